From an optimization exercise on the open Yosys and OpenROAD flow, aimed at small area, a short achievable clock period and few clock cycles per item; shortcuts taken in it are not production practice. At most, simulation tests tie the RTL to the original design; equivalence was not proved. Order is by start time. A run may have started before the one above it ended, and the first run may already hold edits. Not every run is shown, and edits may drop behaviour that the tests do not exercise. Only the layout flow was run in runs 1 to 8, 10 to 13, 16, 18, 20, 21 and 23; the RTL was not checked for function there.

==> flow/design.v <==
module cordic_engine #(
  parameter int WIDTH       = 16,
  parameter int ANGLE_WIDTH = 16,
  parameter int STAGES      = 14,
  parameter int GUARD       = 2,
  parameter int TAG_WIDTH   = 8
) (
  input  logic                   clock,
  input  logic                   reset,
  input  logic                   in_valid,
  output logic                   in_ready,
  input  logic                   mode_in,
  input  logic signed [WIDTH-1:0] x_in,
  input  logic signed [WIDTH-1:0] y_in,
  input  logic [ANGLE_WIDTH-1:0] angle_in,
  input  logic [TAG_WIDTH-1:0]   tag_in,
  output logic                   out_valid,
  input  logic                   out_ready,
  output logic signed [WIDTH+1:0] x_out,
  output logic signed [WIDTH+1:0] y_out,
  output logic [ANGLE_WIDTH-1:0] angle_out,
  output logic                   mode_out,
  output logic [TAG_WIDTH-1:0]   tag_out
);
  localparam int IW = WIDTH + 2 + GUARD;
  localparam int AW = ANGLE_WIDTH;
  localparam logic [AW-1:0] HALF = {1'b1, {(AW-1){1'b0}}};
  function automatic logic [AW-1:0] atan_lut(input int i);
    logic [32:0] a;
    logic [32:0] r;
    case (i)
      0:  a = 33'h20000000;
      1:  a = 33'h12E4051E;
      2:  a = 33'h09FB385B;
      3:  a = 33'h051111D4;
      4:  a = 33'h028B0D43;
      5:  a = 33'h0145D7E1;
      6:  a = 33'h00A2F61E;
      7:  a = 33'h00517C55;
      8:  a = 33'h0028BE53;
      9:  a = 33'h00145F2F;
      10: a = 33'h000A2F98;
      11: a = 33'h000517CC;
      12: a = 33'h00028BE6;
      13: a = 33'h000145F3;
      14: a = 33'h0000A2FA;
      15: a = 33'h0000517D;
      16: a = 33'h000028BE;
      17: a = 33'h0000145F;
      18: a = 33'h00000A30;
      19: a = 33'h00000518;
      20: a = 33'h0000028C;
      21: a = 33'h00000146;
      22: a = 33'h000000A3;
      23: a = 33'h00000051;
      24: a = 33'h00000029;
      25: a = 33'h00000014;
      26: a = 33'h0000000A;
      27: a = 33'h00000005;
      28: a = 33'h00000003;
      29: a = 33'h00000001;
      30: a = 33'h00000001;
      default: a = 33'h0;
    endcase
    r = (a + ((33'd1 << 32) >> (AW + 1))) >> (32 - AW);
    atan_lut = r[AW-1:0];
  endfunction
  logic                 v  [0:STAGES];
  logic                 m  [0:STAGES];
  logic signed [IW-1:0] xs [0:STAGES];
  logic signed [IW-1:0] ys [0:STAGES];
  logic [AW-1:0]        zs [0:STAGES];
  logic [TAG_WIDTH-1:0] ts [0:STAGES];
  logic advance;
  assign out_valid = v[STAGES];
  assign advance   = ~v[STAGES] | out_ready;
  assign in_ready  = advance;
  logic signed [IW-1:0] x_ext;
  logic signed [IW-1:0] y_ext;
  logic signed [IW-1:0] x_pre;
  logic signed [IW-1:0] y_pre;
  logic [AW-1:0]        z_pre;
  logic                 flip;
  always_comb begin
    x_ext = {{(IW-WIDTH){x_in[WIDTH-1]}}, x_in} <<< GUARD;
    y_ext = {{(IW-WIDTH){y_in[WIDTH-1]}}, y_in} <<< GUARD;
    if (mode_in) begin
      flip = x_in[WIDTH-1];
    end else begin
      flip = angle_in[AW-1] ^ angle_in[AW-2];
    end
    x_pre = flip ? -x_ext : x_ext;
    y_pre = flip ? -y_ext : y_ext;
    if (mode_in) begin
      z_pre = flip ? HALF : '0;
    end else begin
      z_pre = flip ? angle_in + HALF : angle_in;
    end
  end
  always_ff @(posedge clock or posedge reset) begin
    if (reset) begin
      v[0]  <= 1'b0;
      m[0]  <= 1'b0;
      xs[0] <= '0;
      ys[0] <= '0;
      zs[0] <= '0;
      ts[0] <= '0;
    end else if (advance) begin
      v[0]  <= in_valid;
      m[0]  <= mode_in;
      xs[0] <= x_pre;
      ys[0] <= y_pre;
      zs[0] <= z_pre;
      ts[0] <= tag_in;
    end
  end
  for (genvar k = 1; k <= STAGES; k++) begin : g_iter
    localparam int I = k - 1;
    localparam logic [AW-1:0] ATAN = atan_lut(I);
    logic signed [IW-1:0] xsh;
    logic signed [IW-1:0] ysh;
    logic signed [IW-1:0] xn;
    logic signed [IW-1:0] yn;
    logic [AW-1:0]        zn;
    logic                 dpos;
    always_comb begin
      xsh  = xs[k-1] >>> I;
      ysh  = ys[k-1] >>> I;
      dpos = m[k-1] ? ys[k-1][IW-1] : ~zs[k-1][AW-1];
      if (dpos) begin
        xn = xs[k-1] - ysh;
        yn = ys[k-1] + xsh;
        zn = zs[k-1] - ATAN;
      end else begin
        xn = xs[k-1] + ysh;
        yn = ys[k-1] - xsh;
        zn = zs[k-1] + ATAN;
      end
    end
    always_ff @(posedge clock or posedge reset) begin
      if (reset) begin
        v[k]  <= 1'b0;
        m[k]  <= 1'b0;
        xs[k] <= '0;
        ys[k] <= '0;
        zs[k] <= '0;
        ts[k] <= '0;
      end else if (advance) begin
        v[k]  <= v[k-1];
        m[k]  <= m[k-1];
        xs[k] <= xn;
        ys[k] <= yn;
        zs[k] <= zn;
        ts[k] <= ts[k-1];
      end
    end
  end
  assign x_out     = xs[STAGES][IW-1:GUARD];
  assign y_out     = ys[STAGES][IW-1:GUARD];
  assign angle_out = zs[STAGES];
  assign mode_out  = m[STAGES];
  assign tag_out   = ts[STAGES];
  if (GUARD > 0) begin : g_guard
    logic unused_guard;
    assign unused_guard = ^{xs[STAGES][GUARD-1:0], ys[STAGES][GUARD-1:0]};
  end
endmodule
==> flow/run.sh <==
#!/bin/bash
# synth_recipe.tcl (not shown) runs the flow's synth.tcl, then flattens the netlist and writes it again
# the make line also repeats each setting of config.mk as NAME=value (left out here)
make -C /OpenROAD-flow-scripts/flow DESIGN_CONFIG=/design/flow/config.mk WORK_HOME=/design/flow/orfs CLKGATE_MAP_FILE= SYNTH_SCRIPT=/design/flow/synth_recipe.tcl finish
==> flow/config.mk <==
export PLATFORM = sky130hd
export DESIGN_NAME = cordic_engine
export DESIGN_NICKNAME = cordic_engine
export VERILOG_FILES = /design/flow/design.v
export SDC_FILE = /design/flow/constraint.sdc
export NUM_CORES = 4
export LEC_CHECK = 0
export CAP_MARGIN = 20
export CORE_MARGIN = 2
export CORE_UTILIZATION = 45
export PLACE_DENSITY = 0.6
export SLEW_MARGIN = 20
==> flow/constraint.sdc <==
create_clock -name core_clock -period 5.0 [get_ports {clock}]
set_input_delay 1.0000 -clock core_clock [delete_from_list [all_inputs] [get_ports {clock}]]
set_output_delay 1.0000 -clock core_clock [all_outputs]
set_load 0.01 [all_outputs]
==> results of run 1 <==
-- routing by layer --
metal	track usage, %	vias to the layer above	wire [um]
met4	7.63	0	6240
met2	40.3	1009	95800
met1	30.5	29700	90700
met3	2.15	293	6220
li1	-	31600	-
met5	0	-	0
-- registers in the layout, summed over array words and instances (netlist names) --
name	flops
ys	292
m	15
v	15
zs	240
xs	292
ts	120
-- layout make-up --
cell class                      count  share of cell area (%)
Sequential cell                   974                    29.6
Tap cell                         2189                    3.33
Timing Repair Buffer              223                    2.64
Clock inverter                     53                   0.960
Inverter                          360                    1.65
Clock buffer                      160                    4.04
Multi-Input combinational cell   7388                    57.8
-- critical path, cell delays in order, from the launching register on --
cell	delay, ns
dfrtp_1	0.48
nor2_1	0.10
a21oi_2	0.14
clkinv_1	0.20
buf_4	0.26
ha_1	0.29
a21o_1	0.18
a21oi_1	0.21
o21ai_0	0.15
a31o_2	0.29
a41oi_1	0.46
a211oi_1	0.14
o21a_1	0.21
o21ai_0	0.31
a21oi_1	0.12
a211oi_1	0.62
-- worst min path at each step --
stage | from | endpoint | slack, ns | cells past startpoint
4_1_cts | ts[4][0]$_DFFE_PP0P_ | ts[5][0]$_DFFE_PP0P_ | 0.46 | 2
3_3_place_gp | ts[9][6]$_DFFE_PP0P_ | ts[9][6]$_DFFE_PP0P_ | 0.45 | 2
6_report | ts[11][6]$_DFFE_PP0P_ | ts[11][6]$_DFFE_PP0P_ | 0.46 | 2
5_1_grt | ts[8][6]$_DFFE_PP0P_ | ts[8][6]$_DFFE_PP0P_ | 0.48 | 2
3_5_place_dp | ts[1][2]$_DFFE_PP0P_ | ts[2][2]$_DFFE_PP0P_ | 0.45 | 2
2_1_floorplan | v[13]$_DFFE_PP0P_ | v[13]$_DFFE_PP0P_ | 0.43 | 2
-- cells by family after synthesis --
| kind of cell | count (synthesis) | synth area share (%) |
|---|---|---|
| mux | 54 | 0.762 |
| simple gates | 3172 | 18.6 |
| buf+inv | 666 | 3.36 |
| xor+xnor | 894 | 10.5 |
| flops | 974 | 32.7 |
| compound gates | 2462 | 20.1 |
| fa+ha+maj | 806 | 13.9 |
-- synth_stat cells (all sizes together) (44+ instances only) --
cell type and count:
a211oi 92, a21boi 46, a21o 175, a21oi 958, a31oi 65, and3 46
clkbuf 265, dfrtp 974, ha 768, inv 356, nand2 1405, nand2b 96
nand3 148, nor2 892, nor2b 68, nor3 239, nor4 44, o21a 81
o21ai 586, o21bai 93, o31ai 129, or3 67, xnor2 487, xor2 407
-- per-stage QoR --
stage | utilization (%) | hold WS (ns) | worst slack [ns]
after floorplan | - | 0.430 | -9.41
after global placement | 47.5 | 0.449 | 0.582
after detailed placement | 47.5 | 0.454 | 0.587
after CTS | 50.0 | 0.464 | 0.531
after global routing | 50.0 | 0.484 | 0.285
final | 50.0 | 0.463 | 0.615
==> notes.md, run 1 <==
Post-synth EDFFs -> 0
remaining antenna violation count -> 0
share of layout cells above drive strength 1 -> 4.39%
multi-input logic area -> 47600 um^2
Critical Path RT -> 5.55 ns
Worst slew margin -> 29.1%
endpoints failing setup -> 0
Cell Area, Placed -> 78200 um^2
drt wl/cell -> 17.5 um
clock sinks -> 974
CTS tree -> built
depth of the CTS H-tree -> 3
final wirelength -> 199000 um
CP Class -> flop to flop
Detail Placement HPWL -> 152000 um
# rows -> 149
post-CTS setup buffers -> 0
Num CTS Buffers -> 114
Final Hold Vio Count -> 0
most common cell after layout, fill and taps aside -> nand2_1
non-filler cells in the finished layout -> 11300
synthesis-to-layout area growth -> 10.6%
Yosys reg bits -> 974
first-iteration detailed-routing DRC count -> 4171
crit path to -> zs[9][15]$_DFFE_PP0P_
I/O Buffers -> 123
Post-Synthesis Cell Area -> 74400 um^2
Synth area leaders -> dfrtp_1 (33%), ha_1 (13%), nand2_1 (7.1%), a21oi_1 (6.4%), xnor2_1 (5.7%)
Residual DRC -> 0
worst-margin pin slew -> 1.05 ns
worst setup path startpoint -> zs[8][15]$_DFFE_PP0P_
Initial Utilization -> 45.2%
design area -> 82300 um^2
placer's final routability congestion estimate -> 0.918
area share of the largest cell type after synthesis -> 32.7%
Post-CTS Resized -> 0
worst reg-to-reg setup slack -> 0.61 ns
Fmax achieved -> 228 MHz
Core Region -> 165000 um^2
vias in the first global route -> 60300
Syn Inst Count -> 9028
status -> timing/DRC/antenna clean
total grt overflow -> 0
CTS max path bufs -> 3
Die Y -> 411 um
startpoint types -> flop
DR vias -> 62600
Synth Flop Type -> dfrtp_1
worst r2r src -> zs[8][15]$_DFFE_PP0P_
Root Driver -> clkbuf_16
min Tclk post-route -> 4.39 ns
Unique masters post-synth -> 94
global-route wire length before repair -> 323000 um
n_diodes -> 0
Clock transition at path regs -> 0.06 ns
Clock Latency Late Sink -> 0.76 ns
sequential area share after synthesis -> 32.7%
Via density -> 5.52
Inst Count DP -> 11100
Final Max Tran Viols -> 0
setup TNS -> 0 ns
largest net degree at the start of global routing -> 195
most frequent cells in the layout -> nand2_1 (1405), dfrtp_1 (974), a21oi_1 (951), nor2_1 (892), ha_1 (768)
Total Routing Usage GR -> 23.3%
Post-CTS Hold Buffers -> 0
die area -> 169000 um^2
fill cell count -> 16000
1st-pass router iterations -> 7
max-cap violations -> 0
io pins -> 124
kind of end point of the critical path -> flop
Clock Skews -> 0.0446 ns
antenna violations before repair -> 0
Final period util -> 87.7%
r2r worst-path depth -> 15
worst hold path type -> flop to flop
CP max FO -> 12
cell taking the most area after synthesis -> dfrtp_1
Worst R2R End -> zs[9][15]$_DFFE_PP0P_
RSZ-0062 raised after global routing -> no
Die X -> 411 um
mean post-synth cell area -> 8.24 um^2
register area -> 24400 um^2
Synth Warn # -> 7
crit path DAT -> 4.94 ns
share of flip-flops with an asynchronous set or reset -> 100%
nets@finish -> 9928
Power of run 1 is left out: the tool's default activity adds up to more than one toggle a clock period on the data nets, which glitch-free logic cannot reach.
==> inputs of run 2 (changes only) <==
==> flow/design.v (replaced) <==
module cordic_engine #(
  parameter int WIDTH       = 16,
  parameter int ANGLE_WIDTH = 16,
  parameter int STAGES      = 14,
  parameter int GUARD       = 2,
  parameter int TAG_WIDTH   = 8
) (
  input  logic                   clock,
  input  logic                   reset,
  input  logic                   in_valid,
  output logic                   in_ready,
  input  logic                   mode_in,
  input  logic signed [WIDTH-1:0] x_in,
  input  logic signed [WIDTH-1:0] y_in,
  input  logic [ANGLE_WIDTH-1:0] angle_in,
  input  logic [TAG_WIDTH-1:0]   tag_in,
  output logic                   out_valid,
  input  logic                   out_ready,
  output logic signed [WIDTH+1:0] x_out,
  output logic signed [WIDTH+1:0] y_out,
  output logic [ANGLE_WIDTH-1:0] angle_out,
  output logic                   mode_out,
  output logic [TAG_WIDTH-1:0]   tag_out
);
  localparam int IW = WIDTH + 2 + GUARD;
  localparam int AW = ANGLE_WIDTH;
  localparam int OW = WIDTH + 2;
  localparam logic [AW-1:0] HALF = {1'b1, {(AW-1){1'b0}}};
  function automatic logic [AW-1:0] atan_lut(input int i);
    logic [32:0] a;
    logic [32:0] r;
    case (i)
      0:  a = 33'h20000000;
      1:  a = 33'h12E4051E;
      2:  a = 33'h09FB385B;
      3:  a = 33'h051111D4;
      4:  a = 33'h028B0D43;
      5:  a = 33'h0145D7E1;
      6:  a = 33'h00A2F61E;
      7:  a = 33'h00517C55;
      8:  a = 33'h0028BE53;
      9:  a = 33'h00145F2F;
      10: a = 33'h000A2F98;
      11: a = 33'h000517CC;
      12: a = 33'h00028BE6;
      13: a = 33'h000145F3;
      14: a = 33'h0000A2FA;
      15: a = 33'h0000517D;
      16: a = 33'h000028BE;
      17: a = 33'h0000145F;
      18: a = 33'h00000A30;
      19: a = 33'h00000518;
      20: a = 33'h0000028C;
      21: a = 33'h00000146;
      22: a = 33'h000000A3;
      23: a = 33'h00000051;
      24: a = 33'h00000029;
      25: a = 33'h00000014;
      26: a = 33'h0000000A;
      27: a = 33'h00000005;
      28: a = 33'h00000003;
      29: a = 33'h00000001;
      30: a = 33'h00000001;
      default: a = 33'h0;
    endcase
    r = (a + ((33'd1 << 32) >> (AW + 1))) >> (32 - AW);
    atan_lut = r[AW-1:0];
  endfunction
  function automatic int lo_bit(input int k);
    if (k <= 1)      lo_bit = GUARD;
    else if (k == 2) lo_bit = GUARD - 1;
    else             lo_bit = 0;
    if (lo_bit < 0) lo_bit = 0;
  endfunction
  function automatic int hi_bit(input int k);
    hi_bit = (k == 0) ? WIDTH + GUARD : IW - 1;
  endfunction
  logic en;                        
  logic v [0:STAGES];              
  logic kv;                        
  logic take;                      
  logic arrive;                    
  assign in_ready  = en;
  assign out_valid = v[STAGES];
  assign take      = ~v[STAGES] | out_ready;
  assign arrive    = en & v[STAGES-1];
  always_ff @(posedge clock or posedge reset) begin
    if (reset) begin
      en <= 1'b1;
      kv <= 1'b0;
      v[STAGES] <= 1'b0;
    end else begin
      if (take) v[STAGES] <= kv | arrive;
      kv <= take ? 1'b0 : (kv | arrive);
      en <= take | ~(kv | arrive);
    end
  end
  logic signed [IW-1:0] xs [0:STAGES];
  logic signed [IW-1:0] ys [0:STAGES];
  logic [AW-1:0]        zs [0:STAGES];
  logic                 m  [0:STAGES];
  logic [TAG_WIDTH-1:0] ts [0:STAGES];
  logic signed [IW-1:0] x_ext, y_ext, x_pre, y_pre;
  logic [AW-1:0]        z_pre;
  logic                 flip;
  always_comb begin
    x_ext = {{(IW-WIDTH){x_in[WIDTH-1]}}, x_in} <<< GUARD;
    y_ext = {{(IW-WIDTH){y_in[WIDTH-1]}}, y_in} <<< GUARD;
    flip  = mode_in ? x_in[WIDTH-1] : (angle_in[AW-1] ^ angle_in[AW-2]);
    x_pre = flip ? -x_ext : x_ext;
    y_pre = flip ? -y_ext : y_ext;
    if (mode_in) z_pre = flip ? HALF : '0;
    else         z_pre = flip ? angle_in + HALF : angle_in;
  end
  for (genvar k = 0; k <= STAGES; k++) begin : g_st
    localparam int LO = lo_bit(k);
    localparam int HI = hi_bit(k);
    logic signed [IW-1:0] xd, yd;    
    logic [AW-1:0]        zd;
    logic                 md;
    logic [TAG_WIDTH-1:0] td;
    logic                 ld;        
    logic [HI:LO]         xr, yr;
    logic [AW-1:0]        zr;
    logic                 mr;
    logic [TAG_WIDTH-1:0] tr;
    if (k == 0) begin : g_in
      assign xd = x_pre;
      assign yd = y_pre;
      assign zd = z_pre;
      assign md = mode_in;
      assign td = tag_in;
      assign ld = en;
      always_ff @(posedge clock or posedge reset) begin
        if (reset) v[0] <= 1'b0;
        else if (en) v[0] <= in_valid;
      end
    end else begin : g_it
      localparam int I = k - 1;
      localparam logic [AW-1:0] ATAN = atan_lut(I);
      localparam logic [AW-1:0] NATAN = -atan_lut(I);
      logic signed [IW-1:0] xsh, ysh;
      logic [IW:0]          xa, ya;
      logic                 d;
      logic [AW-1:0]        zn;
      always_comb begin
        xsh = xs[k-1] >>> I;
        ysh = ys[k-1] >>> I;
        d   = m[k-1] ? ys[k-1][IW-1] : ~zs[k-1][AW-1];
        xa  = {xs[k-1], 1'b1} + {ysh ^ {IW{d}}, d};
        ya  = {ys[k-1], 1'b1} + {xsh ^ {IW{~d}}, ~d};
        zn  = zs[k-1] + (d ? NATAN : ATAN);
      end
      if (k < STAGES) begin : g_mid
        assign xd = xa[IW:1];
        assign yd = ya[IW:1];
        assign zd = zn;
        assign md = m[k-1];
        assign td = ts[k-1];
        assign ld = en;
        always_ff @(posedge clock or posedge reset) begin
          if (reset) v[k] <= 1'b0;
          else if (en) v[k] <= v[k-1];
        end
      end else begin : g_out
        logic [OW-1:0]        kx, ky;
        logic [AW-1:0]        kz;
        logic                 km;
        logic [TAG_WIDTH-1:0] kt;
        always_ff @(posedge clock) begin
          if (~kv) begin
            kx <= xa[IW:GUARD+1];
            ky <= ya[IW:GUARD+1];
            kz <= zn;
            km <= m[k-1];
            kt <= ts[k-1];
          end
        end
        assign xd = kv ? {kx, {GUARD{1'b0}}} : xa[IW:1];
        assign yd = kv ? {ky, {GUARD{1'b0}}} : ya[IW:1];
        assign zd = kv ? kz : zn;
        assign md = kv ? km : m[k-1];
        assign td = kv ? kt : ts[k-1];
        assign ld = take;
      end
    end
    always_ff @(posedge clock) begin
      if (ld) begin
        xr <= xd[HI:LO];
        yr <= yd[HI:LO];
        zr <= zd;
        mr <= md;
        tr <= td;
      end
    end
    assign xs[k] = {{(IW-1-HI){xr[HI]}}, xr, {LO{1'b0}}};
    assign ys[k] = {{(IW-1-HI){yr[HI]}}, yr, {LO{1'b0}}};
    assign zs[k] = zr;
    assign m[k]  = mr;
    assign ts[k] = tr;
  end
  assign x_out     = xs[STAGES][IW-1:GUARD];
  assign y_out     = ys[STAGES][IW-1:GUARD];
  assign angle_out = zs[STAGES];
  assign mode_out  = m[STAGES];
  assign tag_out   = ts[STAGES];
endmodule
==> run 2 against run 1 <==
  * Clock-buffer cell count is 15 lower
  * Die area fell by 8.4%
  * Flip-flop and latch count increased by 62
  * Worst setup slack lost 0.25 ns
  * First-iteration DRC count down 30%
  * Cell count shrank 25%
  * Sequential share of layout area is 11 points higher
  * Hold slack worse by 0.056 ns
  * Critical path type unchanged
  * Largest cell class unchanged
  * Highest routed layer unchanged
==> notes.md, run 2 <==
status -> timing/DRC/antenna clean
top flop regs -> g_st.yr (292), g_st.xr (291), g_st.zr (240)
most frequent CP cell -> buf_4
io pins -> 124
nets@finish -> 7192
Worst slew margin -> 27.5%
max FFs per register -> 292
Final Hold Vio Count -> 0
Post-Synthesis Cell Area -> 68100 um^2
Residual DRC -> 0
depth of the CTS H-tree -> 3
Num CTS Buffers -> 115
Die Y -> 393 um
CTS tree -> built
Syn Inst Count -> 6184
mean post-synth cell area -> 11.0 um^2
Synth area leaders -> edfxtp_1 (44%), ha_1 (13%), xnor2_1 (10%), xor2_1 (3.5%), a21oi_1 (3.3%)
Worst Hold Path EP -> g_st[11].zr[0]$_DFFE_PP_
Synth top cells by count -> edfxtp_1 (994), xnor2_1 (782), ha_1 (703)
share of flip-flops with an asynchronous set or reset -> 1.64%
post-synthesis adder-cell area fraction -> 13.3%
most frequent cells in the layout -> edfxtp_1 (994), xnor2_1 (781), ha_1 (703), a21oi_1 (453), nor2_1 (341)
endpoints failing setup -> 0
startpoint types -> flop
RSZ-0062 raised after global routing -> no
Post-synth EDFFs -> 994
crit-path cells -> nand2b_1 -> nand2_2 -> buf_4 -> buf_4 -> xor2_1 -> ha_1 -> a21o_1 -> a21oi_1 -> o21bai_1 -> nor4_1 -> or3_1 -> nand3_1 -> o41ai_1 -> xnor2_1
global-route wire length before repair -> 251000 um
post-synthesis simple-gate area fraction -> 10.5%
min Tclk post-route -> 4.63 ns
worst-margin pin slew -> 1.09 ns
setup slack after layout -> 0.367 ns
Total Routing Usage GR -> 20.5%
kind of end point of the critical path -> flop
XOR/XNOR Fraction of Synth Area -> 13.5%
Post-CTS Hold Buffers -> 0
crit path max-delay cell type -> nor4_1
largest net degree at the start of global routing -> 154
Yosys reg bits -> 1036
max incr delay on CP -> 0.72 ns
Critical Path Stages -> 14
total grt overflow -> 0
remaining antenna violation count -> 0
drt wl/cell -> 18.6 um
Clock Latency Late Sink -> 0.76 ns
top-count cell post-synth -> edfxtp_1
1st-pass router iterations -> 6
Compound-Gate Fraction of Synth Area -> 15.0%
Via density -> 5.52
Initial Utilization -> 45.4%
Final period util -> 92.7%
Hold Crit Depth -> 0
design area -> 76400 um^2
vias in the first global route -> 46200
Cell Area, Placed -> 72200 um^2
Reg with most FFs -> g_st.yr
crit path DAT -> 5.11 ns
max-cap violations -> 0
largest family of logic cells by synthesized area -> compound AO/OA/AOI/OAI gates
cell taking the most area after synthesis -> edfxtp_1
share of layout cells above drive strength 1 -> 5.92%
synthesis-to-layout area growth -> 12.1%
post-synthesis mux area share -> 0.940%
Synth Warn # -> 7
Clock transition at path regs -> 0.06 ns
Layout Utilization -> 50.9%
CP max FO -> 21
first-iteration detailed-routing DRC count -> 2908
hold path start -> g_st[10].zr[0]$_DFFE_PP_
Final Max Tran Viols -> 0
area share of the largest cell type after synthesis -> 43.8%
Worst R2R End -> g_st[4].yr[18]$_DFFE_PP_
final wirelength -> 159000 um
sequential area share after synthesis -> 45.2%
crit path buf inv count -> 2
post-CTS setup buffers -> 0
fill cell count -> 13300
Die X -> 393 um
Detail Placement HPWL -> 124000 um
# rows -> 142
Root Driver -> clkbuf_16
antenna violations before repair -> 0
Fmax achieved -> 216 MHz
Post-CTS Resized -> 0
clock sinks -> 1036
I/O Buffers -> 123
Unique masters post-synth -> 86
worst r2r src -> g_st[3].mr$_DFFE_PP_
die area -> 155000 um^2
worst hold path type -> flop to flop
Core Region -> 150000 um^2
Critical Path RT -> 5.48 ns
r2r worst-path depth -> 14
CP Class -> flop to flop
DR vias -> 47100
Clock Skews -> 0.0628 ns
Synth Flop Type -> edfxtp_1
dpl ws -> 0.461 ns
delay-heaviest family, CP -> simple AND/OR/NAND/NOR gates
placer's final routability congestion estimate -> 0.873
CTS max path bufs -> 3
worst reg-to-reg setup slack -> 0.37 ns
most common cell after layout, fill and taps aside -> edfxtp_1
run 2: cell types whose count changed after synthesis, sizes merged, moves of 295 or more:
| cell | previous run | this run |
|---|---|---|
| xnor2 | 487 | 782 |
| a21oi | 958 | 453 |
| edfxtp | 0 | 994 |
| dfrtp | 974 | 16 |
| o21ai | 586 | 278 |
| nand2 | 1405 | 336 |
| nor2 | 892 | 349 |
run 2: logic make-up (layout without fill, tap and decap cells):
kind of cell               count (synthesis)  count (layout)
AOI/OAI and AO/OA                       1568            1568
and+or+nand+nor                         1457            1457
xor gates and xnor gates                1051            1051
DFF                                     1036            1036
adders and majority gates                716             716
buffers and inverters                    298             630
muxes                                     58              58
other                                      0               1
run 2: routing by layer:
| layer | routed length (um) | track usage, % |
|---|---|---|
| met1 | 69600 | 25.8 |
| met2 | 79800 | 37.0 |
| met3 | 5860 | 2.32 |
| met4 | 3530 | 5.28 |
| met5 | 0 | 0 |
run 2: worst max path at each step:
stage / from / to / slack [ns]
after floorplan: en$_DFF_PP1_ / v[10]$_DFFE_PP0P_ / -1.75
after global placement: g_st[3].mr$_DFFE_PP_ / g_st[4].yr[18]$_DFFE_PP_ / 0.44
after detailed placement: g_st[3].mr$_DFFE_PP_ / g_st[4].yr[18]$_DFFE_PP_ / 0.46
after CTS: g_st[3].mr$_DFFE_PP_ / g_st[4].yr[18]$_DFFE_PP_ / 0.43
after global routing: g_st[3].mr$_DFFE_PP_ / g_st[4].yr[18]$_DFFE_PP_ / 0.06
final: g_st[3].mr$_DFFE_PP_ / g_st[4].yr[18]$_DFFE_PP_ / 0.37
run 2: worst register-to-register path, delay by kind of cell (launching register included):
kind	cells	cell delay, ns
xor gates and xnor gates	2	0.34
AOI/OAI and AO/OA	4	0.85
adders and majority gates	1	0.34
buffers and inverters	2	0.73
and+or+nand+nor	5	1.54
DFF	1	0.55
run 2: cell type report:
type | instances | area (um^2) | share of cell area (%)
clock inverter | 73 | 1000 | 1.31
inverter | 233 | 877 | 1.15
timing repair buffer | 179 | 1730 | 2.26
sequential | 1036 | 30800 | 40.3
antenna | 1 | 2.50 | 0.00328
tap | 2016 | 2520 | 3.30
multi-input combinational | 4850 | 36300 | 47.5
clock buffer | 145 | 3160 | 4.14
run 2: per-stage QoR:
step	hold slack, ns	setup TNS, ns	instances
3_5_place_dp	0.405	0	8314
2_1_floorplan	0.400	-1213.70	6184
4_1_cts	0.409	0	8532
3_3_place_gp	0.400	0	8314
6_report	0.407	0	8533
5_1_grt	0.418	0	8532
Power of run 2 is left out for the same reason.
==> inputs of run 3 (changes only) <==
--- a/flow/design.v
+++ b/flow/design.v
@@ -25,6 +25,8 @@
   localparam int IW = WIDTH + 2 + GUARD;
   localparam int AW = ANGLE_WIDTH;
   localparam int OW = WIDTH + 2;
+  localparam int ADD  = 1;
+  localparam int ADDZ = 1;
   localparam logic [AW-1:0] HALF = {1'b1, {(AW-1){1'b0}}};
   function automatic logic [AW-1:0] atan_lut(input int i);
     logic [32:0] a;
@@ -77,29 +79,15 @@
   endfunction
   logic en;                        
   logic v [0:STAGES];              
-  logic kv;                        
-  logic take;                      
-  logic arrive;                    
+  assign out_valid = v[STAGES];
+  assign en        = ~v[STAGES] | out_ready;
   assign in_ready  = en;
-  assign out_valid = v[STAGES];
-  assign take      = ~v[STAGES] | out_ready;
-  assign arrive    = en & v[STAGES-1];
-  always_ff @(posedge clock or posedge reset) begin
-    if (reset) begin
-      en <= 1'b1;
-      kv <= 1'b0;
-      v[STAGES] <= 1'b0;
-    end else begin
-      if (take) v[STAGES] <= kv | arrive;
-      kv <= take ? 1'b0 : (kv | arrive);
-      en <= take | ~(kv | arrive);
-    end
-  end
   logic signed [IW-1:0] xs [0:STAGES];
   logic signed [IW-1:0] ys [0:STAGES];
   logic [AW-1:0]        zs [0:STAGES];
   logic                 m  [0:STAGES];
   logic [TAG_WIDTH-1:0] ts [0:STAGES];
+  logic                 ds [0:STAGES];     
   logic signed [IW-1:0] x_ext, y_ext, x_pre, y_pre;
   logic [AW-1:0]        z_pre;
   logic                 flip;
@@ -118,17 +106,20 @@
     logic signed [IW-1:0] xd, yd;    
     logic [AW-1:0]        zd;
     logic                 md;
+    logic                 dd;
     logic [TAG_WIDTH-1:0] td;
     logic                 ld;        
     logic [HI:LO]         xr, yr;
     logic [AW-1:0]        zr;
     logic                 mr;
+    logic                 dr;
     logic [TAG_WIDTH-1:0] tr;
     if (k == 0) begin : g_in
       assign xd = x_pre;
       assign yd = y_pre;
       assign zd = z_pre;
       assign md = mode_in;
+      assign dd = mode_in ? ((|y_in) & (y_in[WIDTH-1] ^ x_in[WIDTH-1])) : ~angle_in[AW-2];
       assign td = tag_in;
       assign ld = en;
       always_ff @(posedge clock or posedge reset) begin
@@ -143,45 +134,24 @@
       logic [IW:0]          xa, ya;
       logic                 d;
       logic [AW-1:0]        zn;
-      always_comb begin
-        xsh = xs[k-1] >>> I;
-        ysh = ys[k-1] >>> I;
-        d   = m[k-1] ? ys[k-1][IW-1] : ~zs[k-1][AW-1];
-        xa  = {xs[k-1], 1'b1} + {ysh ^ {IW{d}}, d};
-        ya  = {ys[k-1], 1'b1} + {xsh ^ {IW{~d}}, ~d};
-        zn  = zs[k-1] + (d ? NATAN : ATAN);
-      end
-      if (k < STAGES) begin : g_mid
-        assign xd = xa[IW:1];
-        assign yd = ya[IW:1];
-        assign zd = zn;
-        assign md = m[k-1];
-        assign td = ts[k-1];
-        assign ld = en;
-        always_ff @(posedge clock or posedge reset) begin
-          if (reset) v[k] <= 1'b0;
-          else if (en) v[k] <= v[k-1];
-        end
-      end else begin : g_out
-        logic [OW-1:0]        kx, ky;
-        logic [AW-1:0]        kz;
-        logic                 km;
-        logic [TAG_WIDTH-1:0] kt;
-        always_ff @(posedge clock) begin
-          if (~kv) begin
-            kx <= xa[IW:GUARD+1];
-            ky <= ya[IW:GUARD+1];
-            kz <= zn;
-            km <= m[k-1];
-            kt <= ts[k-1];
-          end
-        end
-        assign xd = kv ? {kx, {GUARD{1'b0}}} : xa[IW:1];
-        assign yd = kv ? {ky, {GUARD{1'b0}}} : ya[IW:1];
-        assign zd = kv ? kz : zn;
-        assign md = kv ? km : m[k-1];
-        assign td = kv ? kt : ts[k-1];
-        assign ld = take;
+      assign xsh = xs[k-1] >>> I;
+      assign ysh = ys[k-1] >>> I;
+      assign d   = ds[k-1];
+      cordic_add #(.W(IW), .KIND(ADD)) u_x (.a(xs[k-1]), .b(ysh ^ {IW{d}}), .ci(d), .s(xa[IW:1]));
+      cordic_add #(.W(IW), .KIND(ADD)) u_y (.a(ys[k-1]), .b(xsh ^ {IW{~d}}), .ci(~d), .s(ya[IW:1]));
+      cordic_add #(.W(AW), .KIND(ADDZ)) u_z (.a(zs[k-1]), .b(d ? NATAN : ATAN), .ci(1'b0), .s(zn));
+      assign xa[0] = 1'b0;
+      assign ya[0] = 1'b0;
+      assign xd = xa[IW:1];
+      assign yd = ya[IW:1];
+      assign zd = zn;
+      assign md = m[k-1];
+      assign dd = (k < STAGES) ? (m[k-1] ? ya[IW] : ~zn[AW-1]) : 1'b0;
+      assign td = ts[k-1];
+      assign ld = en;
+      always_ff @(posedge clock or posedge reset) begin
+        if (reset) v[k] <= 1'b0;
+        else if (en) v[k] <= v[k-1];
       end
     end
     always_ff @(posedge clock) begin
@@ -190,6 +160,7 @@
         yr <= yd[HI:LO];
         zr <= zd;
         mr <= md;
+        dr <= dd;
         tr <= td;
       end
     end
@@ -197,6 +168,7 @@
     assign ys[k] = {{(IW-1-HI){yr[HI]}}, yr, {LO{1'b0}}};
     assign zs[k] = zr;
     assign m[k]  = mr;
+    assign ds[k] = dr;
     assign ts[k] = tr;
   end
   assign x_out     = xs[STAGES][IW-1:GUARD];
@@ -205,3 +177,73 @@
   assign mode_out  = m[STAGES];
   assign tag_out   = ts[STAGES];
 endmodule
+module cordic_add #(
+  parameter int W    = 20,
+  parameter int KIND = 1
+) (
+  input  logic [W-1:0] a,
+  input  logic [W-1:0] b,
+  input  logic         ci,
+  output logic [W-1:0] s
+);
+  localparam int L = $clog2(W);
+  if (KIND == 0) begin : g_op
+    assign s = a + b + {{(W-1){1'b0}}, ci};
+  end else if (KIND == 4) begin : g_rip
+    logic [W:0] c;
+    assign c[0] = ci;
+    for (genvar i = 0; i < W; i++) begin : g_b
+      assign s[i]   = a[i] ^ b[i] ^ c[i];
+      assign c[i+1] = (a[i] & b[i]) | (c[i] & (a[i] ^ b[i]));
+    end
+  end else begin : g_pre
+    logic [W-1:0] p, g;
+    logic [W-1:0] gg [0:L];
+    logic [W-1:0] pp [0:L];
+    assign p = a ^ b;
+    assign g = a & b;
+    assign gg[0] = {g[W-1:1], g[0] | (p[0] & ci)};
+    assign pp[0] = p;
+    for (genvar l = 0; l < L; l++) begin : g_lv
+      for (genvar i = 0; i < W; i++) begin : g_b
+        localparam int SK = ((i >> l) << l) - 1;    
+        localparam int KS = i - (1 << l);           
+        localparam int BK = i - (1 << l);           
+        if (KIND == 1 && ((i >> l) & 1)) begin : g_sk
+          assign gg[l+1][i] = gg[l][i] | (pp[l][i] & gg[l][SK]);
+          assign pp[l+1][i] = pp[l][i] & pp[l][SK];
+        end else if (KIND == 2 && KS >= 0) begin : g_ks
+          assign gg[l+1][i] = gg[l][i] | (pp[l][i] & gg[l][KS]);
+          assign pp[l+1][i] = pp[l][i] & pp[l][KS];
+        end else if (KIND == 3 && ((i + 1) % (2 << l)) == 0) begin : g_bk
+          assign gg[l+1][i] = gg[l][i] | (pp[l][i] & gg[l][BK]);
+          assign pp[l+1][i] = pp[l][i] & pp[l][BK];
+        end else begin : g_pass
+          assign gg[l+1][i] = gg[l][i];
+          assign pp[l+1][i] = pp[l][i];
+        end
+      end
+    end
+    logic [W:0] c;
+    assign c[0] = ci;
+    if (KIND == 3) begin : g_bkdown
+      logic [W-1:0] gd [0:L];
+      assign gd[L] = gg[L];
+      for (genvar l = L - 1; l >= 0; l--) begin : g_lv
+        for (genvar i = 0; i < W; i++) begin : g_b
+          localparam int J = i - (1 << l);
+          if (J >= 0 && ((i + 1) % (1 << l)) == 0 && ((i + 1) % (2 << l)) != 0
+              && ((J + 1) % (2 << l)) == 0) begin : g_f
+            assign gd[l][i] = gd[l+1][i] | (pp[l][i] & gd[l+1][J]);
+          end else begin : g_p
+            assign gd[l][i] = gd[l+1][i];
+          end
+        end
+      end
+      assign c[W:1] = gd[0];
+    end else begin : g_c
+      assign c[W:1] = gg[L];
+    end
+    assign s = p ^ c[W-1:0];
+  end
+endmodule
==> run 3 against run 2 <==
  * Still clean
  * Non-clock buffer count unchanged
  * Die area decreased by 10%
  * Synthesized cell count decreased by 19%
  * Critical path type unchanged
==> notes.md, run 3 <==
status -> timing/DRC/antenna clean
largest net degree at the start of global routing -> 188
Post-Synthesis Cell Area -> 61200 um^2
Fmax achieved -> 221 MHz
1st-pass router iterations -> 5
nets@finish -> 6128
XOR/XNOR Fraction of Synth Area -> 12.7%
Worst slew margin -> 28.2%
Compound-Gate Fraction of Synth Area -> 8.60%
r2r worst-path depth -> 11
crit path DAT -> 4.93 ns
worst-margin pin slew -> 1.08 ns
io pins -> 124
Final Max Tran Viols -> 0
max incr delay on CP -> 0.66 ns
cell taking the most area after synthesis -> edfxtp_1
clock sinks -> 988
hold path start -> g_st[10].tr[6]$_DFFE_PP_
# rows -> 135
Post-CTS Resized -> 0
CTS tree -> built
Final period util -> 90.5%
Clock transition at path regs -> 0.06 ns
crit-path cells -> buf_4 -> xnor2_1 -> ha_1 -> or4_1 -> o21ai_0 -> a21boi_0 -> o41a_1 -> a31o_2 -> a211oi_1 -> xor2_1 -> mux2i_1
Post-CTS Hold Buffers -> 0
most common cell after layout, fill and taps aside -> edfxtp_1
Post-synth EDFFs -> 973
Yosys reg bits -> 988
final wirelength -> 110000 um
share of flip-flops with an asynchronous set or reset -> 1.52%
Final Hold Vio Count -> 0
area share of the largest cell type after synthesis -> 47.7%
kind of end point of the critical path -> flop
Total Routing Usage GR -> 16.2%
Clock Latency Late Sink -> 0.73 ns
Root Driver -> clkbuf_16
Via density -> 5.05
placer's final routability congestion estimate -> 0.860
max-cap violations -> 0
RSZ-0062 raised after global routing -> no
remaining antenna violation count -> 0
CP max FO -> 41
vias in the first global route -> 37100
Synth area leaders -> edfxtp_1 (48%), ha_1 (13%), xnor2_1 (7.4%), fa_1 (5.9%), xor2_1 (5.4%)
synthesis-to-layout area growth -> 12.3%
Synth Flop Type -> edfxtp_1
total grt overflow -> 0
worst hold path type -> flop to flop
drt wl/cell -> 15.5 um
first-iteration detailed-routing DRC count -> 1403
largest family of logic cells by synthesized area -> adder cells
Critical Path RT -> 5.41 ns
top-count cell post-synth -> edfxtp_1
Synth Warn # -> 21
DR vias -> 35900
Residual DRC -> 0
post-synthesis adder-cell area fraction -> 19.2%
global-route wire length before repair -> 183000 um
die area -> 139000 um^2
Core Region -> 135000 um^2
Unique masters post-synth -> 69
share of layout cells above drive strength 1 -> 5.16%
crit path max-delay cell type -> xor2_1
antenna violations before repair -> 0
Worst R2R End -> g_st[6].dr$_DFFE_PP_
endpoints failing setup -> 0
Initial Utilization -> 45.2%
Hold Crit Depth -> 0
I/O Buffers -> 123
post-CTS setup buffers -> 0
setup TNS -> 0 ns
sequential area share after synthesis -> 48.3%
Clock Skews -> 0.0516 ns
n_diodes -> 0
startpoint types -> flop
top flop regs -> g_st.xr (292), g_st.yr (292), g_st.zr (240)
Die X -> 373 um
worst r2r src -> g_st[5].dr$_DFFE_PP_
Synth top cells by count -> edfxtp_1 (973), ha_1 (649), xnor2_1 (516)
most frequent cells in the layout -> edfxtp_1 (973), ha_1 (649), xnor2_1 (516), inv_1 (500), xor2_1 (374)
CP Class -> flop to flop
post-synthesis mux area share -> 0.656%
CTS max path bufs -> 3
Detail Placement HPWL -> 85200 um
post-synthesis simple-gate area fraction -> 7.07%
Num CTS Buffers -> 113
min Tclk post-route -> 4.52 ns
Syn Inst Count -> 4995
Die Y -> 373 um
mean post-synth cell area -> 12.3 um^2
worst reg-to-reg setup slack -> 0.48 ns
Worst Hold Path EP -> g_st[11].tr[6]$_DFFE_PP_
depth of the CTS H-tree -> 3
## run 3: changes by cell type in the layout (fill, tap and decap cells not counted), moves of 67 or more
| cell | delta |
|---|---|
| xor2_1 | +105 |
| o21bai_1 | -67 |
| a21oi_1 | -181 |
| nand2_1 | -187 |
| a21o_1 | -120 |
| fa_1 | +168 |
| xnor2_1 | -265 |
| inv_1 | +276 |
| nand3_1 | -79 |
| o21ai_0 | -123 |
## run 3: layout make-up
class	instances	area [um^2]
Clock buffer	136	2980
Clock inverter	70	727
Fill cell	11900	66600
Inverter	500	1880
Multi-Input combinational cell	3455	29500
Sequential cell	988	29600
Tap cell	1781	2230
Timing Repair Buffer	179	1770
## run 3: stage by stage
step                utilization (%)  cell area [um^2]  cells  setup slack, ns  hold WS (ns)
floorplan                         -             61200   4995            0.173         0.400
CTS                            50.8             68700   7108            0.343         0.415
global placement               48.0             65000   6902            0.330         0.400
detailed placement             48.0             65000   6902            0.335         0.405
finish                         50.8             68700   7109            0.477         0.415
global route                   50.8             68700   7109            0.181         0.419
## run 3: worst max-delay path: cells and delay by family (launching register included)
family                   cells  cell delay, ns
AO/OA/AOI/OAI                5            1.43
adder cells (fa/ha/maj)      1            0.22
flip-flops                   1            0.35
AND/OR/NAND/NOR              1            0.53
multiplexers                 1            0.26
buffers and inverters        1            0.52
XOR/XNOR                     2            0.85
## run 3: logic make-up (layout without fill, tap and decap cells)
group,Yosys count,count (layout)
buffers and inverters,552,885
AOI/OAI and AO/OA,813,813
xor gates and xnor gates,890,890
muxes,38,38
DFF,988,988
and+or+nand+nor,884,884
adders and majority gates,830,830
## run 3: metal layers
metal  vias to the layer above  track usage (%)  share of wire, %  wire length [um]
met2                       392             30.8                53             58600
met1                     17100             18.3                41             45400
li1                      18200                -                 -                 -
met5                         -                0                 0                 0
met3                       195             2.17               2.8              3120
met4                         0             5.72               3.0              3280
## run 3: worst max-delay path by stage
| stage | startpoint | to | cells past startpoint |
|---|---|---|---|
| 6_report | g_st[5].dr$_DFFE_PP_ | g_st[6].dr$_DFFE_PP_ | 11 |
| 5_1_grt | g_st[5].dr$_DFFE_PP_ | g_st[6].dr$_DFFE_PP_ | 11 |
| 4_1_cts | g_st[5].dr$_DFFE_PP_ | g_st[6].dr$_DFFE_PP_ | 11 |
| 3_5_place_dp | g_st[5].dr$_DFFE_PP_ | g_st[6].dr$_DFFE_PP_ | 11 |
| 3_3_place_gp | g_st[5].dr$_DFFE_PP_ | g_st[6].dr$_DFFE_PP_ | 11 |
| 2_1_floorplan | out_ready | in_ready | 3 |
Power of run 3 is left out for the same reason.
==> inputs of run 4 (changes only) <==
--- a/flow/config.mk
+++ b/flow/config.mk
@@ -9,4 +9,5 @@
 export CORE_MARGIN = 2
 export CORE_UTILIZATION = 45
 export PLACE_DENSITY = 0.6
+export SETUP_SLACK_MARGIN = 2.7
 export SLEW_MARGIN = 20
==> run 4 against run 3 <==
  * Utilization is 11 points higher
  * Die area stayed put
  * Design area is 22% higher
  * Clock-buffer cell count is 1 higher
  * Area after synthesis stayed put
  * Global-route usage is 2.4 points higher
  * Fmax is 31% higher
  * Flip-flop and latch count stayed put
  * Largest cell class is now multi-input gates
  * Highest routed layer unchanged
  * First-iteration DRC count is 34% higher
  * Routed wire length is 23% higher
  * Worst setup slack better by 1.1 ns
  * Clock skew is 0.015 ns lower
==> notes.md, run 4 <==
die area -> 139000 um^2
placer's final routability congestion estimate -> 0.866
Worst slew margin -> 24.4%
CP max FO -> 8
nets@finish -> 6899
Initial Utilization -> 45.2%
Root Driver -> clkbuf_16
Core Region -> 135000 um^2
Final Max Tran Viols -> 0
global-route wire length before repair -> 209000 um
Total Routing Usage GR -> 18.5%
endpoints failing setup -> 0
share of flip-flops with an asynchronous set or reset -> 1.52%
Yosys reg bits -> 988
final wirelength -> 135000 um
Num CTS Buffers -> 112
top-count cell post-synth -> edfxtp_1
Clock Latency Late Sink -> 0.73 ns
Residual DRC -> 0
1st-pass router iterations -> 6
synthesis-to-layout area growth -> 37.1%
most frequent cells in the layout -> edfxtp_1 (973), ha_1 (525), buf_4 (469), inv_1 (432), xnor2_1 (408)
vias in the first global route -> 41800
Clock transition at path regs -> 0.06 ns
DR vias -> 40400
remaining antenna violation count -> 0
Syn Inst Count -> 4995
Clock Skews -> 0.0363 ns
I/O Buffers -> 123
most common cell after layout, fill and taps aside -> edfxtp_1
depth of the CTS H-tree -> 3
Post-synth EDFFs -> 973
Post-Synthesis Cell Area -> 61200 um^2
Synth area leaders -> edfxtp_1 (48%), ha_1 (13%), xnor2_1 (7.4%), fa_1 (5.9%), xor2_1 (5.4%)
Critical Path RT -> 5.49 ns
CTS tree -> built
worst hold path type -> flop to flop
Post-CTS Hold Buffers -> 0
crit path DAT -> 3.94 ns
share of layout cells above drive strength 1 -> 37.4%
cell taking the most area after synthesis -> edfxtp_1
min Tclk post-route -> 3.45 ns
RSZ-0062 raised after global routing -> yes
Fmax achieved -> 289 MHz
Final period util -> 69.1%
startpoint types -> flop
Synth Flop Type -> edfxtp_1
Synth Warn # -> 21
# rows -> 135
kind of end point of the critical path -> flop
Unique masters post-synth -> 69
CP Class -> flop to flop
Die X -> 373 um
worst-margin pin slew -> 1.13 ns
Detail Placement HPWL -> 84400 um
Layout Utilization -> 62.0%
mean post-synth cell area -> 12.3 um^2
Die Y -> 373 um
first-iteration detailed-routing DRC count -> 1874
area share of the largest cell type after synthesis -> 47.7%
Via density -> 5.13
setup TNS -> 0 ns
Synth top cells by count -> edfxtp_1 (973), ha_1 (649), xnor2_1 (516)
status -> timing/DRC/antenna clean
Final Hold Vio Count -> 0
drt wl/cell -> 17.2 um
CTS max path bufs -> 3
largest net degree at the start of global routing -> 188
total grt overflow -> 0
clock sinks -> 988
antenna violations before repair -> 1
sequential area share after synthesis -> 48.3%
top flop regs -> g_st.xr (292), g_st.yr (292), g_st.zr (240)
max-cap violations -> 0
io pins -> 124
-- run 4: cell counts after synthesis --
Identical to the previous run, type by type.
-- run 4: repair_timing --
action,in CTS,in global routing
setup buffers,486,271
gates resized for setup,1476,723
cloned,11,4
pin swaps,535,551
endpoints found under the setup margin,1301,601
-- run 4: layout make-up --
cell class                      instances  area, um^2
Timing Repair Buffer                  951        9260
Sequential cell                       988       29600
Tap cell                             1781        2230
Inverter                              500        1920
Antenna cell                            1        2.50
Clock inverter                         73         696
Multi-Input combinational cell       3455       37200
Fill cell                            9956       51400
Clock buffer                          137        2980
-- run 4: path summary, 6_finish.rpt --
kind                            cells after the start                       end                startpoint  slack [ns]
max in group asynchronous                           2         v[12]$_DFFE_PP0P_                     reset        4.01
min in group asynchronous                           2          v[0]$_DFFE_PP0P_                     reset        0.63
worst min register to register                      0  g_st[11].zr[0]$_DFFE_PP_  g_st[10].zr[0]$_DFFE_PP_        0.41
worst max-delay path                               16  g_st[7].xr[16]$_DFFE_PP_      g_st[6].dr$_DFFE_PP_        1.55
worst max register to register                     16  g_st[7].xr[16]$_DFFE_PP_      g_st[6].dr$_DFFE_PP_        1.55
worst min-delay path                                0  g_st[11].zr[0]$_DFFE_PP_  g_st[10].zr[0]$_DFFE_PP_        0.41
-- run 4: per-stage QoR --
step	worst slack (ns)	cell area, um^2	cells	hold slack [ns]
floorplan	0.372	61700	4995	0.400
global placement	0.713	65200	6902	0.400
detailed placement	0.672	65200	6903	0.405
CTS	1.55	78200	7610	0.417
global route	1.43	83900	7886	0.416
finish	1.55	83900	7886	0.412
-- run 4: worst max-delay path, stage by stage, from the launching register on --
cell and delay, ns:
edfxtp_1 0.41, buf_6 0.14, buf_12 0.14, buf_6 0.12
buf_8 0.11, buf_12 0.12, xnor2_4 0.14, fa_2 0.43
nor2b_4 0.16, o2111ai_4 0.17, nand3_4 0.16, a31oi_4 0.11
a21boi_2 0.20, o21a_1 0.17, nor2_1 0.07, fa_2 0.52
inv_1 0.04
-- run 4: logic make-up after synthesis --
kind of cell,after synthesis,share of synthesized area [%]
adder cells (fa/ha/maj),830,19.2
XOR/XNOR,890,12.7
multiplexers,38,0.656
buffers and inverters,552,3.40
AO/OA/AOI/OAI,813,8.60
flip-flops,988,48.3
AND/OR/NAND/NOR,884,7.07
-- run 4: metal layers --
metal  global-route usage, %  vias up  share of wire, %
met5                       0        -                 0
met4                    6.55        0               3.5
met3                    2.24      269               3.0
met2                    36.2      601                55
met1                    20.4    19800                38
li1                        -    19700                 -
Power of run 4 is left out for the same reason.
==> inputs of run 5 (changes only) <==
--- a/flow/design.v
+++ b/flow/design.v
@@ -137,9 +137,9 @@
       assign xsh = xs[k-1] >>> I;
       assign ysh = ys[k-1] >>> I;
       assign d   = ds[k-1];
-      cordic_add #(.W(IW), .KIND(ADD)) u_x (.a(xs[k-1]), .b(ysh ^ {IW{d}}), .ci(d), .s(xa[IW:1]));
-      cordic_add #(.W(IW), .KIND(ADD)) u_y (.a(ys[k-1]), .b(xsh ^ {IW{~d}}), .ci(~d), .s(ya[IW:1]));
-      cordic_add #(.W(AW), .KIND(ADDZ)) u_z (.a(zs[k-1]), .b(d ? NATAN : ATAN), .ci(1'b0), .s(zn));
+      cordic_add #(.W(IW), .KIND(ADD)) u_x (.a(xs[k-1]), .b(ysh), .inv(d), .ci(d), .s(xa[IW:1]));
+      cordic_add #(.W(IW), .KIND(ADD)) u_y (.a(ys[k-1]), .b(xsh), .inv(~d), .ci(~d), .s(ya[IW:1]));
+      assign zn = zs[k-1] + (d ? NATAN : ATAN);
       assign xa[0] = 1'b0;
       assign ya[0] = 1'b0;
       assign xd = xa[IW:1];
@@ -179,71 +179,121 @@
 endmodule
 module cordic_add #(
   parameter int W    = 20,
-  parameter int KIND = 1
+  parameter int KIND = 2
 ) (
   input  logic [W-1:0] a,
   input  logic [W-1:0] b,
+  input  logic         inv,
   input  logic         ci,
   output logic [W-1:0] s
 );
   localparam int L = $clog2(W);
-  if (KIND == 0) begin : g_op
-    assign s = a + b + {{(W-1){1'b0}}, ci};
-  end else if (KIND == 4) begin : g_rip
-    logic [W:0] c;
-    assign c[0] = ci;
+  function automatic bit comp(input int l, input int i);
+    comp = (KIND == 1) ? (((i >> l) & 1) == 1) : (i >= (1 << l));
+  endfunction
+  function automatic int partner(input int l, input int i);
+    partner = (KIND == 1) ? ((i >> l) << l) - 1 : i - (1 << l);
+  endfunction
+  function automatic bit pol(input int l, input int i);
+    pol = 1'b0;
+    for (int m = 0; m < l; m++) if (comp(m, i)) pol = ~pol;
+  endfunction
+  function automatic bit needx(input int l, input int j);
+    needx = 1'b0;
+    for (int i = 0; i < W; i++)
+      if (comp(l, i) && partner(l, i) == j && pol(l, i) != pol(l, j)) needx = 1'b1;
+  endfunction
+  logic [W-1:0] bb, p, g;
+  logic [W-1:0] gg [0:L];
+  logic [W-1:0] pp [0:L];
+  logic [W-1:0] gx [0:L];    
+  logic [W-1:0] px [0:L];
+  assign bb = b ^ {W{inv}};
+  assign p  = a ^ bb;
+  assign g  = a & bb;
+  assign gg[0] = {g[W-1:1], g[0] | (p[0] & ci)};
+  assign pp[0] = p;
+  for (genvar l = 0; l < L; l++) begin : g_lv
     for (genvar i = 0; i < W; i++) begin : g_b
-      assign s[i]   = a[i] ^ b[i] ^ c[i];
-      assign c[i+1] = (a[i] & b[i]) | (c[i] & (a[i] ^ b[i]));
-    end
-  end else begin : g_pre
-    logic [W-1:0] p, g;
-    logic [W-1:0] gg [0:L];
-    logic [W-1:0] pp [0:L];
-    assign p = a ^ b;
-    assign g = a & b;
-    assign gg[0] = {g[W-1:1], g[0] | (p[0] & ci)};
-    assign pp[0] = p;
-    for (genvar l = 0; l < L; l++) begin : g_lv
-      for (genvar i = 0; i < W; i++) begin : g_b
-        localparam int SK = ((i >> l) << l) - 1;    
-        localparam int KS = i - (1 << l);           
-        localparam int BK = i - (1 << l);           
-        if (KIND == 1 && ((i >> l) & 1)) begin : g_sk
-          assign gg[l+1][i] = gg[l][i] | (pp[l][i] & gg[l][SK]);
-          assign pp[l+1][i] = pp[l][i] & pp[l][SK];
-        end else if (KIND == 2 && KS >= 0) begin : g_ks
-          assign gg[l+1][i] = gg[l][i] | (pp[l][i] & gg[l][KS]);
-          assign pp[l+1][i] = pp[l][i] & pp[l][KS];
-        end else if (KIND == 3 && ((i + 1) % (2 << l)) == 0) begin : g_bk
-          assign gg[l+1][i] = gg[l][i] | (pp[l][i] & gg[l][BK]);
-          assign pp[l+1][i] = pp[l][i] & pp[l][BK];
-        end else begin : g_pass
-          assign gg[l+1][i] = gg[l][i];
-          assign pp[l+1][i] = pp[l][i];
+      localparam int  J  = partner(l, i);
+      localparam bit  PI = pol(l, i);
+      localparam bit  DO = comp(l, i);
+      localparam bit  FIN = (J < (1 << l));    
+      localparam bit  PJ = (DO && J >= 0) ? pol(l, J) : 1'b0;
+      if (DO && J >= 0) begin : g_c
+        logic gl, pl;
+        if (PJ == PI) begin : g_same
+          assign gl = gg[l][J];
+          assign pl = pp[l][J];
+        end else begin : g_flip
+          assign gl = gx[l][J];
+          assign pl = px[l][J];
         end
-      end
-    end
-    logic [W:0] c;
-    assign c[0] = ci;
-    if (KIND == 3) begin : g_bkdown
-      logic [W-1:0] gd [0:L];
-      assign gd[L] = gg[L];
-      for (genvar l = L - 1; l >= 0; l--) begin : g_lv
-        for (genvar i = 0; i < W; i++) begin : g_b
-          localparam int J = i - (1 << l);
-          if (J >= 0 && ((i + 1) % (1 << l)) == 0 && ((i + 1) % (2 << l)) != 0
-              && ((J + 1) % (2 << l)) == 0) begin : g_f
-            assign gd[l][i] = gd[l+1][i] | (pp[l][i] & gd[l+1][J]);
-          end else begin : g_p
-            assign gd[l][i] = gd[l+1][i];
+        if (FIN) begin : g_gray
+          if (PI) begin : g_o
+            cordic_goai u_c (.gh(gg[l][i]), .ph(pp[l][i]), .gl(gl), .g(gg[l+1][i]));
+          end else begin : g_a
+            cordic_gaoi u_c (.gh(gg[l][i]), .ph(pp[l][i]), .gl(gl), .g(gg[l+1][i]));
+          end
+          assign pp[l+1][i] = 1'b0;
+        end else begin : g_black
+          if (PI) begin : g_o
+            cordic_boai u_c (.gh(gg[l][i]), .ph(pp[l][i]), .gl(gl), .pl(pl),
+                             .g(gg[l+1][i]), .p(pp[l+1][i]));
+          end else begin : g_a
+            cordic_baoi u_c (.gh(gg[l][i]), .ph(pp[l][i]), .gl(gl), .pl(pl),
+                             .g(gg[l+1][i]), .p(pp[l+1][i]));
           end
         end
-      end
-      assign c[W:1] = gd[0];
-    end else begin : g_c
-      assign c[W:1] = gg[L];
+      end else begin : g_pass
+        assign gg[l+1][i] = gg[l][i];
+        assign pp[l+1][i] = pp[l][i];
+      end
+      if (needx(l, i)) begin : g_x
+        cordic_inv u_gx (.a(gg[l][i]), .y(gx[l][i]));
+        cordic_inv u_px (.a(pp[l][i]), .y(px[l][i]));
+      end else begin : g_nx
+        assign gx[l][i] = 1'b0;
+        assign px[l][i] = 1'b0;
+      end
     end
-    assign s = p ^ c[W-1:0];
-  end
-endmodule
+  end
+  logic [W-1:0] c, cp;
+  assign c = {gg[L][W-2:0], ci};
+  for (genvar i = 0; i < W; i++) begin : g_s
+    localparam bit PC = (i == 0) ? 1'b0 : pol(L, i - 1);
+    assign s[i] = p[i] ^ c[i] ^ PC;
+  end
+endmodule
+module cordic_baoi (
+  input  logic gh, ph, gl, pl,
+  output logic g, p
+);
+  assign g = ~(gh | (ph & gl));
+  assign p = ~(ph & pl);
+endmodule
+module cordic_boai (
+  input  logic gh, ph, gl, pl,
+  output logic g, p
+);
+  assign g = ~(gh & (ph | gl));
+  assign p = ~(ph | pl);
+endmodule
+module cordic_gaoi (
+  input  logic gh, ph, gl,
+  output logic g
+);
+  assign g = ~(gh | (ph & gl));
+endmodule
+module cordic_goai (
+  input  logic gh, ph, gl,
+  output logic g
+);
+  assign g = ~(gh & (ph | gl));
+endmodule
+module cordic_inv (
+  input  logic a,
+  output logic y
+);
+  assign y = ~a;
+endmodule
--- a/flow/config.mk
+++ b/flow/config.mk
@@ -9,5 +9,7 @@
 export CORE_MARGIN = 2
 export CORE_UTILIZATION = 45
 export PLACE_DENSITY = 0.6
-export SETUP_SLACK_MARGIN = 2.7
+export SETUP_SLACK_MARGIN = 2.6
 export SLEW_MARGIN = 20
+export SYNTH_HIERARCHICAL = 1
+export SYNTH_MINIMUM_KEEP_SIZE = 0
==> run 5 against run 4 <==
  * Utilization increased by 1.5 points
  * Critical path depth unchanged
  * Largest cell class unchanged
  * Die area increased by 11%
  * Sequential share of layout area decreased by 4.2 points
  * Hold slack got worse by 0.0077 ns
  * Area after synthesis increased by 11%
  * Via count increased by 22%
  * Register-to-register slack improved by 0.53 ns
  * First-iteration DRC count increased by 4.4%
  * Fmax increased by 18%
  * Cell count increased by 21%
  * Synthesized cell count increased by 21%
==> notes.md, run 5 <==
Initial Utilization -> 45.4%
Die X -> 393 um
Clock transition at path regs -> 0.06 ns
most common cell after layout, fill and taps aside -> edfxtp_1
CP max FO -> 8
Total Routing Usage GR -> 21.2%
top flop regs -> g_st.xr (292), g_st.yr (292), g_st.zr (240)
kind of end point of the critical path -> flop
min Tclk post-route -> 2.93 ns
Clock Skews -> 0.0745 ns
vias in the first global route -> 49600
n_diodes -> 0
worst reg-to-reg setup slack -> 2.07 ns
CTS tree -> built
placer's final routability congestion estimate -> 0.833
global-route wire length before repair -> 260000 um
CP Class -> flop to flop
# rows -> 142
Num CTS Buffers -> 116
worst hold path type -> flop to flop
status -> timing/DRC/antenna clean
fill cell count -> 10900
startpoint types -> flop
endpoints failing setup -> 0
Worst R2R End -> g_st[2].dr$_DFFE_PP_
1st-pass router iterations -> 5
remaining antenna violation count -> 0
max incr delay on CP -> 0.38 ns
Critical Path RT -> 5.49 ns
setup TNS -> 0 ns
Residual DRC -> 0
clock sinks -> 988
die area -> 155000 um^2
most frequent cells in the layout -> edfxtp_1 (973), buf_4 (768), xor2_1 (734), a21oi_2 (545), ha_1 (534)
Via density -> 5.15
delay-heaviest family, CP -> compound AO/OA/AOI/OAI gates
mean post-synth cell area -> 11.3 um^2
Worst slew margin -> 43.8%
Detail Placement HPWL -> 99100 um
Root Driver -> clkbuf_16
RSZ-0062 raised after global routing -> yes
synthesis-to-layout area growth -> 39.9%
CTS max path bufs -> 3
largest net degree at the start of global routing -> 112
share of layout cells above drive strength 1 -> 44.3%
hold path start -> g_st[9].zr[1]$_DFFE_PP_
Fmax achieved -> 342 MHz
nets@finish -> 8223
final wirelength -> 175000 um
crit path buf inv count -> 5
crit path DAT -> 3.42 ns
total grt overflow -> 0
r2r worst-path depth -> 16
Post-CTS Hold Buffers -> 0
Clock Latency Late Sink -> 0.75 ns
depth of the CTS H-tree -> 3
Final Max Tran Viols -> 0
Synth Warn # -> 30
Syn Inst Count -> 6037
Worst Hold Path EP -> g_st[10].zr[1]$_DFFE_PP_
io pins -> 124
first-iteration detailed-routing DRC count -> 1956
crit-path cells -> buf_6 -> clkinvlp_4 -> buf_12 -> buf_12 -> xor2_1 -> ha_1 -> a21oi_2 -> o21ai_2 -> a21oi_4 -> o21ai_4 -> inv_2 -> o21ai_2 -> xor2_2 -> xnor2_2 -> nand2_1 -> o21ai_1
Hold Crit Depth -> 0
Die Y -> 393 um
max-cap violations -> 0
worst r2r src -> g_st[1].dr$_DFFE_PP_
DR vias -> 49200
Final period util -> 58.5%
Final Hold Vio Count -> 0
worst-margin pin slew -> 0.843 ns
I/O Buffers -> 123
Layout Utilization -> 63.5%
antenna violations before repair -> 0
drt wl/cell -> 18.3 um
Post-Synthesis Cell Area -> 68100 um^2
Core Region -> 150000 um^2
crit path max-delay cell type -> edfxtp_1
[run 5: routing by layer]
layer / track usage (%) / wire (um) / vias to the layer above
li1: - / - / 23900
met1: 23.6 / 67700 / 24100
met2: 41.0 / 94600 / 782
met3: 2.48 / 5260 / 377
met4: 7.27 / 7400 / 0
met5: 0 / 0 / -
[run 5: worst max-delay path by stage]
stage | startpoint | end | slack, ns | cells after the start
2_1_floorplan | out_ready | in_ready | 0.37 | 3
3_3_place_gp | g_st[11].dr$_DFFE_PP_ | g_st[12].dr$_DFFE_PP_ | 1.22 | 14
3_5_place_dp | g_st[11].dr$_DFFE_PP_ | g_st[12].dr$_DFFE_PP_ | 1.21 | 14
4_1_cts | g_st[4].dr$_DFFE_PP_ | g_st[5].xr[19]$_DFFE_PP_ | 2.09 | 13
5_1_grt | g_st[1].dr$_DFFE_PP_ | g_st[2].dr$_DFFE_PP_ | 1.93 | 16
6_report | g_st[1].dr$_DFFE_PP_ | g_st[2].dr$_DFFE_PP_ | 2.07 | 16
[run 5: repair_timing]
item | in CTS | in global routing
gates cloned | 62 | 9
setup buffers | 655 | 456
endpoints found under the hold margin | 0 | 0
resized for setup | 1382 | 844
setup endpoints to repair | 1427 | 706
pin swaps | 686 | 760
[run 5: per-stage QoR]
stage	hold slack (ns)	setup slack [ns]	instances	instance area, um^2
floorplan	0.400	0.372	6052	68700
global placement	0.400	1.22	8153	72100
detailed placement	0.405	1.21	8154	72100
CTS	0.401	2.09	9087	87800
global route	0.406	1.93	9552	95300
finish	0.404	2.07	9552	95300
[run 5: layout make-up]
type                    instances  area, um^2  area share, %
repair inverters               21         294          0.308
well taps                    2016        2520           2.65
clock buffers                 136        2990           3.13
flip-flops and latches        988       29600           31.0
clock inverters                80         933          0.979
repair buffers               1314       13000           13.6
inverters                     572        2430           2.55
multi-input cells            4425       43600           45.7
Power of run 5 is left out for the same reason.
==> inputs of run 6 (changes only) <==
--- a/flow/config.mk
+++ b/flow/config.mk
@@ -9,7 +9,7 @@
 export CORE_MARGIN = 2
 export CORE_UTILIZATION = 45
 export PLACE_DENSITY = 0.6
-export SETUP_SLACK_MARGIN = 2.6
+export SETUP_SLACK_MARGIN = 2.2
 export SLEW_MARGIN = 20
 export SYNTH_HIERARCHICAL = 1
 export SYNTH_MINIMUM_KEEP_SIZE = 0
==> run 6 against run 5 <==
  * Non-clock buffer count shrank 618
  * Critical path type unchanged
  * Synthesized cell count is the same
  * First-iteration DRC count shrank 15%
  * Critical path depth shrank 2
  * Sequential share of layout area grew 4.2 points
  * Fmax shrank 0.85%
  * Cell count shrank 6.5%
  * Worst setup slack lost 0.025 ns
  * Via count shrank 7.8%
  * Highest routed layer unchanged
  * Clock-buffer cell count is the same
  * Utilization shrank 7.5 points
  * Critical endpoint is now g_st[5].dr$_DFFE_PP_
  * Flip-flop and latch count is the same
  * Still clean
==> notes.md, run 6 <==
status -> timing/DRC/antenna clean
worst hold path type -> flop to flop
depth of the CTS H-tree -> 3
most frequent cells in the layout -> edfxtp_1 (973), xor2_1 (793), ha_1 (652), a21oi_2 (585), inv_1 (516)
min Tclk post-route -> 2.95 ns
Detail Placement HPWL -> 99100 um
crit path max-delay cell type -> edfxtp_1
RSZ-0062 raised after global routing -> yes
Root Driver -> clkbuf_16
Synth Warn # -> 30
Die Y -> 393 um
Total Routing Usage GR -> 18.5%
endpoints failing setup -> 0
share of layout cells above drive strength 1 -> 29.2%
antenna violations before repair -> 0
mean post-synth cell area -> 11.3 um^2
synthesis-to-layout area growth -> 23.4%
Clock Skews -> 0.0674 ns
Post-CTS Hold Buffers -> 0
Num CTS Buffers -> 116
setup TNS -> 0 ns
Worst slew margin -> 32.3%
nets@finish -> 7604
Critical Path RT -> 5.46 ns
n_diodes -> 0
Inst Count DP -> 8154
Final period util -> 59.0%
max incr delay on CP -> 0.53 ns
most frequent CP cell -> o21ai_4
first-iteration detailed-routing DRC count -> 1667
startpoint types -> flop
I/O Buffers -> 123
Initial Utilization -> 45.4%
most common cell after layout, fill and taps aside -> edfxtp_1
# rows -> 142
crit-path cells -> bufinv_16 -> xor2_1 -> ha_1 -> a21oi_2 -> o21ai_4 -> a21oi_4 -> o21ai_4 -> inv_2 -> o21ai_4 -> xor2_2 -> xnor2_2 -> buf_6 -> nand2_1 -> o21ai_1
1st-pass router iterations -> 5
die area -> 155000 um^2
total grt overflow -> 0
final wirelength -> 149000 um
Final Hold Vio Count -> 0
clock sinks -> 988
Fmax achieved -> 339 MHz
fill cell count -> 12400
CTS tree -> built
Post-Synthesis Cell Area -> 68100 um^2
max-cap violations -> 0
CTS max path bufs -> 3
remaining antenna violation count -> 0
drt wl/cell -> 16.7 um
kind of end point of the critical path -> flop
dpl ws -> 1.21 ns
Layout Utilization -> 56.0%
Clock Latency Late Sink -> 0.74 ns
vias in the first global route -> 45600
top flop regs -> g_st.xr (292), g_st.yr (292), g_st.zr (240)
Residual DRC -> 0
crit path DAT -> 3.41 ns
largest net degree at the start of global routing -> 175
Final Max Tran Viols -> 0
global-route wire length before repair -> 231000 um
Die X -> 393 um
Syn Inst Count -> 6037
non-filler cells in the finished layout -> 8933
io pins -> 124
setup slack after layout -> 2.05 ns
Core Region -> 150000 um^2
Clock transition at path regs -> 0.06 ns
CP Class -> flop to flop
Via density -> 5.08
placer's final routability congestion estimate -> 0.833
CP max FO -> 7
DR vias -> 45400
worst-margin pin slew -> 1.02 ns
==> run 6: cell types whose count changed in the layout (fill, tap and decap cells not counted), sizes merged <==
| cell | change |
|---|---|
| dlymetal6s2s | -2 |
| inv | +8 |
| clkbuf | -19 |
| bufbuf | -4 |
| clkinv | -4 |
| clkdlybuf4s15 | -10 |
| clkdlybuf4s50 | +72 |
| clkinvlp | -4 |
| bufinv | -1 |
| buf | -654 |
| dlygate4sd2 | -1 |
==> run 6: area by class of cell <==
class | instances | area [um^2] | area share (%)
clock buffer | 136 | 2990 | 3.55
timing repair inverter | 20 | 238 | 0.283
sequential | 988 | 29600 | 35.2
timing repair buffer | 696 | 6560 | 7.81
multi-input combinational | 4425 | 38900 | 46.3
clock inverter | 80 | 933 | 1.11
tap | 2016 | 2520 | 3.00
inverter | 572 | 2340 | 2.79
==> run 6: metal layers <==
metal | share of wire (%) | GRT usage [%] | vias up
met5 | 0 | 0 | -
met4 | 3.3 | 5.15 | 0
met3 | 2.7 | 2.41 | 259
met2 | 53 | 35.3 | 566
met1 | 41 | 21.4 | 21800
li1 | - | - | 22700
==> run 6: worst paths after layout <==
kind	end	slack, ns	from	cells after the start
min	g_st[6].tr[3]$_DFFE_PP_	0.41	g_st[5].tr[3]$_DFFE_PP_	0
min reg2reg	g_st[6].tr[3]$_DFFE_PP_	0.41	g_st[5].tr[3]$_DFFE_PP_	0
max in group asynchronous	v[11]$_DFFE_PP0P_	4.01	reset	2
max reg2reg	g_st[5].dr$_DFFE_PP_	2.05	g_st[4].dr$_DFFE_PP_	14
min in group asynchronous	v[1]$_DFFE_PP0P_	0.63	reset	2
max	g_st[5].dr$_DFFE_PP_	2.05	g_st[4].dr$_DFFE_PP_	14
==> run 6: worst max-delay path: cells and delay by family (launching register included) <==
family                     cells  cell delay (ns)
adders and majority gates      1             0.37
and+or+nand+nor                1             0.05
AOI/OAI and AO/OA              6             0.75
DFF                            1             0.53
xor gates and xnor gates       3             0.49
buffers and inverters          3             0.48
==> run 6: timing repair <==
item	in CTS	in global routing
setup buffers	254	270
gates resized for setup	392	345
pin swaps	213	361
gates cloned	23	16
setup endpoints to repair	282	139
==> run 6: per-stage QoR <==
step	area, um^2	hold slack, ns
4_1_cts	80100	0.401
2_1_floorplan	68700	0.400
3_3_place_gp	72100	0.400
6_report	84100	0.406
5_1_grt	84100	0.409
3_5_place_dp	72100	0.405
Power of run 6 is left out for the same reason.
==> inputs of run 7 (changes only) <==
--- a/flow/design.v
+++ b/flow/design.v
@@ -88,6 +88,7 @@
   logic                 m  [0:STAGES];
   logic [TAG_WIDTH-1:0] ts [0:STAGES];
   logic                 ds [0:STAGES];     
+  logic                 dn [0:STAGES];     
   logic signed [IW-1:0] x_ext, y_ext, x_pre, y_pre;
   logic [AW-1:0]        z_pre;
   logic                 flip;
@@ -112,7 +113,7 @@
     logic [HI:LO]         xr, yr;
     logic [AW-1:0]        zr;
     logic                 mr;
-    logic                 dr;
+    logic                 dr, nr;
     logic [TAG_WIDTH-1:0] tr;
     if (k == 0) begin : g_in
       assign xd = x_pre;
@@ -130,16 +131,14 @@
       localparam int I = k - 1;
       localparam logic [AW-1:0] ATAN = atan_lut(I);
       localparam logic [AW-1:0] NATAN = -atan_lut(I);
-      logic signed [IW-1:0] xsh, ysh;
       logic [IW:0]          xa, ya;
       logic                 d;
       logic [AW-1:0]        zn;
-      assign xsh = xs[k-1] >>> I;
-      assign ysh = ys[k-1] >>> I;
       assign d   = ds[k-1];
-      cordic_add #(.W(IW), .KIND(ADD)) u_x (.a(xs[k-1]), .b(ysh), .inv(d), .ci(d), .s(xa[IW:1]));
-      cordic_add #(.W(IW), .KIND(ADD)) u_y (.a(ys[k-1]), .b(xsh), .inv(~d), .ci(~d), .s(ya[IW:1]));
-      assign zn = zs[k-1] + (d ? NATAN : ATAN);
+      cordic_add #(.W(IW), .KIND(ADD), .SH(I)) u_x (.a(xs[k-1]), .b(ys[k-1]), .inv(d), .ci(d), .s(xa[IW:1]));
+      cordic_add #(.W(IW), .KIND(ADD), .SH(I)) u_y (.a(ys[k-1]), .b(xs[k-1]), .inv(dn[k-1]), .ci(dn[k-1]), .s(ya[IW:1]));
+      cordic_add #(.W(AW), .KIND(ADD), .KON(1'b1), .K0(ATAN), .K1(NATAN))
+        u_z (.a(zs[k-1]), .b('0), .inv(d), .ci(1'b0), .s(zn));
       assign xa[0] = 1'b0;
       assign ya[0] = 1'b0;
       assign xd = xa[IW:1];
@@ -161,6 +160,7 @@
         zr <= zd;
         mr <= md;
         dr <= dd;
+        nr <= ~dd;
         tr <= td;
       end
     end
@@ -169,6 +169,7 @@
     assign zs[k] = zr;
     assign m[k]  = mr;
     assign ds[k] = dr;
+    assign dn[k] = nr;
     assign ts[k] = tr;
   end
   assign x_out     = xs[STAGES][IW-1:GUARD];
@@ -179,7 +180,11 @@
 endmodule
 module cordic_add #(
   parameter int W    = 20,
-  parameter int KIND = 2
+  parameter int KIND = 2,
+  parameter int SH   = 0,                
+  parameter bit KON  = 1'b0,             
+  parameter logic [W-1:0] K0 = '0,       
+  parameter logic [W-1:0] K1 = '0        
 ) (
   input  logic [W-1:0] a,
   input  logic [W-1:0] b,
@@ -195,23 +200,59 @@
     partner = (KIND == 1) ? ((i >> l) << l) - 1 : i - (1 << l);
   endfunction
   function automatic bit pol(input int l, input int i);
-    pol = 1'b0;
-    for (int m = 0; m < l; m++) if (comp(m, i)) pol = ~pol;
+    if (KIND == 1) pol = $countones(i & ((1 << l) - 1)) % 2 == 1;
+    else           pol = ((i == 0) ? 0 : (($clog2(i + 1) < l) ? $clog2(i + 1) : l)) % 2 == 1;
   endfunction
-  function automatic bit needx(input int l, input int j);
-    needx = 1'b0;
-    for (int i = 0; i < W; i++)
-      if (comp(l, i) && partner(l, i) == j && pol(l, i) != pol(l, j)) needx = 1'b1;
+  function automatic bit isp(input int l, input int j);
+    if (KIND == 1) isp = ((j + 1) % (1 << l) == 0) && ((((j + 1) >> l) & 1) == 1) && (j + 1 < W);
+    else           isp = j + (1 << l) < W;
   endfunction
   logic [W-1:0] bb, p, g;
   logic [W-1:0] gg [0:L];
   logic [W-1:0] pp [0:L];
   logic [W-1:0] gx [0:L];    
   logic [W-1:0] px [0:L];
-  assign bb = b ^ {W{inv}};
-  assign p  = a ^ bb;
-  assign g  = a & bb;
-  assign gg[0] = {g[W-1:1], g[0] | (p[0] & ci)};
+  if (KON) begin : g_k
+    for (genvar i = 0; i < W; i++) begin : g_b
+      if (K0[i] == K1[i]) begin : g_c
+        assign bb[i] = K0[i];
+      end else if (K1[i]) begin : g_t
+        assign bb[i] = inv;
+      end else begin : g_f
+        assign bb[i] = ~inv;
+      end
+    end
+  end else begin : g_v
+    logic [W-1:0] bs;
+    assign bs = $signed(b) >>> SH;
+    for (genvar i = 0; i < W; i++) begin : g_b
+      if (i > W - 1 - SH) begin : g_s
+        assign bb[i] = bb[W-1-SH];
+      end else begin : g_d
+        cordic_xor u_x (.a(bs[i]), .b(inv), .y(bb[i]));
+      end
+    end
+  end
+  for (genvar i = 0; i < W; i++) begin : g_pg
+    if (KON && K0[i] == K1[i] && !K0[i]) begin : g_z
+      assign p[i] = a[i];
+      assign g[i] = 1'b0;
+    end else if (KON && K0[i] == K1[i]) begin : g_o
+      cordic_inv u_p (.a(a[i]), .y(p[i]));
+      assign g[i] = a[i];
+    end else begin : g_v
+      cordic_xor u_p (.a(a[i]), .b(bb[i]), .y(p[i]));
+      cordic_and u_g (.a(a[i]), .b(bb[i]), .y(g[i]));
+    end
+  end
+  if (KON) begin : g_c0
+    assign gg[0][0] = g[0];                  
+  end else begin : g_c0
+    logic b0;
+    assign b0 = b[SH];
+    cordic_cy0 u_c (.a(a[0]), .b(b0), .inv(inv), .g(gg[0][0]));
+  end
+  assign gg[0][W-1:1] = g[W-1:1];
   assign pp[0] = p;
   for (genvar l = 0; l < L; l++) begin : g_lv
     for (genvar i = 0; i < W; i++) begin : g_b
@@ -249,7 +290,7 @@
         assign gg[l+1][i] = gg[l][i];
         assign pp[l+1][i] = pp[l][i];
       end
-      if (needx(l, i)) begin : g_x
+      if (isp(l, i)) begin : g_x
         cordic_inv u_gx (.a(gg[l][i]), .y(gx[l][i]));
         cordic_inv u_px (.a(pp[l][i]), .y(px[l][i]));
       end else begin : g_nx
@@ -262,7 +303,11 @@
   assign c = {gg[L][W-2:0], ci};
   for (genvar i = 0; i < W; i++) begin : g_s
     localparam bit PC = (i == 0) ? 1'b0 : pol(L, i - 1);
-    assign s[i] = p[i] ^ c[i] ^ PC;
+    if (PC) begin : g_n
+      cordic_xnor u_s (.a(p[i]), .b(c[i]), .y(s[i]));
+    end else begin : g_p
+      cordic_xor u_s (.a(p[i]), .b(c[i]), .y(s[i]));
+    end
   end
 endmodule
 module cordic_baoi (
@@ -297,3 +342,32 @@
 );
   assign y = ~a;
 endmodule
+module cordic_and (
+  input  logic a,
+  input  logic b,
+  output logic y
+);
+  assign y = a & b;
+endmodule
+module cordic_xor (
+  input  logic a,
+  input  logic b,
+  output logic y
+);
+  assign y = a ^ b;
+endmodule
+module cordic_xnor (
+  input  logic a,
+  input  logic b,
+  output logic y
+);
+  assign y = ~(a ^ b);
+endmodule
+module cordic_cy0 (
+  input  logic a,
+  input  logic b,
+  input  logic inv,
+  output logic g
+);
+  assign g = inv ? (a | ~b) : (a & b);
+endmodule
--- a/flow/config.mk
+++ b/flow/config.mk
@@ -9,7 +9,8 @@
 export CORE_MARGIN = 2
 export CORE_UTILIZATION = 45
 export PLACE_DENSITY = 0.6
-export SETUP_SLACK_MARGIN = 2.2
+export SETUP_SLACK_MARGIN = 2.5
 export SLEW_MARGIN = 20
 export SYNTH_HIERARCHICAL = 1
 export SYNTH_MINIMUM_KEEP_SIZE = 0
+export TNS_END_PERCENT = 10
==> run 7 against run 6 <==
  * Design area up 9.5%
  * Sequential share of layout area down 2.6 points
  * Global-route usage up 0.71 points
  * Routed wire length down 0.48%
  * Register-to-register slack better by 0.24 ns
  * Clock skew down 0.047 ns
  * Clock-buffer cell count up 19
  * Area after synthesis up 0.80%
  * Hold slack better by 0.0097 ns
  * Utilization up 4.7 points
  * Critical endpoint is now in_ready
  * Non-clock buffer count up 242
  * First-iteration DRC count down 11%
==> notes.md, run 7 <==
share of layout cells above drive strength 1 -> 38.4%
Synth Warn # -> 275
I/O Buffers -> 123
Fmax achieved -> 361 MHz
Final period util -> 55.4%
most common cell after layout, fill and taps aside -> xor2_1
status -> timing/DRC/antenna clean
DR vias -> 47300
Die X -> 395 um
Total Routing Usage GR -> 19.2%
placer's final routability congestion estimate -> 0.821
1st-pass router iterations -> 6
worst-margin pin slew -> 1.07 ns
Post-Synthesis Cell Area -> 68700 um^2
setup TNS -> 0 ns
min Tclk post-route -> 2.77 ns
synthesis-to-layout area growth -> 34.1%
worst hold path type -> flop to flop
CP max FO -> 2
kind of end point of the critical path -> primary output
global-route wire length before repair -> 246000 um
max incr delay on CP -> 0.35 ns
mean post-synth cell area -> 10.5 um^2
Clock Skews -> 0.0205 ns
multi-input logic area -> 44300 um^2
Clock transition at path regs -> 0.06 ns
first-iteration detailed-routing DRC count -> 1484
largest net degree at the start of global routing -> 205
top sig layer -> met4
Root Driver -> clkbuf_16
Num CTS Buffers -> 119
CTS tree -> built
die area -> 156000 um^2
n_diodes -> 0
antenna violations before repair -> 0
Initial Utilization -> 45.3%
CP Class -> flop to primary output
Critical Path RT -> 4.00 ns
Syn Inst Count -> 6513
final wirelength -> 149000 um
top flop regs -> g_st.xr (292), g_st.yr (292), g_st.zr (240)
total grt overflow -> 0
drt wl/cell -> 15.2 um
Layout Utilization -> 60.7%
depth of the CTS H-tree -> 3
Core Region -> 152000 um^2
register area -> 30000 um^2
most frequent cells in the layout -> xor2_1 (1015), edfxtp_1 (987), a21oi_2 (814), and2_1 (667), buf_4 (666)
Residual DRC -> 0
max-cap violations -> 0
RSZ-0062 raised after global routing -> yes
Via density -> 4.85
CTS max path bufs -> 3
# rows -> 143
remaining antenna violation count -> 0
crit path max-delay cell type -> dfrtp_1
Die Y -> 395 um
Clock Latency Late Sink -> 0.74 ns
crit path DAT -> 1.77 ns
Worst slew margin -> 28.8%
nets@finish -> 7690
Final Max Tran Viols -> 0
fill cell count -> 12000
Final Hold Vio Count -> 0
vias in the first global route -> 50400
startpoint types -> flop
clock sinks -> 1002
Detail Placement HPWL -> 95900 um
endpoints failing setup -> 0
metal2 WL -> 85000 um
io pins -> 124
WL met3 -> 3370 um
crit-path cells -> nor2b_4 -> buf_6 -> clkinvlp_4 -> buf_12
metal1 wirelength -> 53900 um
## run 7: area by class of cell
| cell class | instances | share of cell area [%] |
|---|---|---|
| timing repair buffer | 938 | 9.68 |
| clock inverter | 70 | 0.777 |
| tap | 2030 | 2.76 |
| clock buffer | 155 | 3.53 |
| inverter | 604 | 2.50 |
| timing repair inverter | 1 | 0.00544 |
| multi-input combinational | 4961 | 48.1 |
| sequential | 1002 | 32.6 |
## run 7: repair_timing
item	CTS	global route
pin swaps	537	17
hold endpoints to repair	0	0
setup buffers	710	18
endpoints found under the setup margin	1440	1079
hold buffers	0	0
cloned	34	1
gates resized for setup	1310	42
## run 7: per-layer routing
layer | global-route usage, % | vias up
met5 | 0 | -
met4 | 7.71 | 0
met3 | 2.32 | 305
met2 | 39.1 | 535
met1 | 19.3 | 22900
li1 | - | 23500
## run 7: per-stage QoR
| step | hold WS (ns) | cell area, um^2 | setup slack, ns | std cells |
|---|---|---|---|---|
| after floorplan | 0.400 | 68900 | -11.75 | 6573 |
| after global placement | 0.400 | 73200 | 1.05 | 8773 |
| after detailed placement | 0.405 | 73200 | 1.08 | 8773 |
| after CTS | 0.417 | 91600 | 2.11 | 9742 |
| after global routing | 0.419 | 92100 | 2.10 | 9761 |
| final | 0.416 | 92100 | 2.23 | 9761 |
## run 7: final timing paths
kind | from | end | slack, ns | depth (start not counted)
max | v[14]$_DFFE_PP0P_ | in_ready | 2.23 | 4
min | g_st[10].tr[2]$_DFFE_PP_ | g_st[11].tr[2]$_DFFE_PP_ | 0.42 | 0
max reg2reg | g_st[1].nr$_DFFE_PP_ | g_st[2].yr[19]$_DFFE_PP_ | 2.29 | 15
min reg2reg | g_st[10].tr[2]$_DFFE_PP_ | g_st[11].tr[2]$_DFFE_PP_ | 0.42 | 0
max in group asynchronous | reset | v[6]$_DFFE_PP0P_ | 4.03 | 2
min in group asynchronous | reset | v[14]$_DFFE_PP0P_ | 0.61 | 2
## run 7: critical path, delay by kind of cell, from the launching register on
family / cells / cell delay [ns]
buffers and inverters: 3 / 0.53
flip-flops: 1 / 0.35
AND/OR/NAND/NOR: 1 / 0.14
Power of run 7 is left out for the same reason.
==> inputs of run 8 (changes only) <==
--- a/flow/config.mk
+++ b/flow/config.mk
@@ -9,8 +9,7 @@
 export CORE_MARGIN = 2
 export CORE_UTILIZATION = 45
 export PLACE_DENSITY = 0.6
-export SETUP_SLACK_MARGIN = 2.5
+export SETUP_SLACK_MARGIN = 2.3
 export SLEW_MARGIN = 20
 export SYNTH_HIERARCHICAL = 1
 export SYNTH_MINIMUM_KEEP_SIZE = 0
-export TNS_END_PERCENT = 10
==> run 8 against run 7 <==
  * Still clean on timing, DRC and antenna
  * Clock-buffer cell count shrank 13
  * Global-route usage is 1.8 points lower
  * Hold slack worse by 0.0044 ns
  * Utilization fell by 0.63 points
  * Area after synthesis is the same
  * Die area is the same
  * Critical path depth grew 12
  * Worst setup slack got worse by 0.021 ns
  * Design area is 1.0% lower
  * Via count is 2.0% lower
  * Register-to-register slack got worse by 0.08 ns
  * Critical path type is now flop to flop
  * Critical endpoint is now g_st[7].yr[7]$_DFFE_PP_
  * Largest cell class unchanged
==> notes.md, run 8 <==
placer's final routability congestion estimate -> 0.821
delay-heaviest family, CP -> buffers and inverters
total grt overflow -> 0
Clock Latency Late Sink -> 0.74 ns
vias in the first global route -> 46700
Die X -> 395 um
max incr delay on CP -> 0.47 ns
share of layout cells above drive strength 1 -> 38.2%
Clock Skews -> 0.0406 ns
Core Region -> 152000 um^2
Fmax achieved -> 358 MHz
depth of the CTS H-tree -> 3
global-route wire length before repair -> 225000 um
status -> timing/DRC/antenna clean
antenna violations before repair -> 0
kind of end point of the critical path -> flop
Initial Utilization -> 45.3%
# rows -> 143
min Tclk post-route -> 2.79 ns
n_diodes -> 0
Via density -> 4.84
clock sinks -> 1002
Root Driver -> clkbuf_16
Clock transition at path regs -> 0.06 ns
crit path DAT -> 3.28 ns
Num CTS Buffers -> 114
mean post-synth cell area -> 10.5 um^2
first-iteration detailed-routing DRC count -> 1433
Die Y -> 395 um
top flop regs -> g_st.xr (292), g_st.yr (292), g_st.zr (240)
crit path buf inv count -> 10
crit path max-delay cell type -> edfxtp_1
1st-pass router iterations -> 5
startpoint types -> flop
setup TNS -> 0 ns
Critical Path RT -> 5.49 ns
CTS max path bufs -> 3
Residual DRC -> 0
DR vias -> 46400
Worst slew margin -> 35.4%
io pins -> 124
most common cell after layout, fill and taps aside -> edfxtp_1
largest net degree at the start of global routing -> 171
max-cap violations -> 0
Final Max Tran Viols -> 0
Final period util -> 55.8%
RSZ-0062 raised after global routing -> yes
endpoints failing setup -> 0
Detail Placement HPWL -> 95800 um
nets@finish -> 7527
most frequent cells in the layout -> edfxtp_1 (987), xor2_1 (904), a21oi_2 (826), and2_1 (679), inv_1 (557)
Total Routing Usage GR -> 17.4%
remaining antenna violation count -> 0
crit-path cells -> buf_12 -> buf_6 -> xor2_4 -> xor2_2 -> nand2_2 -> buf_4 -> buf_4 -> buf_4 -> buf_4 -> buf_4 -> buf_4 -> buf_4 -> inv_1 -> nand2_1 -> o21ai_2 -> xor2_1
worst hold path type -> flop to flop
final wirelength -> 145000 um
fill cell count -> 12100
Synth Warn # -> 275
die area -> 156000 um^2
CTS tree -> built
most frequent CP cell -> buf_4
CP Class -> flop to flop
worst-margin pin slew -> 0.968 ns
drt wl/cell -> 15.2 um
CP max FO -> 6
Final Hold Vio Count -> 0
synthesis-to-layout area growth -> 32.7%
I/O Buffers -> 123
Post-Synthesis Cell Area -> 68700 um^2
Syn Inst Count -> 6513
[run 8: stage by stage]
step | area [um^2] | utilization [%] | std cells | setup WS, ns | hold slack, ns
2_1_floorplan | 69400 | - | 6573 | -11.75 | 0.400
3_3_place_gp | 73500 | 48.5 | 8764 | 0.974 | 0.400
3_5_place_dp | 73500 | 48.5 | 8764 | 1.00 | 0.405
4_1_cts | 84100 | 55.4 | 9337 | 2.17 | 0.411
5_1_grt | 91100 | 60.0 | 9588 | 2.12 | 0.416
6_report | 91100 | 60.0 | 9588 | 2.21 | 0.412
[run 8: worst paths after layout]
kind                       slack (ns)                  endpoint  cells after the start                     start
max reg2reg                      2.21   g_st[7].yr[7]$_DFFE_PP_                     16      g_st[6].nr$_DFFE_PP_
max in group asynchronous        4.00          v[4]$_DFFE_PP0P_                      2                     reset
max                              2.21   g_st[7].yr[7]$_DFFE_PP_                     16      g_st[6].nr$_DFFE_PP_
min in group asynchronous        0.63         v[12]$_DFFE_PP0P_                      2                     reset
min reg2reg                      0.41  g_st[12].tr[0]$_DFFE_PP_                      0  g_st[11].tr[0]$_DFFE_PP_
min                              0.41  g_st[12].tr[0]$_DFFE_PP_                      0  g_st[11].tr[0]$_DFFE_PP_
[run 8: per-layer routing]
| layer | up-vias | global-route usage [%] | routed length (um) |
|---|---|---|---|
| met5 | - | 0 | 0 |
| met1 | 22500 | 18.2 | 53600 |
| met2 | 542 | 35.2 | 83400 |
| met3 | 257 | 2.14 | 3720 |
| li1 | 23100 | - | - |
| met4 | 0 | 5.92 | 4610 |
[run 8: worst register-to-register path, cell delays in order (launching register included)]
cell and delay, ns:
edfxtp_1 0.47, buf_12 0.20, buf_6 0.14, xor2_4 0.18
xor2_2 0.26, nand2_2 0.12, buf_4 0.15, buf_4 0.12
buf_4 0.12, buf_4 0.12, buf_4 0.13, buf_4 0.12
buf_4 0.12, inv_1 0.04, nand2_1 0.05, o21ai_2 0.12
xor2_1 0.08
[run 8: timing repair]
| item | in CTS | in global routing |
|---|---|---|
| resized for setup | 587 | 734 |
| endpoints found under the setup margin | 1165 | 511 |
| setup buffers | 352 | 233 |
| pin swaps | 210 | 281 |
| gates cloned | 11 | 18 |
| hold buffers | 0 | 0 |
[run 8: area by class of cell]
cell class | count | area (um^2) | area share, %
Clock inverter | 68 | 763 | 0.838
Clock buffer | 142 | 2980 | 3.27
Sequential cell | 1002 | 30000 | 32.9
Inverter | 604 | 2290 | 2.52
Multi-Input combinational cell | 4964 | 45100 | 49.5
Tap cell | 2030 | 2540 | 2.79
Timing Repair Buffer | 778 | 7380 | 8.10
Power of run 8 is left out for the same reason.
==> inputs of run 9 (changes only) <==
--- a/flow/design.v
+++ b/flow/design.v
@@ -88,7 +88,6 @@
   logic                 m  [0:STAGES];
   logic [TAG_WIDTH-1:0] ts [0:STAGES];
   logic                 ds [0:STAGES];     
-  logic                 dn [0:STAGES];     
   logic signed [IW-1:0] x_ext, y_ext, x_pre, y_pre;
   logic [AW-1:0]        z_pre;
   logic                 flip;
@@ -113,7 +112,7 @@
     logic [HI:LO]         xr, yr;
     logic [AW-1:0]        zr;
     logic                 mr;
-    logic                 dr, nr;
+    logic                 dr;
     logic [TAG_WIDTH-1:0] tr;
     if (k == 0) begin : g_in
       assign xd = x_pre;
@@ -131,14 +130,16 @@
       localparam int I = k - 1;
       localparam logic [AW-1:0] ATAN = atan_lut(I);
       localparam logic [AW-1:0] NATAN = -atan_lut(I);
+      logic signed [IW-1:0] xsh, ysh;
       logic [IW:0]          xa, ya;
       logic                 d;
       logic [AW-1:0]        zn;
+      assign xsh = xs[k-1] >>> I;
+      assign ysh = ys[k-1] >>> I;
       assign d   = ds[k-1];
-      cordic_add #(.W(IW), .KIND(ADD), .SH(I)) u_x (.a(xs[k-1]), .b(ys[k-1]), .inv(d), .ci(d), .s(xa[IW:1]));
-      cordic_add #(.W(IW), .KIND(ADD), .SH(I)) u_y (.a(ys[k-1]), .b(xs[k-1]), .inv(dn[k-1]), .ci(dn[k-1]), .s(ya[IW:1]));
-      cordic_add #(.W(AW), .KIND(ADD), .KON(1'b1), .K0(ATAN), .K1(NATAN))
-        u_z (.a(zs[k-1]), .b('0), .inv(d), .ci(1'b0), .s(zn));
+      cordic_add #(.W(IW), .KIND(ADD)) u_x (.a(xs[k-1]), .b(ysh), .inv(d), .ci(d), .s(xa[IW:1]));
+      cordic_add #(.W(IW), .KIND(ADD)) u_y (.a(ys[k-1]), .b(xsh), .inv(~d), .ci(~d), .s(ya[IW:1]));
+      assign zn = zs[k-1] + (d ? NATAN : ATAN);
       assign xa[0] = 1'b0;
       assign ya[0] = 1'b0;
       assign xd = xa[IW:1];
@@ -160,7 +161,6 @@
         zr <= zd;
         mr <= md;
         dr <= dd;
-        nr <= ~dd;
         tr <= td;
       end
     end
@@ -169,7 +169,6 @@
     assign zs[k] = zr;
     assign m[k]  = mr;
     assign ds[k] = dr;
-    assign dn[k] = nr;
     assign ts[k] = tr;
   end
   assign x_out     = xs[STAGES][IW-1:GUARD];
@@ -180,11 +179,7 @@
 endmodule
 module cordic_add #(
   parameter int W    = 20,
-  parameter int KIND = 2,
-  parameter int SH   = 0,                
-  parameter bit KON  = 1'b0,             
-  parameter logic [W-1:0] K0 = '0,       
-  parameter logic [W-1:0] K1 = '0        
+  parameter int KIND = 2
 ) (
   input  logic [W-1:0] a,
   input  logic [W-1:0] b,
@@ -192,7 +187,11 @@
   input  logic         ci,
   output logic [W-1:0] s
 );
-  localparam int L = $clog2(W);
+  function automatic int clog2(input int n);
+    clog2 = 0;
+    while ((1 << clog2) < n) clog2++;
+  endfunction
+  localparam int L = clog2(W);
   function automatic bit comp(input int l, input int i);
     comp = (KIND == 1) ? (((i >> l) & 1) == 1) : (i >= (1 << l));
   endfunction
@@ -200,59 +199,23 @@
     partner = (KIND == 1) ? ((i >> l) << l) - 1 : i - (1 << l);
   endfunction
   function automatic bit pol(input int l, input int i);
-    if (KIND == 1) pol = $countones(i & ((1 << l) - 1)) % 2 == 1;
-    else           pol = ((i == 0) ? 0 : (($clog2(i + 1) < l) ? $clog2(i + 1) : l)) % 2 == 1;
+    pol = 1'b0;
+    for (int m = 0; m < l; m++) if (comp(m, i)) pol = ~pol;
   endfunction
-  function automatic bit isp(input int l, input int j);
-    if (KIND == 1) isp = ((j + 1) % (1 << l) == 0) && ((((j + 1) >> l) & 1) == 1) && (j + 1 < W);
-    else           isp = j + (1 << l) < W;
+  function automatic bit needx(input int l, input int j);
+    needx = 1'b0;
+    for (int i = 0; i < W; i++)
+      if (comp(l, i) && partner(l, i) == j && pol(l, i) != pol(l, j)) needx = 1'b1;
   endfunction
   logic [W-1:0] bb, p, g;
   logic [W-1:0] gg [0:L];
   logic [W-1:0] pp [0:L];
   logic [W-1:0] gx [0:L];    
   logic [W-1:0] px [0:L];
-  if (KON) begin : g_k
-    for (genvar i = 0; i < W; i++) begin : g_b
-      if (K0[i] == K1[i]) begin : g_c
-        assign bb[i] = K0[i];
-      end else if (K1[i]) begin : g_t
-        assign bb[i] = inv;
-      end else begin : g_f
-        assign bb[i] = ~inv;
-      end
-    end
-  end else begin : g_v
-    logic [W-1:0] bs;
-    assign bs = $signed(b) >>> SH;
-    for (genvar i = 0; i < W; i++) begin : g_b
-      if (i > W - 1 - SH) begin : g_s
-        assign bb[i] = bb[W-1-SH];
-      end else begin : g_d
-        cordic_xor u_x (.a(bs[i]), .b(inv), .y(bb[i]));
-      end
-    end
-  end
-  for (genvar i = 0; i < W; i++) begin : g_pg
-    if (KON && K0[i] == K1[i] && !K0[i]) begin : g_z
-      assign p[i] = a[i];
-      assign g[i] = 1'b0;
-    end else if (KON && K0[i] == K1[i]) begin : g_o
-      cordic_inv u_p (.a(a[i]), .y(p[i]));
-      assign g[i] = a[i];
-    end else begin : g_v
-      cordic_xor u_p (.a(a[i]), .b(bb[i]), .y(p[i]));
-      cordic_and u_g (.a(a[i]), .b(bb[i]), .y(g[i]));
-    end
-  end
-  if (KON) begin : g_c0
-    assign gg[0][0] = g[0];                  
-  end else begin : g_c0
-    logic b0;
-    assign b0 = b[SH];
-    cordic_cy0 u_c (.a(a[0]), .b(b0), .inv(inv), .g(gg[0][0]));
-  end
-  assign gg[0][W-1:1] = g[W-1:1];
+  assign bb = b ^ {W{inv}};
+  assign p  = a ^ bb;
+  assign g  = a & bb;
+  assign gg[0] = {g[W-1:1], g[0] | (p[0] & ci)};
   assign pp[0] = p;
   for (genvar l = 0; l < L; l++) begin : g_lv
     for (genvar i = 0; i < W; i++) begin : g_b
@@ -290,7 +253,7 @@
         assign gg[l+1][i] = gg[l][i];
         assign pp[l+1][i] = pp[l][i];
       end
-      if (isp(l, i)) begin : g_x
+      if (needx(l, i)) begin : g_x
         cordic_inv u_gx (.a(gg[l][i]), .y(gx[l][i]));
         cordic_inv u_px (.a(pp[l][i]), .y(px[l][i]));
       end else begin : g_nx
@@ -303,11 +266,7 @@
   assign c = {gg[L][W-2:0], ci};
   for (genvar i = 0; i < W; i++) begin : g_s
     localparam bit PC = (i == 0) ? 1'b0 : pol(L, i - 1);
-    if (PC) begin : g_n
-      cordic_xnor u_s (.a(p[i]), .b(c[i]), .y(s[i]));
-    end else begin : g_p
-      cordic_xor u_s (.a(p[i]), .b(c[i]), .y(s[i]));
-    end
+    assign s[i] = p[i] ^ c[i] ^ PC;
   end
 endmodule
 module cordic_baoi (
@@ -342,32 +301,3 @@
 );
   assign y = ~a;
 endmodule
-module cordic_and (
-  input  logic a,
-  input  logic b,
-  output logic y
-);
-  assign y = a & b;
-endmodule
-module cordic_xor (
-  input  logic a,
-  input  logic b,
-  output logic y
-);
-  assign y = a ^ b;
-endmodule
-module cordic_xnor (
-  input  logic a,
-  input  logic b,
-  output logic y
-);
-  assign y = ~(a ^ b);
-endmodule
-module cordic_cy0 (
-  input  logic a,
-  input  logic b,
-  input  logic inv,
-  output logic g
-);
-  assign g = inv ? (a | ~b) : (a & b);
-endmodule
--- a/flow/config.mk
+++ b/flow/config.mk
@@ -9,7 +9,7 @@
 export CORE_MARGIN = 2
 export CORE_UTILIZATION = 45
 export PLACE_DENSITY = 0.6
-export SETUP_SLACK_MARGIN = 2.3
+export SETUP_SLACK_MARGIN = 2.2
 export SLEW_MARGIN = 20
 export SYNTH_HIERARCHICAL = 1
 export SYNTH_MINIMUM_KEEP_SIZE = 0
==> run 9 against run 8 <==
  * Fmax is 5.5% lower
  * Still clean
  * Design area is 7.7% lower
  * Die area is 0.79% lower
  * Clock skew is 0.027 ns higher
  * Cell count is 6.8% lower
  * Synthesized cell count is 7.3% lower
  * Global-route usage is 1.1 points higher
==> notes.md, run 9 <==
synthesis-to-layout area growth -> 23.4%
min Tclk post-route -> 2.95 ns
remaining antenna violation count -> 0
mean post-synth cell area -> 11.3 um^2
delay-heaviest family, CP -> compound AO/OA/AOI/OAI gates
Post-Synthesis Cell Area -> 68100 um^2
Residual DRC -> 0
first-iteration detailed-routing DRC count -> 1667
die area -> 155000 um^2
Synth Warn # -> 30
CTS max path bufs -> 3
most frequent CP cell -> o21ai_4
crit-path cells -> bufinv_16 -> xor2_1 -> ha_1 -> a21oi_2 -> o21ai_4 -> a21oi_4 -> o21ai_4 -> inv_2 -> o21ai_4 -> xor2_2 -> xnor2_2 -> buf_6 -> nand2_1 -> o21ai_1
worst-margin pin slew -> 1.02 ns
worst r2r src -> g_st[4].dr$_DFFE_PP_
Via density -> 5.08
hold path start -> g_st[5].tr[3]$_DFFE_PP_
metal2 WL -> 79800 um
final wirelength -> 149000 um
Die Y -> 393 um
depth of the CTS H-tree -> 3
Num CTS Buffers -> 116
design area -> 84100 um^2
Detail Placement HPWL -> 99100 um
metal1 wirelength -> 60700 um
I/O Buffers -> 123
total grt overflow -> 0
# rows -> 142
share of layout cells above drive strength 1 -> 29.2%
startpoint types -> flop
top sig layer -> met4
Root Driver -> clkbuf_16
status -> timing/DRC/antenna clean
CP max FO -> 7
io pins -> 124
WL met3 -> 3970 um
r2r worst-path depth -> 14
Clock transition at path regs -> 0.06 ns
Syn Inst Count -> 6037
drt wl/cell -> 16.7 um
placer's final routability congestion estimate -> 0.833
Final Hold Vio Count -> 0
Clock Latency Late Sink -> 0.74 ns
top flop regs -> g_st.xr (292), g_st.yr (292), g_st.zr (240)
worst hold path type -> flop to flop
Critical Path Stages -> 14
crit path max-delay cell type -> edfxtp_1
CP Class -> flop to flop
most frequent cells in the layout -> edfxtp_1 (973), xor2_1 (793), ha_1 (652), a21oi_2 (585), inv_1 (516)
crit path buf inv count -> 3
Cell Area, Placed -> 72100 um^2
kind of end point of the critical path -> flop
Critical Path RT -> 5.46 ns
endpoints failing setup -> 0
worst setup path startpoint -> g_st[4].dr$_DFFE_PP_
Final Max Tran Viols -> 0
n_diodes -> 0
Inst Count DP -> 8154
Total Routing Usage GR -> 18.5%
largest net degree at the start of global routing -> 175
Worst slew margin -> 32.3%
Post-CTS Hold Buffers -> 0
DR vias -> 45400
crit path DAT -> 3.41 ns
vias in the first global route -> 45600
Clock Skews -> 0.0674 ns
Initial Utilization -> 45.4%
Die X -> 393 um
setup TNS -> 0 ns
nets@finish -> 7604
non-filler cells in the finished layout -> 8933
Final period util -> 59.0%
1st-pass router iterations -> 5
Fmax achieved -> 339 MHz
clock sinks -> 988
max-cap violations -> 0
global-route wire length before repair -> 231000 um
max incr delay on CP -> 0.53 ns
CTS tree -> built
most common cell after layout, fill and taps aside -> edfxtp_1
Core Region -> 150000 um^2
Hold Crit Depth -> 0
RSZ-0062 raised after global routing -> yes
antenna violations before repair -> 0
## run 9: repair_timing
action,4_1_cts,5_1_grt
gates cloned,23,16
hold endpoints to repair,0,0
setup buffers,254,270
pin swaps,213,361
setup endpoints to repair,282,139
resized for setup,392,345
## run 9: final cells by class
class                      instances  area, um^2
clock inverter                    80         933
inverter                         572        2340
tap                             2016        2520
fill                           12400       66100
multi-input combinational       4425       38900
timing repair buffer             696        6560
clock buffer                     136        2990
sequential                       988       29600
timing repair inverter            20         238
## run 9: metrics by stage
stage               util [%]  setup slack [ns]  hold slack, ns
floorplan                  -             0.372           0.400
global placement        48.0              1.22           0.400
detailed placement      48.0              1.21           0.405
CTS                     53.4              2.04           0.401
global route            56.0              1.94           0.409
finish                  56.0              2.05           0.406
## run 9: per-layer routing
| metal | global-route usage (%) | vias to the layer above |
|---|---|---|
| met5 | 0 | - |
| met4 | 5.15 | 0 |
| met3 | 2.41 | 259 |
| met2 | 35.3 | 566 |
| met1 | 21.4 | 21800 |
| li1 | - | 22700 |
## run 9: path summary, 6_finish.rpt
kind                                                end  slack [ns]
worst max-delay path               g_st[5].dr$_DFFE_PP_        2.05
worst min-delay path            g_st[6].tr[3]$_DFFE_PP_        0.41
worst max register to register     g_st[5].dr$_DFFE_PP_        2.05
worst min register to register  g_st[6].tr[3]$_DFFE_PP_        0.41
max in group asynchronous             v[11]$_DFFE_PP0P_        4.01
min in group asynchronous              v[1]$_DFFE_PP0P_        0.63
Testbench counts for the RTL of run 9, summed over its fixed seeds: cycles 3,320, items 3,200.
Power of run 9 is left out for the same reason.
==> inputs of run 10 (changes only) <==
--- a/flow/design.v
+++ b/flow/design.v
@@ -88,17 +88,19 @@
   logic                 m  [0:STAGES];
   logic [TAG_WIDTH-1:0] ts [0:STAGES];
   logic                 ds [0:STAGES];     
-  logic signed [IW-1:0] x_ext, y_ext, x_pre, y_pre;
+  logic signed [IW-1:0] x_pre, y_pre;
+  logic [WIDTH:0]       x_neg, y_neg;
+  logic                 y_nz;
   logic [AW-1:0]        z_pre;
   logic                 flip;
+  assign flip = mode_in ? x_in[WIDTH-1] : (angle_in[AW-1] ^ angle_in[AW-2]);
+  cordic_cneg #(.W(WIDTH)) u_nx (.a(x_in), .neg(flip), .y(x_neg), .nz());
+  cordic_cneg #(.W(WIDTH)) u_ny (.a(y_in), .neg(flip), .y(y_neg), .nz(y_nz));
+  assign x_pre = {{(IW-WIDTH-1-GUARD){x_neg[WIDTH]}}, x_neg, {GUARD{1'b0}}};
+  assign y_pre = {{(IW-WIDTH-1-GUARD){y_neg[WIDTH]}}, y_neg, {GUARD{1'b0}}};
   always_comb begin
-    x_ext = {{(IW-WIDTH){x_in[WIDTH-1]}}, x_in} <<< GUARD;
-    y_ext = {{(IW-WIDTH){y_in[WIDTH-1]}}, y_in} <<< GUARD;
-    flip  = mode_in ? x_in[WIDTH-1] : (angle_in[AW-1] ^ angle_in[AW-2]);
-    x_pre = flip ? -x_ext : x_ext;
-    y_pre = flip ? -y_ext : y_ext;
     if (mode_in) z_pre = flip ? HALF : '0;
-    else         z_pre = flip ? angle_in + HALF : angle_in;
+    else         z_pre = {angle_in[AW-1] ^ flip, angle_in[AW-2:0]};
   end
   for (genvar k = 0; k <= STAGES; k++) begin : g_st
     localparam int LO = lo_bit(k);
@@ -119,7 +121,7 @@
       assign yd = y_pre;
       assign zd = z_pre;
       assign md = mode_in;
-      assign dd = mode_in ? ((|y_in) & (y_in[WIDTH-1] ^ x_in[WIDTH-1])) : ~angle_in[AW-2];
+      assign dd = mode_in ? (y_nz & (y_in[WIDTH-1] ^ x_in[WIDTH-1])) : ~angle_in[AW-2];
       assign td = tag_in;
       assign ld = en;
       always_ff @(posedge clock or posedge reset) begin
@@ -130,16 +132,14 @@
       localparam int I = k - 1;
       localparam logic [AW-1:0] ATAN = atan_lut(I);
       localparam logic [AW-1:0] NATAN = -atan_lut(I);
-      logic signed [IW-1:0] xsh, ysh;
       logic [IW:0]          xa, ya;
       logic                 d;
       logic [AW-1:0]        zn;
-      assign xsh = xs[k-1] >>> I;
-      assign ysh = ys[k-1] >>> I;
       assign d   = ds[k-1];
-      cordic_add #(.W(IW), .KIND(ADD)) u_x (.a(xs[k-1]), .b(ysh), .inv(d), .ci(d), .s(xa[IW:1]));
-      cordic_add #(.W(IW), .KIND(ADD)) u_y (.a(ys[k-1]), .b(xsh), .inv(~d), .ci(~d), .s(ya[IW:1]));
-      assign zn = zs[k-1] + (d ? NATAN : ATAN);
+      cordic_add #(.W(IW), .KIND(ADD), .SH(I)) u_x (.a(xs[k-1]), .b(ys[k-1]), .inv(d), .ci(d), .s(xa[IW:1]));
+      cordic_add #(.W(IW), .KIND(ADD), .SH(I)) u_y (.a(ys[k-1]), .b(xs[k-1]), .inv(~d), .ci(~d), .s(ya[IW:1]));
+      cordic_add #(.W(AW), .KIND(ADD), .KON(1'b1), .K0(ATAN), .K1(NATAN))
+        u_z (.a(zs[k-1]), .b('0), .inv(d), .ci(1'b0), .s(zn));
       assign xa[0] = 1'b0;
       assign ya[0] = 1'b0;
       assign xd = xa[IW:1];
@@ -179,7 +179,11 @@
 endmodule
 module cordic_add #(
   parameter int W    = 20,
-  parameter int KIND = 2
+  parameter int KIND = 2,
+  parameter int SH   = 0,                
+  parameter bit KON  = 1'b0,             
+  parameter logic [W-1:0] K0 = '0,       
+  parameter logic [W-1:0] K1 = '0        
 ) (
   input  logic [W-1:0] a,
   input  logic [W-1:0] b,
@@ -198,21 +202,48 @@
   function automatic int partner(input int l, input int i);
     partner = (KIND == 1) ? ((i >> l) << l) - 1 : i - (1 << l);
   endfunction
+  function automatic int ones(input int n);
+    ones = 0;
+    for (int m = 0; m < 8; m++) ones += (n >> m) & 1;
+  endfunction
   function automatic bit pol(input int l, input int i);
-    pol = 1'b0;
-    for (int m = 0; m < l; m++) if (comp(m, i)) pol = ~pol;
+    if (KIND == 1) pol = ones(i & ((1 << l) - 1)) % 2 == 1;
+    else           pol = ((i == 0) ? 0 : ((clog2(i + 1) < l) ? clog2(i + 1) : l)) % 2 == 1;
   endfunction
-  function automatic bit needx(input int l, input int j);
-    needx = 1'b0;
-    for (int i = 0; i < W; i++)
-      if (comp(l, i) && partner(l, i) == j && pol(l, i) != pol(l, j)) needx = 1'b1;
+  function automatic bit isp(input int l, input int j);
+    if (KIND == 1) isp = ((j + 1) % (1 << l) == 0) && ((((j + 1) >> l) & 1) == 1) && (j + 1 < W);
+    else           isp = j + (1 << l) < W;
   endfunction
   logic [W-1:0] bb, p, g;
   logic [W-1:0] gg [0:L];
   logic [W-1:0] pp [0:L];
   logic [W-1:0] gx [0:L];    
   logic [W-1:0] px [0:L];
-  assign bb = b ^ {W{inv}};
+  if (KON) begin : g_k
+    for (genvar i = 0; i < W; i++) begin : g_b
+      if (K0[i] == K1[i]) begin : g_c
+        assign bb[i] = K0[i];
+      end else if (K1[i]) begin : g_t
+        assign bb[i] = inv;
+      end else begin : g_f
+        assign bb[i] = ~inv;
+      end
+    end
+  end else begin : g_v
+    logic [W-1:0] bs;
+    logic         sx;
+    assign sx = b[W-1] ^ inv;
+    for (genvar i = 0; i < W; i++) begin : g_bs
+      assign bs[i] = (i + SH < W) ? b[i + SH] : b[W-1];
+    end
+    for (genvar i = 0; i < W; i++) begin : g_b
+      if (i >= W - 1 - SH) begin : g_s
+        assign bb[i] = sx;
+      end else begin : g_d
+        assign bb[i] = bs[i] ^ inv;
+      end
+    end
+  end
   assign p  = a ^ bb;
   assign g  = a & bb;
   assign gg[0] = {g[W-1:1], g[0] | (p[0] & ci)};
@@ -253,7 +284,7 @@
         assign gg[l+1][i] = gg[l][i];
         assign pp[l+1][i] = pp[l][i];
       end
-      if (needx(l, i)) begin : g_x
+      if (isp(l, i)) begin : g_x
         cordic_inv u_gx (.a(gg[l][i]), .y(gx[l][i]));
         cordic_inv u_px (.a(pp[l][i]), .y(px[l][i]));
       end else begin : g_nx
@@ -301,3 +332,58 @@
 );
   assign y = ~a;
 endmodule
+module cordic_cneg #(
+  parameter int W = 16
+) (
+  input  logic [W-1:0] a,
+  input  logic         neg,
+  output logic [W:0]   y,
+  output logic         nz
+);
+  function automatic int clog2(input int n);
+    clog2 = 0;
+    while ((1 << clog2) < n) clog2++;
+  endfunction
+  localparam int L = clog2(W);
+  logic [W:0] ae;
+  logic [W-1:0] oo [0:L];     
+  assign ae = {a[W-1], a};
+  assign oo[0] = a;
+  for (genvar l = 0; l < L; l++) begin : g_lv
+    for (genvar i = 0; i < W; i++) begin : g_b
+      if (((i >> l) & 1) == 1) begin : g_o
+        cordic_or u_o (.a(oo[l][i]), .b(oo[l][((i >> l) << l) - 1]), .y(oo[l+1][i]));
+      end else begin : g_p
+        assign oo[l+1][i] = oo[l][i];
+      end
+    end
+  end
+  assign nz   = oo[L][W-1];
+  assign y[0] = a[0];
+  for (genvar i = 1; i <= W; i++) begin : g_y
+    logic t;
+    cordic_and u_t (.a(neg), .b(oo[L][i-1]), .y(t));
+    cordic_xor u_y (.a(ae[i]), .b(t), .y(y[i]));
+  end
+endmodule
+module cordic_or (
+  input  logic a,
+  input  logic b,
+  output logic y
+);
+  assign y = a | b;
+endmodule
+module cordic_and (
+  input  logic a,
+  input  logic b,
+  output logic y
+);
+  assign y = a & b;
+endmodule
+module cordic_xor (
+  input  logic a,
+  input  logic b,
+  output logic y
+);
+  assign y = a ^ b;
+endmodule
--- a/flow/config.mk
+++ b/flow/config.mk
@@ -7,8 +7,8 @@
 export LEC_CHECK = 0
 export CAP_MARGIN = 20
 export CORE_MARGIN = 2
-export CORE_UTILIZATION = 45
-export PLACE_DENSITY = 0.6
+export CORE_UTILIZATION = 55
+export PLACE_DENSITY = 0.7
 export SETUP_SLACK_MARGIN = 2.2
 export SLEW_MARGIN = 20
 export SYNTH_HIERARCHICAL = 1
==> run 10 against run 9 <==
  * Utilization increased by 10 points
  * Non-clock buffer count fell by 188
  * Die area fell by 18%
  * Largest cell class unchanged
  * Register-to-register slack improved by 0.12 ns
  * Sequential share of layout area grew 0.92 points
  * Design area is 2.6% lower
  * Worst setup slack improved by 0.12 ns
  * Critical endpoint is now g_st[6].dr$_DFFE_PP_
  * Cell count shrank 6.7%
  * Synthesized cell count down 0.98%
  * First-iteration DRC count up 14%
==> notes.md, run 10 <==
Layout Utilization -> 66.4%
placer's final routability congestion estimate -> 0.858
r2r worst-path depth -> 16
min Tclk post-route -> 2.83 ns
worst reg-to-reg setup slack -> 2.17 ns
Worst slew margin -> 36.5%
crit path max-delay cell type -> ha_1
Clock Skews -> 0.0430 ns
die area -> 127000 um^2
final wirelength -> 131000 um
worst hold path type -> flop to flop
total grt overflow -> 0
Final period util -> 56.6%
mean post-synth cell area -> 11.4 um^2
CP max FO -> 7
Root Driver -> clkbuf_16
Critical Path Stages -> 16
antenna violations before repair -> 2
Detail Placement HPWL -> 91700 um
GR peak layer -> met2
fill cell count -> 8962
max incr delay on CP -> 0.36 ns
endpoints failing setup -> 0
met3 Usage GRT -> 2.32%
status -> timing/DRC/antenna clean
Total Routing Usage GR -> 19.9%
Hold Crit Depth -> 0
Initial Utilization -> 55.3%
non-filler cells in the finished layout -> 8333
Die Y -> 356 um
vias in the first global route -> 43200
kind of end point of the critical path -> flop
io pins -> 124
nets@finish -> 7387
GRT met2 Usage -> 38.5%
Via density -> 5.18
CTS tree -> built
delay-heaviest family, CP -> buffers and inverters
Final Hold Vio Count -> 0
global-route wire length before repair -> 207000 um
top flop regs -> g_st.xr (292), g_st.yr (292), g_st.zr (240)
most frequent cells in the layout -> edfxtp_1 (973), a21oi_2 (816), inv_1 (671), xor2_1 (652), ha_1 (610)
crit-path cells -> buf_8 -> inv_8 -> buf_4 -> xor2_1 -> ha_1 -> nand2_1 -> nor2_2 -> a21oi_4 -> o21ai_4 -> inv_1 -> o21ai_2 -> xnor2_2 -> xnor2_1 -> buf_4 -> nand2_1 -> o21ai_1
DR vias -> 43200
Syn Inst Count -> 5978
Post-Synthesis Cell Area -> 68100 um^2
remaining antenna violation count -> 0
# rows -> 129
worst-margin pin slew -> 0.953 ns
Synth Warn # -> 276
depth of the CTS H-tree -> 3
max-cap violations -> 0
CTS max path bufs -> 3
I/O Buffers -> 123
first-iteration detailed-routing DRC count -> 1893
largest net degree at the start of global routing -> 147
Clock Latency Late Sink -> 0.74 ns
dpl ws -> 1.09 ns
Final Max Tran Viols -> 0
share of layout cells above drive strength 1 -> 31.2%
crit path DAT -> 3.27 ns
Critical Path RT -> 5.44 ns
met1 usage -> 22.7%
setup TNS -> 0 ns
Clock transition at path regs -> 0.06 ns
startpoint types -> flop
setup slack after layout -> 2.17 ns
RSZ-0062 raised after global routing -> yes
n_diodes -> 0
Fmax achieved -> 353 MHz
clock sinks -> 988
Num CTS Buffers -> 109
most common cell after layout, fill and taps aside -> edfxtp_1
synthesis-to-layout area growth -> 20.2%
1st-pass router iterations -> 6
crit path buf inv count -> 5
Residual DRC -> 0
Inst Count DP -> 7768
Die X -> 356 um
drt wl/cell -> 15.8 um
CP Class -> flop to flop
Core Region -> 123000 um^2
run 10: routing by layer:
layer | share of wire [%] | wire length (um)
met5 | 0 | 0
met4 | 2.3 | 3060
met3 | 3.0 | 3910
met2 | 54 | 71000
met1 | 41 | 53400
run 10: cell type report:
cell class / instances / area [um^2] / area share, %
clock buffer: 148 / 2990 / 3.65
tap: 1637 / 2050 / 2.50
multi-input combinational: 4265 / 38800 / 47.3
timing repair inverter: 10 / 81.3 / 0.0993
timing repair buffer: 508 / 5000 / 6.10
clock inverter: 56 / 607 / 0.741
sequential: 988 / 29600 / 36.1
inverter: 721 / 2830 / 3.46
run 10: path summary, 6_finish.rpt:
| check | startpoint | to |
|---|---|---|
| max | g_st[5].dr$_DFFE_PP_ | g_st[6].dr$_DFFE_PP_ |
| min reg2reg | g_st[13].tr[3]$_DFFE_PP_ | g_st[14].tr[3]$_DFFE_PP_ |
| max reg2reg | g_st[5].dr$_DFFE_PP_ | g_st[6].dr$_DFFE_PP_ |
| max in group asynchronous | reset | v[2]$_DFFE_PP0P_ |
| min | g_st[13].tr[3]$_DFFE_PP_ | g_st[14].tr[3]$_DFFE_PP_ |
| min in group asynchronous | reset | v[14]$_DFFE_PP0P_ |
run 10: what timing repair did:
item	4_1_cts	5_1_grt
setup buffers	146	193
gates resized for setup	256	419
pin swaps	96	247
endpoints found under the setup margin	555	304
cloned	11	11
hold buffers	0	0
run 10: metrics by stage:
stage	hold slack [ns]	area [um^2]
after floorplan	0.400	68800
after global placement	0.401	71700
after detailed placement	0.405	71700
after CTS	0.409	78000
after global routing	0.415	81900
final	0.410	81900
Power of run 10 is left out for the same reason.
==> inputs of run 11 (changes only) <==
--- a/flow/design.v
+++ b/flow/design.v
@@ -88,6 +88,7 @@
   logic                 m  [0:STAGES];
   logic [TAG_WIDTH-1:0] ts [0:STAGES];
   logic                 ds [0:STAGES];     
+  logic                 dn [0:STAGES];     
   logic signed [IW-1:0] x_pre, y_pre;
   logic [WIDTH:0]       x_neg, y_neg;
   logic                 y_nz;
@@ -114,7 +115,7 @@
     logic [HI:LO]         xr, yr;
     logic [AW-1:0]        zr;
     logic                 mr;
-    logic                 dr;
+    logic                 dr, nr;
     logic [TAG_WIDTH-1:0] tr;
     if (k == 0) begin : g_in
       assign xd = x_pre;
@@ -137,7 +138,7 @@
       logic [AW-1:0]        zn;
       assign d   = ds[k-1];
       cordic_add #(.W(IW), .KIND(ADD), .SH(I)) u_x (.a(xs[k-1]), .b(ys[k-1]), .inv(d), .ci(d), .s(xa[IW:1]));
-      cordic_add #(.W(IW), .KIND(ADD), .SH(I)) u_y (.a(ys[k-1]), .b(xs[k-1]), .inv(~d), .ci(~d), .s(ya[IW:1]));
+      cordic_add #(.W(IW), .KIND(ADD), .SH(I)) u_y (.a(ys[k-1]), .b(xs[k-1]), .inv(dn[k-1]), .ci(dn[k-1]), .s(ya[IW:1]));
       cordic_add #(.W(AW), .KIND(ADD), .KON(1'b1), .K0(ATAN), .K1(NATAN))
         u_z (.a(zs[k-1]), .b('0), .inv(d), .ci(1'b0), .s(zn));
       assign xa[0] = 1'b0;
@@ -161,6 +162,7 @@
         zr <= zd;
         mr <= md;
         dr <= dd;
+        nr <= ~dd;
         tr <= td;
       end
     end
@@ -169,6 +171,7 @@
     assign zs[k] = zr;
     assign m[k]  = mr;
     assign ds[k] = dr;
+    assign dn[k] = nr;
     assign ts[k] = tr;
   end
   assign x_out     = xs[STAGES][IW-1:GUARD];
@@ -231,22 +234,35 @@
     end
   end else begin : g_v
     logic [W-1:0] bs;
-    logic         sx;
-    assign sx = b[W-1] ^ inv;
     for (genvar i = 0; i < W; i++) begin : g_bs
       assign bs[i] = (i + SH < W) ? b[i + SH] : b[W-1];
     end
     for (genvar i = 0; i < W; i++) begin : g_b
-      if (i >= W - 1 - SH) begin : g_s
-        assign bb[i] = sx;
+      if (i > W - 1 - SH) begin : g_s
+        assign bb[i] = bb[W-1-SH];
       end else begin : g_d
-        assign bb[i] = bs[i] ^ inv;
+        cordic_xor u_x (.a(bs[i]), .b(inv), .y(bb[i]));
       end
     end
   end
-  assign p  = a ^ bb;
-  assign g  = a & bb;
-  assign gg[0] = {g[W-1:1], g[0] | (p[0] & ci)};
+  for (genvar i = 0; i < W; i++) begin : g_pg
+    if (KON && K0[i] == K1[i] && !K0[i]) begin : g_z
+      assign p[i] = a[i];
+      assign g[i] = 1'b0;
+    end else if (KON && K0[i] == K1[i]) begin : g_o
+      cordic_inv u_p (.a(a[i]), .y(p[i]));
+      assign g[i] = a[i];
+    end else begin : g_v
+      cordic_xor u_p (.a(a[i]), .b(bb[i]), .y(p[i]));
+      cordic_and u_g (.a(a[i]), .b(bb[i]), .y(g[i]));
+    end
+  end
+  if (KON) begin : g_c0
+    assign gg[0][0] = g[0];                  
+  end else begin : g_c0
+    cordic_cy0 u_c (.a(a[0]), .b(b[SH]), .inv(inv), .g(gg[0][0]));
+  end
+  assign gg[0][W-1:1] = g[W-1:1];
   assign pp[0] = p;
   for (genvar l = 0; l < L; l++) begin : g_lv
     for (genvar i = 0; i < W; i++) begin : g_b
@@ -297,7 +313,11 @@
   assign c = {gg[L][W-2:0], ci};
   for (genvar i = 0; i < W; i++) begin : g_s
     localparam bit PC = (i == 0) ? 1'b0 : pol(L, i - 1);
-    assign s[i] = p[i] ^ c[i] ^ PC;
+    if (PC) begin : g_n
+      cordic_xnor u_s (.a(p[i]), .b(c[i]), .y(s[i]));
+    end else begin : g_p
+      cordic_xor u_s (.a(p[i]), .b(c[i]), .y(s[i]));
+    end
   end
 endmodule
 module cordic_baoi (
@@ -387,3 +407,18 @@
 );
   assign y = a ^ b;
 endmodule
+module cordic_cy0 (
+  input  logic a,
+  input  logic b,
+  input  logic inv,
+  output logic g
+);
+  assign g = inv ? (a | ~b) : (a & b);
+endmodule
+module cordic_xnor (
+  input  logic a,
+  input  logic b,
+  output logic y
+);
+  assign y = ~(a ^ b);
+endmodule
==> run 11 against run 10 <==
  * Still clean on timing, DRC and antenna
  * Register-to-register slack better by 0.06 ns
  * Via count up 5.2%
  * Sequential share of layout area is 1.1 points lower
  * Routed wire length is 4.6% higher
  * Clock skew shrank 0.019 ns
  * Hold slack lost 0.011 ns
  * Utilization increased by 2.6 points
  * Cell count up 7.9%
  * Global-route usage increased by 0.36 points
  * Synthesized cell count rose by 9.6%
  * Clock-buffer cell count down 13
==> notes.md, run 11 <==
status -> timing/DRC/antenna clean
1st-pass router iterations -> 7
Die X -> 358 um
setup TNS -> 0 ns
remaining antenna violation count -> 0
kind of end point of the critical path -> flop
Clock Skews -> 0.0244 ns
CP Class -> flop to flop
CTS max path bufs -> 3
Syn Inst Count -> 6550
most frequent cells in the layout -> xor2_1 (1061), edfxtp_1 (987), a21oi_2 (854), and2_1 (710), inv_1 (556)
Num CTS Buffers -> 113
Detail Placement HPWL -> 93900 um
CP max FO -> 6
Die Y -> 358 um
Via density -> 5.05
RSZ-0062 raised after global routing -> yes
Clock transition at path regs -> 0.06 ns
die area -> 128000 um^2
nets@finish -> 7320
most common cell after layout, fill and taps aside -> xor2_1
final wirelength -> 137000 um
total grt overflow -> 0
antenna violations before repair -> 1
Total Routing Usage GR -> 20.2%
startpoint types -> flop
top flop regs -> g_st.xr (292), g_st.yr (292), g_st.zr (240)
endpoints failing setup -> 0
worst-margin pin slew -> 1.13 ns
Synth Warn # -> 278
Final Max Tran Viols -> 0
setup slack after layout -> 2.23 ns
Fmax achieved -> 361 MHz
DR vias -> 45400
max-cap violations -> 0
Final period util -> 55.4%
synthesis-to-layout area growth -> 24.2%
io pins -> 124
CTS tree -> built
global-route wire length before repair -> 213000 um
min Tclk post-route -> 2.77 ns
largest net degree at the start of global routing -> 197
worst hold path type -> flop to flop
Clock Latency Late Sink -> 0.72 ns
Core Region -> 124000 um^2
mean post-synth cell area -> 10.5 um^2
crit path DAT -> 3.23 ns
# rows -> 129
I/O Buffers -> 123
Critical Path RT -> 5.46 ns
Worst slew margin -> 24.5%
share of layout cells above drive strength 1 -> 32.6%
Final Hold Vio Count -> 0
drt wl/cell -> 15.3 um
Root Driver -> clkbuf_16
dpl ws -> 1.33 ns
first-iteration detailed-routing DRC count -> 1972
Initial Utilization -> 55.6%
Post-Synthesis Cell Area -> 68900 um^2
vias in the first global route -> 44700
Residual DRC -> 0
clock sinks -> 1002
depth of the CTS H-tree -> 3
placer's final routability congestion estimate -> 0.829
run 11: timing repair:
item / in CTS / in global routing
setup buffers: 193 / 148
hold buffers: 0 / 0
endpoints found under the setup margin: 349 / 107
pin swaps: 107 / 184
cloned: 6 / 9
gates resized for setup: 232 / 584
run 11: metal layers:
layer  GRT usage [%]  vias up  share of wire (%)
li1                -    22800                  -
met1            21.1    21800                 37
met2            40.6      579                 57
met3            2.64      261                2.6
met4            7.34        0                3.9
met5               0        -                  0
run 11: layout make-up:
cell class / instances / area (um^2)
antenna: 1 / 2.50
clock buffer: 135 / 3040
clock inverter: 71 / 654
fill: 8814 / 38300
inverter: 574 / 2180
multi-input combinational: 5034 / 42700
sequential: 1002 / 30000
tap: 1637 / 2050
timing repair buffer: 533 / 5020
timing repair inverter: 1 / 5.00
run 11: critical path: stages (launching register included):
cell and delay (ns):
edfxtp_1 0.47, buf_12 0.19, buf_4 0.16, xor2_4 0.20
xor2_2 0.20, buf_4 0.15, a21oi_4 0.15, o21ai_2 0.09
a21oi_4 0.19, o21ai_4 0.10, inv_2 0.08, o21ai_2 0.06
xor2_1 0.16, buf_4 0.16, a21o_1 0.14
run 11: path summary, 6_finish.rpt:
kind,depth (start not counted),endpoint,from,slack (ns)
max,14,g_st[7].dr$_DFFE_PP_,g_st[6].nr$_DFFE_PP_,2.23
min,0,g_st[8].tr[2]$_DFFE_PP_,g_st[7].tr[2]$_DFFE_PP_,0.40
max reg2reg,14,g_st[7].dr$_DFFE_PP_,g_st[6].nr$_DFFE_PP_,2.23
min reg2reg,0,g_st[8].tr[2]$_DFFE_PP_,g_st[7].tr[2]$_DFFE_PP_,0.40
max in group asynchronous,2,v[8]$_DFFE_PP0P_,reset,3.99
min in group asynchronous,2,v[13]$_DFFE_PP0P_,reset,0.64
run 11: metrics by stage:
step / hold slack (ns) / std cells / utilization (%) / instance area [um^2]
2_1_floorplan: 0.400 / 6610 / - / 69600
3_3_place_gp: 0.400 / 8424 / 59.2 / 73400
3_5_place_dp: 0.405 / 8424 / 59.2 / 73400
4_1_cts: 0.414 / 8829 / 64.9 / 80400
5_1_grt: 0.422 / 8988 / 69.1 / 85600
6_report: 0.399 / 8988 / 69.1 / 85600
Power of run 11 is left out for the same reason.
==> inputs of run 12 (changes only) <==
--- a/flow/design.v
+++ b/flow/design.v
@@ -77,11 +77,38 @@
   function automatic int hi_bit(input int k);
     hi_bit = (k == 0) ? WIDTH + GUARD : IW - 1;
   endfunction
-  logic en;                        
+  logic en;
   logic v [0:STAGES];              
+  logic sv;                        
   assign out_valid = v[STAGES];
   assign en        = ~v[STAGES] | out_ready;
-  assign in_ready  = en;
+  assign in_ready  = ~sv;
+  always_ff @(posedge clock or posedge reset) begin
+    if (reset) sv <= 1'b0;
+    else       sv <= ~en & (sv | in_valid);
+  end
+  logic                   sm;
+  logic [WIDTH-1:0]       sx, sy;
+  logic [ANGLE_WIDTH-1:0] sa;
+  logic [TAG_WIDTH-1:0]   st;
+  always_ff @(posedge clock) begin
+    if (~sv) begin
+      sm <= mode_in;
+      sx <= x_in;
+      sy <= y_in;
+      sa <= angle_in;
+      st <= tag_in;
+    end
+  end
+  logic                   i_m;
+  logic [WIDTH-1:0]       i_x, i_y;
+  logic [ANGLE_WIDTH-1:0] i_a;
+  logic [TAG_WIDTH-1:0]   i_t;
+  assign i_m = sv ? sm : mode_in;
+  assign i_x = sv ? sx : x_in;
+  assign i_y = sv ? sy : y_in;
+  assign i_a = sv ? sa : angle_in;
+  assign i_t = sv ? st : tag_in;
   logic signed [IW-1:0] xs [0:STAGES];
   logic signed [IW-1:0] ys [0:STAGES];
   logic [AW-1:0]        zs [0:STAGES];
@@ -94,14 +121,14 @@
   logic                 y_nz;
   logic [AW-1:0]        z_pre;
   logic                 flip;
-  assign flip = mode_in ? x_in[WIDTH-1] : (angle_in[AW-1] ^ angle_in[AW-2]);
-  cordic_cneg #(.W(WIDTH)) u_nx (.a(x_in), .neg(flip), .y(x_neg), .nz());
-  cordic_cneg #(.W(WIDTH)) u_ny (.a(y_in), .neg(flip), .y(y_neg), .nz(y_nz));
+  assign flip = i_m ? i_x[WIDTH-1] : (i_a[AW-1] ^ i_a[AW-2]);
+  cordic_cneg #(.W(WIDTH)) u_nx (.a(i_x), .neg(flip), .y(x_neg), .nz());
+  cordic_cneg #(.W(WIDTH)) u_ny (.a(i_y), .neg(flip), .y(y_neg), .nz(y_nz));
   assign x_pre = {{(IW-WIDTH-1-GUARD){x_neg[WIDTH]}}, x_neg, {GUARD{1'b0}}};
   assign y_pre = {{(IW-WIDTH-1-GUARD){y_neg[WIDTH]}}, y_neg, {GUARD{1'b0}}};
   always_comb begin
-    if (mode_in) z_pre = flip ? HALF : '0;
-    else         z_pre = {angle_in[AW-1] ^ flip, angle_in[AW-2:0]};
+    if (i_m) z_pre = flip ? HALF : '0;
+    else         z_pre = {i_a[AW-1] ^ flip, i_a[AW-2:0]};
   end
   for (genvar k = 0; k <= STAGES; k++) begin : g_st
     localparam int LO = lo_bit(k);
@@ -121,13 +148,13 @@
       assign xd = x_pre;
       assign yd = y_pre;
       assign zd = z_pre;
-      assign md = mode_in;
-      assign dd = mode_in ? (y_nz & (y_in[WIDTH-1] ^ x_in[WIDTH-1])) : ~angle_in[AW-2];
-      assign td = tag_in;
+      assign md = i_m;
+      assign dd = i_m ? (y_nz & (i_y[WIDTH-1] ^ i_x[WIDTH-1])) : ~i_a[AW-2];
+      assign td = i_t;
       assign ld = en;
       always_ff @(posedge clock or posedge reset) begin
         if (reset) v[0] <= 1'b0;
-        else if (en) v[0] <= in_valid;
+        else if (en) v[0] <= sv | in_valid;
       end
     end else begin : g_it
       localparam int I = k - 1;
@@ -234,29 +261,21 @@
     end
   end else begin : g_v
     logic [W-1:0] bs;
+    logic         sx;
+    assign sx = b[W-1] ^ inv;
     for (genvar i = 0; i < W; i++) begin : g_bs
       assign bs[i] = (i + SH < W) ? b[i + SH] : b[W-1];
     end
     for (genvar i = 0; i < W; i++) begin : g_b
-      if (i > W - 1 - SH) begin : g_s
-        assign bb[i] = bb[W-1-SH];
+      if (i >= W - 1 - SH) begin : g_s
+        assign bb[i] = sx;
       end else begin : g_d
-        cordic_xor u_x (.a(bs[i]), .b(inv), .y(bb[i]));
+        assign bb[i] = bs[i] ^ inv;
       end
     end
   end
-  for (genvar i = 0; i < W; i++) begin : g_pg
-    if (KON && K0[i] == K1[i] && !K0[i]) begin : g_z
-      assign p[i] = a[i];
-      assign g[i] = 1'b0;
-    end else if (KON && K0[i] == K1[i]) begin : g_o
-      cordic_inv u_p (.a(a[i]), .y(p[i]));
-      assign g[i] = a[i];
-    end else begin : g_v
-      cordic_xor u_p (.a(a[i]), .b(bb[i]), .y(p[i]));
-      cordic_and u_g (.a(a[i]), .b(bb[i]), .y(g[i]));
-    end
-  end
+  assign p  = a ^ bb;
+  assign g  = a & bb;
   if (KON) begin : g_c0
     assign gg[0][0] = g[0];                  
   end else begin : g_c0
==> run 12 against run 11 <==
  * Still clean on timing, DRC and antenna
  * Critical path depth shrank 3
  * Fmax is 1.2% lower
  * Utilization down 4.2 points
  * Die area rose by 1.7%
  * Non-clock buffer count is 111 lower
  * Sequential share of layout area rose by 2.8 points
  * Clock skew rose by 0.050 ns
  * Clock-buffer cell count is 4 higher
  * Area after synthesis up 1.8%
  * Via count is 4.2% lower
  * Critical path type unchanged
  * Largest cell class unchanged
==> notes.md, run 12 <==
vias in the first global route -> 44100
total grt overflow -> 0
kind of end point of the critical path -> flop
Initial Utilization -> 55.2%
Residual DRC -> 0
I/O Buffers -> 123
Via density -> 5.22
Fmax achieved -> 357 MHz
clock sinks -> 1060
io pins -> 124
Syn Inst Count -> 6042
Cell Area, Placed -> 73500 um^2
Worst Hold Path EP -> g_st[11].tr[6]$_DFFE_PP_
Clock Skews -> 0.0747 ns
fill cell count -> 9286
1st-pass router iterations -> 5
Critical Path RT -> 5.51 ns
Hold Crit Depth -> 0
first-iteration detailed-routing DRC count -> 1944
min Tclk post-route -> 2.80 ns
Post-Synthesis Cell Area -> 70100 um^2
setup slack after layout -> 2.20 ns
share of layout cells above drive strength 1 -> 29.5%
Detail Placement HPWL -> 95300 um
r2r worst-path depth -> 11
Core Region -> 127000 um^2
crit path DAT -> 3.31 ns
remaining antenna violation count -> 0
top flop regs -> g_st.xr (292), g_st.yr (292), g_st.zr (240)
Total Routing Usage GR -> 19.8%
Final Hold Vio Count -> 0
mean post-synth cell area -> 11.6 um^2
CP Class -> flop to flop
Final period util -> 56.1%
hold path start -> g_st[10].tr[6]$_DFFE_PP_
Worst slew margin -> 56.3%
status -> timing/DRC/antenna clean
register area -> 31200 um^2
max-cap violations -> 0
synthesis-to-layout area growth -> 17.6%
depth of the CTS H-tree -> 3
worst hold path type -> flop to flop
dpl ws -> 1.43 ns
worst r2r src -> g_st[4].nr$_DFFE_PP_
setup TNS -> 0 ns
Die X -> 361 um
CP max FO -> 7
CTS tree -> built
endpoints failing setup -> 0
drt wl/cell -> 15.9 um
antenna violations before repair -> 0
n_diodes -> 0
Root Driver -> clkbuf_16
worst reg-to-reg setup slack -> 2.20 ns
most frequent cells in the layout -> edfxtp_1 (987), a21oi_2 (836), xor2_1 (775), ha_1 (613), inv_1 (581)
placer's final routability congestion estimate -> 0.842
CTS max path bufs -> 3
most common cell after layout, fill and taps aside -> edfxtp_1
global-route wire length before repair -> 213000 um
worst-margin pin slew -> 0.655 ns
multi-input logic area -> 39000 um^2
Clock transition at path regs -> 0.06 ns
die area -> 130000 um^2
Final Max Tran Viols -> 0
Die Y -> 361 um
Post-CTS Hold Buffers -> 0
RSZ-0062 raised after global routing -> yes
Num CTS Buffers -> 115
DR vias -> 43500
Clock Latency Late Sink -> 0.76 ns
startpoint types -> flop
# rows -> 131
Worst R2R End -> g_st[5].dr$_DFFE_PP_
largest net degree at the start of global routing -> 116
nets@finish -> 7323
Layout Utilization -> 64.9%
final wirelength -> 133000 um
Synth Warn # -> 278
design area -> 82400 um^2
==> run 12: worst max-delay path by stage <==
stage	from	to	slack, ns
detailed placement	g_st[10].nr$_DFFE_PP_	g_st[11].nr$_DFFE_PP_	1.43
floorplan	out_ready	g_st[0].dr$_DFFE_PP_	0.82
global route	g_st[4].nr$_DFFE_PP_	g_st[5].dr$_DFFE_PP_	2.12
finish	g_st[4].nr$_DFFE_PP_	g_st[5].dr$_DFFE_PP_	2.20
CTS	g_st[3].nr$_DFFE_PP_	g_st[4].nr$_DFFE_PP_	2.20
global placement	out_ready	v[0]$_DFFE_PP0P_	1.50
==> run 12: cell type report <==
cell class	instances	share of cell area, %
multi-input cells	4379	47.3
flip-flops and latches	1060	37.8
repair buffers	422	4.87
clock buffers	139	3.63
inverters	603	2.79
well taps	1662	2.52
clock inverters	72	1.03
==> run 12: stage by stage <==
stage               hold WS [ns]  std cells
CTS                        0.411       8191
global route               0.411       8337
finish                     0.410       8337
floorplan                  0.400       6098
detailed placement         0.405       7873
global placement           0.401       7873
==> run 12: per-layer routing <==
layer | wire length (um) | part of all wire, % | vias to the layer above | track usage (%)
li1 | - | - | 22000 | -
met1 | 55700 | 42 | 20800 | 23.2
met5 | 0 | 0 | - | 0
met3 | 3990 | 3.0 | 227 | 2.59
met4 | 3990 | 3.0 | 0 | 6.95
met2 | 69200 | 52 | 533 | 37.0
==> run 12: what timing repair did <==
action,4_1_cts,5_1_grt
endpoints found under the setup margin,315,313
pin swaps,45,142
gates resized for setup,192,308
gates cloned,0,4
setup buffers,107,142
==> run 12: worst max-delay path: stages, from the launching register on <==
cell and delay, ns:
edfxtp_1 0.57, buf_12 0.23, xor2_1 0.16, ha_1 0.34
a21oi_2 0.22, o21ai_2 0.11, a21oi_4 0.22, o21ai_2 0.10
inv_2 0.07, o21ai_2 0.06, xor2_1 0.18, mux2_4 0.28
Power of run 12 is left out for the same reason.
==> inputs of run 13 (changes only) <==
--- a/flow/config.mk
+++ b/flow/config.mk
@@ -8,8 +8,9 @@
 export CAP_MARGIN = 20
 export CORE_MARGIN = 2
 export CORE_UTILIZATION = 55
+export CTS_CLUSTER_SIZE = 30
 export PLACE_DENSITY = 0.7
-export SETUP_SLACK_MARGIN = 2.2
+export SETUP_SLACK_MARGIN = 2.4
 export SLEW_MARGIN = 20
 export SYNTH_HIERARCHICAL = 1
 export SYNTH_MINIMUM_KEEP_SIZE = 0
==> run 13 against run 12 <==
  * Still clean on timing, DRC and antenna
  * Via count increased by 5.1%
  * Hold slack is essentially flat
  * Sequential share of layout area shrank 2.5 points
  * Synthesized cell count is the same
  * Utilization rose by 4.6 points
  * Worst setup slack better by 0.068 ns
==> notes.md, run 13 <==
status -> timing/DRC/antenna clean
largest net degree at the start of global routing -> 116
Clock transition at path regs -> 0.06 ns
Via density -> 5.27
placer's final routability congestion estimate -> 0.842
remaining antenna violation count -> 0
Synth Warn # -> 278
max-cap violations -> 0
Die X -> 361 um
Detail Placement HPWL -> 95300 um
final wirelength -> 146000 um
io pins -> 124
Core Region -> 127000 um^2
crit path DAT -> 3.22 ns
I/O Buffers -> 123
most common cell after layout, fill and taps aside -> edfxtp_1
most frequent cells in the layout -> edfxtp_1 (987), a21oi_2 (781), xor2_1 (750), inv_1 (545), buf_4 (525)
Root Driver -> clkbuf_16
CP Class -> flop to flop
synthesis-to-layout area growth -> 25.9%
worst-margin pin slew -> 0.669 ns
drt wl/cell -> 16.7 um
vias in the first global route -> 46500
Clock Skews -> 0.0739 ns
first-iteration detailed-routing DRC count -> 2142
Initial Utilization -> 55.2%
total grt overflow -> 0
Final period util -> 54.7%
die area -> 130000 um^2
startpoint types -> flop
Total Routing Usage GR -> 21.2%
CP max FO -> 7
Residual DRC -> 0
mean post-synth cell area -> 11.6 um^2
CTS tree -> built
Die Y -> 361 um
share of layout cells above drive strength 1 -> 37.5%
Critical Path RT -> 5.49 ns
Clock Latency Late Sink -> 0.76 ns
Inst Count DP -> 7873
Final Hold Vio Count -> 0
RSZ-0062 raised after global routing -> yes
# rows -> 131
DR vias -> 45800
Worst slew margin -> 55.4%
top flop regs -> g_st.xr (292), g_st.yr (292), g_st.zr (240)
min Tclk post-route -> 2.73 ns
n_diodes -> 0
Post-CTS Hold Buffers -> 0
nets@finish -> 7678
antenna violations before repair -> 0
Syn Inst Count -> 6042
global-route wire length before repair -> 227000 um
setup TNS -> 0 ns
fill cell count -> 8415
WHS -> 0.410 ns
depth of the CTS H-tree -> 3
1st-pass router iterations -> 8
non-filler cells in the finished layout -> 8692
endpoints failing setup -> 0
Final Max Tran Viols -> 0
Post-Synthesis Cell Area -> 70100 um^2
Fmax achieved -> 366 MHz
kind of end point of the critical path -> flop
CTS max path bufs -> 3
clock sinks -> 1060
worst hold path type -> flop to flop
Num CTS Buffers -> 115
-- run 13: cell count changes in the layout (fill, tap and decap cells not counted), moves of 39 or more --
cell	previous run	this run
buf_4	248	525
ha_1	613	516
ha_4	61	147
clkdlybuf4s50_1	122	60
dlygate4sd2_1	1	62
nand2_1	528	471
a21oi_2	836	781
a21oi_4	60	115
nand2_2	41	94
buf_6	12	62
o21ai_4	47	86
-- run 13: cell type report --
class                   instances  area (um^2)  area share (%)
clock buffers                 139         2990            3.38
clock inverters                72          846           0.958
inverters                     603         2310            2.62
multi-input cells            4382        41800            47.3
flip-flops and latches       1060        31200            35.3
well taps                    1662         2080            2.35
repair buffers                774         7090            8.03
-- run 13: worst max-delay path, cell delays in order (launching register included) --
cell      delay [ns]
edfxtp_1        0.43
buf_6           0.19
buf_6           0.14
xor2_1          0.15
ha_1            0.34
a21oi_2         0.23
o21ai_2         0.10
a21oi_4         0.21
o21ai_4         0.09
inv_2           0.07
o21ai_2         0.06
xor2_1          0.17
mux2_4          0.27
-- run 13: worst paths after layout --
kind / start / cells after the start / end / slack (ns)
setup / recovery: g_st[9].nr$_DFFE_PP_ / 12 / g_st[10].dr$_DFFE_PP_ / 2.27
hold / removal: g_st[10].tr[6]$_DFFE_PP_ / 0 / g_st[11].tr[6]$_DFFE_PP_ / 0.41
setup reg to reg: g_st[9].nr$_DFFE_PP_ / 12 / g_st[10].dr$_DFFE_PP_ / 2.27
hold reg to reg: g_st[10].tr[6]$_DFFE_PP_ / 0 / g_st[11].tr[6]$_DFFE_PP_ / 0.41
max in group asynchronous: reset / 2 / sv$_DFF_PP0_ / 3.92
min in group asynchronous: reset / 2 / v[14]$_DFFE_PP0P_ / 0.63
-- run 13: timing repair --
item                                    4_1_cts  5_1_grt
resized for setup                           654      465
setup buffers                               316      276
gates cloned                                 10        6
pin swaps                                   290      400
endpoints found under the setup margin     1033      202
-- run 13: metrics by stage --
| step | worst slack (ns) | area (um^2) | util [%] |
|---|---|---|---|
| 2_1_floorplan | 0.825 | 70400 | - |
| 3_3_place_gp | 1.50 | 73500 | 57.9 |
| 3_5_place_dp | 1.43 | 73500 | 57.9 |
| 4_1_cts | 2.24 | 83600 | 65.8 |
| 5_1_grt | 2.15 | 88300 | 69.5 |
| 6_report | 2.27 | 88300 | 69.5 |
-- run 13: per-layer routing --
metal | routed length (um) | vias to the layer above | global-route usage (%) | share of wire (%)
li1 | - | 22700 | - | -
met1 | 59500 | 22100 | 24.5 | 41
met2 | 77700 | 690 | 40.5 | 53
met3 | 4490 | 245 | 2.49 | 3.1
met4 | 3830 | 0 | 6.47 | 2.6
met5 | 0 | - | 0 | 0
Power of run 13 is left out for the same reason.
==> inputs of run 14 (changes only) <==
--- a/flow/design.v
+++ b/flow/design.v
@@ -77,38 +77,11 @@
   function automatic int hi_bit(input int k);
     hi_bit = (k == 0) ? WIDTH + GUARD : IW - 1;
   endfunction
-  logic en;
+  logic en;                        
   logic v [0:STAGES];              
-  logic sv;                        
   assign out_valid = v[STAGES];
   assign en        = ~v[STAGES] | out_ready;
-  assign in_ready  = ~sv;
-  always_ff @(posedge clock or posedge reset) begin
-    if (reset) sv <= 1'b0;
-    else       sv <= ~en & (sv | in_valid);
-  end
-  logic                   sm;
-  logic [WIDTH-1:0]       sx, sy;
-  logic [ANGLE_WIDTH-1:0] sa;
-  logic [TAG_WIDTH-1:0]   st;
-  always_ff @(posedge clock) begin
-    if (~sv) begin
-      sm <= mode_in;
-      sx <= x_in;
-      sy <= y_in;
-      sa <= angle_in;
-      st <= tag_in;
-    end
-  end
-  logic                   i_m;
-  logic [WIDTH-1:0]       i_x, i_y;
-  logic [ANGLE_WIDTH-1:0] i_a;
-  logic [TAG_WIDTH-1:0]   i_t;
-  assign i_m = sv ? sm : mode_in;
-  assign i_x = sv ? sx : x_in;
-  assign i_y = sv ? sy : y_in;
-  assign i_a = sv ? sa : angle_in;
-  assign i_t = sv ? st : tag_in;
+  assign in_ready  = en;
   logic signed [IW-1:0] xs [0:STAGES];
   logic signed [IW-1:0] ys [0:STAGES];
   logic [AW-1:0]        zs [0:STAGES];
@@ -121,14 +94,14 @@
   logic                 y_nz;
   logic [AW-1:0]        z_pre;
   logic                 flip;
-  assign flip = i_m ? i_x[WIDTH-1] : (i_a[AW-1] ^ i_a[AW-2]);
-  cordic_cneg #(.W(WIDTH)) u_nx (.a(i_x), .neg(flip), .y(x_neg), .nz());
-  cordic_cneg #(.W(WIDTH)) u_ny (.a(i_y), .neg(flip), .y(y_neg), .nz(y_nz));
+  assign flip = mode_in ? x_in[WIDTH-1] : (angle_in[AW-1] ^ angle_in[AW-2]);
+  cordic_cneg #(.W(WIDTH)) u_nx (.a(x_in), .neg(flip), .y(x_neg), .nz());
+  cordic_cneg #(.W(WIDTH)) u_ny (.a(y_in), .neg(flip), .y(y_neg), .nz(y_nz));
   assign x_pre = {{(IW-WIDTH-1-GUARD){x_neg[WIDTH]}}, x_neg, {GUARD{1'b0}}};
   assign y_pre = {{(IW-WIDTH-1-GUARD){y_neg[WIDTH]}}, y_neg, {GUARD{1'b0}}};
   always_comb begin
-    if (i_m) z_pre = flip ? HALF : '0;
-    else         z_pre = {i_a[AW-1] ^ flip, i_a[AW-2:0]};
+    if (mode_in) z_pre = flip ? HALF : '0;
+    else         z_pre = {angle_in[AW-1] ^ flip, angle_in[AW-2:0]};
   end
   for (genvar k = 0; k <= STAGES; k++) begin : g_st
     localparam int LO = lo_bit(k);
@@ -148,13 +121,13 @@
       assign xd = x_pre;
       assign yd = y_pre;
       assign zd = z_pre;
-      assign md = i_m;
-      assign dd = i_m ? (y_nz & (i_y[WIDTH-1] ^ i_x[WIDTH-1])) : ~i_a[AW-2];
-      assign td = i_t;
+      assign md = mode_in;
+      assign dd = mode_in ? (y_nz & (y_in[WIDTH-1] ^ x_in[WIDTH-1])) : ~angle_in[AW-2];
+      assign td = tag_in;
       assign ld = en;
       always_ff @(posedge clock or posedge reset) begin
         if (reset) v[0] <= 1'b0;
-        else if (en) v[0] <= sv | in_valid;
+        else if (en) v[0] <= in_valid;
       end
     end else begin : g_it
       localparam int I = k - 1;
@@ -332,11 +305,7 @@
   assign c = {gg[L][W-2:0], ci};
   for (genvar i = 0; i < W; i++) begin : g_s
     localparam bit PC = (i == 0) ? 1'b0 : pol(L, i - 1);
-    if (PC) begin : g_n
-      cordic_xnor u_s (.a(p[i]), .b(c[i]), .y(s[i]));
-    end else begin : g_p
-      cordic_xor u_s (.a(p[i]), .b(c[i]), .y(s[i]));
-    end
+    assign s[i] = p[i] ^ c[i] ^ PC;
   end
 endmodule
 module cordic_baoi (
@@ -434,10 +403,3 @@
 );
   assign g = inv ? (a | ~b) : (a & b);
 endmodule
-module cordic_xnor (
-  input  logic a,
-  input  logic b,
-  output logic y
-);
-  assign y = ~(a ^ b);
-endmodule
--- a/flow/config.mk
+++ b/flow/config.mk
@@ -8,9 +8,8 @@
 export CAP_MARGIN = 20
 export CORE_MARGIN = 2
 export CORE_UTILIZATION = 55
-export CTS_CLUSTER_SIZE = 30
 export PLACE_DENSITY = 0.7
-export SETUP_SLACK_MARGIN = 2.4
+export SETUP_SLACK_MARGIN = 2.2
 export SLEW_MARGIN = 20
 export SYNTH_HIERARCHICAL = 1
 export SYNTH_MINIMUM_KEEP_SIZE = 0
==> run 14 against run 13 <==
  * Area after synthesis fell by 2.7%
  * Worst setup slack got worse by 0.097 ns
  * Die area is 2.7% lower
  * Clock skew shrank 0.055 ns
  * Via count down 5.4%
  * Fmax down 3.4%
  * Non-clock buffer count decreased by 213
  * Design area fell by 7.5%
  * Sequential share of layout area is 1.4 points higher
==> notes.md, run 14 <==
Die Y -> 356 um
most common cell after layout, fill and taps aside -> edfxtp_1
total grt overflow -> 0
depth of the CTS H-tree -> 3
crit path DAT -> 3.30 ns
first-iteration detailed-routing DRC count -> 1828
n_diodes -> 0
CP Class -> flop to flop
Layout Utilization -> 66.2%
kind of end point of the critical path -> flop
DR vias -> 43300
Die X -> 356 um
Via density -> 5.22
endpoints failing setup -> 0
Initial Utilization -> 55.3%
most frequent cells in the layout -> edfxtp_1 (987), a21oi_2 (831), xor2_1 (708), ha_1 (607), inv_1 (544)
Final period util -> 56.6%
worst hold path type -> flop to flop
CTS max path bufs -> 3
# rows -> 129
startpoint types -> flop
worst setup path startpoint -> g_st[3].nr$_DFFE_PP_
Clock Skews -> 0.0186 ns
min Tclk post-route -> 2.83 ns
status -> timing/DRC/antenna clean
Residual DRC -> 0
Worst slew margin -> 32.3%
top flop regs -> g_st.xr (292), g_st.yr (292), g_st.zr (240)
max-cap violations -> 0
Root Driver -> clkbuf_16
Critical Path RT -> 5.47 ns
Syn Inst Count -> 5890
Final Hold Vio Count -> 0
Final Max Tran Viols -> 0
Clock transition at path regs -> 0.06 ns
drt wl/cell -> 15.6 um
largest net degree at the start of global routing -> 199
clock sinks -> 1002
worst r2r src -> g_st[3].nr$_DFFE_PP_
Num CTS Buffers -> 111
final wirelength -> 129000 um
synthesis-to-layout area growth -> 19.8%
1st-pass router iterations -> 5
die area -> 127000 um^2
CTS tree -> built
Clock Latency Late Sink -> 0.72 ns
antenna violations before repair -> 0
worst-margin pin slew -> 1.02 ns
nets@finish -> 7302
Synth Warn # -> 278
Post-CTS Hold Buffers -> 0
setup TNS -> 0 ns
placer's final routability congestion estimate -> 0.848
hold path start -> g_st[9].tr[1]$_DFFE_PP_
Fmax achieved -> 353 MHz
share of layout cells above drive strength 1 -> 32.2%
global-route wire length before repair -> 205000 um
vias in the first global route -> 43300
CP max FO -> 5
Total Routing Usage GR -> 19.7%
Post-Synthesis Cell Area -> 68200 um^2
Detail Placement HPWL -> 89500 um
remaining antenna violation count -> 0
RSZ-0062 raised after global routing -> yes
Core Region -> 123000 um^2
mean post-synth cell area -> 11.6 um^2
io pins -> 124
I/O Buffers -> 123
==> run 14: per-stage QoR <==
step	setup WS (ns)	hold WS, ns	cells	instance area (um^2)
after detailed placement	1.00	0.405	7684	71500
after floorplan	-11.68	0.400	5941	68500
after global placement	1.04	0.401	7684	71500
after global routing	2.04	0.421	8288	81700
final	2.17	0.414	8288	81700
after CTS	2.18	0.417	8080	78000
==> run 14: worst paths after layout <==
kind | endpoint | slack [ns] | cells after the start
worst max-delay path | g_st[4].dr$_DFFE_PP_ | 2.17 | 14
worst min-delay path | g_st[10].tr[1]$_DFFE_PP_ | 0.41 | 0
worst max register to register | g_st[4].dr$_DFFE_PP_ | 2.17 | 14
worst min register to register | g_st[10].tr[1]$_DFFE_PP_ | 0.41 | 0
max in group asynchronous | v[4]$_DFFE_PP0P_ | 4.02 | 2
min in group asynchronous | v[0]$_DFFE_PP0P_ | 0.62 | 2
==> run 14: final cells by class <==
type	instances	area, um^2
well taps	1637	2050
flip-flops and latches	1002	30000
inverters	565	2130
multi-input cells	4319	38700
clock buffers	130	2880
repair buffers	561	5210
clock inverters	74	663
fillers	9085	41600
==> run 14: critical path, stage by stage, from the launching register on <==
cell and delay, ns:
edfxtp_1 0.44, buf_6 0.17, buf_6 0.12, xor2_1 0.15
ha_1 0.36, nand2_2 0.11, o21ai_2 0.17, a21oi_4 0.07
o21ai_2 0.22, inv_2 0.06, o21ai_2 0.18, xnor2_2 0.10
xnor2_2 0.14, buf_6 0.14, a21o_1 0.15
==> run 14: metal layers <==
| layer | track usage, % | vias to the layer above | wire length [um] |
|---|---|---|---|
| met5 | 0 | - | 0 |
| met4 | 7.82 | 0 | 4700 |
| met3 | 2.49 | 249 | 3500 |
| met2 | 38.2 | 515 | 70500 |
| met1 | 21.5 | 20700 | 50600 |
| li1 | - | 21800 | - |
==> run 14: repair_timing <==
action,CTS,global route
resized for setup,262,347
setup buffers,188,201
pin swaps,125,274
cloned,4,6
endpoints found under the setup margin,811,133
Testbench counts for the RTL of run 14, summed over its fixed seeds: cycles 3,320, items 3,200.
Power of run 14 is left out for the same reason.
==> inputs of run 15 (changes only) <==
--- a/flow/config.mk
+++ b/flow/config.mk
@@ -7,8 +7,9 @@
 export LEC_CHECK = 0
 export CAP_MARGIN = 20
 export CORE_MARGIN = 2
-export CORE_UTILIZATION = 55
-export PLACE_DENSITY = 0.7
+export CORE_UTILIZATION = 65
+export CTS_BUF_LIST = sky130_fd_sc_hd__clkbuf_8
+export PLACE_DENSITY = 0.8
 export SETUP_SLACK_MARGIN = 2.2
 export SLEW_MARGIN = 20
 export SYNTH_HIERARCHICAL = 1
==> run 15 against run 14 <==
  * Via count up 2.4%
  * Die area down 15%
  * Design area down 1.3%
  * Non-clock buffer count down 25
  * Clock skew up 0.027 ns
  * Largest cell class unchanged
==> notes.md, run 15 <==
Syn Inst Count -> 5890
CP max FO -> 13
nets@finish -> 7334
Root Driver -> clkbuf_8
I/O Buffers -> 123
crit path buf inv count -> 2
setup TNS -> 0 ns
top flop regs -> g_st.xr (292), g_st.yr (292), g_st.zr (240)
Final period util -> 56.9%
register area -> 30000 um^2
CTS tree -> built
antenna violations before repair -> 2
RSZ-0062 raised after global routing -> yes
# rows -> 118
worst hold path type -> flop to flop
Fmax achieved -> 352 MHz
worst setup path startpoint -> g_st[8].nr$_DFFE_PP_
worst r2r src -> g_st[8].nr$_DFFE_PP_
die area -> 108000 um^2
most common cell after layout, fill and taps aside -> edfxtp_1
global-route wire length before repair -> 206000 um
Final Max Tran Viols -> 0
io pins -> 124
max incr delay on CP -> 0.44 ns
crit path max-delay cell type -> edfxtp_1
DR vias -> 44300
Initial Utilization -> 65.7%
first-iteration detailed-routing DRC count -> 2442
Clock transition at path regs -> 0.07 ns
Critical Path Stages -> 12
delay-heaviest family, CP -> compound AO/OA/AOI/OAI gates
WHS -> 0.410 ns
Post-Synthesis Cell Area -> 68200 um^2
depth of the CTS H-tree -> 4
Residual DRC -> 0
most frequent cells in the layout -> edfxtp_1 (987), a21oi_2 (826), xor2_1 (716), ha_1 (610), inv_1 (596)
Hold Crit Depth -> 0
endpoints failing setup -> 0
crit-path cells -> buf_12 -> xor2_1 -> ha_1 -> a21oi_2 -> o21ai_4 -> a21oi_4 -> o21ai_4 -> inv_1 -> o21ai_2 -> xnor2_1 -> xnor2_1 -> a21oi_1
remaining antenna violation count -> 0
Synth Warn # -> 278
Die X -> 328 um
kind of end point of the critical path -> flop
Cell Area, Placed -> 71200 um^2
Final Hold Vio Count -> 0
status -> timing/DRC/antenna clean
design area -> 80600 um^2
hold path start -> g_st[7].tr[6]$_DFFE_PP_
drt wl/cell -> 16.7 um
CTS max path bufs -> 3
startpoint types -> flop
Total Routing Usage GR -> 23.5%
synthesis-to-layout area growth -> 18.2%
Critical Path RT -> 5.59 ns
min Tclk post-route -> 2.84 ns
largest net degree at the start of global routing -> 181
worst-margin pin slew -> 1.13 ns
CP Class -> flop to flop
Num CTS Buffers -> 168
Via density -> 5.46
share of layout cells above drive strength 1 -> 31.5%
crit path DAT -> 3.43 ns
Post-CTS Hold Buffers -> 0
placer's final routability congestion estimate -> 0.848
max-cap violations -> 0
mean post-synth cell area -> 11.6 um^2
Clock Latency Late Sink -> 0.88 ns
1st-pass router iterations -> 5
Clock Skews -> 0.0454 ns
vias in the first global route -> 44400
clock sinks -> 1002
Worst slew margin -> 24.9%
r2r worst-path depth -> 12
Core Region -> 104000 um^2
Die Y -> 328 um
Detail Placement HPWL -> 90600 um
total grt overflow -> 0
final wirelength -> 135000 um
multi-input logic area -> 38500 um^2
fill cell count -> 6141
==> run 15: final timing paths <==
kind | endpoint | slack (ns)
hold reg to reg | g_st[8].tr[6]$_DFFE_PP_ | 0.41
hold / removal | g_st[8].tr[6]$_DFFE_PP_ | 0.41
max in group asynchronous | v[9]$_DFFE_PP0P_ | 4.13
min in group asynchronous | v[14]$_DFFE_PP0P_ | 0.49
setup reg to reg | g_st[9].nr$_DFFE_PP_ | 2.16
setup / recovery | g_st[9].nr$_DFFE_PP_ | 2.16
==> run 15: final cells by class <==
cell class                 instances  area share, %
antenna                            2        0.00621
clock buffer                     175           2.99
clock inverter                   137          0.885
tap                             1380           2.14
sequential                      1002           37.2
multi-input combinational       4319           47.8
inverter                         565           2.64
timing repair buffer             536           6.30
==> run 15: routing by layer <==
| metal | share of wire [%] | GRT usage, % | up-vias |
|---|---|---|---|
| li1 | - | - | 21900 |
| met1 | 39 | 25.6 | 21300 |
| met2 | 54 | 44.4 | 803 |
| met3 | 3.6 | 3.96 | 310 |
| met4 | 3.6 | 10.6 | 0 |
| met5 | 0 | 0 | - |
==> run 15: through the flow <==
step	util (%)	instances	worst slack, ns
final	77.7	8116	2.16
after global routing	77.7	8116	2.04
after CTS	74.0	7877	2.11
after detailed placement	68.6	7426	1.09
after global placement	68.6	7426	1.15
after floorplan	-	5941	-11.68
==> run 15: timing repair <==
item	4_1_cts	5_1_grt
pin swaps	55	250
setup endpoints to repair	502	180
setup buffers	137	230
resized for setup	221	354
cloned	2	7
Power of run 15 is left out for the same reason.
==> inputs of run 16 (changes only) <==
--- a/flow/design.v
+++ b/flow/design.v
@@ -77,11 +77,46 @@
   function automatic int hi_bit(input int k);
     hi_bit = (k == 0) ? WIDTH + GUARD : IW - 1;
   endfunction
-  logic en;                        
+  function automatic bit ypol(input int w);
+    int n, l, lv;
+    lv = 0;
+    while ((1 << lv) < w) lv++;
+    n = 0;
+    for (l = 0; l < lv; l++) n += ((w - 2) >> l) & 1;
+    ypol = n % 2 == 1;
+  endfunction
+  logic en;
   logic v [0:STAGES];              
+  logic sv;                        
   assign out_valid = v[STAGES];
   assign en        = ~v[STAGES] | out_ready;
-  assign in_ready  = en;
+  assign in_ready  = ~sv;
+  always_ff @(posedge clock or posedge reset) begin
+    if (reset) sv <= 1'b0;
+    else       sv <= ~en & (sv | in_valid);
+  end
+  logic                   sm;
+  logic [WIDTH-1:0]       sx, sy;
+  logic [ANGLE_WIDTH-1:0] sa;
+  logic [TAG_WIDTH-1:0]   st;
+  always_ff @(posedge clock) begin
+    if (~sv) begin
+      sm <= mode_in;
+      sx <= x_in;
+      sy <= y_in;
+      sa <= angle_in;
+      st <= tag_in;
+    end
+  end
+  logic                   i_m;
+  logic [WIDTH-1:0]       i_x, i_y;
+  logic [ANGLE_WIDTH-1:0] i_a;
+  logic [TAG_WIDTH-1:0]   i_t;
+  assign i_m = sv ? sm : mode_in;
+  assign i_x = sv ? sx : x_in;
+  assign i_y = sv ? sy : y_in;
+  assign i_a = sv ? sa : angle_in;
+  assign i_t = sv ? st : tag_in;
   logic signed [IW-1:0] xs [0:STAGES];
   logic signed [IW-1:0] ys [0:STAGES];
   logic [AW-1:0]        zs [0:STAGES];
@@ -94,14 +129,14 @@
   logic                 y_nz;
   logic [AW-1:0]        z_pre;
   logic                 flip;
-  assign flip = mode_in ? x_in[WIDTH-1] : (angle_in[AW-1] ^ angle_in[AW-2]);
-  cordic_cneg #(.W(WIDTH)) u_nx (.a(x_in), .neg(flip), .y(x_neg), .nz());
-  cordic_cneg #(.W(WIDTH)) u_ny (.a(y_in), .neg(flip), .y(y_neg), .nz(y_nz));
+  assign flip = i_m ? i_x[WIDTH-1] : (i_a[AW-1] ^ i_a[AW-2]);
+  cordic_cneg #(.W(WIDTH)) u_nx (.a(i_x), .neg(flip), .y(x_neg), .nz());
+  cordic_cneg #(.W(WIDTH)) u_ny (.a(i_y), .neg(flip), .y(y_neg), .nz(y_nz));
   assign x_pre = {{(IW-WIDTH-1-GUARD){x_neg[WIDTH]}}, x_neg, {GUARD{1'b0}}};
   assign y_pre = {{(IW-WIDTH-1-GUARD){y_neg[WIDTH]}}, y_neg, {GUARD{1'b0}}};
   always_comb begin
-    if (mode_in) z_pre = flip ? HALF : '0;
-    else         z_pre = {angle_in[AW-1] ^ flip, angle_in[AW-2:0]};
+    if (i_m) z_pre = flip ? HALF : '0;
+    else         z_pre = {i_a[AW-1] ^ flip, i_a[AW-2:0]};
   end
   for (genvar k = 0; k <= STAGES; k++) begin : g_st
     localparam int LO = lo_bit(k);
@@ -121,13 +156,13 @@
       assign xd = x_pre;
       assign yd = y_pre;
       assign zd = z_pre;
-      assign md = mode_in;
-      assign dd = mode_in ? (y_nz & (y_in[WIDTH-1] ^ x_in[WIDTH-1])) : ~angle_in[AW-2];
-      assign td = tag_in;
+      assign md = i_m;
+      assign dd = i_m ? (y_nz & (i_y[WIDTH-1] ^ i_x[WIDTH-1])) : ~i_a[AW-2];
+      assign td = i_t;
       assign ld = en;
       always_ff @(posedge clock or posedge reset) begin
         if (reset) v[0] <= 1'b0;
-        else if (en) v[0] <= in_valid;
+        else if (en) v[0] <= sv | in_valid;
       end
     end else begin : g_it
       localparam int I = k - 1;
@@ -136,18 +171,27 @@
       logic [IW:0]          xa, ya;
       logic                 d;
       logic [AW-1:0]        zn;
+      logic                 ypm, ycm;       
+      logic                 dq, dt;
+      localparam bit YCI = ypol(IW);
       assign d   = ds[k-1];
-      cordic_add #(.W(IW), .KIND(ADD), .SH(I)) u_x (.a(xs[k-1]), .b(ys[k-1]), .inv(d), .ci(d), .s(xa[IW:1]));
-      cordic_add #(.W(IW), .KIND(ADD), .SH(I)) u_y (.a(ys[k-1]), .b(xs[k-1]), .inv(dn[k-1]), .ci(dn[k-1]), .s(ya[IW:1]));
+      cordic_add #(.W(IW), .KIND(ADD), .SH(I)) u_x (.a(xs[k-1]), .b(ys[k-1]), .inv(d), .ci(d), .s(xa[IW:1]), .pm(), .cm());
+      cordic_add #(.W(IW), .KIND(ADD), .SH(I)) u_y (.a(ys[k-1]), .b(xs[k-1]), .inv(dn[k-1]), .ci(dn[k-1]), .s(ya[IW:1]), .pm(ypm), .cm(ycm));
       cordic_add #(.W(AW), .KIND(ADD), .KON(1'b1), .K0(ATAN), .K1(NATAN))
-        u_z (.a(zs[k-1]), .b('0), .inv(d), .ci(1'b0), .s(zn));
+        u_z (.a(zs[k-1]), .b('0), .inv(d), .ci(1'b0), .s(zn), .pm(), .cm());
       assign xa[0] = 1'b0;
       assign ya[0] = 1'b0;
       assign xd = xa[IW:1];
       assign yd = ya[IW:1];
       assign zd = zn;
       assign md = m[k-1];
-      assign dd = (k < STAGES) ? (m[k-1] ? ya[IW] : ~zn[AW-1]) : 1'b0;
+      assign dq = m[k-1] ? (ypm ^ YCI) : ~zn[AW-1];
+      cordic_and u_dt (.a(m[k-1]), .b(ycm), .y(dt));
+      if (k < STAGES) begin : g_dd
+        cordic_xor u_dd (.a(dq), .b(dt), .y(dd));
+      end else begin : g_nd
+        assign dd = 1'b0;
+      end
       assign td = ts[k-1];
       assign ld = en;
       always_ff @(posedge clock or posedge reset) begin
@@ -192,7 +236,9 @@
   input  logic [W-1:0] b,
   input  logic         inv,
   input  logic         ci,
-  output logic [W-1:0] s
+  output logic [W-1:0] s,
+  output logic         pm,     
+  output logic         cm      
 );
   function automatic int clog2(input int n);
     clog2 = 0;
@@ -303,6 +349,8 @@
   end
   logic [W-1:0] c, cp;
   assign c = {gg[L][W-2:0], ci};
+  assign pm = p[W-1];
+  assign cm = c[W-1];
   for (genvar i = 0; i < W; i++) begin : g_s
     localparam bit PC = (i == 0) ? 1'b0 : pol(L, i - 1);
     assign s[i] = p[i] ^ c[i] ^ PC;
==> run 16 against run 15 <==
  * Clock skew is 0.0097 ns lower
  * Via count rose by 2.8%
  * Design area is 3.2% higher
  * Cell count grew 2.3%
  * Critical endpoint is now g_st[9].yr[19]$_DFFE_PP_
  * Flip-flop and latch count up 58
  * Critical path depth is 1 higher
  * Worst setup slack lost 0.032 ns
  * Routed wire length up 6.2%
  * Utilization about the same
  * Fmax is 1.1% lower
  * Register-to-register slack got worse by 0.03 ns
  * Die area rose by 3.0%
  * Critical path type unchanged
==> notes.md, run 16 <==
Worst slew margin -> 31.3%
Detail Placement HPWL -> 96800 um
CP Class -> flop to flop
status -> timing/DRC/antenna clean
most frequent cells in the layout -> edfxtp_1 (987), a21oi_2 (834), xor2_1 (740), inv_1 (609), ha_1 (575)
Clock Latency Late Sink -> 0.88 ns
synthesis-to-layout area growth -> 18.4%
Initial Utilization -> 65.6%
Post-CTS Hold Buffers -> 0
worst hold path type -> flop to flop
share of layout cells above drive strength 1 -> 32.4%
Num CTS Buffers -> 180
Final period util -> 57.5%
CTS max path bufs -> 3
register area -> 31200 um^2
multi-input logic area -> 39700 um^2
drt wl/cell -> 17.3 um
dpl ws -> 1.29 ns
remaining antenna violation count -> 0
Core Region -> 107000 um^2
Cell Area, Placed -> 73400 um^2
Final Max Tran Viols -> 0
crit path DAT -> 3.48 ns
Die Y -> 333 um
mean post-synth cell area -> 11.6 um^2
design area -> 83200 um^2
nets@finish -> 7491
worst-margin pin slew -> 1.03 ns
first-iteration detailed-routing DRC count -> 1928
Root Driver -> clkbuf_8
Final Hold Vio Count -> 0
vias in the first global route -> 45900
startpoint types -> flop
fill cell count -> 6337
Residual DRC -> 0
Synth Warn # -> 278
largest net degree at the start of global routing -> 155
setup TNS -> 0 ns
# rows -> 120
Critical Path RT -> 5.60 ns
Total Routing Usage GR -> 24.0%
min Tclk post-route -> 2.88 ns
die area -> 111000 um^2
global-route wire length before repair -> 217000 um
CP max FO -> 6
max-cap violations -> 0
antenna violations before repair -> 1
final wirelength -> 144000 um
clock sinks -> 1060
total grt overflow -> 0
Die X -> 333 um
endpoints failing setup -> 0
Syn Inst Count -> 6055
placer's final routability congestion estimate -> 0.855
Clock Skews -> 0.0358 ns
kind of end point of the critical path -> flop
I/O Buffers -> 123
depth of the CTS H-tree -> 4
Clock transition at path regs -> 0.06 ns
setup slack after layout -> 2.12 ns
Post-Synthesis Cell Area -> 70300 um^2
CTS tree -> built
DR vias -> 45600
top flop regs -> g_st.xr (292), g_st.yr (292), g_st.zr (240)
Fmax achieved -> 348 MHz
io pins -> 124
Via density -> 5.49
RSZ-0062 raised after global routing -> yes
most common cell after layout, fill and taps aside -> edfxtp_1
1st-pass router iterations -> 7
[run 16: through the flow]
stage	std cells	util [%]	hold slack, ns
after floorplan	6106	-	0.400
after global placement	7614	68.5	0.400
after detailed placement	7614	68.5	0.405
after CTS	8064	73.6	0.404
after global routing	8299	77.6	0.392
final	8299	77.6	0.395
[run 16: timing repair]
action,4_1_cts,5_1_grt
gates resized for setup,223,416
gates cloned,0,4
setup endpoints to repair,363,79
pin swaps,43,200
setup buffers,122,230
[run 16: cell type report]
class	count	area share, %
multi-input cells	4405	47.7
clock inverters	140	1.10
well taps	1403	2.11
repair buffers	522	5.87
flip-flops and latches	1060	37.5
diodes	1	0.00301
inverters	580	2.64
clock buffers	188	3.11
[run 16: path summary, 6_finish.rpt]
check                                        startpoint                  endpoint  slack, ns  cells after the start
worst min-delay path            g_st[2].tr[2]$_DFFE_PP_   g_st[3].tr[2]$_DFFE_PP_       0.39                      0
worst max-delay path               g_st[8].nr$_DFFE_PP_  g_st[9].yr[19]$_DFFE_PP_       2.12                     13
min in group asynchronous                         reset         v[13]$_DFFE_PP0P_       0.51                      2
worst min register to register  g_st[2].tr[2]$_DFFE_PP_   g_st[3].tr[2]$_DFFE_PP_       0.39                      0
max in group asynchronous                         reset              sv$_DFF_PP0_       4.00                      2
worst max register to register     g_st[8].nr$_DFFE_PP_  g_st[9].yr[19]$_DFFE_PP_       2.12                     13
[run 16: metal layers]
layer	vias to the layer above	GRT usage [%]	wire [um]
met4	0	9.96	5420
met5	-	0	0
met2	786	46.4	78600
li1	22400	-	-
met1	22000	26.0	55700
met3	348	3.46	4180
[run 16: critical path, stage by stage, from the launching register on]
cell and delay (ns):
edfxtp_1 0.45, buf_4 0.19, xor2_4 0.20, buf_12 0.17, ha_4 0.29, nand2_1 0.15
nor2_4 0.20, nand2_1 0.11, o21ai_4 0.21, inv_2 0.07, o21ai_2 0.18, buf_4 0.16
xnor2_2 0.11, xnor2_1 0.10
Power of run 16 is left out for the same reason.
==> inputs of run 17 (changes only) <==
--- a/flow/design.v
+++ b/flow/design.v
@@ -85,38 +85,11 @@
     for (l = 0; l < lv; l++) n += ((w - 2) >> l) & 1;
     ypol = n % 2 == 1;
   endfunction
-  logic en;
+  logic en;                        
   logic v [0:STAGES];              
-  logic sv;                        
   assign out_valid = v[STAGES];
   assign en        = ~v[STAGES] | out_ready;
-  assign in_ready  = ~sv;
-  always_ff @(posedge clock or posedge reset) begin
-    if (reset) sv <= 1'b0;
-    else       sv <= ~en & (sv | in_valid);
-  end
-  logic                   sm;
-  logic [WIDTH-1:0]       sx, sy;
-  logic [ANGLE_WIDTH-1:0] sa;
-  logic [TAG_WIDTH-1:0]   st;
-  always_ff @(posedge clock) begin
-    if (~sv) begin
-      sm <= mode_in;
-      sx <= x_in;
-      sy <= y_in;
-      sa <= angle_in;
-      st <= tag_in;
-    end
-  end
-  logic                   i_m;
-  logic [WIDTH-1:0]       i_x, i_y;
-  logic [ANGLE_WIDTH-1:0] i_a;
-  logic [TAG_WIDTH-1:0]   i_t;
-  assign i_m = sv ? sm : mode_in;
-  assign i_x = sv ? sx : x_in;
-  assign i_y = sv ? sy : y_in;
-  assign i_a = sv ? sa : angle_in;
-  assign i_t = sv ? st : tag_in;
+  assign in_ready  = en;
   logic signed [IW-1:0] xs [0:STAGES];
   logic signed [IW-1:0] ys [0:STAGES];
   logic [AW-1:0]        zs [0:STAGES];
@@ -129,14 +102,14 @@
   logic                 y_nz;
   logic [AW-1:0]        z_pre;
   logic                 flip;
-  assign flip = i_m ? i_x[WIDTH-1] : (i_a[AW-1] ^ i_a[AW-2]);
-  cordic_cneg #(.W(WIDTH)) u_nx (.a(i_x), .neg(flip), .y(x_neg), .nz());
-  cordic_cneg #(.W(WIDTH)) u_ny (.a(i_y), .neg(flip), .y(y_neg), .nz(y_nz));
+  assign flip = mode_in ? x_in[WIDTH-1] : (angle_in[AW-1] ^ angle_in[AW-2]);
+  cordic_cneg #(.W(WIDTH)) u_nx (.a(x_in), .neg(flip), .y(x_neg), .nz());
+  cordic_cneg #(.W(WIDTH)) u_ny (.a(y_in), .neg(flip), .y(y_neg), .nz(y_nz));
   assign x_pre = {{(IW-WIDTH-1-GUARD){x_neg[WIDTH]}}, x_neg, {GUARD{1'b0}}};
   assign y_pre = {{(IW-WIDTH-1-GUARD){y_neg[WIDTH]}}, y_neg, {GUARD{1'b0}}};
   always_comb begin
-    if (i_m) z_pre = flip ? HALF : '0;
-    else         z_pre = {i_a[AW-1] ^ flip, i_a[AW-2:0]};
+    if (mode_in) z_pre = flip ? HALF : '0;
+    else         z_pre = {angle_in[AW-1] ^ flip, angle_in[AW-2:0]};
   end
   for (genvar k = 0; k <= STAGES; k++) begin : g_st
     localparam int LO = lo_bit(k);
@@ -156,13 +129,13 @@
       assign xd = x_pre;
       assign yd = y_pre;
       assign zd = z_pre;
-      assign md = i_m;
-      assign dd = i_m ? (y_nz & (i_y[WIDTH-1] ^ i_x[WIDTH-1])) : ~i_a[AW-2];
-      assign td = i_t;
+      assign md = mode_in;
+      assign dd = mode_in ? (y_nz & (y_in[WIDTH-1] ^ x_in[WIDTH-1])) : ~angle_in[AW-2];
+      assign td = tag_in;
       assign ld = en;
       always_ff @(posedge clock or posedge reset) begin
         if (reset) v[0] <= 1'b0;
-        else if (en) v[0] <= sv | in_valid;
+        else if (en) v[0] <= in_valid;
       end
     end else begin : g_it
       localparam int I = k - 1;
--- a/flow/config.mk
+++ b/flow/config.mk
@@ -7,9 +7,8 @@
 export LEC_CHECK = 0
 export CAP_MARGIN = 20
 export CORE_MARGIN = 2
-export CORE_UTILIZATION = 65
-export CTS_BUF_LIST = sky130_fd_sc_hd__clkbuf_8
-export PLACE_DENSITY = 0.8
+export CORE_UTILIZATION = 55
+export PLACE_DENSITY = 0.7
 export SETUP_SLACK_MARGIN = 2.2
 export SLEW_MARGIN = 20
 export SYNTH_HIERARCHICAL = 1
==> run 17 against run 16 <==
  * Critical path depth unchanged
  * Register-to-register slack gained 0.09 ns
  * Routed wire length shrank 9.4%
  * Hold slack improved by 0.019 ns
  * Area after synthesis shrank 2.6%
  * Utilization shrank 11 points
  * Clock-buffer cell count down 51
  * Clock skew down 0.015 ns
  * Flip-flop and latch count down 58
  * Critical path type unchanged
  * Largest cell class unchanged
==> notes.md, run 17 <==
Total Routing Usage GR -> 19.9%
Num CTS Buffers -> 114
total grt overflow -> 0
global-route wire length before repair -> 209000 um
n_diodes -> 0
RSZ-0062 raised after global routing -> yes
Final Hold Vio Count -> 0
Die Y -> 357 um
# rows -> 129
Final Max Tran Viols -> 0
top flop regs -> g_st.xr (292), g_st.yr (292), g_st.zr (240)
worst r2r src -> g_st[12].dr$_DFFE_PP_
crit path DAT -> 3.26 ns
Fmax achieved -> 359 MHz
Clock Skews -> 0.0203 ns
Post-CTS Hold Buffers -> 0
crit path max-delay cell type -> edfxtp_1
final wirelength -> 130000 um
Via density -> 5.20
most common cell after layout, fill and taps aside -> edfxtp_1
io pins -> 124
clock sinks -> 1002
Hold Crit Depth -> 0
Core Region -> 124000 um^2
Post-Synthesis Cell Area -> 68400 um^2
Critical Path RT -> 5.48 ns
worst-margin pin slew -> 0.951 ns
nets@finish -> 7328
antenna violations before repair -> 0
Die X -> 357 um
placer's final routability congestion estimate -> 0.845
largest net degree at the start of global routing -> 183
Synth Warn # -> 278
DR vias -> 43300
remaining antenna violation count -> 0
CTS max path bufs -> 3
Worst Hold Path EP -> g_st[9].tr[6]$_DFFE_PP_
Clock Latency Late Sink -> 0.73 ns
startpoint types -> flop
setup TNS -> 0 ns
share of layout cells above drive strength 1 -> 32.4%
synthesis-to-layout area growth -> 20.3%
CTS tree -> built
endpoints failing setup -> 0
Worst slew margin -> 36.6%
depth of the CTS H-tree -> 3
Final period util -> 55.7%
Clock transition at path regs -> 0.06 ns
I/O Buffers -> 123
Inst Count DP -> 7722
worst hold path type -> flop to flop
drt wl/cell -> 15.7 um
CP Class -> flop to flop
die area -> 127000 um^2
max incr delay on CP -> 0.41 ns
1st-pass router iterations -> 5
Residual DRC -> 0
kind of end point of the critical path -> flop
Initial Utilization -> 55.4%
Root Driver -> clkbuf_16
max-cap violations -> 0
crit-path cells -> buf_4 -> buf_6 -> buf_4 -> xor2_1 -> ha_1 -> a21oi_4 -> o21ai_4 -> a21oi_4 -> o21ai_4 -> inv_1 -> o21ai_1 -> xnor2_1 -> xnor2_1
CP max FO -> 11
r2r worst-path depth -> 13
non-filler cells in the finished layout -> 8322
status -> timing/DRC/antenna clean
mean post-synth cell area -> 11.5 um^2
Worst R2R End -> g_st[13].xr[19]$_DFFE_PP_
Syn Inst Count -> 5928
min Tclk post-route -> 2.78 ns
most frequent cells in the layout -> edfxtp_1 (987), a21oi_2 (833), xor2_1 (737), ha_1 (559), inv_1 (554)
fill cell count -> 9059
worst reg-to-reg setup slack -> 2.22 ns
hold path start -> g_st[8].tr[6]$_DFFE_PP_
Detail Placement HPWL -> 91100 um
first-iteration detailed-routing DRC count -> 1931
vias in the first global route -> 43700
## run 17: per-stage QoR
stage                     hold slack, ns  util, %  setup slack, ns  area [um^2]
after floorplan                    0.400        -            0.794        68700
after global placement             0.400     58.1             1.15        71800
after detailed placement           0.405     58.1             1.10        71800
after CTS                          0.413     63.3             2.10        78200
after global routing               0.423     66.6             2.10        82300
final                              0.413     66.6             2.22        82300
## run 17: cell type report
cell class                      count  area [um^2]  area share [%]
Multi-Input combinational cell   4345        39300            47.7
Sequential cell                  1002        30000            36.5
Timing Repair Buffer              542         5050            6.14
Clock buffer                      137         2980            3.62
Inverter                          578         2210            2.68
Tap cell                         1637         2050            2.49
Clock inverter                     78          683           0.830
Timing Repair inverter              3         48.8          0.0593
## run 17: worst max-delay path by stage
| stage | start | to | slack (ns) | depth (start not counted) |
|---|---|---|---|---|
| finish | g_st[12].dr$_DFFE_PP_ | g_st[13].xr[19]$_DFFE_PP_ | 2.22 | 13 |
| global route | g_st[6].dr$_DFFE_PP_ | g_st[7].xr[19]$_DFFE_PP_ | 2.10 | 12 |
| CTS | g_st[12].dr$_DFFE_PP_ | g_st[13].xr[19]$_DFFE_PP_ | 2.10 | 14 |
| detailed placement | out_ready | in_ready | 1.10 | 4 |
| global placement | out_ready | in_ready | 1.15 | 4 |
| floorplan | out_ready | in_ready | 0.79 | 3 |
## run 17: metal layers
layer	routed length [um]	vias to the layer above	track usage (%)
met3	3210	213	2.37
met2	71000	471	38.7
met5	0	-	0
met1	52600	20700	22.4
met4	3550	0	6.50
li1	-	21900	-
## run 17: what timing repair did
| action | in CTS | in global routing |
|---|---|---|
| pin swaps | 67 | 230 |
| gates cloned | 4 | 2 |
| endpoints found under the setup margin | 334 | 82 |
| setup buffers | 150 | 228 |
| resized for setup | 257 | 390 |
## run 17: worst max-delay path: cells and delay by family (launching register included)
kind	cells	cell delay (ns)
adder cells (fa/ha/maj)	1	0.34
XOR/XNOR	3	0.44
buffers and inverters	4	0.59
AO/OA/AOI/OAI	5	0.76
flip-flops	1	0.41
Testbench counts for the RTL of run 17, summed over its fixed seeds: cycles 3,320, items 3,200.
Power of run 17 is left out for the same reason.
==> inputs of run 18 (changes only) <==
--- a/flow/design.v
+++ b/flow/design.v
@@ -85,11 +85,38 @@
     for (l = 0; l < lv; l++) n += ((w - 2) >> l) & 1;
     ypol = n % 2 == 1;
   endfunction
-  logic en;                        
+  logic en;
   logic v [0:STAGES];              
+  logic sv;                        
   assign out_valid = v[STAGES];
   assign en        = ~v[STAGES] | out_ready;
-  assign in_ready  = en;
+  assign in_ready  = ~sv;
+  always_ff @(posedge clock or posedge reset) begin
+    if (reset) sv <= 1'b0;
+    else       sv <= ~en & (sv | in_valid);
+  end
+  logic                   sm;
+  logic [WIDTH-1:0]       sx, sy;
+  logic [ANGLE_WIDTH-1:0] sa;
+  logic [TAG_WIDTH-1:0]   st;
+  always_ff @(posedge clock) begin
+    if (~sv) begin
+      sm <= mode_in;
+      sx <= x_in;
+      sy <= y_in;
+      sa <= angle_in;
+      st <= tag_in;
+    end
+  end
+  logic                   i_m;
+  logic [WIDTH-1:0]       i_x, i_y;
+  logic [ANGLE_WIDTH-1:0] i_a;
+  logic [TAG_WIDTH-1:0]   i_t;
+  assign i_m = sv ? sm : mode_in;
+  assign i_x = sv ? sx : x_in;
+  assign i_y = sv ? sy : y_in;
+  assign i_a = sv ? sa : angle_in;
+  assign i_t = sv ? st : tag_in;
   logic signed [IW-1:0] xs [0:STAGES];
   logic signed [IW-1:0] ys [0:STAGES];
   logic [AW-1:0]        zs [0:STAGES];
@@ -102,14 +129,14 @@
   logic                 y_nz;
   logic [AW-1:0]        z_pre;
   logic                 flip;
-  assign flip = mode_in ? x_in[WIDTH-1] : (angle_in[AW-1] ^ angle_in[AW-2]);
-  cordic_cneg #(.W(WIDTH)) u_nx (.a(x_in), .neg(flip), .y(x_neg), .nz());
-  cordic_cneg #(.W(WIDTH)) u_ny (.a(y_in), .neg(flip), .y(y_neg), .nz(y_nz));
+  assign flip = i_m ? i_x[WIDTH-1] : (i_a[AW-1] ^ i_a[AW-2]);
+  cordic_cneg #(.W(WIDTH)) u_nx (.a(i_x), .neg(flip), .y(x_neg), .nz());
+  cordic_cneg #(.W(WIDTH)) u_ny (.a(i_y), .neg(flip), .y(y_neg), .nz(y_nz));
   assign x_pre = {{(IW-WIDTH-1-GUARD){x_neg[WIDTH]}}, x_neg, {GUARD{1'b0}}};
   assign y_pre = {{(IW-WIDTH-1-GUARD){y_neg[WIDTH]}}, y_neg, {GUARD{1'b0}}};
   always_comb begin
-    if (mode_in) z_pre = flip ? HALF : '0;
-    else         z_pre = {angle_in[AW-1] ^ flip, angle_in[AW-2:0]};
+    if (i_m) z_pre = flip ? HALF : '0;
+    else         z_pre = {i_a[AW-1] ^ flip, i_a[AW-2:0]};
   end
   for (genvar k = 0; k <= STAGES; k++) begin : g_st
     localparam int LO = lo_bit(k);
@@ -129,13 +156,13 @@
       assign xd = x_pre;
       assign yd = y_pre;
       assign zd = z_pre;
-      assign md = mode_in;
-      assign dd = mode_in ? (y_nz & (y_in[WIDTH-1] ^ x_in[WIDTH-1])) : ~angle_in[AW-2];
-      assign td = tag_in;
+      assign md = i_m;
+      assign dd = i_m ? (y_nz & (i_y[WIDTH-1] ^ i_x[WIDTH-1])) : ~i_a[AW-2];
+      assign td = i_t;
       assign ld = en;
       always_ff @(posedge clock or posedge reset) begin
         if (reset) v[0] <= 1'b0;
-        else if (en) v[0] <= in_valid;
+        else if (en) v[0] <= sv | in_valid;
       end
     end else begin : g_it
       localparam int I = k - 1;
@@ -326,7 +353,11 @@
   assign cm = c[W-1];
   for (genvar i = 0; i < W; i++) begin : g_s
     localparam bit PC = (i == 0) ? 1'b0 : pol(L, i - 1);
-    assign s[i] = p[i] ^ c[i] ^ PC;
+    if (PC) begin : g_n
+      cordic_xnor u_s (.a(p[i]), .b(c[i]), .y(s[i]));
+    end else begin : g_p
+      cordic_xor u_s (.a(p[i]), .b(c[i]), .y(s[i]));
+    end
   end
 endmodule
 module cordic_baoi (
@@ -424,3 +455,10 @@
 );
   assign g = inv ? (a | ~b) : (a & b);
 endmodule
+module cordic_xnor (
+  input  logic a,
+  input  logic b,
+  output logic y
+);
+  assign y = ~(a ^ b);
+endmodule
--- a/flow/config.mk
+++ b/flow/config.mk
@@ -7,8 +7,9 @@
 export LEC_CHECK = 0
 export CAP_MARGIN = 20
 export CORE_MARGIN = 2
-export CORE_UTILIZATION = 55
-export PLACE_DENSITY = 0.7
+export CORE_UTILIZATION = 65
+export CTS_BUF_LIST = sky130_fd_sc_hd__clkbuf_8
+export PLACE_DENSITY = 0.8
 export SETUP_SLACK_MARGIN = 2.2
 export SLEW_MARGIN = 20
 export SYNTH_HIERARCHICAL = 1
==> run 18 against run 17 <==
  * Via count is 4.5% higher
  * Largest cell class unchanged
  * Synthesized cell count is 1.9% higher
  * Critical path type unchanged
  * Clock skew is 0.019 ns higher
  * Utilization is 11 points higher
  * Critical endpoint is now g_st[9].dr$_DFFE_PP_
  * Still clean
  * Routed wire length is 8.5% higher
  * Cell count is 0.73% lower
  * Fmax hardly changed
==> notes.md, run 18 <==
worst hold path type -> flop to flop
setup TNS -> 0 ns
share of layout cells above drive strength 1 -> 31.4%
startpoint types -> flop
Post-Synthesis Cell Area -> 70200 um^2
WL met3 -> 4320 um
delay-heaviest family, CP -> buffers and inverters
vias in the first global route -> 45800
metal1 wirelength -> 55900 um
final wirelength -> 141000 um
endpoints failing setup -> 0
CP Class -> flop to flop
Clock Latency Late Sink -> 0.90 ns
nets@finish -> 7464
# rows -> 120
Core Region -> 107000 um^2
remaining antenna violation count -> 0
Root Driver -> clkbuf_8
worst r2r src -> g_st[8].nr$_DFFE_PP_
Synth Warn # -> 278
Detail Placement HPWL -> 97800 um
top sig layer -> met4
io pins -> 124
drt wl/cell -> 17.1 um
Fmax achieved -> 359 MHz
min Tclk post-route -> 2.78 ns
CTS tree -> built
placer's final routability congestion estimate -> 0.863
Die X -> 333 um
max-cap violations -> 0
synthesis-to-layout area growth -> 17.6%
Critical Path RT -> 5.65 ns
worst-margin pin slew -> 0.809 ns
Num CTS Buffers -> 178
clock sinks -> 1060
total grt overflow -> 0
antenna violations before repair -> 1
RSZ-0062 raised after global routing -> yes
Clock Skews -> 0.0394 ns
most common cell after layout, fill and taps aside -> edfxtp_1
status -> timing/DRC/antenna clean
first-iteration detailed-routing DRC count -> 1897
CTS max path bufs -> 3
hold path start -> g_st[8].tr[4]$_DFFE_PP_
Clock transition at path regs -> 0.06 ns
crit path DAT -> 3.43 ns
global-route wire length before repair -> 218000 um
I/O Buffers -> 123
Die Y -> 333 um
kind of end point of the critical path -> flop
Residual DRC -> 0
max incr delay on CP -> 0.42 ns
Syn Inst Count -> 6041
crit path max-delay cell type -> edfxtp_1
mean post-synth cell area -> 11.6 um^2
Final Hold Vio Count -> 0
CP max FO -> 6
Final period util -> 55.7%
metal2 WL -> 76200 um
crit-path cells -> buf_4 -> xor2_4 -> buf_12 -> ha_1 -> nand2_1 -> nor2_2 -> buf_4 -> a21oi_2 -> o21ai_4 -> inv_1 -> o21ai_2 -> and2_1 -> xor2_1 -> buf_4
Layout Utilization -> 77.2%
worst setup path startpoint -> g_st[8].nr$_DFFE_PP_
most frequent CP cell -> buf_4
Total Routing Usage GR -> 24.1%
die area -> 111000 um^2
Initial Utilization -> 65.6%
crit path buf inv count -> 5
Post-CTS Hold Buffers -> 0
Final Max Tran Viols -> 0
Worst slew margin -> 46.1%
most frequent cells in the layout -> edfxtp_1 (987), a21oi_2 (829), xor2_1 (787), inv_1 (613), ha_1 (608)
depth of the CTS H-tree -> 4
DR vias -> 45200
top flop regs -> g_st.xr (292), g_st.yr (292), g_st.zr (240)
largest net degree at the start of global routing -> 91
Via density -> 5.47
1st-pass router iterations -> 7
WHS -> 0.411 ns
==> run 18: worst paths after layout <==
path	endpoint	slack (ns)	depth (start not counted)
setup / recovery	g_st[9].dr$_DFFE_PP_	2.22	14
hold / removal	g_st[9].tr[4]$_DFFE_PP_	0.41	0
setup reg to reg	g_st[9].dr$_DFFE_PP_	2.22	14
hold reg to reg	g_st[9].tr[4]$_DFFE_PP_	0.41	0
max in group asynchronous	sv$_DFF_PP0_	3.94	2
min in group asynchronous	v[14]$_DFFE_PP0P_	0.53	2
==> run 18: stage by stage <==
step                      worst slack, ns  cell area (um^2)  std cells
after detailed placement             1.43             73500       7621
after CTS                            2.09             78900       8050
after global routing                 2.08             82600       8261
after floorplan                     0.843             70600       6097
after global placement               1.42             73500       7621
final                                2.22             82600       8261
==> run 18: repair_timing <==
action	in CTS	in global routing
endpoints found under the setup margin	412	108
setup buffers	113	205
gates resized for setup	246	367
gates cloned	1	5
pin swaps	32	205
==> run 18: routing by layer <==
layer / vias to the layer above / track usage [%]
met1: 21700 / 26.5
met2: 797 / 46.2
li1: 22400 / -
met3: 310 / 3.42
met4: 0 / 9.58
met5: - / 0
==> run 18: layout make-up <==
cell class / count / area, um^2
clock inverters: 128 / 721
multi-input cells: 4393 / 39500
diodes: 1 / 2.50
inverters: 589 / 2220
repair buffers: 500 / 4660
well taps: 1403 / 1760
flip-flops and latches: 1060 / 31200
fillers: 6522 / 24400
clock buffers: 187 / 2570
Power of run 18 is left out for the same reason.
==> inputs of run 19 (changes only) <==
==> flow/design.v: back to that of run 17 <==
--- a/flow/config.mk
+++ b/flow/config.mk
@@ -5,12 +5,12 @@
 export SDC_FILE = /design/flow/constraint.sdc
 export NUM_CORES = 4
 export LEC_CHECK = 0
-export CAP_MARGIN = 20
+export CAP_MARGIN = 5
 export CORE_MARGIN = 2
 export CORE_UTILIZATION = 65
 export CTS_BUF_LIST = sky130_fd_sc_hd__clkbuf_8
 export PLACE_DENSITY = 0.8
 export SETUP_SLACK_MARGIN = 2.2
-export SLEW_MARGIN = 20
+export SLEW_MARGIN = 5
 export SYNTH_HIERARCHICAL = 1
 export SYNTH_MINIMUM_KEEP_SIZE = 0
==> run 19 against run 18 <==
  * First-iteration DRC count up 8.9%
  * Register-to-register slack worse by 0.05 ns
  * Clock-buffer cell count fell by 13
  * Design area decreased by 1.4%
  * Largest cell class unchanged
  * Still clean on timing, DRC and antenna
  * Utilization increased by 0.56 points
  * Worst setup slack lost 0.048 ns
  * Clock skew is 0.0076 ns lower
  * Hold slack better by 0.0011 ns
  * Fmax fell by 1.7%
==> notes.md, run 19 <==
r2r worst-path depth -> 12
top flop regs -> g_st.xr (292), g_st.yr (292), g_st.zr (240)
kind of end point of the critical path -> flop
die area -> 108000 um^2
most common cell after layout, fill and taps aside -> edfxtp_1
Clock Skews -> 0.0318 ns
I/O Buffers -> 123
antenna violations before repair -> 1
Post-Synthesis Cell Area -> 68400 um^2
total grt overflow -> 0
Core Region -> 105000 um^2
share of layout cells above drive strength 1 -> 32.7%
Num CTS Buffers -> 172
max-cap violations -> 0
crit path buf inv count -> 4
Die X -> 328 um
mean post-synth cell area -> 11.5 um^2
delay-heaviest family, CP -> compound AO/OA/AOI/OAI gates
worst hold path type -> flop to flop
Syn Inst Count -> 5928
Initial Utilization -> 65.3%
nets@finish -> 7386
endpoints failing setup -> 0
Final Hold Vio Count -> 0
status -> timing/DRC/antenna clean
Root Driver -> clkbuf_8
Critical Path Stages -> 12
Via density -> 5.48
RSZ-0062 raised after global routing -> yes
most frequent CP cell -> a21oi_2
Die Y -> 328 um
depth of the CTS H-tree -> 4
max incr delay on CP -> 0.44 ns
Post-CTS Hold Buffers -> 0
io pins -> 124
fill cell count -> 6272
worst-margin pin slew -> 1.07 ns
CP Class -> flop to flop
crit-path cells -> buf_12 -> inv_4 -> ha_1 -> a21oi_2 -> o21ai_2 -> a21oi_2 -> inv_2 -> a21oi_2 -> xnor3_2 -> o21ai_2 -> xor2_1 -> inv_1
remaining antenna violation count -> 0
CP max FO -> 14
CTS max path bufs -> 3
Final period util -> 56.6%
Synth Warn # -> 278
Clock transition at path regs -> 0.05 ns
crit path DAT -> 3.43 ns
min Tclk post-route -> 2.83 ns
Layout Utilization -> 77.7%
Hold Crit Depth -> 0
crit path max-delay cell type -> edfxtp_1
first-iteration detailed-routing DRC count -> 2065
final wirelength -> 139000 um
largest net degree at the start of global routing -> 186
clock sinks -> 1002
Fmax achieved -> 353 MHz
Clock Latency Late Sink -> 0.87 ns
vias in the first global route -> 45100
global-route wire length before repair -> 211000 um
# rows -> 119
Total Routing Usage GR -> 24.0%
Critical Path RT -> 5.60 ns
setup TNS -> 0 ns
CTS tree -> built
Inst Count DP -> 7474
startpoint types -> flop
Final Max Tran Viols -> 0
most frequent cells in the layout -> edfxtp_1 (987), a21oi_2 (839), xor2_1 (740), inv_1 (609), ha_1 (553)
non-filler cells in the finished layout -> 8164
Residual DRC -> 0
DR vias -> 44700
1st-pass router iterations -> 5
synthesis-to-layout area growth -> 19.1%
placer's final routability congestion estimate -> 0.850
Worst slew margin -> 28.7%
Detail Placement HPWL -> 92200 um
drt wl/cell -> 17.0 um
[run 19: layout make-up]
class	instances	area, um^2	share of cell area (%)
Multi-Input combinational cell	4345	39300	48.3
Inverter	578	2210	2.71
Timing Repair Buffer	542	5050	6.20
Sequential cell	1002	30000	36.8
Clock inverter	128	671	0.823
Antenna cell	1	2.50	0.00307
Clock buffer	174	2390	2.94
Timing Repair inverter	3	48.8	0.0599
Tap cell	1391	1740	2.14
[run 19: repair_timing]
item / CTS / global route
setup buffers: 128 / 248
pin swaps: 55 / 248
endpoints found under the setup margin: 457 / 82
resized for setup: 234 / 422
cloned: 6 / 5
[run 19: per-layer routing]
metal	vias up	track usage, %	share of wire (%)
met4	0	10.1	3.8
met5	-	0	0
li1	22000	-	-
met3	322	3.28	3.1
met2	792	46.3	55
met1	21600	26.0	38
[run 19: worst reg2reg max path, delay by kind of cell, from the launching register on]
kind / cells / cell delay [ns]
AO/OA/AOI/OAI: 5 / 0.87
XOR/XNOR: 2 / 0.53
adder cells (fa/ha/maj): 1 / 0.27
buffers and inverters: 4 / 0.48
flip-flops: 1 / 0.44
[run 19: metrics by stage]
step                cell area [um^2]  worst slack (ns)  hold slack (ns)
floorplan                      68700             0.794            0.400
global placement               71400              1.21            0.401
detailed placement             71400              1.20            0.405
CTS                            76900              2.13            0.413
global route                   81500              2.05            0.419
finish                         81500              2.17            0.413
[run 19: path summary, 6_finish.rpt]
check | start | endpoint | slack (ns)
worst max-delay path | g_st[2].dr$_DFFE_PP_ | g_st[3].nr$_DFFE_PP_ | 2.17
min in group asynchronous | reset | v[1]$_DFFE_PP0P_ | 0.52
worst min register to register | g_st[13].tr[5]$_DFFE_PP_ | g_st[14].tr[5]$_DFFE_PP_ | 0.41
max in group asynchronous | reset | v[11]$_DFFE_PP0P_ | 4.10
worst max register to register | g_st[2].dr$_DFFE_PP_ | g_st[3].nr$_DFFE_PP_ | 2.17
worst min-delay path | g_st[13].tr[5]$_DFFE_PP_ | g_st[14].tr[5]$_DFFE_PP_ | 0.41
Testbench counts for the RTL of run 19, summed over its fixed seeds: cycles 3,320, items 3,200.
Power of run 19 is left out for the same reason.
==> inputs of run 20 (changes only) <==
--- a/flow/design.v
+++ b/flow/design.v
@@ -146,7 +146,7 @@
       logic [AW-1:0]        zn;
       logic                 ypm, ycm;       
       logic                 dq, dt;
-      localparam bit YCI = ypol(IW);
+      localparam bit YCI = ~ypol(IW);
       assign d   = ds[k-1];
       cordic_add #(.W(IW), .KIND(ADD), .SH(I)) u_x (.a(xs[k-1]), .b(ys[k-1]), .inv(d), .ci(d), .s(xa[IW:1]), .pm(), .cm());
       cordic_add #(.W(IW), .KIND(ADD), .SH(I)) u_y (.a(ys[k-1]), .b(xs[k-1]), .inv(dn[k-1]), .ci(dn[k-1]), .s(ya[IW:1]), .pm(ypm), .cm(ycm));
@@ -266,22 +266,32 @@
       end
     end
   end
-  assign p  = a ^ bb;
-  assign g  = a & bb;
+  logic [W-1:0] pn, gn;
+  for (genvar i = 0; i < W; i++) begin : g_pg
+    if (KON && K0[i] == K1[i]) begin : g_k
+      assign pn[i] = ~(a[i] ^ K0[i]);
+      assign gn[i] = ~(a[i] & K0[i]);
+    end else begin : g_v
+      cordic_xnor u_p (.a(a[i]), .b(bb[i]), .y(pn[i]));
+      cordic_nand u_g (.a(a[i]), .b(bb[i]), .y(gn[i]));
+    end
+  end
+  assign p = ~pn;
+  assign g = ~gn;
   if (KON) begin : g_c0
-    assign gg[0][0] = g[0];                  
+    assign gg[0][0] = gn[0];                 
   end else begin : g_c0
-    cordic_cy0 u_c (.a(a[0]), .b(b[SH]), .inv(inv), .g(gg[0][0]));
+    cordic_cy0n u_c (.a(a[0]), .b(b[SH]), .inv(inv), .g(gg[0][0]));
   end
-  assign gg[0][W-1:1] = g[W-1:1];
-  assign pp[0] = p;
+  assign gg[0][W-1:1] = gn[W-1:1];
+  assign pp[0] = pn;
   for (genvar l = 0; l < L; l++) begin : g_lv
     for (genvar i = 0; i < W; i++) begin : g_b
       localparam int  J  = partner(l, i);
-      localparam bit  PI = pol(l, i);
+      localparam bit  PI = ~pol(l, i);         
       localparam bit  DO = comp(l, i);
       localparam bit  FIN = (J < (1 << l));    
-      localparam bit  PJ = (DO && J >= 0) ? pol(l, J) : 1'b0;
+      localparam bit  PJ = (DO && J >= 0) ? ~pol(l, J) : 1'b1;
       if (DO && J >= 0) begin : g_c
         logic gl, pl;
         if (PJ == PI) begin : g_same
@@ -325,8 +335,12 @@
   assign pm = p[W-1];
   assign cm = c[W-1];
   for (genvar i = 0; i < W; i++) begin : g_s
-    localparam bit PC = (i == 0) ? 1'b0 : pol(L, i - 1);
-    assign s[i] = p[i] ^ c[i] ^ PC;
+    localparam bit PC = (i == 0) ? 1'b1 : pol(L, i - 1);
+    if (PC) begin : g_n
+      cordic_xnor u_s (.a(pn[i]), .b(c[i]), .y(s[i]));
+    end else begin : g_p
+      cordic_xor u_s (.a(pn[i]), .b(c[i]), .y(s[i]));
+    end
   end
 endmodule
 module cordic_baoi (
@@ -424,3 +438,25 @@
 );
   assign g = inv ? (a | ~b) : (a & b);
 endmodule
+module cordic_xnor (
+  input  logic a,
+  input  logic b,
+  output logic y
+);
+  assign y = ~(a ^ b);
+endmodule
+module cordic_nand (
+  input  logic a,
+  input  logic b,
+  output logic y
+);
+  assign y = ~(a & b);
+endmodule
+module cordic_cy0n (
+  input  logic a,
+  input  logic b,
+  input  logic inv,
+  output logic g
+);
+  assign g = ~(inv ? (a | ~b) : (a & b));
+endmodule
==> flow/config.mk (replaced) <==
export PLATFORM = sky130hd
export DESIGN_NAME = cordic_engine
export DESIGN_NICKNAME = cordic_engine
export VERILOG_FILES = /design/flow/design.v
export SDC_FILE = /design/flow/constraint.sdc
export NUM_CORES = 4
export LEC_CHECK = 0
export CAP_MARGIN = 20
export CORE_MARGIN = 2
export CORE_UTILIZATION = 55
export PLACE_DENSITY = 0.7
export SETUP_SLACK_MARGIN = 2.2
export SLEW_MARGIN = 20
export SYNTH_HIERARCHICAL = 1
export SYNTH_MINIMUM_KEEP_SIZE = 0
==> run 20 against run 19 <==
  * Still clean
  * Flip-flop and latch count stayed put
  * First-iteration DRC count is 3.8% higher
  * Critical path depth is 1 higher
==> notes.md, run 20 <==
status -> timing/DRC/antenna clean
1st-pass router iterations -> 5
max-cap violations -> 0
share of layout cells above drive strength 1 -> 29.7%
worst-margin pin slew -> 0.961 ns
# rows -> 128
Core Region -> 122000 um^2
Residual DRC -> 0
Post-Synthesis Cell Area -> 67900 um^2
Synth Warn # -> 278
synthesis-to-layout area growth -> 21.7%
Hold Crit Depth -> 0
vias in the first global route -> 44700
Final period util -> 56.0%
endpoints failing setup -> 0
placer's final routability congestion estimate -> 0.830
Clock transition at path regs -> 0.06 ns
worst reg-to-reg setup slack -> 2.20 ns
Syn Inst Count -> 6639
largest net degree at the start of global routing -> 191
CTS max path bufs -> 3
crit-path cells -> buf_12 -> xor2_2 -> xnor2_1 -> o21ai_1 -> a21oi_2 -> o21ai_1 -> buf_4 -> a21oi_4 -> inv_1 -> a21oi_2 -> and2_4 -> xor2_2 -> inv_1
Clock Skews -> 0.0231 ns
I/O Buffers -> 123
CTS tree -> built
die area -> 126000 um^2
crit path max-delay cell type -> edfxtp_1
Die Y -> 355 um
n_diodes -> 0
drt wl/cell -> 14.5 um
hold path start -> g_st[0].tr[5]$_DFFE_PP_
crit path DAT -> 3.26 ns
worst setup path startpoint -> g_st[6].nr$_DFFE_PP_
Cell Area, Placed -> 71400 um^2
Via density -> 5.06
total grt overflow -> 0
Clock Latency Late Sink -> 0.71 ns
Worst Hold Path EP -> g_st[1].tr[5]$_DFFE_PP_
Post-CTS Hold Buffers -> 0
CP Class -> flop to flop
remaining antenna violation count -> 0
global-route wire length before repair -> 208000 um
delay-heaviest family, CP -> compound AO/OA/AOI/OAI gates
nets@finish -> 7327
Detail Placement HPWL -> 89400 um
min Tclk post-route -> 2.80 ns
setup TNS -> 0 ns
worst hold path type -> flop to flop
crit path buf inv count -> 4
Total Routing Usage GR -> 19.8%
RSZ-0062 raised after global routing -> yes
Final Hold Vio Count -> 0
io pins -> 124
Initial Utilization -> 55.6%
fill cell count -> 8986
mean post-synth cell area -> 10.2 um^2
Worst R2R End -> g_st[7].nr$_DFFE_PP_
top flop regs -> g_st.xr (292), g_st.yr (292), g_st.zr (240)
Final Max Tran Viols -> 0
first-iteration detailed-routing DRC count -> 2143
Die X -> 355 um
design area -> 82600 um^2
most frequent cells in the layout -> edfxtp_1 (987), nand2_1 (875), xnor2_1 (871), xor2_1 (672), inv_1 (601)
Num CTS Buffers -> 112
CP max FO -> 9
Worst slew margin -> 35.9%
max incr delay on CP -> 0.41 ns
final wirelength -> 131000 um
Fmax achieved -> 357 MHz
Root Driver -> clkbuf_16
clock sinks -> 1002
worst r2r src -> g_st[6].nr$_DFFE_PP_
startpoint types -> flop
Critical Path RT -> 5.46 ns
antenna violations before repair -> 0
most common cell after layout, fill and taps aside -> edfxtp_1
DR vias -> 45500
Layout Utilization -> 67.7%
depth of the CTS H-tree -> 3
r2r worst-path depth -> 13
kind of end point of the critical path -> flop
[run 20: what timing repair did]
item / CTS / global route
pin swaps: 71 / 142
resized for setup: 249 / 468
cloned: 7 / 8
setup buffers: 109 / 198
setup endpoints to repair: 682 / 526
[run 20: how the worst max path moves through the flow]
stage | endpoint | slack, ns | depth (start not counted)
2_1_floorplan | g_st[0].dr$_DFFE_PP_ | -11.68 | 4
3_3_place_gp | g_st[14].yr[14]$_DFFE_PP_ | 1.17 | 5
3_5_place_dp | g_st[14].yr[15]$_DFFE_PP_ | 1.13 | 5
4_1_cts | in_ready | 1.98 | 4
5_1_grt | g_st[7].nr$_DFFE_PP_ | 2.03 | 14
6_report | g_st[7].nr$_DFFE_PP_ | 2.20 | 13
[run 20: stage by stage]
step	instances	setup WS, ns	hold slack (ns)
5_1_grt	8988	2.03	0.397
3_5_place_dp	8455	1.13	0.405
3_3_place_gp	8455	1.17	0.400
6_report	8988	2.20	0.400
2_1_floorplan	6699	-11.68	0.400
4_1_cts	8782	1.98	0.394
[run 20: worst reg2reg max path, cell delays in order (launching register included)]
cell      delay (ns)
edfxtp_1        0.41
buf_12          0.18
xor2_2          0.20
xnor2_1         0.25
o21ai_1         0.16
a21oi_2         0.21
o21ai_1         0.10
buf_4           0.18
a21oi_4         0.20
inv_1           0.10
a21oi_2         0.19
and2_4          0.17
xor2_2          0.15
inv_1           0.06
[run 20: layer usage]
layer	wire [um]	share of wire [%]	global-route usage, %	vias up
met2	73300	56	39.6	457
met5	0	0	0	-
met3	3410	2.6	2.56	192
li1	-	-	-	23200
met1	50700	39	21.4	21600
met4	3270	2.5	5.40	0
[run 20: layout make-up]
cell class,instances,area (um^2),share of cell area [%]
repair buffers,495,4700,5.69
clock inverters,80,815,0.986
flip-flops and latches,1002,30000,36.3
multi-input cells,5034,39800,48.1
inverters,619,2350,2.85
clock buffers,131,2900,3.51
well taps,1625,2030,2.46
repair inverters,2,12.5,0.0152
Power of run 20 is left out for the same reason.
==> inputs of run 21 (changes only) <==
--- a/flow/config.mk
+++ b/flow/config.mk
@@ -9,7 +9,7 @@
 export CORE_MARGIN = 2
 export CORE_UTILIZATION = 55
 export PLACE_DENSITY = 0.7
-export SETUP_SLACK_MARGIN = 2.2
+export SETUP_SLACK_MARGIN = 2.5
 export SLEW_MARGIN = 20
 export SYNTH_HIERARCHICAL = 1
 export SYNTH_MINIMUM_KEEP_SIZE = 0
==> run 21 against run 20 <==
  * Via count rose by 8.2%
  * Cell count rose by 4.1%
  * Die area did not move
  * Critical endpoint is now g_st[9].dr$_DFFE_PP_
  * Worst setup slack got worse by 0.048 ns
  * Clock skew rose by 0.0045 ns
  * Routed wire length rose by 22%
  * Flip-flop and latch count did not move
  * Highest routed layer unchanged
==> notes.md, run 21 <==
status -> timing/DRC/antenna clean
final wirelength -> 159000 um
Initial Utilization -> 55.6%
share of layout cells above drive strength 1 -> 42.2%
CTS max path bufs -> 3
nets@finish -> 7696
io pins -> 124
CP max FO -> 15
vias in the first global route -> 48000
worst hold path type -> flop to flop
Final period util -> 57.0%
clock sinks -> 1002
crit path max-delay cell type -> edfxtp_1
Worst slew margin -> 40.4%
placer's final routability congestion estimate -> 0.830
kind of end point of the critical path -> flop
worst r2r src -> g_st[8].dr$_DFFE_PP_
min Tclk post-route -> 2.85 ns
drt wl/cell -> 17.0 um
Final Max Tran Viols -> 0
delay-heaviest family, CP -> XOR/XNOR gates
remaining antenna violation count -> 0
Die Y -> 355 um
Post-CTS Hold Buffers -> 0
Core Region -> 122000 um^2
CP Class -> flop to flop
Num CTS Buffers -> 112
Synth Warn # -> 278
Residual DRC -> 0
Worst Hold Path EP -> g_st[2].tr[7]$_DFFE_PP_
Clock transition at path regs -> 0.06 ns
worst-margin pin slew -> 0.894 ns
Final Hold Vio Count -> 0
crit path buf inv count -> 5
Total Routing Usage GR -> 21.9%
1st-pass router iterations -> 6
n_diodes -> 0
Die X -> 355 um
antenna violations before repair -> 0
Hold Crit Depth -> 0
largest net degree at the start of global routing -> 138
Post-Synthesis Cell Area -> 67900 um^2
hold path start -> g_st[1].tr[7]$_DFFE_PP_
Detail Placement HPWL -> 89400 um
RSZ-0062 raised after global routing -> yes
crit-path cells -> buf_6 -> buf_12 -> buf_12 -> xnor2_4 -> o21ai_4 -> a21oi_4 -> inv_2 -> a21oi_4 -> o21ai_4 -> xnor2_2 -> mux2i_2 -> xor2_2 -> buf_4
I/O Buffers -> 123
Clock Latency Late Sink -> 0.72 ns
worst reg-to-reg setup slack -> 2.15 ns
top flop regs -> g_st.xr (292), g_st.yr (292), g_st.zr (240)
Clock Skews -> 0.0276 ns
total grt overflow -> 0
crit path DAT -> 3.31 ns
Syn Inst Count -> 6639
global-route wire length before repair -> 229000 um
depth of the CTS H-tree -> 3
startpoint types -> flop
max incr delay on CP -> 0.47 ns
Root Driver -> clkbuf_16
Critical Path RT -> 5.47 ns
fill cell count -> 7091
most frequent cells in the layout -> edfxtp_1 (987), nand2_1 (843), xnor2_1 (644), o21ai_2 (615), inv_1 (556)
Worst R2R End -> g_st[9].dr$_DFFE_PP_
DR vias -> 49200
endpoints failing setup -> 0
# rows -> 128
setup TNS -> 0 ns
die area -> 126000 um^2
Via density -> 5.26
max-cap violations -> 0
mean post-synth cell area -> 10.2 um^2
r2r worst-path depth -> 13
CTS tree -> built
first-iteration detailed-routing DRC count -> 2628
synthesis-to-layout area growth -> 36.3%
Fmax achieved -> 351 MHz
most common cell after layout, fill and taps aside -> edfxtp_1
run 21: cell types whose count changed in the layout (fill, tap and decap cells not counted), sizes merged:
cell and change:
dlymetal6s2s -1, clkdlybuf4s50 -62, bufbuf +4, clkbuf +12, buf +355, clkinvlp +3, xor2 -1, dlygate4sd2 +62
inv -3
run 21: area by class of cell:
cell class | count | area (um^2) | share of cell area (%)
multi-input combinational | 5033 | 45700 | 49.4
sequential | 1002 | 30000 | 32.4
timing repair buffer | 865 | 8660 | 9.36
clock buffer | 131 | 2900 | 3.13
inverter | 619 | 2390 | 2.59
tap | 1625 | 2030 | 2.20
clock inverter | 80 | 815 | 0.880
timing repair inverter | 2 | 12.5 | 0.0135
run 21: how the worst max path moves through the flow:
| stage | depth (start not counted) | from | endpoint |
|---|---|---|---|
| CTS | 3 | v[14]$_DFFE_PP0P_ | in_ready |
| global route | 14 | g_st[4].nr$_DFFE_PP_ | g_st[5].nr$_DFFE_PP_ |
| finish | 13 | g_st[8].dr$_DFFE_PP_ | g_st[9].dr$_DFFE_PP_ |
| floorplan | 4 | out_ready | g_st[0].dr$_DFFE_PP_ |
| global placement | 5 | out_ready | g_st[14].yr[14]$_DFFE_PP_ |
| detailed placement | 5 | out_ready | g_st[14].yr[15]$_DFFE_PP_ |
run 21: layer usage:
layer	track usage, %	vias up	wire (um)
li1	-	23900	-
met1	23.5	24000	58200
met5	0	-	0
met3	2.92	403	4910
met2	43.7	955	89100
met4	6.97	0	6550
run 21: per-stage QoR:
step | instance area (um^2) | hold slack [ns] | setup WS, ns | utilization [%] | instances
finish | 92500 | 0.403 | 2.15 | 75.8 | 9357
global placement | 71400 | 0.400 | 1.17 | 58.5 | 8455
detailed placement | 71400 | 0.405 | 1.13 | 58.5 | 8455
floorplan | 68300 | 0.400 | -11.68 | - | 6699
CTS | 84500 | 0.394 | 2.30 | 69.3 | 9036
global route | 92500 | 0.401 | 2.07 | 75.8 | 9357
run 21: timing repair:
| item | in CTS | in global routing |
|---|---|---|
| pin swaps | 309 | 401 |
| endpoints found under the setup margin | 1092 | 478 |
| gates cloned | 20 | 18 |
| resized for setup | 1014 | 899 |
| setup buffers | 350 | 303 |
Power of run 21 is left out for the same reason.
==> inputs of run 22 (changes only) <==
==> flow/design.v: back to that of run 17 <==
--- a/flow/config.mk
+++ b/flow/config.mk
@@ -9,7 +9,7 @@
 export CORE_MARGIN = 2
 export CORE_UTILIZATION = 55
 export PLACE_DENSITY = 0.7
-export SETUP_SLACK_MARGIN = 2.5
+export SETUP_SLACK_MARGIN = 1.9
 export SLEW_MARGIN = 20
 export SYNTH_HIERARCHICAL = 1
 export SYNTH_MINIMUM_KEEP_SIZE = 0
==> run 22 against run 21 <==
  * Critical endpoint is now in_ready
  * Via count down 15%
  * First-iteration DRC count down 29%
  * Fmax shrank 8.2%
  * Clock-buffer cell count grew 6
  * Synthesized cell count fell by 11%
  * Cell count fell by 14%
  * Worst setup slack lost 0.25 ns
  * Flip-flop and latch count is the same
  * Non-clock buffer count is 578 lower
==> notes.md, run 22 <==
status -> timing/DRC/antenna clean
Final period util -> 62.1%
worst-margin pin slew -> 1.08 ns
Final Hold Vio Count -> 0
n_diodes -> 0
Clock Skews -> 0.0192 ns
Die Y -> 357 um
crit path to -> in_ready
synthesis-to-layout area growth -> 12.5%
Worst slew margin -> 27.8%
worst hold path type -> flop to flop
Total Routing Usage GR -> 19.7%
global-route wire length before repair -> 205000 um
endpoints failing setup -> 0
# rows -> 129
CP Class -> input pin to primary output
CTS max path bufs -> 3
1st-pass router iterations -> 5
top flop regs -> g_st.xr (292), g_st.yr (292), g_st.zr (240)
remaining antenna violation count -> 0
Core Region -> 124000 um^2
vias in the first global route -> 43000
Critical Path Stages -> 4
worst reg-to-reg setup slack -> 2.02 ns
Residual DRC -> 0
fill cell count -> 9650
RSZ-0062 raised after global routing -> yes
crit path max-delay cell type -> clkdlybuf4s50_1
CP max FO -> 14
DR vias -> 41600
total grt overflow -> 0
delay-heaviest family, CP -> buffers and inverters
setup TNS -> 0 ns
worst r2r src -> g_st[7].nr$_DFFE_PP_
Num CTS Buffers -> 112
Detail Placement HPWL -> 91700 um
crit-path cells -> clkdlybuf4s50_1 -> nor2b_4 -> clkinv_16 -> dlymetal6s2s_1
depth of the CTS H-tree -> 3
share of layout cells above drive strength 1 -> 24.5%
min Tclk post-route -> 3.10 ns
Syn Inst Count -> 5928
worst setup path startpoint -> out_ready
Clock transition at path regs -> 0.06 ns
most frequent cells in the layout -> edfxtp_1 (987), a21oi_2 (879), xor2_1 (750), ha_1 (680), inv_1 (572)
Worst R2R End -> g_st[8].nr$_DFFE_PP_
die area -> 127000 um^2
startpoint types -> input pin
clock sinks -> 1002
crit path buf inv count -> 3
final wirelength -> 123000 um
Root Driver -> clkbuf_16
Hold Crit Depth -> 0
Post-Synthesis Cell Area -> 68400 um^2
first-iteration detailed-routing DRC count -> 1874
r2r worst-path depth -> 13
nets@finish -> 7071
antenna violations before repair -> 0
io pins -> 124
Initial Utilization -> 55.4%
max incr delay on CP -> 0.45 ns
largest net degree at the start of global routing -> 192
CTS tree -> built
Fmax achieved -> 322 MHz
max-cap violations -> 0
most common cell after layout, fill and taps aside -> edfxtp_1
I/O Buffers -> 123
Clock Latency Late Sink -> 0.72 ns
mean post-synth cell area -> 11.5 um^2
drt wl/cell -> 15.2 um
Inst Count DP -> 7725
Critical Path RT -> 4.00 ns
Synth Warn # -> 278
Die X -> 357 um
Final Max Tran Viols -> 0
crit path DAT -> 2.10 ns
kind of end point of the critical path -> primary output
placer's final routability congestion estimate -> 0.827
non-filler cells in the finished layout -> 8057
Via density -> 5.17
==> run 22: metal layers <==
layer  wire [um]  share of wire (%)  up-vias  global-route usage, %
li1            -                  -    21400                      -
met1       49500                 40    19700                   21.9
met2       66300                 54      431                   38.1
met3        3110                2.5      186                   2.28
met4        3620                3.0        0                   6.97
met5           0                  0        -                      0
==> run 22: area by class of cell <==
type | instances | area [um^2] | share of cell area [%]
Clock buffer | 137 | 2970 | 3.86
Clock inverter | 68 | 462 | 0.600
Inverter | 578 | 2200 | 2.86
Multi-Input combinational cell | 4345 | 36400 | 47.2
Sequential cell | 1002 | 30000 | 39.0
Tap cell | 1637 | 2050 | 2.66
Timing Repair Buffer | 287 | 2870 | 3.72
Timing Repair inverter | 3 | 48.8 | 0.0634
==> run 22: through the flow <==
step	area (um^2)	worst slack, ns	utilization [%]	hold slack (ns)
floorplan	68600	0.794	-	0.400
global route	77000	1.86	62.3	0.422
global placement	71700	1.15	58.0	0.400
detailed placement	71700	1.12	58.0	0.405
finish	77000	1.90	62.3	0.412
CTS	76300	1.59	61.7	0.418
==> run 22: worst min-delay path by stage <==
stage                                   from                  endpoint
floorplan            g_st[9].tr[0]$_DFFE_PP_  g_st[10].tr[0]$_DFFE_PP_
global placement     g_st[6].tr[7]$_DFFE_PP_   g_st[7].tr[7]$_DFFE_PP_
detailed placement   g_st[2].tr[6]$_DFFE_PP_   g_st[3].tr[6]$_DFFE_PP_
CTS                 g_st[12].tr[0]$_DFFE_PP_  g_st[13].tr[0]$_DFFE_PP_
global route         g_st[7].tr[1]$_DFFE_PP_   g_st[8].tr[1]$_DFFE_PP_
finish              g_st[13].tr[1]$_DFFE_PP_  g_st[14].tr[1]$_DFFE_PP_
==> run 22: repair_timing <==
item | CTS | global route
setup buffers | 89 | 35
resized for setup | 28 | 103
endpoints found under the setup margin | 119 | 52
pin swaps | 9 | 10
gates cloned | 3 | 0
hold buffers | 0 | 0
Testbench counts for the RTL of run 22, summed over its fixed seeds: cycles 3,320, items 3,200.
Power of run 22 is left out for the same reason.
==> inputs of run 23 (changes only) <==
==> flow/design.v: back to that of run 20 <==
==> run 23 against run 22 <==
  * Flip-flop and latch count stayed put
  * Largest cell class unchanged
  * First-iteration DRC count is 6.2% lower
  * Clock skew is 0.018 ns higher
  * Highest routed layer unchanged
==> notes.md, run 23 <==
design area -> 77100 um^2
CTS max path bufs -> 3
endpoints failing setup -> 0
final wirelength -> 121000 um
largest net degree at the start of global routing -> 163
Cell Area, Placed -> 71400 um^2
setup slack after layout -> 1.96 ns
CP max FO -> 3
CTS tree -> built
most common cell after layout, fill and taps aside -> xnor2_1
first-iteration detailed-routing DRC count -> 1758
io pins -> 124
global-route wire length before repair -> 204000 um
I/O Buffers -> 123
Critical Path RT -> 4.00 ns
Num CTS Buffers -> 113
worst-margin pin slew -> 1.01 ns
Core Region -> 122000 um^2
most frequent cells in the layout -> xnor2_1 (1087), edfxtp_1 (987), nand2_1 (879), xor2_1 (763), inv_1 (614)
die area -> 126000 um^2
Fmax achieved -> 329 MHz
nets@finish -> 7102
crit path max-delay cell type -> clkdlybuf4s50_1
r2r worst-path depth -> 12
crit path DAT -> 2.04 ns
Initial Utilization -> 55.6%
Via density -> 5.03
setup TNS -> 0 ns
worst reg-to-reg setup slack -> 2.02 ns
kind of end point of the critical path -> primary output
share of layout cells above drive strength 1 -> 21.5%
CP Class -> input pin to primary output
Clock Skews -> 0.0372 ns
mean post-synth cell area -> 10.2 um^2
remaining antenna violation count -> 0
# rows -> 128
DR vias -> 44100
status -> timing/DRC/antenna clean
Die Y -> 355 um
total grt overflow -> 0
Clock transition at path regs -> 0.06 ns
Final period util -> 60.8%
Syn Inst Count -> 6639
WHS -> 0.410 ns
dpl ws -> 1.20 ns
min Tclk post-route -> 3.04 ns
Hold Crit Depth -> 0
Worst R2R End -> g_st[5].nr$_DFFE_PP_
placer's final routability congestion estimate -> 0.842
n_diodes -> 0
Detail Placement HPWL -> 90600 um
worst hold path type -> flop to flop
synthesis-to-layout area growth -> 13.6%
Residual DRC -> 0
crit-path cells -> clkdlybuf4s50_1 -> nor2b_4 -> clkinvlp_4 -> buf_2
worst r2r src -> g_st[4].nr$_DFFE_PP_
vias in the first global route -> 44300
depth of the CTS H-tree -> 3
max incr delay on CP -> 0.44 ns
Final Max Tran Viols -> 0
max-cap violations -> 0
Total Routing Usage GR -> 19.2%
RSZ-0062 raised after global routing -> yes
Worst slew margin -> 32.3%
Root Driver -> clkbuf_16
clock sinks -> 1002
startpoint types -> input pin
1st-pass router iterations -> 5
hold path start -> g_st[0].tr[0]$_DFFE_PP_
Post-Synthesis Cell Area -> 67900 um^2
Post-CTS Hold Buffers -> 0
Worst Hold Path EP -> g_st[1].tr[0]$_DFFE_PP_
top flop regs -> g_st.xr (292), g_st.yr (292), g_st.zr (240)
Die X -> 355 um
drt wl/cell -> 13.8 um
Synth Warn # -> 278
Clock Latency Late Sink -> 0.71 ns
antenna violations before repair -> 0
Final Hold Vio Count -> 0
[run 23: final cells by class]
type	count	area (um^2)
fillers	9710	44900
clock buffers	133	2940
repair buffers	273	2700
well taps	1625	2030
flip-flops and latches	1002	30000
clock inverters	80	898
inverters	619	2340
multi-input cells	5032	36200
[run 23: how the worst max path moves through the flow]
stage / startpoint / end / slack, ns / cells past startpoint
2_1_floorplan: out_ready / g_st[0].dr$_DFFE_PP_ / -11.68 / 4
3_3_place_gp: out_ready / in_ready / 1.19 / 4
3_5_place_dp: out_ready / in_ready / 1.20 / 4
4_1_cts: out_ready / in_ready / 1.73 / 4
5_1_grt: g_st[4].nr$_DFFE_PP_ / g_st[5].nr$_DFFE_PP_ / 1.78 / 12
6_report: out_ready / in_ready / 1.96 / 4
[run 23: metrics by stage]
step | instances | utilization, %
finish | 8764 | 63.2
global route | 8764 | 63.2
CTS | 8720 | 62.3
detailed placement | 8452 | 58.5
global placement | 8452 | 58.5
floorplan | 6699 | -
[run 23: per-layer routing]
layer  vias up  GRT usage [%]  wire [um]
li1      22800              -          -
met1     20700           20.6      48000
met2       398           38.4      67300
met3       191           2.65       2930
met4         0           5.55       3170
met5         -              0          0
[run 23: worst max-delay path: cells and delay by family]
kind / cells / cell delay, ns
and+or+nand+nor: 1 / 0.18
buffers and inverters: 3 / 0.83
[run 23: repair_timing]
item                                   4_1_cts  5_1_grt
setup endpoints to repair                  157       94
cloned                                       1        3
pin swaps                                    3       17
endpoints found under the hold margin        0        0
setup buffers                               54       41
resized for setup                           30      109
Power of run 23 is left out for the same reason.

port drivers added, routing unchanged:
No port has a modelled driver above. Below, the same layouts with a new extraction and two added sets of constraints. Step 1 (the two cells are an assumption about what drives the block):
set clk [get_ports {clock}]
set_driving_cell -lib_cell sky130_fd_sc_hd__clkbuf_16 $clk
set_driving_cell -lib_cell sky130_fd_sc_hd__buf_2 [delete_from_list [all_inputs] $clk]
Step 2 also shifts input and output timing later by t, the mid clock arrival at the registers, as if the neighbouring blocks saw the same clock. Three values: no drivers, after step 1, after step 2; two values: the first two.
run	t, ns	setup slack, ns	latest minus earliest clock arrival (ns)
run 1	0.829	0.615 / 0.615 / 0.615	0.045 / 0.045
run 2	0.811	0.367 / 0.367 / 0.367	0.064 / 0.064
run 3	0.781	0.477 / 0.477 / 0.477	0.058 / 0.058
run 4	0.792	1.545 / 1.545 / 1.545	0.038 / 0.038
run 5	0.802	2.073 / 2.073 / 1.933	0.075 / 0.075
run 6	0.790	2.048 / 2.048 / 1.559	0.069 / 0.069
run 7	0.812	2.231 / 2.146 / 1.638	0.030 / 0.030
run 8	0.806	2.210 / 2.195 / 1.759	0.045 / 0.045
run 9	0.790	2.048 / 2.048 / 1.559	0.069 / 0.069
run 10	0.784	2.168 / 2.168 / 1.800	0.046 / 0.046
run 11	0.777	2.230 / 2.212 / 1.639	0.035 / 0.036
run 12	0.789	2.197 / 2.197 / 1.636	0.076 / 0.076
run 13	0.800	2.265 / 2.265 / 1.687	0.077 / 0.077
run 14	0.783	2.168 / 2.168 / 1.614	0.022 / 0.022
run 15	0.922	2.157 / 2.157 / 1.637	0.047 / 0.046
run 16	0.926	2.125 / 2.125 / 1.560	0.044 / 0.044
run 17	0.789	2.217 / 2.217 / 1.710	0.020 / 0.020
run 18	0.939	2.217 / 2.210 / 1.606	0.046 / 0.046
run 19	0.911	2.170 / 2.170 / 1.614	0.033 / 0.033
run 20	0.774	2.199 / 2.199 / 1.810	0.025 / 0.026
run 21	0.786	2.151 / 2.151 / 1.853	0.031 / 0.031
run 22	0.778	1.897 / 1.875 / 1.458	0.021 / 0.021
run 23	0.769	1.958 / 1.935 / 1.346	0.040 / 0.040
After both steps setup and hold are still met in every run listed. For run 23, which loses most, drivers alone change the setup slack by -0.023 ns; drivers and shift together by -0.612 ns.
